Context: an optimization exercise on an open-source flow, tuned for small area and a short achievable clock period. The choices shown serve that exercise and are no tape-out recipe.
RTL that was checked went through simulation tests only; none was proved equivalent to the original.
The runs stand in the order in which they began. Some may have run side by side, so a run need not build on the results above it, and the first need not be the original design.
The series may have gaps, and a smaller design here may also do less where the tests do not look.
The RTL of runs 2 to 4, 8, 12 to 14 and 17 was laid out without a check of its function.
Power figures rest on the tool's default switching activity, not on a simulated workload.

`flow/design.v`:
```
`timescale 1ns / 1ps
package bpcq_pkg;
   localparam int unsigned LEVEL_W  = 8;
   localparam int unsigned TIME_W   = 32;
   localparam int unsigned COUNT_W  = 16;
   localparam int unsigned CSR_IDX_W = 2;
   localparam int unsigned NUM_BUTTONS_DEF = 8;
   localparam int unsigned QUEUE_DEPTH_DEF = 16;
   localparam logic OP_SCAN = 1'b0;
   localparam logic OP_POP  = 1'b1;
   localparam logic [CSR_IDX_W-1:0] CSR_SHORT_TICKS   = 2'd0;
   localparam logic [CSR_IDX_W-1:0] CSR_LONG_TICKS    = 2'd1;
   localparam logic [CSR_IDX_W-1:0] CSR_BEEP_TICKS    = 2'd2;
   localparam logic [CSR_IDX_W-1:0] CSR_GATHER_WINDOW = 2'd3;
   localparam logic [COUNT_W-1:0] SHORT_TICKS_RST   = 16'd5;
   localparam logic [COUNT_W-1:0] LONG_TICKS_RST    = 16'd100;
   localparam logic [COUNT_W-1:0] BEEP_TICKS_RST    = 16'd10;
   localparam logic [COUNT_W-1:0] GATHER_WINDOW_RST = 16'd100;
   typedef struct packed {
      logic               op;
      logic [LEVEL_W-1:0] buttons_high;
      logic [TIME_W-1:0]  now_ms;
   } req_type;
   typedef struct packed {
      logic               beep_start;
      logic               beep_stop;
      logic               event_queued;
      logic               event_dropped;
      logic               pop_valid;
      logic [LEVEL_W-1:0] pop_mask;
      logic               pop_long;
   } rsp_type;
   typedef struct packed {
      logic [COUNT_W-1:0] short_ticks;
      logic [COUNT_W-1:0] long_ticks;
      logic [COUNT_W-1:0] beep_ticks;
      logic [COUNT_W-1:0] gather_window_ms;
   } cfg_type;
   typedef struct packed {
      logic               long_flag;
      logic [LEVEL_W-1:0] mask;
   } entry_type;
   typedef struct packed {
      logic      valid;
      entry_type entry;
   } push_type;
   typedef struct packed {
      logic empty;
      logic full;
   } qstat_type;
   typedef struct packed {
      logic beep_start;
      logic beep_stop;
      logic event_queued;
      logic event_dropped;
   } scan_flags_type;
endpackage
`timescale 1ns / 1ps
module bpcq_scan
#(
   parameter int unsigned NUM_BUTTONS = bpcq_pkg::NUM_BUTTONS_DEF
) (
   input  logic               clock,
   input  logic               reset,
   input  logic               scan_en,
   input  logic [bpcq_pkg::LEVEL_W-1:0] buttons_high,
   input  logic [bpcq_pkg::TIME_W-1:0]  now_ms,
   input  bpcq_pkg::cfg_type            cfg,
   input  bpcq_pkg::qstat_type          q_stat,
   output bpcq_pkg::push_type           push,
   output bpcq_pkg::scan_flags_type     flags
);
   localparam int unsigned LANES = (NUM_BUTTONS < bpcq_pkg::LEVEL_W) ? NUM_BUTTONS : bpcq_pkg::LEVEL_W;
   localparam logic [bpcq_pkg::COUNT_W-1:0] COUNT_MAX = '1;
   logic [bpcq_pkg::COUNT_W-1:0] hold_ff [LANES];
   logic [bpcq_pkg::COUNT_W-1:0] hold_in [LANES];
   logic [LANES-1:0]   lane_mask;
   logic [LANES-1:0]   lane_long;
   logic [LANES-1:0]   lane_rose;
   logic [bpcq_pkg::COUNT_W-1:0] beep_ff, beep_in, beep_dec;
   logic [bpcq_pkg::LEVEL_W-1:0] pend_mask_ff, pend_mask_in, mask_merged, new_mask;
   logic               pend_long_ff, pend_long_in, long_merged;
   logic [bpcq_pkg::TIME_W-1:0]  last_ff, last_in, last_merged, quiet_ms;
   logic               fire, start;
   for (genvar i = 0; i < LANES; i++) begin : g_lane
      always_comb begin
         lane_mask[i] = 1'b0;
         lane_long[i] = 1'b0;
         lane_rose[i] = 1'b0;
         hold_in[i]   = hold_ff[i];
         if (buttons_high[i]) begin
            lane_mask[i] = (hold_ff[i] >= cfg.short_ticks) ||
                           (hold_ff[i] >= cfg.long_ticks);
            lane_long[i] = (hold_ff[i] >= cfg.long_ticks);
            hold_in[i]   = '0;
         end else if (hold_ff[i] != COUNT_MAX) begin
            hold_in[i]   = hold_ff[i] + 1'b1;
            lane_rose[i] = ((hold_ff[i] + 1'b1) == cfg.short_ticks);
         end
      end
   end
   always_comb begin
      beep_dec = (beep_ff != '0) ? beep_ff - 1'b1 : '0;
      start    = (beep_dec == '0) && (|lane_rose);
      beep_in  = start ? cfg.beep_ticks : beep_dec;
   end
   always_comb begin
      new_mask     = bpcq_pkg::LEVEL_W'(lane_mask);
      mask_merged  = pend_mask_ff | new_mask;
      long_merged  = pend_long_ff | (|lane_long);
      last_merged  = (new_mask != '0) ? now_ms : last_ff;
      quiet_ms     = now_ms - last_merged;
      fire         = (mask_merged != '0) &&
                     (quiet_ms >= bpcq_pkg::TIME_W'(cfg.gather_window_ms));
      pend_mask_in = fire ? '0 : mask_merged;
      pend_long_in = fire ? 1'b0 : long_merged;
      last_in      = last_merged;
   end
   always_comb begin
      push.valid           = scan_en && fire && !q_stat.full;
      push.entry.mask      = mask_merged;
      push.entry.long_flag = long_merged;
      flags.beep_start     = start;
      flags.beep_stop      = (beep_ff == bpcq_pkg::COUNT_W'(1));
      flags.event_queued   = fire && !q_stat.full;
      flags.event_dropped  = fire && q_stat.full;
   end
   always_ff @(posedge clock) begin
      if (reset) begin
         for (int i = 0; i < LANES; i++) begin
            hold_ff[i] <= '0;
         end
         beep_ff      <= '0;
         pend_mask_ff <= '0;
         pend_long_ff <= 1'b0;
         last_ff      <= '0;
      end else if (scan_en) begin
         for (int i = 0; i < LANES; i++) begin
            hold_ff[i] <= hold_in[i];
         end
         beep_ff      <= beep_in;
         pend_mask_ff <= pend_mask_in;
         pend_long_ff <= pend_long_in;
         last_ff      <= last_in;
      end
   end
endmodule
`timescale 1ns / 1ps
module bpcq_queue
#(
   parameter int unsigned QUEUE_DEPTH = bpcq_pkg::QUEUE_DEPTH_DEF
) (
   input  logic      clock,
   input  logic      reset,
   input  bpcq_pkg::push_type  push,
   input  logic      pop_en,
   output bpcq_pkg::qstat_type q_stat,
   output bpcq_pkg::entry_type rd_entry
);
   localparam int unsigned PTR_W = (QUEUE_DEPTH > 1) ? $clog2(QUEUE_DEPTH) : 1;
   localparam logic [PTR_W-1:0] PTR_LAST = PTR_W'(QUEUE_DEPTH - 1);
   logic [bpcq_pkg::LEVEL_W:0] mem [0:QUEUE_DEPTH-1];
   bpcq_pkg::entry_type        rd_entry_ff;
   logic [PTR_W-1:0] head_ff, head_in, tail_ff, tail_in, head_next, tail_next;
   logic             pop_ok;
   always_comb begin
      head_next    = (head_ff == PTR_LAST) ? '0 : head_ff + 1'b1;
      tail_next    = (tail_ff == PTR_LAST) ? '0 : tail_ff + 1'b1;
      q_stat.empty = (head_ff == tail_ff);
      q_stat.full  = (head_next == tail_ff);
      pop_ok       = pop_en && !q_stat.empty;
      head_in      = push.valid ? head_next : head_ff;
      tail_in      = pop_ok ? tail_next : tail_ff;
   end
   always_ff @(posedge clock) begin
      if (reset) begin
         head_ff <= '0;
         tail_ff <= '0;
      end else begin
         head_ff <= head_in;
         tail_ff <= tail_in;
      end
   end
   always_ff @(posedge clock) begin
      if (push.valid) begin
         mem[head_ff] <= push.entry;
      end
      if (pop_en) begin
         rd_entry_ff <= mem[tail_ff];
      end
   end
   assign rd_entry = rd_entry_ff;
endmodule
`timescale 1ns / 1ps
module button_press_classifier_queue_unit
#(
   parameter int unsigned NUM_BUTTONS = bpcq_pkg::NUM_BUTTONS_DEF,
   parameter int unsigned QUEUE_DEPTH = bpcq_pkg::QUEUE_DEPTH_DEF
) (
   input  logic        clock,
   input  logic        reset,
   input  logic        req_valid,
   output logic        req_stall,
   input  logic [40:0] req_payload_bits,
   output logic        rsp_valid,
   input  logic        rsp_stall,
   output logic [13:0] rsp_payload_bits,
   input  logic        csr_valid,
   output logic        csr_ready,
   input  logic [1:0]  csr_index,
   input  logic [15:0] csr_wdata
);
   bpcq_pkg::req_type        req_payload;
   bpcq_pkg::rsp_type        rsp_payload;
   assign req_payload      = req_payload_bits;
   assign rsp_payload_bits = rsp_payload;
   bpcq_pkg::cfg_type        cfg_ff;
   bpcq_pkg::push_type       push;
   bpcq_pkg::qstat_type      q_stat;
   bpcq_pkg::scan_flags_type flags, flags_ff;
   bpcq_pkg::entry_type      rd_entry;
   logic           req_fire, scan_en, pop_en;
   logic           rsp_valid_ff, rsp_valid_in, pop_valid_ff;
   assign req_stall = rsp_valid_ff && rsp_stall;
   assign req_fire  = req_valid && !req_stall;
   assign scan_en   = req_fire && (req_payload.op == bpcq_pkg::OP_SCAN);
   assign pop_en    = req_fire && (req_payload.op == bpcq_pkg::OP_POP);
   assign csr_ready = 1'b1;
   always_ff @(posedge clock) begin
      if (reset) begin
         cfg_ff.short_ticks      <= bpcq_pkg::SHORT_TICKS_RST;
         cfg_ff.long_ticks       <= bpcq_pkg::LONG_TICKS_RST;
         cfg_ff.beep_ticks       <= bpcq_pkg::BEEP_TICKS_RST;
         cfg_ff.gather_window_ms <= bpcq_pkg::GATHER_WINDOW_RST;
      end else if (csr_valid && csr_ready) begin
         case (csr_index)
            bpcq_pkg::CSR_SHORT_TICKS:   cfg_ff.short_ticks      <= csr_wdata;
            bpcq_pkg::CSR_LONG_TICKS:    cfg_ff.long_ticks       <= csr_wdata;
            bpcq_pkg::CSR_BEEP_TICKS:    cfg_ff.beep_ticks       <= csr_wdata;
            bpcq_pkg::CSR_GATHER_WINDOW: cfg_ff.gather_window_ms <= csr_wdata;
            default:           cfg_ff                  <= cfg_ff;
         endcase
      end
   end
   bpcq_scan #(
      .NUM_BUTTONS (NUM_BUTTONS)
   ) u_scan (
      .clock        (clock),
      .reset        (reset),
      .scan_en      (scan_en),
      .buttons_high (req_payload.buttons_high),
      .now_ms       (req_payload.now_ms),
      .cfg          (cfg_ff),
      .q_stat       (q_stat),
      .push         (push),
      .flags        (flags)
   );
   bpcq_queue #(
      .QUEUE_DEPTH (QUEUE_DEPTH)
   ) u_queue (
      .clock    (clock),
      .reset    (reset),
      .push     (push),
      .pop_en   (pop_en),
      .q_stat   (q_stat),
      .rd_entry (rd_entry)
   );
   always_comb begin
      rsp_valid_in = rsp_valid_ff;
      if (req_fire) begin
         rsp_valid_in = 1'b1;
      end else if (rsp_valid_ff && !rsp_stall) begin
         rsp_valid_in = 1'b0;
      end
   end
   always_ff @(posedge clock) begin
      if (reset) begin
         rsp_valid_ff <= 1'b0;
      end else begin
         rsp_valid_ff <= rsp_valid_in;
      end
   end
   always_ff @(posedge clock) begin
      if (req_fire) begin
         flags_ff     <= scan_en ? flags : '0;
         pop_valid_ff <= pop_en && !q_stat.empty;
      end
   end
   always_comb begin
      rsp_payload.beep_start    = flags_ff.beep_start;
      rsp_payload.beep_stop     = flags_ff.beep_stop;
      rsp_payload.event_queued  = flags_ff.event_queued;
      rsp_payload.event_dropped = flags_ff.event_dropped;
      rsp_payload.pop_valid     = pop_valid_ff;
      rsp_payload.pop_mask      = pop_valid_ff ? rd_entry.mask : '0;
      rsp_payload.pop_long      = pop_valid_ff ? rd_entry.long_flag : 1'b0;
   end
   assign rsp_valid = rsp_valid_ff;
endmodule
```
`flow/constraint.sdc`:
```
create_clock -name core_clock -period 10.5 [get_ports {clock}]
set_input_delay 2.1000 -clock core_clock [delete_from_list [all_inputs] [get_ports {clock}]]
set_output_delay 2.1000 -clock core_clock [all_outputs]
set_load 0.01 [all_outputs]
```
`flow/config.mk`:
```
export PLATFORM = sky130hd
export DESIGN_NAME = button_press_classifier_queue_unit
export DESIGN_NICKNAME = button_press_classifier_queue_unit
export VERILOG_FILES = /design/flow/design.v
export SDC_FILE = /design/flow/constraint.sdc
export NUM_CORES = 4
export LEC_CHECK = 0
export CAP_MARGIN = 20
export CORE_MARGIN = 2
export CORE_UTILIZATION = 40
export SLEW_MARGIN = 20
```
`flow/run.sh`:
```
#!/bin/bash
# synth_recipe.tcl (not shown) runs the flow's synth.tcl, then flattens the netlist and writes it again
# the make line also repeats each setting of config.mk as NAME=value (left out here)
make -C /OpenROAD-flow-scripts/flow DESIGN_CONFIG=/design/flow/config.mk WORK_HOME=/design/flow/orfs CLKGATE_MAP_FILE= SYNTH_SCRIPT=/design/flow/synth_recipe.tcl finish
```
==> results of run 1 <==
## critical path, stage by stage
cell,delay [ns]
clkdlybuf4s50_1,0.66
nand3_1,0.14
or4_1,0.52
o21ai_1,0.26
nor2_1,0.10
nor4b_2,0.17
buf_4,0.20
nand3_2,0.20
buf_4,0.43
mux2i_1,0.28
ha_1,0.20
a21o_1,0.12
a31oi_1,0.06
o21ai_0,0.71
a41oi_1,0.09
o221ai_1,0.45
xor2_1,0.19
ha_1,0.26
a21o_1,0.18
a21o_1,0.18
a221oi_1,0.23
o221ai_1,0.16
nor4_1,0.29
nand3_1,0.10
or4_1,0.47
nor4_4,0.37
a21oi_2,0.32
and3_1,0.44
## registers in the layout (all words and copies together), names as in the netlist
signal	cells
cfg_ff	64
u_scan.hold_ff	128
u_scan.pend_mask_ff	8
u_queue.mem	144
u_queue.head_ff	4
u_queue.rd_entry_ff	9
u_scan.pend_long_ff	1
u_scan.beep_ff	16
u_queue.tail_ff	4
rsp_valid_ff	1
flags_ff	4
u_scan.last_ff	32
pop_valid_ff	1
## worst max path at each step
stage | to | slack [ns] | cells after the start | start
floorplan | u_queue.mem[14][0] | 1.48 | 29 | req_payload_bits[37]
global placement | u_queue.mem[4][7] | 0.47 | 28 | req_payload_bits[38]
detailed placement | u_queue.mem[4][7] | 0.43 | 27 | req_payload_bits[38]
CTS | u_queue.mem[10][3] | 1.05 | 28 | req_payload_bits[38]
global route | u_queue.mem[4][5] | 0.47 | 28 | req_payload_bits[38]
finish | u_queue.mem[2][6] | 0.93 | 28 | req_payload_bits[38]
## cell families after synthesis
group,Yosys count,synth area share [%]
buf+inv,256,3.363
mux,93,5.147
xor+xnor,222,6.683
flops,416,34.06
compound gates,816,16.87
simple gates,1157,20.25
fa+ha+maj,316,13.61
other cells,1,0.01289
## power breakdown
group	leakage, nW	switching, W	total, W	internal, W
clock	0.791	0.000732	0.00176	0.00103
combinational	8.10	0.000406	0.000656	0.000251
sequential	3.59	0.0000231	0.00172	0.00169
## layer usage
layer	vias to the layer above	GRT usage, %	share of wire (%)
met2	849	37.65	45
met4	0	7.794	3.3
met3	144	3.202	6.9
met5	-	0	0
met1	11980	34.00	45
li1	12100	-	-
## cell type report
cell class | count | share of cell area, %
Clock buffer | 70 | 4.159
Clock inverter | 19 | 0.9226
Inverter | 98 | 1.130
Multi-Input combinational cell | 2605 | 56.11
Sequential cell | 416 | 30.45
Tap cell | 950 | 3.652
Timing Repair Buffer | 128 | 3.571
## cells in the mapped netlist, types with 12 or more instances
cell type	number	share of area [%]
a211oi_1	53	1.4
edfxtp_1	158	16
o21a_1	14	0.36
nor2_1	277	3.6
clkbuf_1	139	1.8
ha_1	315	14
nand2b_1	44	0.95
a22oi_1	12	0.31
nand3_1	94	1.6
o21ai_0	190	3.3
buf_1	13	0.17
xor2_1	84	2.5
mux2i_1	45	1.5
nor3b_1	13	0.34
or3_1	51	1.1
and2_1	28	0.60
nor4_1	42	0.90
a21o_1	54	1.4
mux4_2	45	3.5
nor3_1	66	1.1
a31oi_1	40	0.86
a21oi_1	326	5.6
and4_1	12	0.36
nand3b_1	63	1.6
nor2b_1	29	0.62
and3_1	50	1.1
nand2_1	285	3.7
a211o_1	14	0.42
xnor2_1	138	4.2
dfxtp_1	258	18
nand4_1	54	1.2
inv_1	98	1.3
o211ai_1	15	0.39
## per-stage QoR
| stage | instances | util [%] |
|---|---|---|
| after global routing | 4286 | 45.37 |
| after CTS | 4286 | 45.36 |
| after floorplan | 3277 | - |
| final | 4286 | 45.37 |
| after detailed placement | 4197 | 43.06 |
| after global placement | 4197 | 43.06 |
==> reports/results.tsv, run 1 <==
metric	value	unit
crit share post-route	91.10	%
Tot Pwr	0.004131	W
GPL Wtd Cong	0.9155	
commonest non-fill, non-tap cell in the layout	a21oi_1	
Mapped Avg Cell Area	8.879	um^2
worst skew pair latency	0.63	ns
CP endpoint kind	register	
Routed Antenna Nets	0	
worst r2r path cells	30	
Post-CTS Setup Bufs	0	
fraction of layout cells with a size suffix above 1	6.505	%
Layout area overhead	11.86	%
Static Leak	12.48	nW
wire per inst	21.36	um
count of cell types in the netlist	84	
starting DRC count in detailed routing	2325	
CTS Sinks	416	
Hold EP	cfg_ff[40]	
Clock Skews	0.02436	ns
# rows	98	
all-layer global routing usage	23.99	%
global-route wire length before repair	139.2	mm
Clock Path Buffers	3	
dpl ws	0.4263	ns
number of global-route vias before repair	22930	
most frequent cells in the layout	326 x a21oi_1, 315 x ha_1, 285 x nand2_1, 276 x nor2_1, 256 x dfxtp_1	
CTS Buf Count	48	
FILL cells	6943	
Post-synth ARST share	0	%
EDFF count, synth	158	
syn_nets	3657	
DRT Wirelength	91.54	mm
Peak VDD IR	0.1305	mV
reg2reg end	u_queue.mem[2][6]	
Die Height	273.7	um
Post-CTS Resized	0	
r2r setup slk	1.36	ns
area of the multi-input gates	18260	um^2
Tmin final	9.565	ns
Core Area	71730	um^2
Placed Area	30880	um^2
Reg area	9912	um^2
drt drc	0	
Port Buffers	79	
RSZ-0062 raised after global routing	false	
Vias	25080	
CTS tree	built	
die area	74910	um^2
crit path DAT	9.89	ns
Clock H-tree levels	2	
Max Cap Viol	0	
Seq/Total Area, Yosys	34.06	%
Fmax	0.1045	GHz
initial antenna violation count	0	
Clock transition at path regs	0.06	ns
Via density	5.850	
Worst slew margin	30.58	%
1st-pass router iterations	9	
Worst Setup Start Kind	primary input	
FF+latch count, synth	416	
worst r2r src	cfg_ff[53]	
Synth Instances	3277	
boundary pin count	81	
DIE WIDTH	273.7	um
Crit path required time	10.82	ns
synth warn	5	
Hold Fails Final Rpt	0	
HP Start	cfg_ff[40]	
Setup TNS Final	0	ns
ant diodes	0	
final slew viol count	0	
half-perimeter wire length after placement	63.15	mm
PnR worst setup slack	0.9349	ns
Initial Util	40.56	%
CTS root buffer	clkbuf_16	
Pwr Density	126.9	nW/um^2
status	timing/DRC/antenna clean	
gr ovfl total	0	
crit path kind	in -> reg	
WHS	0.4550	ns
ys flop type	dfxtp_1	
largest net degree at the start of global routing	122	
synthesized area	29100	um^2
Worst-Margin Slew	1.041	ns
Post-CTS Hold Fix Bufs	0	
hold path cells	2	
nets	3677	
Final Setup Violations	0	
HP Class	reg -> reg	
final instance area	32550	um^2
CP max FO	26	
==> run 2, diff against run 1 <==
==> flow/design.v (replaced) <==
`timescale 1ns / 1ps
package bpcq_pkg;
   localparam int unsigned LEVEL_W  = 8;
   localparam int unsigned TIME_W   = 32;
   localparam int unsigned COUNT_W  = 16;
   localparam int unsigned CSR_IDX_W = 2;
   localparam int unsigned NUM_BUTTONS_DEF = 8;
   localparam int unsigned QUEUE_DEPTH_DEF = 16;
   localparam logic OP_SCAN = 1'b0;
   localparam logic OP_POP  = 1'b1;
   localparam logic [CSR_IDX_W-1:0] CSR_SHORT_TICKS   = 2'd0;
   localparam logic [CSR_IDX_W-1:0] CSR_LONG_TICKS    = 2'd1;
   localparam logic [CSR_IDX_W-1:0] CSR_BEEP_TICKS    = 2'd2;
   localparam logic [CSR_IDX_W-1:0] CSR_GATHER_WINDOW = 2'd3;
   localparam logic [COUNT_W-1:0] SHORT_TICKS_RST   = 16'd5;
   localparam logic [COUNT_W-1:0] LONG_TICKS_RST    = 16'd100;
   localparam logic [COUNT_W-1:0] BEEP_TICKS_RST    = 16'd10;
   localparam logic [COUNT_W-1:0] GATHER_WINDOW_RST = 16'd100;
   typedef struct packed {
      logic               op;
      logic [LEVEL_W-1:0] buttons_high;
      logic [TIME_W-1:0]  now_ms;
   } req_type;
   typedef struct packed {
      logic               beep_start;
      logic               beep_stop;
      logic               event_queued;
      logic               event_dropped;
      logic               pop_valid;
      logic [LEVEL_W-1:0] pop_mask;
      logic               pop_long;
   } rsp_type;
   typedef struct packed {
      logic [COUNT_W-1:0] short_ticks;
      logic [COUNT_W-1:0] long_ticks;
      logic [COUNT_W-1:0] beep_ticks;
      logic [COUNT_W-1:0] gather_window_ms;
   } cfg_type;
   typedef struct packed {
      logic               long_flag;
      logic [LEVEL_W-1:0] mask;
   } entry_type;
   typedef struct packed {
      logic      valid;
      entry_type entry;
   } push_type;
   typedef struct packed {
      logic empty;
      logic full;
   } qstat_type;
   typedef struct packed {
      logic beep_start;
      logic beep_stop;
      logic event_queued;
      logic event_dropped;
   } scan_flags_type;
endpackage
`timescale 1ns / 1ps
module bpcq_lane (
   input  logic        clock,
   input  logic        reset,
   input  logic        scan_en,
   input  logic        lvl,
   input  logic [15:0] short_m1,
   input  logic        short_nz,
   input  logic [15:0] long_ticks,
   output logic        mask,
   output logic        long_f,
   output logic        rose
);
   logic [15:0] hold_ff;
   logic [16:0] inc;
   logic        ge_s, ge_l, eq_s, gt_s;
   bpcq_ge u_ge_s (.a(hold_ff), .nb(~short_m1), .cin(1'b0), .ge(gt_s));
   bpcq_ge u_ge_l (.a(hold_ff), .nb(~long_ticks), .cin(1'b1), .ge(ge_l));
   assign eq_s = (hold_ff == short_m1);
   always_comb begin
      inc    = {1'b0, hold_ff} + 17'd1;
      ge_s   = !short_nz || gt_s;
      mask   = lvl && (ge_s || ge_l);
      long_f = lvl && ge_l;
      rose   = !lvl && short_nz && eq_s;
   end
   always_ff @(posedge clock) begin
      if (reset) begin
         hold_ff <= '0;
      end else if (scan_en) begin
         hold_ff <= lvl ? 16'd0 : (inc[15:0] | {16{inc[16]}});
      end
   end
endmodule
module bpcq_ge (
   input  logic [15:0] a,
   input  logic [15:0] nb,
   input  logic        cin,
   output logic        ge
);
   logic [16:0] c;
   always_comb begin
      c[0] = cin;
      for (int i = 0; i < 16; i++) begin
         c[i+1] = (a[i] & nb[i]) | (a[i] & c[i]) | (nb[i] & c[i]);
      end
      ge = c[16];
   end
endmodule
`timescale 1ns / 1ps
module bpcq_queue (
   input  logic       clock,
   input  logic       reset,
   input  logic [8:0] wr_entry,
   input  logic       push,
   input  logic       pop,
   output logic       empty,
   output logic       full,
   output logic [8:0] last_pop
);
   logic [8:0] mem [0:15];
   logic [3:0] head_ff, tail_ff;
   assign empty = (head_ff == tail_ff);
   assign full  = ((head_ff + 4'd1) == tail_ff);
   always_ff @(posedge clock) begin
      if (reset) begin
         head_ff <= '0;
         tail_ff <= '0;
      end else begin
         if (push) head_ff <= head_ff + 4'd1;
         if (pop && !empty) tail_ff <= tail_ff + 4'd1;
      end
   end
   always_ff @(posedge clock) begin
      mem[head_ff] <= wr_entry;
   end
   assign last_pop = mem[tail_ff - 4'd1];
endmodule
`timescale 1ns / 1ps
module button_press_classifier_queue_unit (
   input  logic        clock,
   input  logic        reset,
   input  logic        req_valid,
   output logic        req_stall,
   input  logic [40:0] req_payload_bits,
   output logic        rsp_valid,
   input  logic        rsp_stall,
   output logic [13:0] rsp_payload_bits,
   input  logic        csr_valid,
   output logic        csr_ready,
   input  logic [1:0]  csr_index,
   input  logic [15:0] csr_wdata
);
   logic        op;
   logic [7:0]  lvl;
   logic [31:0] now;
   assign op  = req_payload_bits[40];
   assign lvl = req_payload_bits[39:32];
   assign now = req_payload_bits[31:0];
   logic rsp_valid_ff, req_fire, scan_en, pop_en;
   assign req_stall = rsp_valid_ff && rsp_stall;
   assign req_fire  = req_valid && !req_stall;
   assign scan_en   = req_fire && !op;
   assign pop_en    = req_fire && op;
   assign csr_ready = 1'b1;
   assign rsp_valid = rsp_valid_ff;
   always_ff @(posedge clock) begin
      if (reset) rsp_valid_ff <= 1'b0;
      else       rsp_valid_ff <= req_fire || (rsp_valid_ff && rsp_stall);
   end
   logic [15:0] short_ff, long_ff, beep_t_ff, win_ff;
   always_ff @(posedge clock) begin
      if (reset) begin
         short_ff  <= 16'd5;
         long_ff   <= 16'd100;
         beep_t_ff <= 16'd10;
         win_ff    <= 16'd100;
      end else if (csr_valid) begin
         case (csr_index)
            2'd0: short_ff  <= csr_wdata;
            2'd1: long_ff   <= csr_wdata;
            2'd2: beep_t_ff <= csr_wdata;
            default: win_ff <= csr_wdata;
         endcase
      end
   end
   logic [15:0] short_m1;
   logic        short_nz;
   logic [7:0]  mask, long_v, rose;
   assign short_m1 = short_ff - 16'd1;
   assign short_nz = (short_ff != 16'd0);
   for (genvar i = 0; i < 8; i++) begin : g_lane
      bpcq_lane u_lane (
         .clock      (clock),
         .reset      (reset),
         .scan_en    (scan_en),
         .lvl        (lvl[i]),
         .short_m1   (short_m1),
         .short_nz   (short_nz),
         .long_ticks (long_ff),
         .mask       (mask[i]),
         .long_f     (long_v[i]),
         .rose       (rose[i])
      );
   end
   logic [15:0] beep_ff;
   logic        beep_le1, start, beep_stop;
   assign beep_le1  = (beep_ff[15:1] == 15'd0);
   assign beep_stop = (beep_ff == 16'd1);
   assign start     = beep_le1 && (rose != 8'd0);
   logic [7:0]  pmask_ff, mm;
   logic        plong_ff, lm, fire, quiet;
   logic [31:0] last_ff, quiet_ms;
   logic        empty, full;
   assign mm       = pmask_ff | mask;
   assign lm       = plong_ff | (long_v != 8'd0);
   assign quiet_ms = now - last_ff;
   assign quiet    = (quiet_ms >= {16'd0, win_ff});
   assign fire     = (mask != 8'd0) ? (win_ff == 16'd0)
                                    : ((pmask_ff != 8'd0) && quiet);
   always_ff @(posedge clock) begin
      if (reset) begin
         beep_ff  <= '0;
         pmask_ff <= '0;
         plong_ff <= 1'b0;
         last_ff  <= '0;
      end else if (scan_en) begin
         beep_ff  <= start ? beep_t_ff : (beep_le1 ? 16'd0 : beep_ff - 16'd1);
         pmask_ff <= fire ? 8'd0 : mm;
         plong_ff <= fire ? 1'b0 : lm;
         if (mask != 8'd0) last_ff <= now;
      end
   end
   logic [8:0] last_pop;
   bpcq_queue u_queue (
      .clock    (clock),
      .reset    (reset),
      .wr_entry ({lm, mm}),
      .push     (scan_en && fire && !full),
      .pop      (pop_en),
      .empty    (empty),
      .full     (full),
      .last_pop (last_pop)
   );
   logic bs_ff, bp_ff, eq_ff, ed_ff, pv_ff;
   always_ff @(posedge clock) begin
      if (!req_stall) begin
         bs_ff <= !op && start;
         bp_ff <= !op && beep_stop;
         eq_ff <= !op && fire && !full;
         ed_ff <= !op && fire && full;
         pv_ff <= op && !empty;
      end
   end
   assign rsp_payload_bits = {bs_ff, bp_ff, eq_ff, ed_ff, pv_ff,
                              pv_ff ? {last_pop[7:0], last_pop[8]} : 9'd0};
endmodule
==> run 2 against run 1 <==
Against the previous run:
- non-clock buffer count down 16
- combinational power down 27%
- cell area down 11%
- critical path type unchanged
==> reports/results.tsv, run 2 <==
metric	value	unit	change
CTS root buffer	clkbuf_16		unchanged
cell family with most CP delay	compound AO/OA/AOI/OAI gates		was simple AND/OR/NAND/NOR gates
Post-CTS Resized	0		unchanged
drt drc	0		unchanged
Peak VDD IR	0.1216	mV	was 0.1305 mV
Port Buffers	79		unchanged
nets	3258		was 3,677
crit path DAT	7.16	ns	was 9.89 ns
EDFF count, synth	149		was 158
commonest non-fill, non-tap cell in the layout	a21oi_1		unchanged
synthesized area	26010	um^2	was 29,100 um^2
peak per-stage delay on the critical path	0.42	ns	was 0.71 ns
Synth top cells by count	342 x a21oi_1, 301 x nor2_1, 262 x nand2_1		was 326 x a21oi_1, 315 x ha_1, 285 x nand2_1
top post-synthesis cells by area	dfxtp_1 20%, edfxtp_1 17%, ha_1 8.8%		was dfxtp_1 18%, edfxtp_1 16%, ha_1 14%
Largest register FFs	144		unchanged
Clock Path Buffers	3		unchanged
Critical Path Slowest Stage Cell	clkdlybuf4s50_1		was o21ai_0
wire per inst	20.85	um	was 21.36 um
starting DRC count in detailed routing	1953		was 2,325
DIE WIDTH	259.0	um	was 273.7 um
Routed Antenna Nets	0		unchanged
CP max FO	6		was 26
Core Area	64350	um^2	was 71,730 um^2
switching power	0.001042	W	was 0.001161 W
Fmax	0.1501	GHz	was 0.1045 GHz
fraction of layout cells with a size suffix above 1	7.319	%	was 6.505%
final instance area	29070	um^2	was 32,550 um^2
number of global-route vias before repair	22650		was 22,930
ys flop type	dfxtp_1		unchanged
Mapped Avg Cell Area	8.537	um^2	was 8.879 um^2
Post-synth ARST share	0	%	unchanged
Top Registers	u_queue.mem (144), g_lane.u_lane.hold_ff (128), last_ff (32)		was u_queue.mem (144), u_scan.hold_ff (128), cfg_ff (64)
Hold Fails Final Rpt	0		unchanged
Clock H-tree levels	2		unchanged
worst skew pair latency	0.63	ns	about the same
grt met2 use	37.86	%	was 37.65%
Post-CTS Setup Bufs	0		unchanged
Placed Area	27430	um^2	was 30,880 um^2
crit path kind	in -> reg		unchanged
GRT Max-Usage Layer	met2		unchanged
CTS Buf Count	46		was 48
count of cell types in the netlist	94		was 84
CTS Sinks	407		was 416
all-layer global routing usage	23.63	%	was 23.99%
half-perimeter wire length after placement	54.40	mm	was 63.15 mm
global-route wire length before repair	126.0	mm	was 139.2 mm
FF+latch count, synth	407		was 416
largest net degree at the start of global routing	88		was 122
Worst-Margin Slew	1.059	ns	was 1.041 ns
Crit path required time	11.00	ns	was 10.82 ns
Pwr Density	132.9	nW/um^2	was 126.9 nW/um^2
internal power	0.002821	W	was 0.002970 W
count leader, synth	a21oi_1		unchanged
boundary pin count	81		unchanged
post-synth top area cell	dfxtp_1		unchanged
DRT Wirelength	81.42	mm	was 91.54 mm
sw frac	26.99	%	was 28.10%
Max Cap Viol	0		unchanged
Via density	6.131		was 5.850
Vias	23930		was 25,080
post-synth top area share	19.85	%	was 17.75%
met1 track demand over resource	31.05	%	was 34.00%
Post-CTS Hold Fix Bufs	0		unchanged
# rows	93		was 98
Layout area overhead	11.73	%	was 11.86%
GPL Wtd Cong	0.9314		was 0.9155
CTS tree	built		unchanged
CP endpoint kind	register		unchanged
Clock Skews	0.03213	ns	was 0.02436 ns
die area	67090	um^2	was 74,910 um^2
Static Leak	10.39	nW	was 12.48 nW
RSZ-0062 raised after global routing	false		unchanged
final slew viol count	0		unchanged
Clk pwr share	44.3	%	was 42.6%
Worst Setup Start Kind	primary input		unchanged
status	timing/DRC/antenna clean		unchanged
Clock transition at path regs	0.06	ns	about the same
Largest Register	u_queue.mem		unchanged
syn_nets	3296		was 3,657
GRT met3 Usage	4.335	%	was 3.202%
Worst slew margin	28.65	%	was 30.58%
Setup TNS Final	0	ns	unchanged
Initial Util	40.43	%	was 40.56%
Seq/Total Area, Yosys	37.05	%	was 34.06%
Die Height	259.0	um	was 273.7 um
worst path bufs/invs	3		unchanged
gr ovfl total	0		unchanged
Synth Instances	3047		was 3,277
initial antenna violation count	4		was 0
combinational share of power	12.4	%	was 15.9%
1st-pass router iterations	6		was 9
Final Setup Violations	0		unchanged
HP Class	reg -> reg		unchanged
CP dominant cell by count	a21oi_1		was a21o_1
register share of total power	43.3	%	was 41.5%
most frequent cells in the layout	342 x a21oi_1, 299 x nor2_1, 262 x nand2_1, 257 x dfxtp_1, 184 x ha_1		was 326 x a21oi_1, 315 x ha_1, 285 x nand2_1, 276 x nor2_1, 256 x dfxtp_1
crit share post-route	63.43	%	was 91.10%
synth warn	4		was 5
FILL cells	6109		was 6,943
Tmin final	6.660	ns	was 9.565 ns
run 2: changes by cell type after synthesis, sizes merged, moves of 39 or more:
cell    change
ha        -131
o21ai     -113
xnor2     -104
nor3       +80
xor2       -58
nand3b     -50
inv        +45
a21o       -43
o22ai      +41
a31oi      +39
run 2: cells by family after synthesis:
family,synth area share [%]
multiplexers,3.487
buffers and inverters,5.209
other,0.01442
AO/OA/AOI/OAI,20.94
AND/OR/NAND/NOR,21.39
flip-flops,37.05
XOR/XNOR,2.020
adder cells (fa/ha/maj),9.889
run 2: area by class of cell:
cell class / instances / area (um^2) / area share, %
Antenna cell: 2 / 5.005 / 0.01722
Timing Repair Buffer: 112 / 1052 / 3.620
Clock inverter: 20 / 267.8 / 0.9212
Inverter: 147 / 551.8 / 1.898
Sequential cell: 407 / 9641 / 33.17
Tap cell: 855 / 1070 / 3.681
Clock buffer: 66 / 1336 / 4.597
Multi-Input combinational cell: 2295 / 15140 / 52.10
run 2: path summary, 6_finish.rpt:
check             slack (ns)            endpoint  cells past startpoint           startpoint
setup / recovery        3.84  u_queue.head_ff[3]                     27  req_payload_bits[0]
hold / removal          0.46        beep_t_ff[6]                      2         beep_t_ff[6]
setup reg to reg        4.81         last_ff[22]                     20          short_ff[0]
hold reg to reg         0.46        beep_t_ff[6]                      2         beep_t_ff[6]
run 2: metrics by stage:
step	setup slack (ns)	hold slack (ns)	utilization [%]	total power (W)	std cells
after floorplan	4.274	0.4366	-	0.002018	3047
after global routing	3.369	0.4804	45.17	0.004003	3903
final	3.840	0.4560	45.17	0.003863	3904
after detailed placement	3.300	0.4469	42.63	0.002175	3815
after CTS	3.924	0.4546	45.13	0.003887	3901
after global placement	3.363	0.4472	42.63	0.002166	3815
run 2: worst reg2reg max path, delay by kind of cell (launching register included):
family / cells / cell delay, ns
buf+inv: 3 / 0.65
xor+xnor: 1 / 0.07
fa+ha+maj: 2 / 0.57
compound gates: 4 / 1.28
flops: 1 / 0.96
simple gates: 10 / 2.01
run 2: power groups by stage:
stage	clock (W)	combinational [W]	sequential (W)
after floorplan	0	0.000325	0.00169
after global placement	0	0.000460	0.00171
after detailed placement	0	0.000468	0.00171
after CTS	0.00174	0.000471	0.00167
after global routing	0.00180	0.000527	0.00167
final	0.00171	0.000479	0.00167
run 2: per-layer routing:
metal	vias up	wire (um)
met2	980	37110
met5	-	15
met3	221	6016
met1	11510	34800
li1	11230	-
met4	2	3474
==> run 3, diff against run 2 <==
--- a/flow/config.mk
+++ b/flow/config.mk
@@ -6,6 +6,8 @@
 export NUM_CORES = 4
 export LEC_CHECK = 0
+export ABC_CLOCK_PERIOD_IN_PS = 4500
 export CAP_MARGIN = 20
 export CORE_MARGIN = 2
 export CORE_UTILIZATION = 40
+export SETUP_SLACK_MARGIN = 5
 export SLEW_MARGIN = 20
==> run 3 against run 2 <==
Against the previous run:
- still clean on timing, DRC and antenna
- critical path depth is the same
- final cell count is 0.54% higher
- setup slack improved by 1.0 ns
- cell area up 1.8%
- largest power group is now sequential cells
- highest routed layer is now met4
==> reports/results.tsv, run 3 <==
metric	value	unit	change
status	timing/DRC/antenna clean		unchanged
CTS root buffer	clkbuf_16		unchanged
global-route wire length before repair	127.8	mm	was 126.0 mm
post-synth top area share	19.85	%	unchanged
half-perimeter wire length after placement	54.50	mm	was 54.40 mm
Worst slew margin	32.37	%	was 28.65%
Layout Utilization	46.00	%	was 45.17%
worst skew pair latency	0.62	ns	was 0.63 ns
crit share post-route	53.62	%	was 63.43%
initial antenna violation count	1		was 4
Clock H-tree levels	2		unchanged
Worst Setup Start Kind	primary input		unchanged
FILL cells	6120		was 6,109
boundary pin count	81		unchanged
Clock Path Buffers	3		unchanged
Crit path required time	11.01	ns	was 11.00 ns
commonest non-fill, non-tap cell in the layout	a21oi_1		unchanged
Routed Antenna Nets	0		unchanged
ys flop type	dfxtp_1		unchanged
dpl ws	3.567	ns	was 3.300 ns
final slew viol count	0		unchanged
Tmin final	5.630	ns	was 6.660 ns
GPL Wtd Cong	0.9019		was 0.9314
count of cell types in the netlist	94		unchanged
peak per-stage delay on the critical path	0.39	ns	was 0.42 ns
Setup TNS Final	0	ns	unchanged
Largest register FFs	144		unchanged
PnR worst setup slack	4.870	ns	was 3.840 ns
Layout area overhead	13.78	%	was 11.73%
EDFF count, synth	149		unchanged
Max Cap Viol	0		unchanged
DRT Wirelength	82.58	mm	was 81.42 mm
Seq/Total Area, Yosys	37.05	%	unchanged
Die Height	259.0	um	unchanged
1st-pass router iterations	7		was 6
die area	67090	um^2	unchanged
CTS tree	built		unchanged
HP Class	reg -> reg		unchanged
Vias	23960		was 23,930
all-layer global routing usage	23.89	%	was 23.63%
wire per inst	21.04	um	was 20.85 um
Pwr Density	130.0	nW/um^2	was 132.9 nW/um^2
most frequent cells in the layout	332 x a21oi_1, 296 x nor2_1, 261 x nand2_1, 257 x dfxtp_1, 171 x ha_1		was 342 x a21oi_1, 299 x nor2_1, 262 x nand2_1, 257 x dfxtp_1, 184 x ha_1
DIE WIDTH	259.0	um	unchanged
CP endpoint kind	register		unchanged
cell family with most CP delay	compound AO/OA/AOI/OAI gates		unchanged
Peak VDD IR	0.1043	mV	was 0.1216 mV
Synth top cells by count	342 x a21oi_1, 301 x nor2_1, 262 x nand2_1		unchanged
worst path bufs/invs	3		unchanged
Largest Register	u_queue.mem		unchanged
drt drc	0		unchanged
Port Buffers	79		unchanged
fraction of layout cells with a size suffix above 1	9.580	%	was 7.319%
Synth Instances	3047		unchanged
CP max FO	6		unchanged
nets	3282		was 3,258
Fmax	0.1776	GHz	was 0.1501 GHz
WHS	0.4561	ns	was 0.4560 ns
Hold Fails Final Rpt	0		unchanged
crit path DAT	6.14	ns	was 7.16 ns
Post-synth ARST share	0	%	unchanged
Clock Skews	0.03078	ns	was 0.03213 ns
gr ovfl total	0		unchanged
Final Setup Violations	0		unchanged
CTS Sinks	407		unchanged
crit path kind	in -> reg		unchanged
syn_nets	3296		unchanged
RSZ-0062 raised after global routing	true		was false
Critical Path Slowest Stage Cell	fa_2		was clkdlybuf4s50_1
number of global-route vias before repair	22810		was 22,650
Tot Pwr	0.003847	W	was 0.003863 W
synthesized area	26010	um^2	unchanged
CTS Buf Count	45		was 46
Static Leak	10.60	nW	was 10.39 nW
largest net degree at the start of global routing	98		was 88
synth warn	4		unchanged
count leader, synth	a21oi_1		unchanged
Clock transition at path regs	0.06	ns	about the same
Core Area	64350	um^2	unchanged
FF+latch count, synth	407		unchanged
Initial Util	40.43	%	unchanged
Via density	6.105		was 6.131
starting DRC count in detailed routing	2149		was 1,953
Post-CTS Hold Fix Bufs	0		unchanged
Mapped Avg Cell Area	8.537	um^2	unchanged
post-synth top area cell	dfxtp_1		unchanged
Top Registers	u_queue.mem (144), g_lane.u_lane.hold_ff (128), last_ff (32)		unchanged
Worst-Margin Slew	1.011	ns	was 1.059 ns
# rows	93		unchanged
top post-synthesis cells by area	dfxtp_1 20%, edfxtp_1 17%, ha_1 8.8%		unchanged
-- run 3: layer usage --
layer | share of wire [%] | vias to the layer above | track usage [%]
met5 | 0 | - | 0
met4 | 3.7 | 0 | 9.281
met3 | 7.2 | 175 | 3.710
met1 | 44 | 11610 | 32.14
li1 | - | 11280 | -
met2 | 45 | 895 | 38.55
-- run 3: repair_timing --
| action | in CTS | in global routing |
|---|---|---|
| gates resized for setup | 33 | 40 |
| setup buffers | 7 | 9 |
| setup endpoints to repair | 25 | 25 |
| pin swaps | 31 | 27 |
| gates cloned | 1 | 0 |
-- run 3: layout make-up --
cell class / instances / area, um^2 / share of cell area (%)
repair buffers: 136 / 1270 / 4.290
clock inverters: 20 / 262.8 / 0.8877
diodes: 1 / 2.502 / 0.008454
clock buffers: 63 / 1316 / 4.447
inverters: 147 / 564.3 / 1.906
flip-flops and latches: 407 / 9641 / 32.57
multi-input cells: 2296 / 15470 / 52.28
well taps: 855 / 1070 / 3.614
-- run 3: kinds of logic (layout without fill, tap and decap cells) --
logic type	Yosys count	after routing	synth area share [%]
adders and majority gates	210	210	9.889
buffers and inverters	345	366	5.209
DFF	407	407	37.05
other	1	2	0.01442
muxes	44	44	3.487
xor gates and xnor gates	60	60	2.020
AOI/OAI and AO/OA	847	848	20.94
and+or+nand+nor	1133	1133	21.39
-- run 3: path summary, 6_finish.rpt --
path / slack, ns / endpoint / startpoint / cells past startpoint
hold / removal: 0.46 / beep_t_ff[8] / beep_t_ff[8] / 2
hold reg to reg: 0.46 / beep_t_ff[8] / beep_t_ff[8] / 2
setup / recovery: 4.87 / u_queue.head_ff[3] / req_payload_bits[0] / 27
setup reg to reg: 5.22 / last_ff[9] / short_ff[0] / 21
-- run 3: metrics by stage --
step,cell area (um^2),instances
after global routing,29600,3925
final,29600,3925
after floorplan,26080,3047
after global placement,27540,3823
after detailed placement,27540,3823
after CTS,29300,3914
-- run 3: worst min-delay path, cell delays in order, from the launching register on --
cell and delay, ns:
dfxtp_1 0.31, nand2_1 0.05, a21oi_1 0.05
-- run 3: power by group --
part | leakage, nW | internal (W) | switching, W
clock | 0.765 | 0.000964 | 0.000703
sequential | 3.51 | 0.00165 | 0.0000245
combinational | 6.33 | 0.000196 | 0.000315
total | 10.6 | 0.00280 | 0.00104
==> run 4, diff against run 3 <==
--- a/flow/design.v
+++ b/flow/design.v
@@ -103,4 +103,36 @@
       end
       ge = c[16];
+   end
+endmodule
+module bpcq_cout #(
+   parameter int N = 16
+) (
+   input  logic [N-1:0] x,
+   input  logic [N-1:0] y,
+   input  logic         cin,
+   output logic         cout
+);
+   logic g, p;
+   bpcq_gp #(.N(N)) u_gp (.x(x), .y(y), .g(g), .p(p));
+   assign cout = g | (p & cin);
+endmodule
+module bpcq_gp #(
+   parameter int N = 16
+) (
+   input  logic [N-1:0] x,
+   input  logic [N-1:0] y,
+   output logic         g,
+   output logic         p
+);
+   if (N == 1) begin : g_leaf
+      assign g = x[0] & y[0];
+      assign p = x[0] | y[0];
+   end else begin : g_node
+      localparam int L = N / 2;
+      logic gl, pl, gh, ph;
+      bpcq_gp #(.N(L))     u_lo (.x(x[L-1:0]), .y(y[L-1:0]), .g(gl), .p(pl));
+      bpcq_gp #(.N(N - L)) u_hi (.x(x[N-1:L]), .y(y[N-1:L]), .g(gh), .p(ph));
+      assign g = gh | (ph & gl);
+      assign p = ph & pl;
    end
 endmodule
@@ -208,10 +240,22 @@
    logic [7:0]  pmask_ff, mm;
    logic        plong_ff, lm, fire, quiet;
-   logic [31:0] last_ff, quiet_ms;
+   logic [31:0] last_ff;
    logic        empty, full;
    assign mm       = pmask_ff | mask;
    assign lm       = plong_ff | (long_v != 8'd0);
-   assign quiet_ms = now - last_ff;
-   assign quiet    = (quiet_ms >= {16'd0, win_ff});
+   logic [31:0] csa_a, csa_b, csa_c, csa_s, csa_k;
+   logic        ge_nl, c32, t32, t33;
+   always_comb begin
+      csa_a = now;
+      csa_b = ~last_ff;
+      csa_c = {16'hFFFF, ~win_ff};
+      csa_s = csa_a ^ csa_b ^ csa_c;
+      csa_k = (csa_a & csa_b) | (csa_a & csa_c) | (csa_b & csa_c);
+   end
+   bpcq_cout #(.N(31)) u_c32 (.x(csa_s[31:1]), .y(csa_k[30:0]), .cin(1'b1), .cout(c32));
+   bpcq_cout #(.N(32)) u_nl  (.x(now), .y(~last_ff), .cin(1'b1), .cout(ge_nl));
+   assign t32   = csa_k[31] ^ c32;
+   assign t33   = csa_k[31] & c32;
+   assign quiet = ge_nl ? t33 : t32;
    assign fire     = (mask != 8'd0) ? (win_ff == 16'd0)
                                     : ((pmask_ff != 8'd0) && quiet);
==> run 4 against run 3 <==
Against the previous run:
- largest cell class unchanged
- non-clock buffer count fell by 25
- clock-buffer cell count grew 3
- still clean on timing, DRC and antenna
- wire length shrank 4.4%
- total power rose by 1.3%
- cell area down 1.0%
- critical path depth is 7 lower
- sequential power about the same
- clock power increased by 9.6%
- maximum frequency rose by 1.2%
- sequential share of layout area up 0.35 points
- combinational power shrank 23%
- flip-flop and latch count stayed put
==> reports/results.tsv, run 4 <==
metric	value	unit	change
# rows	93		unchanged
crit share post-route	52.97	%	was 53.62%
Pwr Density	133.0	nW/um^2	was 130.0 nW/um^2
FF+latch count, synth	407		unchanged
Tot Pwr	0.003895	W	was 0.003847 W
Final Setup Violations	0		unchanged
count of cell types in the netlist	93		was 94
CTS Buf Count	47		was 45
final slew viol count	0		unchanged
WHS	0.4557	ns	was 0.4561 ns
Setup TNS Final	0	ns	unchanged
Static Leak	10.60	nW	about the same
Post-synth ARST share	0	%	unchanged
Critical Path Slowest Stage Cell	fa_1		was fa_2
Seq/Total Area, Yosys	37.15	%	was 37.05%
gr ovfl total	0		unchanged
global-route wire length before repair	124.2	mm	was 127.8 mm
Max Cap Viol	0		unchanged
initial antenna violation count	2		was 1
Hold Fails Final Rpt	0		unchanged
Worst Setup Start Kind	primary input		unchanged
GPL Wtd Cong	0.9384		was 0.9019
Vias	23010		was 23,960
top post-synthesis cells by area	dfxtp_1 20%, edfxtp_1 17%, ha_1 9.7%		was dfxtp_1 20%, edfxtp_1 17%, ha_1 8.8%
Peak VDD IR	0.1240	mV	was 0.1043 mV
Synth Instances	2970		was 3,047
all-layer global routing usage	23.19	%	was 23.89%
drt drc	0		unchanged
switching power	0.0009834	W	was 0.001043 W
Post-CTS Hold Fix Bufs	0		unchanged
Layout area overhead	12.90	%	was 13.78%
EDFF count, synth	149		unchanged
CTS root buffer	clkbuf_16		unchanged
Clk pwr share	47.0	%	was 43.3%
Fmax	0.1798	GHz	was 0.1776 GHz
synthesized area	25940	um^2	was 26,010 um^2
HP Class	reg -> reg		unchanged
Core Area	64230	um^2	was 64,350 um^2
wire length on met1	34.00	mm	was 36.15 mm
fraction of layout cells with a size suffix above 1	7.442	%	was 9.580%
DIE WIDTH	258.7	um	was 259.0 um
Clock H-tree levels	2		unchanged
half-perimeter wire length after placement	54.07	mm	was 54.50 mm
FILL cells	6152		was 6,120
Tmin final	5.562	ns	was 5.630 ns
Largest Register	u_queue.mem		unchanged
CP endpoint kind	register		unchanged
Via density	5.991		was 6.105
Clock Path Buffers	3		unchanged
commonest non-fill, non-tap cell in the layout	nor2_1		was a21oi_1
uppermost layer routed	met4		unchanged
boundary pin count	81		unchanged
most frequent cells in the layout	324 x nor2_1, 256 x dfxtp_1, 254 x a21oi_1, 244 x nand2_1, 201 x ha_1		was 332 x a21oi_1, 296 x nor2_1, 261 x nand2_1, 257 x dfxtp_1, 171 x ha_1
crit path kind	in -> reg		unchanged
RSZ-0062 raised after global routing	true		unchanged
Die Height	258.7	um	was 259.0 um
Clock transition at path regs	0.06	ns	about the same
met3 wire length	5.315	mm	was 5.906 mm
1st-pass router iterations	6		was 7
nets	3224		was 3,282
count leader, synth	nor2_1		was a21oi_1
ys flop type	dfxtp_1		unchanged
routed wl met2	36.09	mm	was 37.44 mm
peak per-stage delay on the critical path	0.49	ns	was 0.39 ns
Worst slew margin	30.26	%	was 32.37%
worst-path cell chain	buf_8 -> inv_8 -> fa_1 -> inv_2 -> a21oi_2 -> a2bb2oi_2 -> maj3_2 -> maj3_2 -> maj3_2 -> maj3_2 -> o221ai_2 -> nand3_1 -> a31oi_1 -> o211ai_1 -> ha_1 -> nand2_2 -> mux2i_4 -> nand3_4 -> o41ai_2 -> mux2_1		
Port Buffers	79		unchanged
die area	66910	um^2	was 67,090 um^2
Synth top cells by count	326 x nor2_1, 258 x dfxtp_1, 255 x a21oi_1		was 342 x a21oi_1, 301 x nor2_1, 262 x nand2_1
Mapped Avg Cell Area	8.735	um^2	was 8.537 um^2
post-synth top area share	19.91	%	was 19.85%
sw frac	25.25	%	was 27.10%
Clock Skews	0.05149	ns	was 0.03078 ns
starting DRC count in detailed routing	2461		was 2,149
Largest register FFs	144		unchanged
worst skew pair latency	0.62	ns	about the same
syn_nets	3250		was 3,296
Top Registers	u_queue.mem (144), g_lane.u_lane.hold_ff (128), last_ff (32)		unchanged
Initial Util	40.39	%	was 40.43%
internal power	0.002912	W	was 0.002805 W
CP max FO	5		was 6
largest net degree at the start of global routing	95		was 98
post-synth top area cell	dfxtp_1		unchanged
CTS Sinks	407		unchanged
status	timing/DRC/antenna clean		unchanged
wire per inst	20.57	um	was 21.04 um
crit path DAT	6.06	ns	was 6.14 ns
combinational share of power	10.0	%	was 13.3%
DRT Wirelength	78.98	mm	was 82.58 mm
CP dominant cell by count	maj3_2		
CTS tree	built		unchanged
Routed Antenna Nets	0		unchanged
cell family with most CP delay	adder cells		was compound AO/OA/AOI/OAI gates
number of global-route vias before repair	22060		was 22,810
register share of total power	42.9	%	was 43.4%
worst path bufs/invs	3		unchanged
Crit path required time	11.00	ns	was 11.01 ns
synth warn	4		unchanged
Worst-Margin Slew	1.041	ns	was 1.011 ns
## run 4: worst reg2reg max path, cell delays in order (launching register included)
cell	delay, ns
dfxtp_1	0.38
or4_1	0.67
nor3_1	0.52
nor2_1	0.08
buf_4	0.25
ha_1	0.22
or3_1	0.36
or4_1	0.41
o221ai_1	0.20
nor2_1	0.08
a21oi_1	0.22
o211ai_1	0.33
nor4_4	0.58
nand3_4	0.19
o41ai_2	0.36
mux2_1	0.34
## run 4: stage by stage
| stage | instances | worst slack (ns) | utilization [%] | instance area [um^2] |
|---|---|---|---|---|
| after global placement | 3748 | 3.664 | 42.72 | 27440 |
| after CTS | 3837 | 4.931 | 45.48 | 29210 |
| after floorplan | 2970 | 4.688 | - | 25970 |
| after global routing | 3840 | 4.801 | 45.60 | 29290 |
| after detailed placement | 3748 | 3.679 | 42.72 | 27440 |
| final | 3840 | 4.938 | 45.60 | 29290 |
## run 4: final cells by class
class	instances	area (um^2)	area share [%]
multi-input combinational	2203	15110	51.60
sequential	407	9642	32.92
clock buffer	66	1370	4.678
tap	855	1070	3.652
timing repair buffer	111	1033	3.529
inverter	174	660.6	2.256
clock inverter	22	394.1	1.346
antenna	2	5.005	0.01709
## run 4: cells by family (layout without fill, tap and decap cells)
kind of cell	Yosys count	in the layout	share of synthesized area [%]
and+or+nand+nor	1122	1122	21.17
AOI/OAI and AO/OA	709	709	17.90
other	1	3	0.01445
adders and majority gates	263	263	12.66
buffers and inverters	360	373	5.310
DFF	407	407	37.15
muxes	74	74	4.606
xor gates and xnor gates	34	34	1.177
## run 4: worst paths after layout
check | slack (ns) | endpoint | startpoint | cells past startpoint
max reg2reg | 5.18 | u_queue.head_ff[3] | short_ff[2] | 15
min | 0.46 | beep_t_ff[4] | beep_t_ff[4] | 2
min reg2reg | 0.46 | beep_t_ff[4] | beep_t_ff[4] | 2
max | 4.94 | u_queue.head_ff[3] | req_payload_bits[2] | 20
## run 4: repair_timing
| action | CTS | global route |
|---|---|---|
| setup endpoints to repair | 16 | 54 |
| pin swaps | 9 | 8 |
| endpoints found under the hold margin | 0 | 0 |
| resized for setup | 17 | 11 |
| setup buffers | 1 | 0 |
## run 4: power groups by stage
stage               clock, W  sequential, W  combinational [W]
finish               0.00183        0.00167           0.000391
global route         0.00193        0.00167           0.000433
CTS                  0.00188        0.00167           0.000386
detailed placement         0        0.00170           0.000383
global placement           0        0.00170           0.000376
floorplan                  0        0.00169           0.000256
## run 4: routing by layer
metal / global-route usage, % / vias to the layer above
met3: 2.993 / 212
met5: 0 / -
met2: 37.96 / 937
met1: 30.79 / 10980
met4: 10.00 / 0
li1: - / 10870
==> run 5, diff against run 4 <==
--- a/flow/design.v
+++ b/flow/design.v
@@ -62,23 +62,28 @@
    input  logic        scan_en,
    input  logic        lvl,
-   input  logic [15:0] short_m1,
+   input  logic [15:0] nsm1,
    input  logic        short_nz,
-   input  logic [15:0] long_ticks,
+   input  logic [15:0] nlong,
    output logic        mask,
    output logic        long_f,
    output logic        rose
 );
-   logic [15:0] hold_ff;
-   logic [16:0] inc;
-   logic        ge_s, ge_l, eq_s, gt_s;
-   bpcq_ge u_ge_s (.a(hold_ff), .nb(~short_m1), .cin(1'b0), .ge(gt_s));
-   bpcq_ge u_ge_l (.a(hold_ff), .nb(~long_ticks), .cin(1'b1), .ge(ge_l));
-   assign eq_s = (hold_ff == short_m1);
+   logic [15:0] hold_ff, hold_in;
+   logic [16:0] c;
+   logic        g_s, p_s, g_l, p_l, ge_s, ge_l, eq_s;
+   bpcq_gp #(.N(16)) u_cmp_s (.x(hold_ff), .y(nsm1),  .g(g_s), .p(p_s));
+   bpcq_gp #(.N(16)) u_cmp_l (.x(hold_ff), .y(nlong), .g(g_l), .p(p_l));
    always_comb begin
-      inc    = {1'b0, hold_ff} + 17'd1;
-      ge_s   = !short_nz || gt_s;
+      ge_s   = !short_nz || g_s;
+      eq_s   = p_s && !g_s;
+      ge_l   = g_l || p_l;
       mask   = lvl && (ge_s || ge_l);
       long_f = lvl && ge_l;
       rose   = !lvl && short_nz && eq_s;
+      c[0] = 1'b1;
+      for (int i = 0; i < 16; i++) begin
+         c[i+1]     = c[i] & hold_ff[i];
+         hold_in[i] = (hold_ff[i] ^ c[i]) | c[16];
+      end
    end
    always_ff @(posedge clock) begin
@@ -86,21 +91,6 @@
          hold_ff <= '0;
       end else if (scan_en) begin
-         hold_ff <= lvl ? 16'd0 : (inc[15:0] | {16{inc[16]}});
-      end
-   end
-endmodule
-module bpcq_ge (
-   input  logic [15:0] a,
-   input  logic [15:0] nb,
-   input  logic        cin,
-   output logic        ge
-);
-   logic [16:0] c;
-   always_comb begin
-      c[0] = cin;
-      for (int i = 0; i < 16; i++) begin
-         c[i+1] = (a[i] & nb[i]) | (a[i] & c[i]) | (nb[i] & c[i]);
-      end
-      ge = c[16];
+         hold_ff <= lvl ? 16'd0 : hold_in;
+      end
    end
 endmodule
@@ -198,37 +188,35 @@
       else       rsp_valid_ff <= req_fire || (rsp_valid_ff && rsp_stall);
    end
-   logic [15:0] short_ff, long_ff, beep_t_ff, win_ff;
-   always_ff @(posedge clock) begin
-      if (reset) begin
-         short_ff  <= 16'd5;
-         long_ff   <= 16'd100;
+   logic [15:0] nsm1_ff, nlong_ff, beep_t_ff, nwin_ff;
+   always_ff @(posedge clock) begin
+      if (reset) begin
+         nsm1_ff   <= -16'd5;
+         nlong_ff  <= ~16'd100;
          beep_t_ff <= 16'd10;
-         win_ff    <= 16'd100;
+         nwin_ff   <= ~16'd100;
       end else if (csr_valid) begin
          case (csr_index)
-            2'd0: short_ff  <= csr_wdata;
-            2'd1: long_ff   <= csr_wdata;
+            2'd0: nsm1_ff   <= -csr_wdata;
+            2'd1: nlong_ff  <= ~csr_wdata;
             2'd2: beep_t_ff <= csr_wdata;
-            default: win_ff <= csr_wdata;
+            default: nwin_ff <= ~csr_wdata;
          endcase
       end
    end
-   logic [15:0] short_m1;
    logic        short_nz;
    logic [7:0]  mask, long_v, rose;
-   assign short_m1 = short_ff - 16'd1;
-   assign short_nz = (short_ff != 16'd0);
+   assign short_nz = (nsm1_ff != 16'd0);
    for (genvar i = 0; i < 8; i++) begin : g_lane
       bpcq_lane u_lane (
-         .clock      (clock),
-         .reset      (reset),
-         .scan_en    (scan_en),
-         .lvl        (lvl[i]),
-         .short_m1   (short_m1),
-         .short_nz   (short_nz),
-         .long_ticks (long_ff),
-         .mask       (mask[i]),
-         .long_f     (long_v[i]),
-         .rose       (rose[i])
+         .clock    (clock),
+         .reset    (reset),
+         .scan_en  (scan_en),
+         .lvl      (lvl[i]),
+         .nsm1     (nsm1_ff),
+         .short_nz (short_nz),
+         .nlong    (nlong_ff),
+         .mask     (mask[i]),
+         .long_f   (long_v[i]),
+         .rose     (rose[i])
       );
    end
@@ -242,6 +230,6 @@
    logic [31:0] last_ff;
    logic        empty, full;
-   assign mm       = pmask_ff | mask;
-   assign lm       = plong_ff | (long_v != 8'd0);
+   assign mm = pmask_ff | mask;
+   assign lm = plong_ff | (long_v != 8'd0);
    logic [31:0] csa_a, csa_b, csa_c, csa_s, csa_k;
    logic        ge_nl, c32, t32, t33;
@@ -249,5 +237,5 @@
       csa_a = now;
       csa_b = ~last_ff;
-      csa_c = {16'hFFFF, ~win_ff};
+      csa_c = {16'hFFFF, nwin_ff};
       csa_s = csa_a ^ csa_b ^ csa_c;
       csa_k = (csa_a & csa_b) | (csa_a & csa_c) | (csa_b & csa_c);
@@ -258,6 +246,6 @@
    assign t33   = csa_k[31] & c32;
    assign quiet = ge_nl ? t33 : t32;
-   assign fire     = (mask != 8'd0) ? (win_ff == 16'd0)
-                                    : ((pmask_ff != 8'd0) && quiet);
+   assign fire = (mask != 8'd0) ? (nwin_ff == 16'hFFFF)
+                                : ((pmask_ff != 8'd0) && quiet);
    always_ff @(posedge clock) begin
       if (reset) begin
==> run 5 against run 4 <==
Against the previous run:
- synthesized cell count shrank 15%
- core utilization grew 0.15 points
- flip-flop and latch count is the same
- critical path type is now in -> out
- largest power group is now sequential cells
- highest routed layer unchanged
==> reports/results.tsv, run 5 <==
metric	value	unit	change
CP dominant cell by count	clkdlybuf4s50_1		was maj3_2
Critical Path Slowest Stage Cell	clkdlybuf4s50_1		was fa_1
post-synth top area cell	dfxtp_1		unchanged
EDFF count, synth	149		unchanged
Mapped Avg Cell Area	9.123	um^2	was 8.735 um^2
top post-synthesis cells by area	dfxtp_1 22%, edfxtp_1 19%, ha_1 11%		was dfxtp_1 20%, edfxtp_1 17%, ha_1 9.7%
internal power	0.002881	W	was 0.002912 W
all-layer global routing usage	21.96	%	was 23.19%
wire per inst	20.33	um	was 20.57 um
Worst slew margin	22.88	%	was 30.26%
Die Height	244.4	um	was 258.7 um
status	timing/DRC/antenna clean		unchanged
nets	2802		was 3,224
WHS	0.4579	ns	was 0.4557 ns
worst r2r path cells	12		was 15
DRT Wirelength	67.65	mm	was 78.98 mm
register share of total power	44.8	%	was 42.9%
Post-synth ARST share	0	%	unchanged
Clock H-tree levels	2		unchanged
HP Class	reg -> reg		unchanged
boundary pin count	81		unchanged
final slew viol count	0		unchanged
Clk pwr share	39.5	%	was 47.0%
PnR worst setup slack	5.069	ns	was 4.938 ns
RSZ-0062 raised after global routing	false		was true
crit path kind	in -> out		was in -> reg
combinational share of power	15.7	%	was 10.0%
GPL Wtd Cong	0.8946		was 0.9384
sw frac	28.55	%	was 25.25%
synthesized area	23120	um^2	was 25,940 um^2
Synth top cells by count	382 x nor2_1, 258 x dfxtp_1, 231 x nand2_1		was 326 x nor2_1, 258 x dfxtp_1, 255 x a21oi_1
Worst-Margin Slew	1.155	ns	was 1.041 ns
ys flop type	dfxtp_1		unchanged
Layout area overhead	13.53	%	was 12.90%
switching power	0.001152	W	was 0.0009834 W
CTS Buf Count	46		was 47
Setup crit start	rsp_stall		was req_payload_bits[2]
Tmin final	5.431	ns	was 5.562 ns
post-synth top area share	22.34	%	was 19.91%
final instance area	26240	um^2	was 29,290 um^2
drt drc	0		unchanged
crit path capture	req_stall		was u_queue.head_ff[3]
syn_nets	2809		was 3,250
Largest register FFs	144		unchanged
Clock Skews	0.01588	ns	was 0.05149 ns
Max Cap Viol	0		unchanged
CP endpoint kind	output port		was register
Setup TNS Final	0	ns	unchanged
Largest Register	u_queue.mem		unchanged
number of global-route vias before repair	18670		was 22,060
CTS root buffer	clkbuf_16		unchanged
Static Leak	10.36	nW	was 10.60 nW
dpl ws	4.156	ns	was 3.679 ns
Crit path required time	8.40	ns	was 11.00 ns
fraction of layout cells with a size suffix above 1	8.155	%	was 7.442%
die area	59730	um^2	was 66,910 um^2
largest net degree at the start of global routing	79		was 95
Port Buffers	79		unchanged
Vias	19780		was 23,010
synth warn	3		was 4
# rows	88		was 93
worst-path cell chain	clkdlybuf4s50_1 -> nand2_4 -> inv_1 -> clkdlybuf4s50_1		was buf_8 -> inv_8 -> fa_1 -> inv_2 -> a21oi_2 -> a2bb2oi_2 -> maj3_2 -> maj3_2 -> maj3_2 -> maj3_2 -> o221ai_2 -> nand3_1 -> a31oi_1 -> o211ai_1 -> ha_1 -> nand2_2 -> mux2i_4 -> nand3_4 -> o41ai_2 -> mux2_1
reg2reg end	eq_ff		was u_queue.head_ff[3]
Layout Utilization	45.75	%	was 45.60%
Post-CTS Hold Fix Bufs	0		unchanged
DIE WIDTH	244.4	um	was 258.7 um
most frequent cells in the layout	380 x nor2_1, 257 x dfxtp_1, 229 x nand2_1, 195 x ha_1, 177 x o22ai_1		was 324 x nor2_1, 256 x dfxtp_1, 254 x a21oi_1, 244 x nand2_1, 201 x ha_1
crit path DAT	3.33	ns	was 6.06 ns
Placed Area	24500	um^2	was 27,440 um^2
Peak VDD IR	0.1175	mV	was 0.1240 mV
count leader, synth	nor2_1		unchanged
Fmax	0.1841	GHz	was 0.1798 GHz
ant diodes	0		was 2
Synth Instances	2534		was 2,970
Final Setup Violations	0		unchanged
Clock Path Buffers	3		unchanged
r2r setup slk	5.88	ns	was 5.18 ns
peak per-stage delay on the critical path	0.54	ns	was 0.49 ns
Seq/Total Area, Yosys	41.70	%	was 37.15%
commonest non-fill, non-tap cell in the layout	nor2_1		unchanged
initial antenna violation count	0		was 2
Pwr Density	153.7	nW/um^2	was 133.0 nW/um^2
global-route wire length before repair	103.9	mm	was 124.2 mm
CTS tree	built		unchanged
Top Registers	u_queue.mem (144), g_lane.u_lane.hold_ff (128), last_ff (32)		unchanged
Hold Fails Final Rpt	0		unchanged
FF+latch count, synth	407		unchanged
worst r2r src	nsm1_ff[4]		was short_ff[2]
CP max FO	8		was 5
HP Start	beep_t_ff[13]		was beep_t_ff[4]
1st-pass router iterations	6		unchanged
gr ovfl total	0		unchanged
starting DRC count in detailed routing	1537		was 2,461
crit share post-route	51.72	%	was 52.97%
Worst Setup Start Kind	primary input		unchanged
Clock transition at path regs	0.06	ns	about the same
Via density	5.945		was 5.991
Initial Util	40.30	%	was 40.39%
worst skew pair latency	0.59	ns	was 0.62 ns
half-perimeter wire length after placement	43.73	mm	was 54.07 mm
Routed Antenna Nets	0		unchanged
Core Area	57370	um^2	was 64,230 um^2
CTS Sinks	407		unchanged
count of cell types in the netlist	80		was 93
run 5: cell type report:
cell class / instances / area, um^2
Sequential cell: 407 / 9641
Multi-Input combinational cell: 1852 / 12590
Timing Repair Buffer: 122 / 1194
Clock inverter: 27 / 256.5
Clock buffer: 57 / 1242
Fill cell: 5416 / 31120
Tap cell: 765 / 957.2
Inverter: 98 / 367.9
run 5: layer usage:
| layer | GRT usage (%) | part of all wire [%] |
|---|---|---|
| met1 | 29.68 | 44 |
| met2 | 35.68 | 45 |
| met3 | 2.919 | 6.6 |
| met4 | 8.590 | 3.9 |
| met5 | 0 | 0 |
run 5: cell families (layout without fill, tap and decap cells):
group                      after synthesis  count (layout)  synth area share [%]
AOI/OAI and AO/OA                      690             690                 19.80
xor gates and xnor gates                31              31                 1.174
adders and majority gates              216             216                 12.12
buffers and inverters                  275             304                 4.595
DFF                                    407             407                 41.70
muxes                                   44              44                 3.870
other                                    1               1               0.01622
and+or+nand+nor                        870             870                 16.72
run 5: timing repair:
item,4_1_cts,5_1_grt
pin swaps,4,9
endpoints found under the setup margin,24,24
gates resized for setup,30,16
gates cloned,0,3
setup buffers,0,1
run 5: per-stage QoR:
step | std cells | power (W)
5_1_grt | 3328 | 0.004198
3_5_place_dp | 3239 | 0.002452
3_3_place_gp | 3239 | 0.002431
4_1_cts | 3323 | 0.004047
6_report | 3328 | 0.004033
2_1_floorplan | 2534 | 0.002236
run 5: how the worst min path moves through the flow:
| stage | to | depth (start not counted) | slack (ns) |
|---|---|---|---|
| 6_report | beep_t_ff[13] | 2 | 0.46 |
| 5_1_grt | beep_t_ff[13] | 2 | 0.48 |
| 3_5_place_dp | beep_t_ff[0] | 2 | 0.45 |
| 3_3_place_gp | beep_t_ff[4] | 2 | 0.45 |
| 4_1_cts | beep_t_ff[0] | 2 | 0.46 |
| 2_1_floorplan | beep_t_ff[9] | 2 | 0.44 |
run 5: critical path: cells and delay by family:
| family | cells | cell delay (ns) |
|---|---|---|
| buffers and inverters | 3 | 1.14 |
| AND/OR/NAND/NOR | 1 | 0.10 |
run 5: power groups by stage:
stage,clock network (W),logic (W),registers [W]
2_1_floorplan,0,0.000427,0.00181
3_3_place_gp,0,0.000598,0.00183
3_5_place_dp,0,0.000615,0.00184
4_1_cts,0.00162,0.000620,0.00180
5_1_grt,0.00168,0.000698,0.00181
6_report,0.00159,0.000634,0.00181
==> run 6, diff against run 5 <==
==> flow/flow/run.sh (new file) <==
#!/bin/bash
# Own layout flow: the standard ORFS layout (standard.sh, unchanged
# synthesis) with two layout knobs changed on make's command line:
#  - the setup repair margin, so that repair_timing works towards the
#    period the design can reach rather than stopping 5 ns short of 10.5 ns;
#  - the port buffer cell, a plain buffer instead of the delay buffer that
#    buffer_ports picks by default. Every port is still buffered.
# The full make output goes to run_flow.log in the work folder; ORFS's own
# per-step logs stay under orfs/logs.
set -euo pipefail
MARGIN=${OWN_SETUP_MARGIN:-6.0}
bash standard.sh \
  "SETUP_SLACK_MARGIN=${MARGIN}" \
  "BUFFER_PORTS_ARGS=-buffer_cell sky130_fd_sc_hd__buf_2" \
  finish > run_flow.log 2>&1
==> flow/standard.sh (new file) <==
#!/bin/bash
# synth_recipe.tcl (not shown) runs the flow's synth.tcl, then flattens the netlist and writes it again
# the make line also repeats each setting of config.mk as NAME=value (left out here)
make -C /OpenROAD-flow-scripts/flow DESIGN_CONFIG=/design/flow/config.mk WORK_HOME=/design/flow/orfs CLKGATE_MAP_FILE= SYNTH_SCRIPT=/design/flow/synth_recipe.tcl "${@:-finish}"
removed: flow/run.sh
==> run 6 against run 5 <==
Against the previous run:
- via count unchanged
- critical path type is now in -> reg
- largest cell class unchanged
- non-clock buffer count up 38
- worst hold slack better by 0.0025 ns
- still clean
- clock power about the same
- maximum frequency up 5.5%
- critical path depth up 13
==> reports/results.tsv, run 6 <==
metric	value	unit	change
Routed Antenna Nets	0		unchanged
FF+latch count, synth	407		unchanged
Top Registers	u_queue.mem (144), g_lane.u_lane.hold_ff (128), last_ff (32)		unchanged
Max Cap Viol	0		unchanged
final slew viol count	0		unchanged
Vias	19780		unchanged
switching power	0.001171	W	was 0.001152 W
Layout Utilization	46.41	%	was 45.75%
boundary pin count	81		unchanged
GPL Wtd Cong	0.8645		was 0.8946
Pwr Density	151.5	nW/um^2	was 153.7 nW/um^2
count leader, synth	nor2_1		unchanged
Clock transition at path regs	0.06	ns	about the same
Post-synth ARST share	0	%	unchanged
RSZ-0062 raised after global routing	true		was false
hold path cells	2		unchanged
crit path DAT	5.64	ns	was 3.33 ns
HP Start	beep_t_ff[9]		was beep_t_ff[13]
Die Height	244.4	um	unchanged
Fmax	0.1942	GHz	was 0.1841 GHz
top post-synthesis cells by area	dfxtp_1 22%, edfxtp_1 19%, ha_1 11%		unchanged
r2r setup slk	6.13	ns	was 5.88 ns
CP max FO	3		was 8
most frequent cells in the layout	377 x nor2_1, 256 x dfxtp_1, 217 x nand2_1, 194 x ha_1, 176 x o22ai_1		was 380 x nor2_1, 257 x dfxtp_1, 229 x nand2_1, 195 x ha_1, 177 x o22ai_1
Synth Instances	2534		unchanged
starting DRC count in detailed routing	1639		was 1,537
Hold Fails Final Rpt	0		unchanged
post-synth top area share	22.34	%	unchanged
global-route wire length before repair	106.4	mm	was 103.9 mm
Layout area overhead	15.18	%	was 13.53%
EDFF count, synth	149		unchanged
Clock H-tree levels	2		unchanged
Layout Cells excl Fill	3369		was 3,328
wire per inst	20.30	um	was 20.33 um
1st-pass router iterations	6		unchanged
internal power	0.002862	W	was 0.002881 W
Via density	5.872		was 5.945
DIE WIDTH	244.4	um	unchanged
worst-path cell chain	buf_8 -> fa_1 -> a21oi_2 -> a21oi_2 -> maj3_2 -> a2111oi_4 -> o31ai_2 -> o21ai_1 -> nand2_1 -> a211oi_2 -> o41ai_2 -> ha_2 -> nand2_2 -> mux2i_4 -> nand3_2 -> a21oi_2 -> mux2_2		was clkdlybuf4s50_1 -> nand2_4 -> inv_1 -> clkdlybuf4s50_1
peak per-stage delay on the critical path	0.50	ns	was 0.54 ns
CTS root buffer	clkbuf_16		unchanged
CTS tree	built		unchanged
register share of total power	44.5	%	was 44.8%
synth warn	3		unchanged
Seq/Total Area, Yosys	41.70	%	unchanged
worst skew pair latency	0.62	ns	was 0.59 ns
Worst-Margin Slew	1.052	ns	was 1.155 ns
gr ovfl total	0		unchanged
crit share post-route	49.03	%	was 51.72%
Static Leak	10.59	nW	was 10.36 nW
synthesized area	23120	um^2	unchanged
post-synth top area cell	dfxtp_1		unchanged
half-perimeter wire length after placement	43.86	mm	was 43.73 mm
Port Buffers	79		unchanged
initial antenna violation count	4		was 0
placed cells	3247		was 3,239
Mapped Avg Cell Area	9.123	um^2	unchanged
Synth top cells by count	382 x nor2_1, 258 x dfxtp_1, 231 x nand2_1		unchanged
number of global-route vias before repair	19050		was 18,670
Largest register FFs	144		unchanged
Tmin final	5.148	ns	was 5.431 ns
Worst Setup Start Kind	primary input		unchanged
commonest non-fill, non-tap cell in the layout	nor2_1		unchanged
Core Area	57370	um^2	unchanged
Clock Path Buffers	3		unchanged
Clock Skews	0.03880	ns	was 0.01588 ns
Setup TNS Final	0	ns	unchanged
Largest Register	u_queue.mem		unchanged
worst r2r path cells	13		was 12
crit path kind	in -> reg		was in -> out
worst r2r src	nsm1_ff[15]		was nsm1_ff[4]
CTS Buf Count	46		unchanged
combinational share of power	16.3	%	was 15.7%
Hold EP	beep_t_ff[9]		was beep_t_ff[13]
all-layer global routing usage	22.56	%	was 21.96%
Critical Path Slowest Stage Cell	fa_1		was clkdlybuf4s50_1
status	timing/DRC/antenna clean		unchanged
fraction of layout cells with a size suffix above 1	13.65	%	was 8.155%
DRT Wirelength	68.39	mm	was 67.65 mm
ys flop type	dfxtp_1		unchanged
CTS Sinks	407		unchanged
drt drc	0		unchanged
Final Setup Violations	0		unchanged
CP endpoint kind	register		was output port
Crit path required time	11.00	ns	was 8.40 ns
largest net degree at the start of global routing	99		was 79
# rows	88		unchanged
sw frac	29.05	%	was 28.55%
Initial Util	40.30	%	unchanged
reg2reg end	eq_ff		unchanged
Peak VDD IR	0.1218	mV	was 0.1175 mV
Clk pwr share	39.2	%	was 39.5%
count of cell types in the netlist	80		unchanged
syn_nets	2809		unchanged
nets	2841		was 2,802
die area	59730	um^2	unchanged
HP Class	reg -> reg		unchanged
Tot Pwr	0.004033	W	about the same
Worst slew margin	29.66	%	was 22.88%
CP dominant cell by count	a21oi_2		was clkdlybuf4s50_1
## run 6: final cells by class
class	instances	area [um^2]
clock inverters	22	220.2
well taps	765	957.2
diodes	4	10.01
fillers	5366	30740
multi-input cells	1853	12780
repair buffers	160	1395
inverters	98	370.4
flip-flops and latches	407	9647
clock buffers	60	1245
## run 6: timing repair
item                       in CTS  in global routing
pin swaps                      41                 20
setup endpoints to repair      53                 57
setup buffers                  21                  5
resized for setup              70                 41
cloned                          9                  0
hold buffers                    0                  0
## run 6: power by group through the flow
stage / logic [W] / clock network, W / registers, W
after floorplan: 0.000430 / 0 / 0.00181
after global placement: 0.000595 / 0 / 0.00183
after detailed placement: 0.000612 / 0 / 0.00183
after CTS: 0.000634 / 0.00161 / 0.00180
after global routing: 0.000724 / 0.00168 / 0.00181
final: 0.000656 / 0.00158 / 0.00180
## run 6: worst max-delay path, delay by kind of cell
family,cells,cell delay [ns]
compound gates,8,1.42
fa+ha+maj,3,1.20
mux,2,0.52
simple gates,3,0.31
buf+inv,1,0.10
## run 6: cell families (layout without fill, tap and decap cells)
logic type | Yosys count | in the layout | share of synthesized area [%]
mux | 44 | 44 | 3.870
xor+xnor | 31 | 31 | 1.174
buf+inv | 275 | 340 | 4.595
other cells | 1 | 5 | 0.01622
fa+ha+maj | 216 | 216 | 12.12
simple gates | 870 | 870 | 16.72
flops | 407 | 407 | 41.70
compound gates | 690 | 691 | 19.80
## run 6: worst max path at each step
stage                     cells after the start                 end                  from  slack [ns]
final                                        17  u_queue.head_ff[3]   req_payload_bits[2]        5.35
after global routing                         17  u_queue.head_ff[3]   req_payload_bits[2]        5.25
after CTS                                    16  u_queue.head_ff[3]   req_payload_bits[8]        5.44
after detailed placement                     18            plong_ff  req_payload_bits[15]        4.42
after global placement                       18               eq_ff  req_payload_bits[15]        4.39
after floorplan                              16  u_queue.head_ff[3]   req_payload_bits[2]        5.33
## run 6: through the flow
| step | hold slack [ns] | setup WS [ns] | cell area (um^2) |
|---|---|---|---|
| 2_1_floorplan | 0.4357 | 5.329 | 23140 |
| 3_3_place_gp | 0.4515 | 4.394 | 24160 |
| 3_5_place_dp | 0.4511 | 4.419 | 24190 |
| 4_1_cts | 0.4627 | 5.442 | 26380 |
| 5_1_grt | 0.4772 | 5.250 | 26620 |
| 6_report | 0.4603 | 5.352 | 26630 |
## run 6: layer usage
layer | vias to the layer above | global-route usage (%) | part of all wire (%)
met5 | - | 0 | 0
met2 | 710 | 37.47 | 47
met3 | 131 | 3.161 | 6.5
met4 | 0 | 8.052 | 2.9
met1 | 9516 | 30.00 | 44
li1 | 9427 | - | -
==> run 7, diff against run 6 <==
==> flow/run.sh (new file) <==
#!/bin/bash
# synth_recipe.tcl (not shown) runs the flow's synth.tcl, then flattens the netlist and writes it again
# the make line also repeats each setting of config.mk as NAME=value (left out here)
make -C /OpenROAD-flow-scripts/flow DESIGN_CONFIG=/design/flow/config.mk WORK_HOME=/design/flow/orfs CLKGATE_MAP_FILE= SYNTH_SCRIPT=/design/flow/synth_recipe.tcl finish
--- a/flow/config.mk
+++ b/flow/config.mk
@@ -10,4 +10,7 @@
 export CORE_MARGIN = 2
 export CORE_UTILIZATION = 40
+export CTS_BUF_LIST = sky130_fd_sc_hd__clkbuf_8
+export CTS_CLUSTER_DIAMETER = 50
+export CTS_CLUSTER_SIZE = 16
 export SETUP_SLACK_MARGIN = 5
 export SLEW_MARGIN = 20
removed: flow/flow/run.sh
removed: flow/standard.sh
==> run 7 against run 6 <==
Against the previous run:
- clock skew down 0.0042 ns
- critical path depth is 13 lower
- final cell count shrank 0.80%
- cell area fell by 2.7%
- clock-buffer cell count decreased by 10
- non-clock buffer count fell by 28
- core utilization is 1.2 points lower
- flip-flop and latch count is the same
- clock power decreased by 23%
- first-iteration DRC count is 3.8% lower
==> reports/results.tsv, run 7 <==
metric	value	unit	change
worst-path cell chain	clkdlybuf4s50_1 -> nand2_4 -> inv_1 -> clkdlybuf4s50_1		was buf_8 -> fa_1 -> a21oi_2 -> a21oi_2 -> maj3_2 -> a2111oi_4 -> o31ai_2 -> o21ai_1 -> nand2_1 -> a211oi_2 -> o41ai_2 -> ha_2 -> nand2_2 -> mux2i_4 -> nand3_2 -> a21oi_2 -> mux2_2
wire per inst	20.23	um	was 20.30 um
Clock H-tree levels	2		unchanged
worst skew pair latency	0.68	ns	was 0.62 ns
global-route wire length before repair	104.6	mm	was 106.4 mm
FF+latch count, synth	407		unchanged
drt drc	0		unchanged
GPL Wtd Cong	0.8946		was 0.8645
Seq/Total Area, Yosys	41.70	%	unchanged
Top Registers	u_queue.mem (144), g_lane.u_lane.hold_ff (128), last_ff (32)		unchanged
boundary pin count	81		unchanged
Max Cap Viol	0		unchanged
largest net degree at the start of global routing	79		was 99
Layout area overhead	12.11	%	was 15.18%
synthesized area	23120	um^2	unchanged
count of cell types in the netlist	80		unchanged
Tmin final	5.432	ns	was 5.148 ns
Largest Register	u_queue.mem		unchanged
initial antenna violation count	2		was 4
Port Buffers	79		unchanged
Setup TNS Final	0	ns	unchanged
number of global-route vias before repair	18690		was 19,050
FILL cells	5468		was 5,366
register share of total power	49.3	%	was 44.5%
Clock transition at path regs	0.10	ns	was 0.06 ns
Via density	5.946		was 5.872
Hold Fails Final Rpt	0		unchanged
half-perimeter wire length after placement	43.73	mm	was 43.86 mm
CTS Buf Count	47		was 46
worst path bufs/invs	3		was 1
post-synth top area share	22.34	%	unchanged
syn_nets	2809		unchanged
Fmax	0.1841	GHz	was 0.1942 GHz
most frequent cells in the layout	380 x nor2_1, 257 x dfxtp_1, 230 x nand2_1, 195 x ha_1, 177 x o22ai_1		was 377 x nor2_1, 256 x dfxtp_1, 217 x nand2_1, 194 x ha_1, 176 x o22ai_1
RSZ-0062 raised after global routing	true		unchanged
CTS Sinks	407		unchanged
crit path DAT	3.33	ns	was 5.64 ns
sw frac	32.14	%	was 29.05%
PnR worst setup slack	5.068	ns	was 5.352 ns
# rows	88		unchanged
nets	2813		was 2,841
Initial Util	40.30	%	unchanged
switching power	0.001175	W	was 0.001171 W
Worst Setup Start Kind	primary input		unchanged
Critical Path Slowest Stage Cell	clkdlybuf4s50_1		was fa_1
1st-pass router iterations	6		unchanged
EDFF count, synth	149		unchanged
Peak VDD IR	0.1018	mV	was 0.1218 mV
Post-synth ARST share	0	%	unchanged
Clk pwr share	33.4	%	was 39.2%
Mapped Avg Cell Area	9.123	um^2	unchanged
DIE WIDTH	244.4	um	unchanged
CP dominant cell by count	clkdlybuf4s50_1		was a21oi_2
post-synth top area cell	dfxtp_1		unchanged
Static Leak	10.26	nW	was 10.59 nW
final slew viol count	0		unchanged
Routed Antenna Nets	0		unchanged
commonest non-fill, non-tap cell in the layout	nor2_1		unchanged
WHS	0.4640	ns	was 0.4603 ns
Die Height	244.4	um	unchanged
DRT Wirelength	67.62	mm	was 68.39 mm
Synth Instances	2534		unchanged
starting DRC count in detailed routing	1576		was 1,639
Post-CTS Hold Fix Bufs	0		unchanged
count leader, synth	nor2_1		unchanged
die area	59730	um^2	unchanged
Worst-Margin Slew	1.174	ns	was 1.052 ns
internal power	0.002480	W	was 0.002862 W
Crit path required time	8.40	ns	was 11.00 ns
combinational share of power	17.3	%	was 16.3%
fraction of layout cells with a size suffix above 1	8.851	%	was 13.65%
HP Class	reg -> reg		unchanged
peak per-stage delay on the critical path	0.54	ns	was 0.50 ns
CP max FO	8		was 3
final instance area	25920	um^2	was 26,630 um^2
CTS tree	built		unchanged
Tot Pwr	0.003655	W	was 0.004033 W
CTS root buffer	clkbuf_8		was clkbuf_16
gr ovfl total	0		unchanged
Clock Path Buffers	3		unchanged
Final Setup Violations	0		unchanged
Vias	19870		was 19,780
Synth top cells by count	382 x nor2_1, 258 x dfxtp_1, 231 x nand2_1		unchanged
top post-synthesis cells by area	dfxtp_1 22%, edfxtp_1 19%, ha_1 11%		unchanged
Clock Skews	0.03464	ns	was 0.03880 ns
Placed Area	24500	um^2	was 24,190 um^2
area of the multi-input gates	12570	um^2	was 12,780 um^2
synth warn	3		unchanged
CP endpoint kind	output port		was register
Pwr Density	141.0	nW/um^2	was 151.5 nW/um^2
ys flop type	dfxtp_1		unchanged
status	timing/DRC/antenna clean		unchanged
Reg area	9643	um^2	was 9647 um^2
crit share post-route	51.73	%	was 49.03%
all-layer global routing usage	22.19	%	was 22.56%
Largest register FFs	144		unchanged
Worst slew margin	21.52	%	was 29.66%
crit path kind	in -> out		was in -> reg
dpl ws	4.156	ns	was 4.419 ns
cell family with most CP delay	buffers and inverters		was compound AO/OA/AOI/OAI gates
Core Area	57370	um^2	unchanged
## run 7: cell counts after synthesis
Identical to the previous run, type by type.
## run 7: kinds of logic after synthesis
logic type | share of synthesized area (%)
xor gates and xnor gates | 1.174
other | 0.01622
AOI/OAI and AO/OA | 19.80
and+or+nand+nor | 16.72
muxes | 3.870
adders and majority gates | 12.12
DFF | 41.70
buffers and inverters | 4.595
## run 7: worst min-delay path, cell delays in order, from the launching register on
cell and delay (ns):
dfxtp_1 0.32, nand2_1 0.05, a21oi_1 0.05
## run 7: metrics by stage
stage                     std cells  utilization (%)
after floorplan                2534                -
after global placement         3239            42.67
after detailed placement       3239            42.71
after CTS                      3329            44.87
after global routing           3342            45.18
final                          3342            45.18
## run 7: final timing paths
check	slack, ns	cells after the start	end	start
worst max-delay path	5.07	4	req_stall	rsp_stall
worst min-delay path	0.46	2	beep_t_ff[13]	beep_t_ff[13]
worst max register to register	5.85	12	eq_ff	nsm1_ff[12]
worst min register to register	0.46	2	beep_t_ff[13]	beep_t_ff[13]
## run 7: layer usage
layer | global-route usage, % | vias up | wire (um)
li1 | - | 9370 | -
met1 | 29.70 | 9543 | 29380
met2 | 36.00 | 778 | 30680
met3 | 3.270 | 178 | 4906
met4 | 8.967 | 2 | 2645
met5 | 0 | - | 9
## run 7: final cells by class
type	instances	area share, %
diodes	1	0.009656
clock buffers	50	2.655
clock inverters	37	1.448
inverters	98	1.419
multi-input cells	1852	48.51
flip-flops and latches	407	37.21
well taps	765	3.693
repair buffers	132	5.055
## run 7: timing repair
action,in CTS,in global routing
resized for setup,21,19
setup buffers,0,11
gates cloned,3,0
endpoints found under the setup margin,24,24
pin swaps,3,6
## run 7: power groups by stage
stage	Sequential [W]	Combinational (W)	Clock, W
3_5_place_dp	0.00184	0.000615	0
4_1_cts	0.00180	0.000622	0.00125
3_3_place_gp	0.00183	0.000598	0
2_1_floorplan	0.00181	0.000427	0
6_report	0.00180	0.000633	0.00122
5_1_grt	0.00181	0.000698	0.00131
==> run 8, diff against run 7 <==
--- a/flow/design.v
+++ b/flow/design.v
@@ -72,6 +72,23 @@
    logic [16:0] c;
    logic        g_s, p_s, g_l, p_l, ge_s, ge_l, eq_s;
-   bpcq_gp #(.N(16)) u_cmp_s (.x(hold_ff), .y(nsm1),  .g(g_s), .p(p_s));
-   bpcq_gp #(.N(16)) u_cmp_l (.x(hold_ff), .y(nlong), .g(g_l), .p(p_l));
+   always_comb begin
+      logic [15:0] gs, ps, gl, pl;
+      gs = hold_ff & nsm1;
+      ps = hold_ff | nsm1;
+      gl = hold_ff & nlong;
+      pl = hold_ff | nlong;
+      for (int w = 1; w < 16; w = w * 2) begin
+         for (int j = 2 * w - 1; j < 16; j = j + 2 * w) begin
+            gs[j] = gs[j] | (ps[j] & gs[j-w]);
+            ps[j] = ps[j] & ps[j-w];
+            gl[j] = gl[j] | (pl[j] & gl[j-w]);
+            pl[j] = pl[j] & pl[j-w];
+         end
+      end
+      g_s = gs[15];
+      p_s = ps[15];
+      g_l = gl[15];
+      p_l = pl[15];
+   end
    always_comb begin
       ge_s   = !short_nz || g_s;
@@ -95,64 +112,139 @@
    end
 endmodule
-module bpcq_cout #(
-   parameter int N = 16
-) (
-   input  logic [N-1:0] x,
-   input  logic [N-1:0] y,
-   input  logic         cin,
-   output logic         cout
+module bpcq_core (
+   input  logic        clock,
+   input  logic        reset,
+   input  logic        scan_en,
+   input  logic        pop_en,
+   input  logic        rsp_load,
+   input  logic        op,
+   input  logic [7:0]  lvl,
+   input  logic [31:0] now,
+   input  logic [7:0]  ge_min,
+   input  logic [7:0]  ge_long,
+   input  logic [15:0] win,
+   output logic [8:0]  wr_entry,
+   output logic [3:0]  head,
+   output logic [3:0]  tail,
+   output logic        eq_flag,
+   output logic        ed_flag,
+   output logic        pv_flag
 );
-   logic g, p;
-   bpcq_gp #(.N(N)) u_gp (.x(x), .y(y), .g(g), .p(p));
-   assign cout = g | (p & cin);
+   logic [7:0]  pmask_ff, mask, mm;
+   logic        plong_ff, lm, mask_any, fire, quiet;
+   logic [31:0] last_ff;
+   logic [3:0]  head_ff, tail_ff, head_p1, tail_p1;
+   logic        empty, full, eq_ff, ed_ff, pv_ff;
+   logic [15:0] last_hi1, e_lo;
+   logic        e_wrap, win_zero;
+   bpcq_core_pre u_pre (
+      .last     (last_ff),
+      .win      (win),
+      .head     (head_ff),
+      .tail     (tail_ff),
+      .last_hi1 (last_hi1),
+      .e_lo     (e_lo),
+      .e_wrap   (e_wrap),
+      .win_zero (win_zero),
+      .head_p1  (head_p1),
+      .tail_p1  (tail_p1),
+      .empty    (empty),
+      .full     (full)
+   );
+   assign mask     = lvl & ge_min;
+   assign mask_any = (mask != 8'd0);
+   assign mm       = pmask_ff | mask;
+   assign lm       = plong_ff | ((lvl & ge_long) != 8'd0);
+   assign wr_entry = {lm, mm};
+   logic [15:0] now_lo, now_hi, g1, p1, g2, p2;
+   logic        ge_lo, ge_end, hi_zero, lo_in;
+   assign now_lo = now[15:0];
+   assign now_hi = now[31:16];
+   always_comb begin
+      g1 = now_lo & ~last_ff[15:0];
+      p1 = now_lo | ~last_ff[15:0];
+      g2 = now_lo & ~e_lo;
+      p2 = now_lo | ~e_lo;
+      for (int w = 1; w < 16; w = w * 2) begin
+         for (int j = 2 * w - 1; j < 16; j = j + 2 * w) begin
+            g1[j] = g1[j] | (p1[j] & g1[j-w]);
+            p1[j] = p1[j] & p1[j-w];
+            g2[j] = g2[j] | (p2[j] & g2[j-w]);
+            p2[j] = p2[j] & p2[j-w];
+         end
+      end
+      ge_lo   = g1[15] | p1[15];
+      ge_end  = g2[15] | p2[15];
+      hi_zero = ge_lo ? (now_hi == last_ff[31:16]) : (now_hi == last_hi1);
+      lo_in   = e_wrap ? (ge_lo | !ge_end) : (ge_lo & !ge_end);
+      quiet   = !(hi_zero && lo_in);
+   end
+   assign fire = mask_any ? win_zero : ((pmask_ff != 8'd0) && quiet);
+   always_ff @(posedge clock) begin
+      if (reset) begin
+         pmask_ff <= '0;
+         plong_ff <= 1'b0;
+         head_ff  <= '0;
+         tail_ff  <= '0;
+      end else begin
+         if (scan_en) begin
+            pmask_ff <= fire ? 8'd0 : mm;
+            plong_ff <= fire ? 1'b0 : lm;
+            if (fire && !full) head_ff <= head_p1;
+         end
+         if (pop_en && !empty) tail_ff <= tail_p1;
+      end
+   end
+   always_ff @(posedge clock) begin
+      if (scan_en && !reset && mask_any) last_ff <= now;
+   end
+   always_ff @(posedge clock) begin
+      if (rsp_load) begin
+         eq_ff <= !op && fire && !full;
+         ed_ff <= !op && fire && full;
+         pv_ff <= op && !empty;
+      end
+   end
+   assign head    = head_ff;
+   assign tail    = tail_ff;
+   assign eq_flag = eq_ff;
+   assign ed_flag = ed_ff;
+   assign pv_flag = pv_ff;
 endmodule
-module bpcq_gp #(
-   parameter int N = 16
-) (
-   input  logic [N-1:0] x,
-   input  logic [N-1:0] y,
-   output logic         g,
-   output logic         p
+module bpcq_core_pre (
+   input  logic [31:0] last,
+   input  logic [15:0] win,
+   input  logic [3:0]  head,
+   input  logic [3:0]  tail,
+   output logic [15:0] last_hi1,
+   output logic [15:0] e_lo,
+   output logic        e_wrap,
+   output logic        win_zero,
+   output logic [3:0]  head_p1,
+   output logic [3:0]  tail_p1,
+   output logic        empty,
+   output logic        full
 );
-   if (N == 1) begin : g_leaf
-      assign g = x[0] & y[0];
-      assign p = x[0] | y[0];
-   end else begin : g_node
-      localparam int L = N / 2;
-      logic gl, pl, gh, ph;
-      bpcq_gp #(.N(L))     u_lo (.x(x[L-1:0]), .y(y[L-1:0]), .g(gl), .p(pl));
-      bpcq_gp #(.N(N - L)) u_hi (.x(x[N-1:L]), .y(y[N-1:L]), .g(gh), .p(ph));
-      assign g = gh | (ph & gl);
-      assign p = ph & pl;
-   end
+   assign last_hi1       = last[31:16] + 16'd1;
+   assign {e_wrap, e_lo} = {1'b0, last[15:0]} + {1'b0, win};
+   assign win_zero       = (win == 16'd0);
+   assign head_p1        = head + 4'd1;
+   assign tail_p1        = tail + 4'd1;
+   assign empty          = (head == tail);
+   assign full           = (head_p1 == tail);
 endmodule
 `timescale 1ns / 1ps
 module bpcq_queue (
    input  logic       clock,
-   input  logic       reset,
+   input  logic [3:0] head,
+   input  logic [3:0] tail,
    input  logic [8:0] wr_entry,
-   input  logic       push,
-   input  logic       pop,
-   output logic       empty,
-   output logic       full,
    output logic [8:0] last_pop
 );
    logic [8:0] mem [0:15];
-   logic [3:0] head_ff, tail_ff;
-   assign empty = (head_ff == tail_ff);
-   assign full  = ((head_ff + 4'd1) == tail_ff);
    always_ff @(posedge clock) begin
-      if (reset) begin
-         head_ff <= '0;
-         tail_ff <= '0;
-      end else begin
-         if (push) head_ff <= head_ff + 4'd1;
-         if (pop && !empty) tail_ff <= tail_ff + 4'd1;
-      end
+      mem[head] <= wr_entry;
    end
-   always_ff @(posedge clock) begin
-      mem[head_ff] <= wr_entry;
-   end
-   assign last_pop = mem[tail_ff - 4'd1];
+   assign last_pop = mem[tail - 4'd1];
 endmodule
 `timescale 1ns / 1ps
@@ -188,5 +280,5 @@
       else       rsp_valid_ff <= req_fire || (rsp_valid_ff && rsp_stall);
    end
-   logic [15:0] nsm1_ff, nlong_ff, beep_t_ff, nwin_ff;
+   logic [15:0] nsm1_ff, nlong_ff, beep_t_ff, win_ff;
    always_ff @(posedge clock) begin
       if (reset) begin
@@ -194,5 +286,5 @@
          nlong_ff  <= ~16'd100;
          beep_t_ff <= 16'd10;
-         nwin_ff   <= ~16'd100;
+         win_ff    <= 16'd100;
       end else if (csr_valid) begin
          case (csr_index)
@@ -200,10 +292,10 @@
             2'd1: nlong_ff  <= ~csr_wdata;
             2'd2: beep_t_ff <= csr_wdata;
-            default: nwin_ff <= ~csr_wdata;
+            default: win_ff <= csr_wdata;
          endcase
       end
    end
    logic        short_nz;
-   logic [7:0]  mask, long_v, rose;
+   logic [7:0]  ge_min, ge_long, rose;
    assign short_nz = (nsm1_ff != 16'd0);
    for (genvar i = 0; i < 8; i++) begin : g_lane
@@ -216,6 +308,6 @@
          .short_nz (short_nz),
          .nlong    (nlong_ff),
-         .mask     (mask[i]),
-         .long_f   (long_v[i]),
+         .mask     (ge_min[i]),
+         .long_f   (ge_long[i]),
          .rose     (rose[i])
       );
@@ -226,61 +318,48 @@
    assign beep_stop = (beep_ff == 16'd1);
    assign start     = beep_le1 && (rose != 8'd0);
-   logic [7:0]  pmask_ff, mm;
-   logic        plong_ff, lm, fire, quiet;
-   logic [31:0] last_ff;
-   logic        empty, full;
-   assign mm = pmask_ff | mask;
-   assign lm = plong_ff | (long_v != 8'd0);
-   logic [31:0] csa_a, csa_b, csa_c, csa_s, csa_k;
-   logic        ge_nl, c32, t32, t33;
-   always_comb begin
-      csa_a = now;
-      csa_b = ~last_ff;
-      csa_c = {16'hFFFF, nwin_ff};
-      csa_s = csa_a ^ csa_b ^ csa_c;
-      csa_k = (csa_a & csa_b) | (csa_a & csa_c) | (csa_b & csa_c);
-   end
-   bpcq_cout #(.N(31)) u_c32 (.x(csa_s[31:1]), .y(csa_k[30:0]), .cin(1'b1), .cout(c32));
-   bpcq_cout #(.N(32)) u_nl  (.x(now), .y(~last_ff), .cin(1'b1), .cout(ge_nl));
-   assign t32   = csa_k[31] ^ c32;
-   assign t33   = csa_k[31] & c32;
-   assign quiet = ge_nl ? t33 : t32;
-   assign fire = (mask != 8'd0) ? (nwin_ff == 16'hFFFF)
-                                : ((pmask_ff != 8'd0) && quiet);
    always_ff @(posedge clock) begin
       if (reset) begin
-         beep_ff  <= '0;
-         pmask_ff <= '0;
-         plong_ff <= 1'b0;
-         last_ff  <= '0;
+         beep_ff <= '0;
       end else if (scan_en) begin
-         beep_ff  <= start ? beep_t_ff : (beep_le1 ? 16'd0 : beep_ff - 16'd1);
-         pmask_ff <= fire ? 8'd0 : mm;
-         plong_ff <= fire ? 1'b0 : lm;
-         if (mask != 8'd0) last_ff <= now;
+         beep_ff <= start ? beep_t_ff : (beep_le1 ? 16'd0 : beep_ff - 16'd1);
       end
    end
-   logic [8:0] last_pop;
-   bpcq_queue u_queue (
+   logic [8:0] wr_entry, last_pop;
+   logic [3:0] head, tail;
+   logic       eq_flag, ed_flag, pv_flag;
+   bpcq_core u_core (
       .clock    (clock),
       .reset    (reset),
-      .wr_entry ({lm, mm}),
-      .push     (scan_en && fire && !full),
-      .pop      (pop_en),
-      .empty    (empty),
-      .full     (full),
+      .scan_en  (scan_en),
+      .pop_en   (pop_en),
+      .rsp_load (!req_stall),
+      .op       (op),
+      .lvl      (lvl),
+      .now      (now),
+      .ge_min   (ge_min),
+      .ge_long  (ge_long),
+      .win      (win_ff),
+      .wr_entry (wr_entry),
+      .head     (head),
+      .tail     (tail),
+      .eq_flag  (eq_flag),
+      .ed_flag  (ed_flag),
+      .pv_flag  (pv_flag)
+   );
+   bpcq_queue u_queue (
+      .clock    (clock),
+      .head     (head),
+      .tail     (tail),
+      .wr_entry (wr_entry),
       .last_pop (last_pop)
    );
-   logic bs_ff, bp_ff, eq_ff, ed_ff, pv_ff;
+   logic bs_ff, bp_ff;
    always_ff @(posedge clock) begin
       if (!req_stall) begin
          bs_ff <= !op && start;
          bp_ff <= !op && beep_stop;
-         eq_ff <= !op && fire && !full;
-         ed_ff <= !op && fire && full;
-         pv_ff <= op && !empty;
       end
    end
-   assign rsp_payload_bits = {bs_ff, bp_ff, eq_ff, ed_ff, pv_ff,
-                              pv_ff ? {last_pop[7:0], last_pop[8]} : 9'd0};
+   assign rsp_payload_bits = {bs_ff, bp_ff, eq_flag, ed_flag, pv_flag,
+                              pv_flag ? {last_pop[7:0], last_pop[8]} : 9'd0};
 endmodule
==> flow/flow/run.sh (new file) <==
#!/bin/bash
# Own layout flow: the standard ORFS layout (standard.sh, unchanged
# synthesis) with two layout knobs changed on make's command line:
#  - the setup repair margin, so that repair_timing works towards the
#    period the design can reach rather than stopping 5 ns short of 10.5 ns;
#  - the port buffer cell, a plain buffer instead of the delay buffer that
#    buffer_ports picks by default. Every port is still buffered.
# The full make output goes to run_flow.log in the work folder; ORFS's own
# per-step logs stay under orfs/logs.
set -euo pipefail
MARGIN=${OWN_SETUP_MARGIN:-6.2}
bash standard.sh \
  "SETUP_SLACK_MARGIN=${MARGIN}" \
  "BUFFER_PORTS_ARGS=-buffer_cell sky130_fd_sc_hd__buf_2" \
  finish > run_flow.log 2>&1
==> flow/standard.sh (new file) <==
#!/bin/bash
# synth_recipe.tcl (not shown) runs the flow's synth.tcl, then flattens the netlist and writes it again
# the make line also repeats each setting of config.mk as NAME=value (left out here)
make -C /OpenROAD-flow-scripts/flow DESIGN_CONFIG=/design/flow/config.mk WORK_HOME=/design/flow/orfs CLKGATE_MAP_FILE= SYNTH_SCRIPT=/design/flow/synth_recipe.tcl "${@:-finish}"
--- a/flow/config.mk
+++ b/flow/config.mk
@@ -6,11 +6,8 @@
 export NUM_CORES = 4
 export LEC_CHECK = 0
-export ABC_CLOCK_PERIOD_IN_PS = 4500
 export CAP_MARGIN = 20
 export CORE_MARGIN = 2
 export CORE_UTILIZATION = 40
-export CTS_BUF_LIST = sky130_fd_sc_hd__clkbuf_8
-export CTS_CLUSTER_DIAMETER = 50
-export CTS_CLUSTER_SIZE = 16
 export SETUP_SLACK_MARGIN = 5
 export SLEW_MARGIN = 20
+export SYNTH_HIERARCHICAL = 1
removed: flow/run.sh
==> run 8 against run 7 <==
Against the previous run:
- non-clock buffer count rose by 9
- wire length rose by 3.7%
- highest routed layer unchanged
- flip-flop and latch count did not move
- sequential power fell by 5%
- synthesized cell count rose by 1.9%
- register-to-register slack improved by 0.53 ns
- clock power rose by 41%
- area after synthesis rose by 4.6%
- maximum frequency rose by 17%
- still clean on timing, DRC and antenna
- setup slack improved by 0.80 ns
==> reports/results.tsv, run 8 <==
metric	value	unit	change
all-layer global routing usage	21.93	%	was 22.19%
register share of total power	44.3	%	was 49.3%
Worst Setup Start Kind	register		was primary input
crit share post-route	44.14	%	was 51.73%
Clock Skews	0.04355	ns	was 0.03464 ns
count of cell types in the netlist	95		was 80
Mapped Avg Cell Area	9.361	um^2	was 9.123 um^2
half-perimeter wire length after placement	45.42	mm	was 43.73 mm
Pwr Density	140.3	nW/um^2	was 141.0 nW/um^2
gr ovfl total	0		unchanged
cell family with most CP delay	multiplexers		was buffers and inverters
nets	2854		was 2,813
global-route wire length before repair	109.7	mm	was 104.6 mm
Placed Area	25270	um^2	was 24,500 um^2
Reg area	9976	um^2	was 9643 um^2
combinational share of power	11.0	%	was 17.3%
Layout area overhead	13.77	%	was 12.11%
Post-synth ARST share	0	%	unchanged
Hold Fails Final Rpt	0		unchanged
Vias	20590		was 19,870
internal power	0.002832	W	was 0.002480 W
Worst-Margin Slew	1.209	ns	was 1.174 ns
Peak VDD IR	0.1147	mV	was 0.1018 mV
post-synth top area cell	edfxtp_1		was dfxtp_1
Initial Util	40.27	%	was 40.30%
top post-synthesis cells by area	edfxtp_1 22%, dfxtp_1 19%, nor2_1 9.0%		was dfxtp_1 22%, edfxtp_1 19%, ha_1 11%
most frequent cells in the layout	577 x nor2_1, 217 x dfxtp_1, 183 x mux2i_1, 181 x edfxtp_1, 154 x nand2_1		was 380 x nor2_1, 257 x dfxtp_1, 230 x nand2_1, 195 x ha_1, 177 x o22ai_1
Synth top cells by count	580 x nor2_1, 226 x dfxtp_1, 183 x mux2i_1		was 382 x nor2_1, 258 x dfxtp_1, 231 x nand2_1
Clock Path Buffers	3		unchanged
initial antenna violation count	7		was 2
CTS tree	built		unchanged
ys flop type	dfxtp_1		unchanged
Tot Pwr	0.003859	W	was 0.003655 W
area of the multi-input gates	13600	um^2	was 12,570 um^2
Tmin final	4.635	ns	was 5.432 ns
switching power	0.001027	W	was 0.001175 W
synth warn	10		was 3
HP Class	reg -> reg		unchanged
1st-pass router iterations	8		was 6
count leader, synth	nor2_1		unchanged
post-synth top area share	22.49	%	was 22.34%
DRT Wirelength	70.15	mm	was 67.62 mm
Seq/Total Area, Yosys	41.21	%	was 41.70%
Clk pwr share	44.7	%	was 33.4%
synthesized area	24170	um^2	was 23,120 um^2
peak per-stage delay on the critical path	0.56	ns	was 0.54 ns
Setup TNS Final	0	ns	unchanged
EDFF count, synth	181		was 149
Final Setup Violations	0		unchanged
fraction of layout cells with a size suffix above 1	12.59	%	was 8.851%
WHS	0.4623	ns	was 0.4640 ns
syn_nets	2782		was 2,809
worst path bufs/invs	3		unchanged
die area	62410	um^2	was 59,730 um^2
# rows	90		was 88
CTS Sinks	407		unchanged
Port Buffers	79		unchanged
FF+latch count, synth	407		unchanged
crit path kind	reg -> out		was in -> out
Fmax	0.2157	GHz	was 0.1841 GHz
CTS root buffer	clkbuf_16		was clkbuf_8
Critical Path Slowest Stage Cell	mux4_1		was clkdlybuf4s50_1
CP endpoint kind	output port		unchanged
Clock transition at path regs	0.06	ns	was 0.10 ns
Largest register FFs	144		unchanged
Top Registers	u_queue.mem (144), g_lane.u_lane.hold_ff (128), u_core.last_ff (32)		was u_queue.mem (144), g_lane.u_lane.hold_ff (128), last_ff (32)
Synth Instances	2582		was 2,534
DIE WIDTH	249.8	um	was 244.4 um
Worst slew margin	19.31	%	was 21.52%
Die Height	249.8	um	was 244.4 um
Clock H-tree levels	2		unchanged
worst skew pair latency	0.61	ns	was 0.68 ns
Largest Register	u_queue.mem		unchanged
CP max FO	8		unchanged
Routed Antenna Nets	0		unchanged
status	timing/DRC/antenna clean		unchanged
Layout Utilization	45.82	%	was 45.18%
crit path DAT	2.54	ns	was 3.33 ns
Crit path required time	8.40	ns	about the same
FILL cells	5628		was 5,468
final instance area	27500	um^2	was 25,920 um^2
number of global-route vias before repair	19840		was 18,690
Via density	5.921		was 5.946
RSZ-0062 raised after global routing	true		unchanged
Max Cap Viol	0		unchanged
r2r setup slk	6.38	ns	was 5.85 ns
Core Area	60020	um^2	was 57,370 um^2
wire per inst	20.17	um	was 20.23 um
sw frac	26.61	%	was 32.14%
boundary pin count	81		unchanged
Static Leak	10.78	nW	was 10.26 nW
final slew viol count	0		unchanged
GPL Wtd Cong	0.8571		was 0.8946
CTS Buf Count	47		unchanged
worst-path cell chain	inv_2 -> ha_4 -> xor2_4 -> buf_12 -> mux4_1 -> mux2i_1 -> and2_1 -> buf_2		was clkdlybuf4s50_1 -> nand2_4 -> inv_1 -> clkdlybuf4s50_1
starting DRC count in detailed routing	1849		was 1,576
drt drc	0		unchanged
commonest non-fill, non-tap cell in the layout	nor2_1		unchanged
largest net degree at the start of global routing	74		was 79
[run 8: logic make-up (layout without fill, tap and decap cells)]
group | Yosys count | in the layout | share of synthesized area, %
simple gates | 965 | 966 | 17.68
compound gates | 608 | 608 | 17.65
flops | 407 | 407 | 41.21
mux | 210 | 210 | 10.14
buf+inv | 179 | 289 | 3.339
fa+ha+maj | 142 | 142 | 7.325
xor+xnor | 70 | 70 | 2.645
other cells | 1 | 4 | 0.01551
[run 8: layer usage]
metal | up-vias | share of wire, % | track usage (%)
met5 | - | 0.031 | 0
met4 | 6 | 3.9 | 8.657
met3 | 171 | 7.6 | 3.703
met2 | 753 | 46 | 35.42
met1 | 9873 | 43 | 29.27
li1 | 9791 | - | -
[run 8: worst min-delay path, cell delays in order (launching register included)]
cell and delay (ns):
dfxtp_1 0.31, nand2_1 0.05, a21oi_1 0.05
[run 8: path summary, 6_finish.rpt]
check | from | end | cells past startpoint
hold reg to reg | beep_t_ff[15] | beep_t_ff[15] | 2
setup / recovery | u_core.tail_ff[0] | rsp_payload_bits[1] | 8
hold / removal | beep_t_ff[15] | beep_t_ff[15] | 2
setup reg to reg | u_core.last_ff[1] | u_core.head_ff[0] | 16
[run 8: Yosys stat by module, one instance, submodules excluded]
module                              copies in the design  flip-flops and latches  area [um^2]  cells inside
bpcq_queue                                             1                     144         5753           263
button_press_classifier_queue_unit                     1                      83         3757           468
bpcq_core                                              1                      52         2983           280
bpcq_lane                                              8                      16         1310           176
bpcq_core_pre                                          1                       0         1197           163
[run 8: cell type report]
| type | count | area share [%] |
|---|---|---|
| clock inverters | 26 | 1.160 |
| well taps | 782 | 3.558 |
| multi-input cells | 1997 | 49.44 |
| diodes | 3 | 0.02730 |
| repair buffers | 141 | 3.772 |
| clock buffers | 62 | 4.887 |
| flip-flops and latches | 407 | 36.28 |
| inverters | 60 | 0.8736 |
[run 8: through the flow]
stage                     cells  setup WS, ns
after floorplan            2582         6.184
after global placement     3352         4.815
after detailed placement   3352         4.742
after CTS                  3464         5.798
after global routing       3475         5.736
final                      3478         5.865
[run 8: power by group through the flow]
stage | registers, W | clock network, W | logic (W)
floorplan | 0.00174 | 0 | 0.000308
global placement | 0.00174 | 0 | 0.000402
detailed placement | 0.00174 | 0 | 0.000410
CTS | 0.00171 | 0.00176 | 0.000416
global route | 0.00171 | 0.00183 | 0.000466
finish | 0.00171 | 0.00172 | 0.000425
[run 8: repair_timing]
item | 4_1_cts | 5_1_grt
endpoints found under the setup margin | 57 | 77
gates resized for setup | 33 | 22
pin swaps | 8 | 14
hold buffers | 0 | 0
setup buffers | 22 | 9
hold endpoints to repair | 0 | 0
gates cloned | 2 | 1
==> run 9, diff against run 8 <==
--- a/flow/design.v
+++ b/flow/design.v
@@ -129,5 +129,6 @@
    output logic        eq_flag,
    output logic        ed_flag,
-   output logic        pv_flag
+   output logic        pv_flag,
+   output logic        empty_o
 );
    logic [7:0]  pmask_ff, mask, mm;
@@ -211,4 +212,5 @@
    assign ed_flag = ed_ff;
    assign pv_flag = pv_ff;
+   assign empty_o = empty;
 endmodule
 module bpcq_core_pre (
@@ -240,5 +242,5 @@
    input  logic [3:0] tail,
    input  logic [8:0] wr_entry,
-   output logic [8:0] last_pop
+   output logic [8:0] rd_entry
 );
    logic [8:0] mem [0:15];
@@ -246,5 +248,5 @@
       mem[head] <= wr_entry;
    end
-   assign last_pop = mem[tail - 4'd1];
+   assign rd_entry = mem[tail];
 endmodule
 `timescale 1ns / 1ps
@@ -325,7 +327,7 @@
       end
    end
-   logic [8:0] wr_entry, last_pop;
+   logic [8:0] wr_entry, rd_entry;
    logic [3:0] head, tail;
-   logic       eq_flag, ed_flag, pv_flag;
+   logic       eq_flag, ed_flag, pv_flag, empty;
    bpcq_core u_core (
       .clock    (clock),
@@ -345,5 +347,6 @@
       .eq_flag  (eq_flag),
       .ed_flag  (ed_flag),
-      .pv_flag  (pv_flag)
+      .pv_flag  (pv_flag),
+      .empty_o  (empty)
    );
    bpcq_queue u_queue (
@@ -352,14 +355,15 @@
       .tail     (tail),
       .wr_entry (wr_entry),
-      .last_pop (last_pop)
+      .rd_entry (rd_entry)
    );
-   logic bs_ff, bp_ff;
+   logic       bs_ff, bp_ff;
+   logic [8:0] pop_ff;
    always_ff @(posedge clock) begin
       if (!req_stall) begin
-         bs_ff <= !op && start;
-         bp_ff <= !op && beep_stop;
+         bs_ff  <= !op && start;
+         bp_ff  <= !op && beep_stop;
+         pop_ff <= (op && !empty) ? {rd_entry[7:0], rd_entry[8]} : 9'd0;
       end
    end
-   assign rsp_payload_bits = {bs_ff, bp_ff, eq_flag, ed_flag, pv_flag,
-                              pv_flag ? {last_pop[7:0], last_pop[8]} : 9'd0};
+   assign rsp_payload_bits = {bs_ff, bp_ff, eq_flag, ed_flag, pv_flag, pop_ff};
 endmodule
==> flow/flow/run.sh (replaced) <==
#!/bin/bash
# Own layout flow: the standard ORFS layout (standard.sh, with its
# unchanged synthesis), with these layout knobs changed on make's command
# line:
#  - the setup repair margin, so that repair_timing works towards the
#    period the design can reach rather than stopping 5 ns short of 10.5 ns;
#  - the port buffer cell: a plain buffer instead of the delay buffer that
#    buffer_ports picks by default. Every port is still buffered;
#  - clock tree synthesis: clkbuf_8 buffers in larger sink clusters and no
#    dummy loads. The clock still reaches every register through buffers.
# The full make output goes to run_flow.log in the work folder; ORFS's own
# per-step logs stay under orfs/logs.
set -euo pipefail
MARGIN=${OWN_SETUP_MARGIN:-6.0}
CTS="-sink_clustering_enable -repair_clock_nets -dont_use_dummy_load"
CTS="$CTS -buf_list sky130_fd_sc_hd__clkbuf_8"
CTS="$CTS -sink_clustering_size 20 -sink_clustering_max_diameter 60"
bash standard.sh \
  "SETUP_SLACK_MARGIN=${MARGIN}" \
  "BUFFER_PORTS_ARGS=-buffer_cell sky130_fd_sc_hd__buf_2" \
  "CTS_ARGS=${CTS}" \
  finish > run_flow.log 2>&1
--- a/flow/config.mk
+++ b/flow/config.mk
@@ -9,5 +9,4 @@
 export CORE_MARGIN = 2
 export CORE_UTILIZATION = 40
-export SETUP_SLACK_MARGIN = 5
 export SLEW_MARGIN = 20
 export SYNTH_HIERARCHICAL = 1
==> run 9 against run 8 <==
Against the previous run:
- non-clock buffer count is 17 lower
- maximum frequency is 3.2% higher
- clock power is 49% lower
- clock skew is 0.070 ns higher
- flip-flop and latch count is 9 higher
- cell area is 5.1% lower
- critical endpoint is now req_stall
- largest cell class unchanged
==> reports/results.tsv, run 9 <==
metric	value	unit	change
Layout area overhead	7.613	%	was 13.77%
initial antenna violation count	3		was 7
CP max FO	2		was 8
wire per inst	20.09	um	was 20.17 um
global-route wire length before repair	107.6	mm	was 109.7 mm
DIE WIDTH	250.3	um	was 249.8 um
HP Class	reg -> reg		unchanged
Final Setup Violations	0		unchanged
Max Cap Viol	0		unchanged
Worst Setup Start Kind	primary input		was register
PnR worst setup slack	6.008	ns	was 5.865 ns
Setup TNS Final	0	ns	unchanged
simple-gate share of the synthesized area	17.94	%	was 17.68%
HP Start	beep_t_ff[8]		was beep_t_ff[15]
combinational share of power	17.7	%	was 11.0%
half-perimeter wire length after placement	45.54	mm	was 45.42 mm
starting DRC count in detailed routing	1842		was 1,849
adder-cell share of the synthesized area	7.246	%	was 7.325%
sw frac	29.66	%	was 26.61%
Via density	5.970		was 5.921
Peak VDD IR	0.1059	mV	was 0.1147 mV
1st-pass router iterations	8		unchanged
commonest non-fill, non-tap cell in the layout	nor2_1		unchanged
r2r setup slk	6.20	ns	was 6.38 ns
Hold Fails Final Rpt	0		unchanged
Post-synth ARST share	0	%	unchanged
Synth Instances	2578		was 2,582
count of cell types in the netlist	94		was 95
post-synth top area cell	edfxtp_1		unchanged
crit path kind	in -> out		was reg -> out
worst skew pair latency	0.68	ns	was 0.61 ns
hold path cells	2		unchanged
Fmax	0.2226	GHz	was 0.2157 GHz
Setup crit start	rsp_stall		was u_core.tail_ff[0]
top post-synthesis cells by area	edfxtp_1 24%, dfxtp_1 19%, nor2_1 9.0%		was edfxtp_1 22%, dfxtp_1 19%, nor2_1 9.0%
Top Registers	u_queue.mem (144), g_lane.u_lane.hold_ff (128), u_core.last_ff (32)		unchanged
routed wl met2	30.87	mm	was 31.94 mm
RSZ-0062 raised after global routing	false		was true
Placed Area	25400	um^2	was 25,270 um^2
crit path DAT	2.39	ns	was 2.54 ns
number of global-route vias before repair	19810		was 19,840
fraction of layout cells with a size suffix above 1	9.417	%	was 12.59%
CTS tree	built		unchanged
drt drc	0		unchanged
Pwr Density	122.6	nW/um^2	was 140.3 nW/um^2
Mapped Avg Cell Area	9.410	um^2	was 9.361 um^2
register share of total power	54.7	%	was 44.3%
Static Leak	10.26	nW	was 10.78 nW
most frequent cells in the layout	577 x nor2_1, 223 x dfxtp_1, 190 x edfxtp_1, 166 x nand2_1, 134 x ha_1		was 577 x nor2_1, 217 x dfxtp_1, 183 x mux2i_1, 181 x edfxtp_1, 154 x nand2_1
Clock transition at path regs	0.10	ns	was 0.06 ns
Largest register FFs	144		unchanged
Post-CTS Hold Fix Bufs	0		unchanged
Vias	20340		was 20,590
# rows	90		unchanged
switching power	0.0009492	W	was 0.001027 W
uppermost layer routed	met5		unchanged
status	timing/DRC/antenna clean		unchanged
Initial Util	40.34	%	was 40.27%
ys flop type	dfxtp_1		unchanged
count leader, synth	nor2_1		unchanged
die area	62640	um^2	was 62,410 um^2
crit share post-route	42.78	%	was 44.14%
final instance area	26110	um^2	was 27,500 um^2
Port Buffers	79		unchanged
syn_nets	2777		was 2,782
fraction of the mapped netlist area in compound gates	18.21	%	was 17.65%
Synth top cells by count	579 x nor2_1, 226 x dfxtp_1, 190 x edfxtp_1		was 580 x nor2_1, 226 x dfxtp_1, 183 x mux2i_1
FILL cells	5824		was 5,628
CTS Buf Count	40		was 47
Routed Antenna Nets	0		unchanged
wire length on met1	30.27	mm	was 30.13 mm
internal power	0.002251	W	was 0.002832 W
gr ovfl total	0		unchanged
final slew viol count	0		unchanged
EDFF count, synth	190		was 181
Die Height	250.3	um	was 249.8 um
Crit path required time	8.40	ns	about the same
worst r2r src	u_core.last_ff[0]		was u_core.last_ff[1]
Clk pwr share	27.6	%	was 44.7%
boundary pin count	81		unchanged
synth warn	10		unchanged
Seq/Total Area, Yosys	42.17	%	was 41.21%
Tmin final	4.492	ns	was 4.635 ns
xor-xnor portion of the synthesized cell area	2.419	%	was 2.645%
Core Area	60130	um^2	was 60,020 um^2
Clock Path Buffers	3		unchanged
CTS Sinks	416		was 407
DRT Wirelength	68.46	mm	was 70.15 mm
dpl ws	5.539	ns	was 4.742 ns
met3 wire length	5.064	mm	was 5.347 mm
FF+latch count, synth	416		was 407
Worst slew margin	29.45	%	was 19.31%
reg2reg end	u_core.head_ff[0]		unchanged
mux cell area share after synthesis	8.773	%	was 10.14%
Clock Skews	0.1138	ns	was 0.04355 ns
nets	2824		was 2,854
CP endpoint kind	output port		unchanged
GPL Wtd Cong	0.9093		was 0.8571
largest net degree at the start of global routing	82		was 74
largest family of logic cells by synthesized area	compound AO/OA/AOI/OAI gates		was simple AND/OR/NAND/NOR gates
Hold EP	beep_t_ff[8]		was beep_t_ff[15]
synthesized area	24260	um^2	was 24,170 um^2
all-layer global routing usage	21.44	%	was 21.93%
Clock H-tree levels	2		unchanged
CTS root buffer	clkbuf_8		was clkbuf_16
post-synth top area share	23.52	%	was 22.49%
Largest Register	u_queue.mem		unchanged
worst r2r path cells	16		unchanged
Worst-Margin Slew	1.052	ns	was 1.209 ns
## run 9: changes by cell type in the layout (fill, tap and decap cells not counted), moves of 6 or more
cell and change:
a21oi_1 +9, a22oi_1 +17, buf_4 -11, clkbuf_16 -49
clkbuf_8 +31, clkinv_2 -10, dfxtp_1 +6, edfxtp_1 +9
mux2i_1 -57, mux4_1 +14, nand2_1 +12, o21ai_1 +7
## run 9: per-stage QoR
step / hold slack (ns) / util (%) / total power [W] / cells
6_report: 0.4632 / 43.41 / 0.003200 / 3407
5_1_grt: 0.4808 / 43.41 / 0.003346 / 3406
4_1_cts: 0.4662 / 43.27 / 0.003219 / 3401
3_5_place_dp: 0.4488 / 42.23 / 0.002344 / 3357
3_3_place_gp: 0.4458 / 42.23 / 0.002332 / 3357
2_1_floorplan: 0.4319 / - / 0.002200 / 2578
## run 9: cell families (layout without fill, tap and decap cells)
group | count (synthesis) | after routing
xor+xnor | 67 | 67
other cells | 1 | 3
compound gates | 633 | 633
simple gates | 982 | 982
mux | 162 | 162
flops | 416 | 416
buf+inv | 176 | 221
fa+ha+maj | 141 | 141
## run 9: how the worst max path moves through the flow
stage / endpoint / cells after the start / slack [ns]
final: req_stall / 4 / 6.01
after global routing: u_core.eq_ff / 17 / 6.00
after CTS: req_stall / 4 / 6.00
after detailed placement: u_core.last_ff[21] / 6 / 5.54
after global placement: g_lane[5].u_lane.hold_ff[7] / 7 / 5.64
after floorplan: u_core.head_ff[3] / 11 / 6.02
## run 9: repair_timing
| action | in CTS | in global routing |
|---|---|---|
| pin swaps | 2 | 3 |
| setup buffers | 4 | 3 |
| hold endpoints to repair | 0 | 0 |
| gates resized for setup | 8 | 11 |
| endpoints found under the setup margin | 16 | 136 |
## run 9: Yosys stat by module (local to each module, per instance)
module / times used / area (um^2)
bpcq_core: 1 / 2983
bpcq_lane: 8 / 1310
bpcq_queue: 1 / 5593
bpcq_core_pre: 1 / 1197
button_press_classifier_queue_unit: 1 / 4006
## run 9: area by class of cell
type                    instances  area, um^2  area share [%]
diodes                          2       5.005         0.01917
clock buffers                  40       550.5           2.109
inverters                      57       230.2          0.8819
multi-input cells            1986       13320           51.03
flip-flops and latches        416       10230           39.20
well taps                     782       978.4           3.748
repair buffers                124       787.0           3.015
## run 9: power by group through the flow
stage | combinational [W] | sequential [W] | clock, W
after floorplan | 0.000409 | 0.00179 | 0
after global placement | 0.000548 | 0.00178 | 0
after detailed placement | 0.000558 | 0.00179 | 0
after CTS | 0.000560 | 0.00175 | 0.000910
after global routing | 0.000628 | 0.00176 | 0.000962
final | 0.000568 | 0.00175 | 0.000882
## run 9: critical path, cell delays in order
cell and delay (ns):
buf_8 0.10, nand2_8 0.05, inv_4 0.03, buf_6 0.11
## run 9: layer usage
layer	vias up	global-route usage (%)
met4	4	7.613
met5	-	0
met3	155	4.042
met2	702	34.60
met1	9748	28.76
li1	9731	-
==> run 10, diff against run 9 <==
--- a/flow/config.mk
+++ b/flow/config.mk
@@ -10,3 +10,2 @@
 export CORE_UTILIZATION = 40
 export SLEW_MARGIN = 20
-export SYNTH_HIERARCHICAL = 1
==> run 10 against run 9 <==
Against the previous run:
- die area down 3.5%
- register-to-register slack better by 0.07 ns
- global-route usage about the same
- via count down 3.4%
- sequential share of layout area up 1.6 points
- non-clock buffer count up 1
- wire length down 4.2%
- critical path depth unchanged
- clock skew down 0.011 ns
==> reports/results.tsv, run 10 <==
metric	value	unit	change
status	timing/DRC/antenna clean		unchanged
Post-CTS Hold Fix Bufs	0		unchanged
fraction of layout cells with a size suffix above 1	10.15	%	was 9.417%
CTS tree	built		unchanged
Largest register FFs	144		unchanged
final slew viol count	0		unchanged
CTS Sinks	416		unchanged
commonest non-fill, non-tap cell in the layout	nor2_1		unchanged
boundary pin count	81		unchanged
Pwr Density	119.1	nW/um^2	was 122.6 nW/um^2
Static Leak	9.677	nW	was 10.26 nW
simple-gate share of the synthesized area	19.47	%	was 17.94%
Peak VDD IR	0.07823	mV	was 0.1059 mV
internal power	0.002170	W	was 0.002251 W
Layout Utilization	43.39	%	was 43.41%
final instance area	25080	um^2	was 26,110 um^2
combinational share of power	13.4	%	was 17.7%
Die Height	245.9	um	was 250.3 um
top post-synthesis cells by area	edfxtp_1 24%, dfxtp_1 19%, ha_1 7.3%		was edfxtp_1 24%, dfxtp_1 19%, nor2_1 9.0%
CP endpoint kind	output port		unchanged
Clock transition at path regs	0.05	ns	was 0.10 ns
GPL Wtd Cong	0.9104		was 0.9093
worst skew pair latency	0.67	ns	was 0.68 ns
largest net degree at the start of global routing	237		was 82
DRT Wirelength	65.58	mm	was 68.46 mm
crit path DAT	2.39	ns	about the same
DIE WIDTH	245.9	um	was 250.3 um
HP Class	reg -> reg		unchanged
CTS root buffer	clkbuf_8		unchanged
# rows	88		was 90
adder-cell share of the synthesized area	8.100	%	was 7.246%
Fmax	0.2225	GHz	was 0.2226 GHz
Synth top cells by count	406 x nor2_1, 226 x dfxtp_1, 214 x a21oi_1		was 579 x nor2_1, 226 x dfxtp_1, 190 x edfxtp_1
FILL cells	5495		was 5,824
crit share post-route	42.79	%	was 42.78%
Largest Register	u_queue.mem		unchanged
Setup TNS Final	0	ns	unchanged
drt drc	0		unchanged
r2r setup slk	6.27	ns	was 6.20 ns
Routed Antenna Nets	0		unchanged
CP max FO	2		unchanged
switching power	0.0008169	W	was 0.0009492 W
synthesized area	23400	um^2	was 24,260 um^2
HP Start	beep_t_ff[5]		was beep_t_ff[8]
1st-pass router iterations	6		was 8
Crit path required time	8.40	ns	about the same
RSZ-0062 raised after global routing	true		was false
count leader, synth	nor2_1		unchanged
Max Cap Viol	0		unchanged
Vias	19650		was 20,340
Worst-Margin Slew	1.121	ns	was 1.052 ns
Tot Pwr	0.002987	W	was 0.003200 W
syn_nets	2755		was 2,777
count of cell types in the netlist	83		was 94
Tmin final	4.493	ns	was 4.492 ns
die area	60450	um^2	was 62,640 um^2
Placed Area	24340	um^2	was 25,400 um^2
number of global-route vias before repair	18410		was 19,810
all-layer global routing usage	21.43	%	was 21.44%
wire per inst	19.91	um	was 20.09 um
Clock H-tree levels	2		unchanged
Synth Instances	2553		was 2,578
Clock Path Buffers	3		unchanged
Initial Util	40.48	%	was 40.34%
reg2reg end	u_core.head_ff[2]		was u_core.head_ff[0]
Final Setup Violations	0		unchanged
initial antenna violation count	12		was 3
Post-synth ARST share	0	%	unchanged
Stages on worst setup path	4		unchanged
Via density	5.968		was 5.970
sw frac	27.35	%	was 29.66%
Clk pwr share	27.9	%	was 27.6%
nets	2727		was 2,824
Worst Setup Start Kind	primary input		unchanged
most frequent cells in the layout	403 x nor2_1, 225 x dfxtp_1, 214 x a21oi_1, 205 x nand2_1, 190 x edfxtp_1		was 577 x nor2_1, 223 x dfxtp_1, 190 x edfxtp_1, 166 x nand2_1, 134 x ha_1
Port Buffers	79		unchanged
CTS Buf Count	36		was 40
register share of total power	58.7	%	was 54.7%
Hold EP	beep_t_ff[5]		was beep_t_ff[8]
Critical Path Slowest Stage Cell	buf_6		unchanged
largest family of logic cells by synthesized area	simple AND/OR/NAND/NOR gates		was compound AO/OA/AOI/OAI gates
cell family with most CP delay	buffers and inverters		unchanged
ys flop type	dfxtp_1		unchanged
mux cell area share after synthesis	4.887	%	was 8.773%
Hold Fails Final Rpt	0		unchanged
post-synth top area share	24.38	%	was 23.52%
xor-xnor portion of the synthesized cell area	2.096	%	was 2.419%
hold path cells	2		unchanged
fraction of the mapped netlist area in compound gates	17.81	%	was 18.21%
gr ovfl total	0		unchanged
worst r2r src	nlong_ff[11]		was u_core.last_ff[0]
worst r2r path cells	13		was 16
global-route wire length before repair	102.7	mm	was 107.6 mm
starting DRC count in detailed routing	1647		was 1,842
half-perimeter wire length after placement	43.38	mm	was 45.54 mm
Worst slew margin	25.17	%	was 29.45%
crit path kind	in -> out		unchanged
Clock Skews	0.1026	ns	was 0.1138 ns
FF+latch count, synth	416		unchanged
EDFF count, synth	190		unchanged
Seq/Total Area, Yosys	43.71	%	was 42.17%
worst path bufs/invs	3		unchanged
Top Registers	u_queue.mem (144), g_lane.u_lane.hold_ff (128), u_core.last_ff (32)		unchanged
post-synth top area cell	edfxtp_1		unchanged
Mapped Avg Cell Area	9.166	um^2	was 9.410 um^2
WHS	0.4559	ns	was 0.4632 ns
Layout area overhead	7.192	%	was 7.613%
synth warn	4		was 10
Core Area	57810	um^2	was 60,130 um^2
peak per-stage delay on the critical path	0.11	ns	about the same
worst-path cell chain	buf_8 -> nand2_8 -> inv_4 -> buf_6		unchanged
[run 10: cell count changes in the layout (fill, tap and decap cells not counted), sizes merged, moves of 20 or more]
cell	change
nand2	+39
nor2b	+20
a31oi	-20
mux2i	-116
o211ai	+24
nor2	-173
inv	-20
nor3	+94
a22oi	-40
a21oi	+90
[run 10: cell type report]
type / count / area [um^2] / share of cell area (%)
clock buffers: 36 / 495.5 / 1.975
diodes: 5 / 12.51 / 0.04988
flip-flops and latches: 416 / 10230 / 40.79
well taps: 765 / 957.2 / 3.816
inverters: 36 / 137.6 / 0.5487
multi-input cells: 1910 / 12420 / 49.52
repair buffers: 125 / 828.3 / 3.302
[run 10: stage by stage]
step,instances,setup WS [ns]
after floorplan,2553,5.883
after global placement,3245,4.806
after detailed placement,3245,4.752
after CTS,3284,6.005
after global routing,3293,5.997
final,3293,6.007
[run 10: worst max path at each step]
stage	start	to	slack [ns]
after floorplan	req_payload_bits[10]	u_core.head_ff[0]	5.88
after global placement	req_payload_bits[0]	u_core.head_ff[0]	4.81
after detailed placement	req_payload_bits[0]	u_core.head_ff[0]	4.75
after CTS	rsp_stall	req_stall	6.00
after global routing	rsp_stall	req_stall	6.00
final	rsp_stall	req_stall	6.01
[run 10: metal layers]
layer	up-vias	track usage [%]	share of wire (%)
met5	-	0	0.11
met4	12	7.219	3.1
met3	137	4.136	7.3
met2	658	35.54	47
met1	9455	27.94	43
li1	9390	-	-
[run 10: timing repair]
action                                  CTS  global route
gates resized for setup                  10            22
pin swaps                                 0             3
setup buffers                             3             2
endpoints found under the hold margin     0             0
endpoints found under the setup margin   16            13
[run 10: kinds of logic after synthesis]
group | count (synthesis)
AOI/OAI and AO/OA | 641
xor gates and xnor gates | 56
adders and majority gates | 154
buffers and inverters | 227
DFF | 416
muxes | 57
other | 1
and+or+nand+nor | 1001
[run 10: worst register-to-register path: stages, from the launching register on]
cell      delay, ns
dfxtp_1        0.53
buf_4          0.30
o22ai_1        0.21
o32ai_1        0.12
maj3_1         0.36
a21oi_1        0.12
o211ai_1       0.15
o21ai_0        0.84
nand3_1        0.18
or4_4          0.50
mux2i_4        0.24
buf_6          0.17
or3_1          0.32
a21oi_2        0.11
[run 10: power by group through the flow]
stage	sequential (W)	clock (W)	combinational, W
global placement	0.00179	0	0.000373
finish	0.00175	0.000834	0.000399
CTS	0.00175	0.000862	0.000387
global route	0.00176	0.000917	0.000439
floorplan	0.00177	0	0.000277
detailed placement	0.00179	0	0.000381
==> run 11, diff against run 10 <==
--- a/flow/flow/run.sh
+++ b/flow/flow/run.sh
@@ -15,5 +15,5 @@
 CTS="-sink_clustering_enable -repair_clock_nets -dont_use_dummy_load"
 CTS="$CTS -buf_list sky130_fd_sc_hd__clkbuf_8"
-CTS="$CTS -sink_clustering_size 20 -sink_clustering_max_diameter 60"
+CTS="$CTS -sink_clustering_size 16 -sink_clustering_max_diameter 50"
 bash standard.sh \
   "SETUP_SLACK_MARGIN=${MARGIN}" \
--- a/flow/config.mk
+++ b/flow/config.mk
@@ -8,4 +8,4 @@
 export CAP_MARGIN = 20
 export CORE_MARGIN = 2
-export CORE_UTILIZATION = 40
+export CORE_UTILIZATION = 60
 export SLEW_MARGIN = 20
==> run 11 against run 10 <==
Against the previous run:
- still clean on timing, DRC and antenna
- via count increased by 0.90%
- wire length decreased by 2.9%
- clock power increased by 11%
- synthesized cell count unchanged
- non-clock buffer count unchanged
- critical path depth unchanged
- sequential power about the same
- clock-buffer cell count increased by 10
- final cell count decreased by 7.3%
- cell area decreased by 0.88%
- flip-flop and latch count unchanged
- worst hold slack about the same
- critical path type unchanged
- largest cell class unchanged
==> reports/results.tsv, run 11 <==
metric	value	unit	change
status	timing/DRC/antenna clean		unchanged
initial antenna violation count	2		was 12
Synth Instances	2553		unchanged
CP endpoint kind	output port		unchanged
Routed Antenna Nets	0		unchanged
Layout Utilization	64.49	%	was 43.39%
starting DRC count in detailed routing	2067		was 1,647
DRT Wirelength	63.66	mm	was 65.58 mm
count leader, synth	nor2_1		unchanged
HP Class	reg -> reg		unchanged
crit path DAT	2.40	ns	was 2.39 ns
global-route wire length before repair	100.8	mm	was 102.7 mm
Crit path required time	8.40	ns	about the same
Pwr Density	124.0	nW/um^2	was 119.1 nW/um^2
number of global-route vias before repair	18400		was 18,410
CTS root buffer	clkbuf_8		unchanged
Largest register FFs	144		unchanged
worst skew pair latency	0.67	ns	about the same
all-layer global routing usage	31.19	%	was 21.43%
wire per inst	20.86	um	was 19.91 um
post-synth top area cell	edfxtp_1		unchanged
WHS	0.4556	ns	was 0.4559 ns
crit path capture	req_stall		unchanged
boundary pin count	81		unchanged
DIE WIDTH	201.5	um	was 245.9 um
Final Setup Violations	0		unchanged
# rows	72		was 88
EDFF count, synth	190		unchanged
Fmax	0.2224	GHz	was 0.2225 GHz
Static Leak	9.732	nW	was 9.677 nW
Peak VDD IR	0.1174	mV	was 0.07823 mV
crit path kind	in -> out		unchanged
Clock H-tree levels	2		unchanged
Top Registers	u_queue.mem (144), g_lane.u_lane.hold_ff (128), u_core.last_ff (32)		unchanged
crit share post-route	42.82	%	was 42.79%
CTS Buf Count	46		was 36
Seq/Total Area, Yosys	43.71	%	unchanged
fraction of layout cells with a size suffix above 1	10.42	%	was 10.15%
worst r2r src	nsm1_ff[3]		was nlong_ff[11]
Layout area overhead	6.250	%	was 7.192%
CP max FO	2		unchanged
Largest Register	u_queue.mem		unchanged
1st-pass router iterations	9		was 6
count of cell types in the netlist	83		unchanged
Setup TNS Final	0	ns	unchanged
top post-synthesis cells by area	edfxtp_1 24%, dfxtp_1 19%, ha_1 7.3%		unchanged
nets	2737		was 2,727
worst r2r path cells	12		was 13
Clock transition at path regs	0.10	ns	was 0.05 ns
Tmin final	4.496	ns	was 4.493 ns
die area	40600	um^2	was 60,450 um^2
gr ovfl total	0		unchanged
Via density	6.497		was 5.968
FILL cells	3248		was 5,495
Max Cap Viol	0		unchanged
Clock Path Buffers	3		unchanged
Clock Skews	0.07583	ns	was 0.1026 ns
Tot Pwr	0.003082	W	was 0.002987 W
Worst slew margin	27.60	%	was 25.17%
Port Buffers	79		unchanged
Setup crit start	rsp_stall		unchanged
syn_nets	2755		unchanged
RSZ-0062 raised after global routing	true		unchanged
Worst Setup Start Kind	primary input		unchanged
Post-synth ARST share	0	%	unchanged
Hold Fails Final Rpt	0		unchanged
reg2reg end	u_core.head_ff[0]		was u_core.head_ff[2]
Core Area	38560	um^2	was 57,810 um^2
most frequent cells in the layout	405 x nor2_1, 225 x dfxtp_1, 214 x a21oi_1, 205 x nand2_1, 190 x edfxtp_1		was 403 x nor2_1, 225 x dfxtp_1, 214 x a21oi_1, 205 x nand2_1, 190 x edfxtp_1
synthesized area	23400	um^2	unchanged
Die Height	201.5	um	was 245.9 um
final slew viol count	0		unchanged
r2r setup slk	6.21	ns	was 6.27 ns
hold path cells	2		unchanged
half-perimeter wire length after placement	42.90	mm	was 43.38 mm
Worst-Margin Slew	1.085	ns	was 1.121 ns
post-synth top area share	24.38	%	unchanged
Mapped Avg Cell Area	9.166	um^2	unchanged
GPL Wtd Cong	0.9212		was 0.9104
FF+latch count, synth	416		unchanged
synth warn	4		unchanged
CTS Sinks	416		unchanged
Synth top cells by count	406 x nor2_1, 226 x dfxtp_1, 214 x a21oi_1		unchanged
largest net degree at the start of global routing	104		was 237
CTS tree	built		unchanged
drt drc	0		unchanged
Initial Util	60.69	%	was 40.48%
commonest non-fill, non-tap cell in the layout	nor2_1		unchanged
Post-CTS Hold Fix Bufs	0		unchanged
ys flop type	dfxtp_1		unchanged
Vias	19830		was 19,650
HP Start	beep_t_ff[15]		was beep_t_ff[5]
run 11: timing repair:
action,CTS,global route
endpoints found under the setup margin,16,16
setup buffers,4,0
gates resized for setup,8,24
pin swaps,0,9
run 11: stage by stage:
| stage | area (um^2) | std cells | setup WS [ns] |
|---|---|---|---|
| 3_3_place_gp | 24040 | 3000 | 4.835 |
| 6_report | 24860 | 3052 | 6.004 |
| 4_1_cts | 24740 | 3050 | 6.007 |
| 5_1_grt | 24860 | 3051 | 5.948 |
| 2_1_floorplan | 23440 | 2553 | 5.883 |
| 3_5_place_dp | 24040 | 3000 | 4.768 |
run 11: worst min-delay path by stage:
stage / end / slack [ns]
after floorplan: beep_t_ff[15] / 0.44
after global placement: beep_t_ff[11] / 0.45
after detailed placement: beep_t_ff[14] / 0.45
after CTS: beep_ff[15] / 0.46
after global routing: beep_t_ff[8] / 0.48
final: beep_ff[15] / 0.46
run 11: power breakdown:
group	switching, W	internal, W	total [W]
clock	0.000539	0.000388	0.000926
sequential	0.0000371	0.00172	0.00176
combinational	0.000256	0.000143	0.000399
total	0.000832	0.00225	0.00308
run 11: kinds of logic after synthesis:
logic type / synth area share [%]
AOI/OAI and AO/OA: 17.81
xor gates and xnor gates: 2.096
adders and majority gates: 8.100
buffers and inverters: 3.903
DFF: 43.71
muxes: 4.887
other: 0.01602
and+or+nand+nor: 19.47
run 11: routing by layer:
| layer | global-route usage, % | wire [um] | up-vias |
|---|---|---|---|
| met5 | 0 | 27 | - |
| met3 | 6.252 | 5969 | 145 |
| li1 | - | - | 9418 |
| met1 | 44.24 | 27740 | 9500 |
| met2 | 48.68 | 28090 | 761 |
| met4 | 9.060 | 1830 | 4 |
run 11: layout make-up:
class | count | area, um^2 | area share [%]
Antenna cell | 1 | 2.502 | 0.01006
Clock buffer | 46 | 633.1 | 2.546
Inverter | 36 | 137.6 | 0.5535
Multi-Input combinational cell | 1910 | 12410 | 49.90
Sequential cell | 416 | 10230 | 41.15
Tap cell | 518 | 648.1 | 2.607
Timing Repair Buffer | 125 | 803.3 | 3.231
run 11: critical path, cell delays in order:
cell,delay [ns]
buf_8,0.10
nand2_8,0.05
inv_4,0.03
buf_6,0.11
==> run 12, diff against run 11 <==
--- a/flow/design.v
+++ b/flow/design.v
@@ -127,4 +127,5 @@
    output logic [3:0]  head,
    output logic [3:0]  tail,
+   output logic        full_o,
    output logic        eq_flag,
    output logic        ed_flag,
@@ -136,5 +137,5 @@
    logic [31:0] last_ff;
    logic [3:0]  head_ff, tail_ff, head_p1, tail_p1;
-   logic        empty, full, eq_ff, ed_ff, pv_ff;
+   logic        full_ff, to_full, empty, full, eq_ff, ed_ff, pv_ff;
    logic [15:0] last_hi1, e_lo;
    logic        e_wrap, win_zero;
@@ -144,4 +145,5 @@
       .head     (head_ff),
       .tail     (tail_ff),
+      .full_ff  (full_ff),
       .last_hi1 (last_hi1),
       .e_lo     (e_lo),
@@ -150,4 +152,5 @@
       .head_p1  (head_p1),
       .tail_p1  (tail_p1),
+      .to_full  (to_full),
       .empty    (empty),
       .full     (full)
@@ -188,11 +191,18 @@
          head_ff  <= '0;
          tail_ff  <= '0;
+         full_ff  <= 1'b0;
       end else begin
          if (scan_en) begin
             pmask_ff <= fire ? 8'd0 : mm;
             plong_ff <= fire ? 1'b0 : lm;
-            if (fire && !full) head_ff <= head_p1;
+            if (fire && !full) begin
+               head_ff <= head_p1;
+               full_ff <= to_full;
+            end
+         end
+         if (pop_en && !empty) begin
+            tail_ff <= tail_p1;
+            full_ff <= 1'b0;
          end
-         if (pop_en && !empty) tail_ff <= tail_p1;
       end
    end
@@ -213,4 +223,5 @@
    assign pv_flag = pv_ff;
    assign empty_o = empty;
+   assign full_o  = full;
 endmodule
 module bpcq_core_pre (
@@ -219,4 +230,5 @@
    input  logic [3:0]  head,
    input  logic [3:0]  tail,
+   input  logic        full_ff,
    output logic [15:0] last_hi1,
    output logic [15:0] e_lo,
@@ -225,4 +237,5 @@
    output logic [3:0]  head_p1,
    output logic [3:0]  tail_p1,
+   output logic        to_full,
    output logic        empty,
    output logic        full
@@ -231,8 +244,9 @@
    assign {e_wrap, e_lo} = {1'b0, last[15:0]} + {1'b0, win};
    assign win_zero       = (win == 16'd0);
-   assign head_p1        = head + 4'd1;
-   assign tail_p1        = tail + 4'd1;
-   assign empty          = (head == tail);
-   assign full           = (head_p1 == tail);
+   assign head_p1        = (head == 4'd14) ? 4'd0 : head + 4'd1;
+   assign tail_p1        = (tail == 4'd14) ? 4'd0 : tail + 4'd1;
+   assign to_full        = (head_p1 == tail);
+   assign empty          = (head == tail) && !full_ff;
+   assign full           = full_ff;
 endmodule
 `timescale 1ns / 1ps
@@ -241,12 +255,18 @@
    input  logic [3:0] head,
    input  logic [3:0] tail,
+   input  logic       full,
    input  logic [8:0] wr_entry,
    output logic [8:0] rd_entry
 );
-   logic [8:0] mem [0:15];
+   logic [8:0] mem [0:14];
    always_ff @(posedge clock) begin
-      mem[head] <= wr_entry;
+      if (!full) mem[head] <= wr_entry;
+   end
+   logic [8:0] rd_slot [0:15];
+   always_comb begin
+      for (int k = 0; k < 15; k++) rd_slot[k] = mem[k];
+      rd_slot[15] = mem[14];
    end
-   assign rd_entry = mem[tail];
+   assign rd_entry = rd_slot[tail];
 endmodule
 `timescale 1ns / 1ps
@@ -329,5 +349,5 @@
    logic [8:0] wr_entry, rd_entry;
    logic [3:0] head, tail;
-   logic       eq_flag, ed_flag, pv_flag, empty;
+   logic       eq_flag, ed_flag, pv_flag, empty, full;
    bpcq_core u_core (
       .clock    (clock),
@@ -345,4 +365,5 @@
       .head     (head),
       .tail     (tail),
+      .full_o   (full),
       .eq_flag  (eq_flag),
       .ed_flag  (ed_flag),
@@ -354,4 +375,5 @@
       .head     (head),
       .tail     (tail),
+      .full     (full),
       .wr_entry (wr_entry),
       .rd_entry (rd_entry)
--- a/flow/config.mk
+++ b/flow/config.mk
@@ -8,4 +8,4 @@
 export CAP_MARGIN = 20
 export CORE_MARGIN = 2
-export CORE_UTILIZATION = 60
+export CORE_UTILIZATION = 40
 export SLEW_MARGIN = 20
==> run 12 against run 11 <==
Against the previous run:
- first-iteration DRC count decreased by 9.6%
- non-clock buffer count shrank 4
- sequential power is 3% lower
- sequential share of layout area shrank 1.3 points
- critical path depth stayed put
==> reports/results.tsv, run 12 <==
metric	value	unit	change
crit share post-route	42.76	%	was 42.82%
Critical Path Slowest Stage Cell	buf_8		was buf_6
Clock H-tree levels	2		unchanged
Clock Skews	0.1272	ns	was 0.07583 ns
initial antenna violation count	5		was 2
cell family with most CP delay	buffers and inverters		unchanged
Initial Util	40.44	%	was 60.69%
# rows	88		was 72
Via density	6.095		was 6.497
Layout area overhead	7.352	%	was 6.250%
Vias	20790		was 19,830
largest net degree at the start of global routing	112		was 104
Clock transition at path regs	0.09	ns	was 0.10 ns
Die Height	245.5	um	was 201.5 um
final slew viol count	0		unchanged
half-perimeter wire length after placement	45.15	mm	was 42.90 mm
FF+latch count, synth	408		was 416
Worst Setup Start Kind	primary input		unchanged
synth warn	5		was 4
grt met2 use	35.57	%	was 48.68%
global-route wire length before repair	107.7	mm	was 100.8 mm
CP max FO	2		unchanged
worst skew pair latency	0.70	ns	was 0.67 ns
top post-synthesis cells by area	edfxtp_1 23%, dfxtp_1 19%, ha_1 7.1%		was edfxtp_1 24%, dfxtp_1 19%, ha_1 7.3%
Synth top cells by count	429 x nor2_1, 243 x a21oi_1, 227 x dfxtp_1		was 406 x nor2_1, 226 x dfxtp_1, 214 x a21oi_1
Post-synth ARST share	0	%	unchanged
CTS Buf Count	45		was 46
count of cell types in the netlist	92		was 83
Routed Antenna Nets	0		unchanged
status	timing/DRC/antenna clean		unchanged
register share of total power	57.6	%	was 57.0%
peak per-stage delay on the critical path	0.10	ns	was 0.11 ns
internal power	0.002158	W	was 0.002250 W
Hold Fails Final Rpt	0		unchanged
ys flop type	dfxtp_1		unchanged
Top Registers	u_queue.mem (135), g_lane.u_lane.hold_ff (128), u_core.last_ff (32)		was u_queue.mem (144), g_lane.u_lane.hold_ff (128), u_core.last_ff (32)
met1 track demand over resource	31.16	%	was 44.24%
die area	60280	um^2	was 40,600 um^2
Clock Path Buffers	3		unchanged
Static Leak	9.377	nW	was 9.732 nW
FILL cells	5666		was 3,248
GRT Max-Usage Layer	met2		unchanged
Max Cap Viol	0		unchanged
wire per inst	20.46	um	was 20.86 um
CTS Sinks	408		was 416
PnR worst setup slack	6.010	ns	was 6.004 ns
worst path bufs/invs	3		unchanged
nets	2842		was 2,737
Mapped Avg Cell Area	8.658	um^2	was 9.166 um^2
commonest non-fill, non-tap cell in the layout	nor2_1		unchanged
Largest Register	u_queue.mem		unchanged
1st-pass router iterations	8		was 9
Peak VDD IR	0.08492	mV	was 0.1174 mV
Pwr Density	118.0	nW/um^2	was 124.0 nW/um^2
post-synth top area cell	edfxtp_1		unchanged
count leader, synth	nor2_1		unchanged
most frequent cells in the layout	427 x nor2_1, 241 x a21oi_1, 226 x dfxtp_1, 203 x nand2_1, 189 x nor3_1		was 405 x nor2_1, 225 x dfxtp_1, 214 x a21oi_1, 205 x nand2_1, 190 x edfxtp_1
Setup TNS Final	0	ns	unchanged
DRT Wirelength	69.78	mm	was 63.66 mm
post-synth top area share	23.29	%	was 24.38%
all-layer global routing usage	22.47	%	was 31.19%
CP endpoint kind	output port		unchanged
Port Buffers	79		unchanged
crit path DAT	2.39	ns	was 2.40 ns
synthesized area	23330	um^2	was 23,400 um^2
Worst slew margin	24.65	%	was 27.60%
sw frac	27.02	%	was 26.99%
drt drc	0		unchanged
Fmax	0.2227	GHz	was 0.2224 GHz
Tmin final	4.490	ns	was 4.496 ns
CTS tree	built		unchanged
Tot Pwr	0.002957	W	was 0.003082 W
EDFF count, synth	181		was 190
starting DRC count in detailed routing	1868		was 2,067
GPL Wtd Cong	0.8548		was 0.9212
fraction of layout cells with a size suffix above 1	8.967	%	was 10.42%
syn_nets	2892		was 2,755
DIE WIDTH	245.5	um	was 201.5 um
Clk pwr share	31.3	%	was 30.1%
RSZ-0062 raised after global routing	true		unchanged
Synth Instances	2695		was 2,553
Worst-Margin Slew	1.129	ns	was 1.085 ns
number of global-route vias before repair	19270		was 18,400
Seq/Total Area, Yosys	42.77	%	was 43.71%
Core Area	57700	um^2	was 38,560 um^2
Crit path required time	8.40	ns	about the same
switching power	0.0007989	W	was 0.0008318 W
GRT met3 Usage	3.776	%	was 6.252%
crit path kind	in -> out		unchanged
Largest register FFs	135		was 144
CTS root buffer	clkbuf_8		unchanged
combinational share of power	11.1	%	was 12.9%
dpl ws	5.366	ns	was 4.768 ns
Final Setup Violations	0		unchanged
gr ovfl total	0		unchanged
HP Class	reg -> reg		unchanged
worst-path cell chain	buf_8 -> nand2_8 -> inv_4 -> buf_6		unchanged
boundary pin count	81		unchanged
[run 12: cell count changes after synthesis, moves of 12 or more]
cell,change
mux4_2,-45
nor3_1,+41
a21oi_1,+29
clkbuf_1,+28
nor2_1,+23
a22oi_1,+22
o21ai_0,+22
a22o_1,+13
and2_1,-12
[run 12: layer usage]
metal | routed length [um] | up-vias
met2 | 31190 | 828
met5 | 24 | -
met3 | 5689 | 142
met1 | 30760 | 9958
met4 | 2113 | 4
li1 | - | 9859
[run 12: repair_timing]
action | CTS | global route
setup endpoints to repair | 2 | 17
setup buffers | 1 | 0
hold buffers | 0 | 0
resized for setup | 8 | 19
pin swaps | 0 | 7
cloned | 0 | 1
[run 12: through the flow]
step / util [%] / hold WS [ns] / area (um^2) / cells
after floorplan: - / 0.4363 / 23380 / 2695
after global placement: 42.04 / 0.4452 / 24250 / 3360
after detailed placement: 42.04 / 0.4491 / 24250 / 3360
after CTS: 43.18 / 0.4613 / 24910 / 3406
after global routing: 43.41 / 0.4782 / 25050 / 3410
final: 43.41 / 0.4582 / 25050 / 3411
[run 12: cell type report]
type                            count  area [um^2]  share of cell area (%)
Antenna cell                        3        7.507                 0.02997
Inverter                           37        141.4                  0.5645
Sequential cell                   408         9981                   39.85
Clock buffer                       45        619.3                   2.473
Multi-Input combinational cell   2032        12600                   50.31
Tap cell                          765        957.2                   3.821
Timing Repair Buffer              121        739.5                   2.952
[run 12: tightest hold or removal path: cells and delay by family (launching register included)]
kind	cells	cell delay [ns]
flip-flops	1	0.32
AND/OR/NAND/NOR	1	0.05
AO/OA/AOI/OAI	1	0.05
[run 12: path summary, 6_finish.rpt]
path | end | slack (ns) | cells after the start | from
setup reg to reg | u_core.head_ff[3] | 6.09 | 13 | nsm1_ff[9]
hold reg to reg | beep_t_ff[9] | 0.46 | 2 | beep_t_ff[9]
hold / removal | beep_t_ff[9] | 0.46 | 2 | beep_t_ff[9]
setup / recovery | req_stall | 6.01 | 4 | rsp_stall
[run 12: cell families (layout without fill, tap and decap cells)]
| logic type | Yosys count | after routing | synth area share (%) |
|---|---|---|---|
| AND/OR/NAND/NOR | 1041 | 1041 | 20.39 |
| AO/OA/AOI/OAI | 766 | 767 | 21.71 |
| adder cells (fa/ha/maj) | 144 | 144 | 7.636 |
| flip-flops | 408 | 408 | 42.77 |
| XOR/XNOR | 54 | 54 | 2.027 |
| multiplexers | 25 | 25 | 1.105 |
| other | 1 | 4 | 0.01607 |
| buffers and inverters | 256 | 203 | 4.344 |
[run 12: power by group through the flow]
stage / clock, W / sequential, W / combinational, W
2_1_floorplan: 0 / 0.00171 / 0.000240
3_3_place_gp: 0 / 0.00174 / 0.000311
3_5_place_dp: 0 / 0.00174 / 0.000317
4_1_cts: 0.000955 / 0.00170 / 0.000320
5_1_grt: 0.00101 / 0.00170 / 0.000361
6_report: 0.000926 / 0.00170 / 0.000329
==> run 13, diff against run 12 <==
--- a/flow/design.v
+++ b/flow/design.v
@@ -69,6 +69,5 @@
    output logic        rose
 );
-   logic [15:0] hold_ff, hold_in;
-   logic [16:0] c;
+   logic [15:0] hold_ff;
    logic        g_s, p_s, g_l, p_l, ge_s, ge_l, eq_s;
    always_comb begin
@@ -98,16 +97,16 @@
       long_f = lvl && ge_l;
       rose   = !lvl && short_nz && eq_s;
-      c[0] = 1'b1;
-      for (int i = 0; i < 16; i++) begin
-         c[i+1]     = c[i] & hold_ff[i];
-         hold_in[i] = (hold_ff[i] ^ c[i]) | c[16];
-      end
    end
+   logic [16:0] ones;
+   logic        inc_en, clr;
+   always_comb begin
+      ones[0] = 1'b1;
+      for (int k = 0; k < 16; k++) ones[k+1] = ones[k] & hold_ff[k];
+   end
+   assign inc_en = scan_en && !lvl && !ones[16];
+   assign clr    = reset || (scan_en && lvl);
    always_ff @(posedge clock) begin
-      if (reset) begin
-         hold_ff <= '0;
-      end else if (scan_en) begin
-         hold_ff <= lvl ? 16'd0 : hold_in;
-      end
+      if (clr) hold_ff <= '0;
+      else     hold_ff <= hold_ff ^ ({16{inc_en}} & ones[15:0]);
    end
 endmodule
==> run 13 against run 12 <==
Against the previous run:
- still clean on timing, DRC and antenna
- clock power about the same
- area after synthesis down 4.1%
- synthesized cell count down 3.9%
- core utilization up 0.50 points
- final cell count down 3.2%
- via count down 3.2%
- clock-buffer cell count unchanged
- critical endpoint is now u_core.head_ff[1]
- largest power group unchanged
- highest routed layer unchanged
==> reports/results.tsv, run 13 <==
metric	value	unit	change
Clock transition at path regs	0.09	ns	about the same
RSZ-0062 raised after global routing	true		unchanged
Setup TNS Final	0	ns	unchanged
peak per-stage delay on the critical path	0.51	ns	was 0.10 ns
simple-gate share of the synthesized area	20.65	%	was 20.39%
crit path kind	in -> reg		was in -> out
Largest register FFs	135		unchanged
Tmin final	4.593	ns	was 4.490 ns
drt drc	0		unchanged
CP max FO	5		was 2
crit path DAT	5.13	ns	was 2.39 ns
worst-path cell chain	buf_8 -> nor2b_4 -> maj3_2 -> a221oi_4 -> a2111oi_4 -> or2_4 -> or4_4 -> a221oi_2 -> o221ai_2 -> or3_4 -> a21oi_4 -> buf_4 -> nor2_1 -> o32ai_1		was buf_8 -> nand2_8 -> inv_4 -> buf_6
HP Class	reg -> reg		unchanged
Worst-Margin Slew	1.146	ns	was 1.129 ns
Setup crit start	req_payload_bits[6]		was rsp_stall
count leader, synth	nor2_1		unchanged
Port Buffers	79		unchanged
worst r2r src	u_core.last_ff[3]		was nsm1_ff[9]
post-synth top area share	24.29	%	was 23.29%
PnR worst setup slack	5.907	ns	was 6.010 ns
Fmax	0.2177	GHz	was 0.2227 GHz
Crit path required time	11.04	ns	was 8.40 ns
crit share post-route	43.74	%	was 42.76%
commonest non-fill, non-tap cell in the layout	nor2_1		unchanged
# rows	86		was 88
mux cell area share after synthesis	0.7884	%	was 1.105%
Die Height	240.5	um	was 245.5 um
Core Area	55200	um^2	was 57,700 um^2
largest net degree at the start of global routing	63		was 112
Vias	20140		was 20,790
FILL cells	5385		was 5,666
Tot Pwr	0.002935	W	was 0.002957 W
synthesized area	22380	um^2	was 23,330 um^2
Critical Path Slowest Stage Cell	or4_4		was buf_8
GPL Wtd Cong	0.9066		was 0.8548
CTS tree	built		unchanged
Clock H-tree levels	2		unchanged
1st-pass router iterations	6		was 8
DRT Wirelength	69.64	mm	was 69.78 mm
CTS root buffer	clkbuf_8		unchanged
most frequent cells in the layout	371 x nor2_1, 265 x nand2_1, 225 x dfxtp_1, 181 x edfxtp_1, 109 x a21oi_1		was 427 x nor2_1, 241 x a21oi_1, 226 x dfxtp_1, 203 x nand2_1, 189 x nor3_1
Initial Util	40.54	%	was 40.44%
fraction of layout cells with a size suffix above 1	10.20	%	was 8.967%
initial antenna violation count	6		was 5
WHS	0.4609	ns	was 0.4582 ns
half-perimeter wire length after placement	46.36	mm	was 45.15 mm
DIE WIDTH	240.5	um	was 245.5 um
Post-CTS Hold Fix Bufs	0		unchanged
nets	2645		was 2,842
Clock Skews	0.09777	ns	was 0.1272 ns
Synth Instances	2590		was 2,695
Synth top cells by count	374 x nor2_1, 266 x nand2_1, 227 x dfxtp_1		was 429 x nor2_1, 243 x a21oi_1, 227 x dfxtp_1
largest family of logic cells by synthesized area	compound AO/OA/AOI/OAI gates		unchanged
Post-synth ARST share	0	%	unchanged
CP endpoint kind	register		was output port
FF+latch count, synth	408		unchanged
number of global-route vias before repair	18780		was 19,270
status	timing/DRC/antenna clean		unchanged
Static Leak	8.477	nW	was 9.377 nW
boundary pin count	81		unchanged
Pwr Density	121.1	nW/um^2	was 118.0 nW/um^2
adder-cell share of the synthesized area	2.264	%	was 7.636%
Mapped Avg Cell Area	8.640	um^2	was 8.658 um^2
Largest Register	u_queue.mem		unchanged
wire per inst	21.09	um	was 20.46 um
dpl ws	5.039	ns	was 5.366 ns
die area	57850	um^2	was 60,280 um^2
Max Cap Viol	0		unchanged
CTS Sinks	408		unchanged
Peak VDD IR	0.07900	mV	was 0.08492 mV
Clock Path Buffers	3		unchanged
EDFF count, synth	181		unchanged
fraction of the mapped netlist area in compound gates	20.66	%	was 21.71%
Top Registers	u_queue.mem (135), g_lane.u_lane.hold_ff (128), u_core.last_ff (32)		unchanged
HP Start	beep_t_ff[5]		was beep_t_ff[9]
final slew viol count	0		unchanged
syn_nets	2683		was 2,892
Worst slew margin	23.29	%	was 24.65%
Seq/Total Area, Yosys	44.60	%	was 42.77%
Layout Utilization	43.91	%	was 43.41%
ys flop type	dfxtp_1		unchanged
global-route wire length before repair	106.3	mm	was 107.7 mm
Final Setup Violations	0		unchanged
xor-xnor portion of the synthesized cell area	6.106	%	was 2.027%
worst skew pair latency	0.66	ns	was 0.70 ns
Via density	6.098		was 6.095
Worst Setup Start Kind	primary input		unchanged
Routed Antenna Nets	0		unchanged
synth warn	5		unchanged
count of cell types in the netlist	86		was 92
top post-synthesis cells by area	edfxtp_1 24%, dfxtp_1 20%, nor2_1 6.3%		was edfxtp_1 23%, dfxtp_1 19%, ha_1 7.1%
Layout area overhead	8.325	%	was 7.352%
CTS Buf Count	45		unchanged
Hold Fails Final Rpt	0		unchanged
post-synth top area cell	edfxtp_1		unchanged
gr ovfl total	0		unchanged
all-layer global routing usage	23.47	%	was 22.47%
starting DRC count in detailed routing	2214		was 1,868
run 13: cell count changes after synthesis, moves of 55 or more:
cell     delta
nand3_1    +60
a21oi_1   -131
nor3_1    -126
nor2_1     -55
xor2_1     +58
ha_1      -104
nand2_1    +62
run 13: logic make-up after synthesis:
kind of cell / after synthesis
mux: 17
other cells: 1
xor+xnor: 156
simple gates: 1014
compound gates: 668
buf+inv: 284
fa+ha+maj: 42
flops: 408
run 13: metal layers:
metal  vias to the layer above  wire length (um)  global-route usage (%)
met4                         6              2158                   8.300
met1                      9718             29580                   31.03
met3                       171              5912                   4.524
li1                       9380                 -                       -
met2                       860             31950                   38.28
met5                         -                39                       0
run 13: critical path: cells and delay by family:
family                   cells  cell delay, ns
AND/OR/NAND/NOR              5            1.33
AO/OA/AOI/OAI                6            1.13
adder cells (fa/ha/maj)      1            0.31
buffers and inverters        2            0.25
run 13: per-stage QoR:
stage | std cells | cell area, um^2
after floorplan | 2590 | 22440
after global placement | 3239 | 23270
after detailed placement | 3240 | 23280
after CTS | 3292 | 24070
after global routing | 3301 | 24240
final | 3302 | 24240
run 13: layout make-up:
type / instances / area [um^2] / area share [%]
multi-input combinational: 1898 / 11560 / 47.68
sequential: 408 / 9982 / 41.18
tap: 748 / 935.9 / 3.861
timing repair buffer: 144 / 927.1 / 3.825
clock buffer: 45 / 619.3 / 2.555
inverter: 55 / 209.0 / 0.8620
antenna: 4 / 10.01 / 0.04129
run 13: final timing paths:
check	end	slack, ns	depth (start not counted)
min	beep_t_ff[5]	0.46	2
min reg2reg	beep_t_ff[5]	0.46	2
max reg2reg	u_core.head_ff[1]	6.25	14
max	u_core.head_ff[1]	5.91	14
run 13: power breakdown:
group | total [W] | internal (W) | switching, W
clock network | 0.000927 | 0.000380 | 0.000547
registers | 0.00169 | 0.00167 | 0.0000248
logic | 0.000318 | 0.000111 | 0.000207
total | 0.00294 | 0.00216 | 0.000779
run 13: what timing repair did:
item,4_1_cts,5_1_grt
pin swaps,12,16
resized for setup,28,17
setup buffers,7,5
endpoints found under the setup margin,17,30
==> run 14, diff against run 13 <==
--- a/flow/config.mk
+++ b/flow/config.mk
@@ -10,2 +10,3 @@
 export CORE_UTILIZATION = 40
 export SLEW_MARGIN = 20
+export SYNTH_HIERARCHICAL = 1
==> run 14 against run 13 <==
Against the previous run:
- cell area grew 4.9%
- synthesized cell count grew 2.6%
- sequential power is essentially flat
- worst hold slack lost 0.0044 ns
- wire length grew 0.53%
- sequential share of layout area shrank 1.9 points
- clock-buffer cell count shrank 1
- critical path type is now in -> out
- critical endpoint is now req_stall
- largest cell class unchanged
==> reports/results.tsv, run 14 <==
metric	value	unit	change
status	timing/DRC/antenna clean		unchanged
number of global-route vias before repair	19700		was 18,780
FILL cells	5759		was 5,385
drt drc	0		unchanged
sw frac	27.85	%	was 26.53%
Synth Instances	2658		was 2,590
Mapped Avg Cell Area	8.977	um^2	was 8.640 um^2
switching power	0.0008524	W	was 0.0007789 W
Reg area	9991	um^2	was 9982 um^2
Largest register FFs	135		unchanged
nets	2754		was 2,645
CTS root buffer	clkbuf_8		unchanged
GRT met3 Usage	3.760	%	was 4.524%
count leader, synth	nor2_1		unchanged
final slew viol count	0		unchanged
Top Registers	u_queue.mem (135), g_lane.u_lane.hold_ff (128), u_core.last_ff (32)		unchanged
all-layer global routing usage	22.31	%	was 23.47%
Hold Fails Final Rpt	0		unchanged
HP Class	reg -> reg		unchanged
EDFF count, synth	181		unchanged
Layout area overhead	6.576	%	was 8.325%
CP endpoint kind	output port		was register
Setup TNS Final	0	ns	unchanged
area of the multi-input gates	12840	um^2	was 11,560 um^2
Static Leak	8.874	nW	was 8.477 nW
synth warn	11		was 5
grt met2 use	35.29	%	was 38.28%
Via density	6.069		was 6.098
Largest Register	u_queue.mem		unchanged
initial antenna violation count	5		was 6
register share of total power	56.3	%	was 57.6%
top post-synthesis cells by area	edfxtp_1 23%, dfxtp_1 19%, nor2_1 5.5%		was edfxtp_1 24%, dfxtp_1 20%, nor2_1 6.3%
fraction of layout cells with a size suffix above 1	10.94	%	was 10.20%
Post-CTS Hold Fix Bufs	0		unchanged
Tot Pwr	0.003061	W	was 0.002935 W
RSZ-0062 raised after global routing	false		was true
Clk pwr share	29.6	%	was 31.6%
starting DRC count in detailed routing	1842		was 2,214
Clock Skews	0.1188	ns	was 0.09777 ns
CTS Sinks	408		unchanged
Clock H-tree levels	2		unchanged
GRT Max-Usage Layer	met2		unchanged
final instance area	25430	um^2	was 24,240 um^2
internal power	0.002209	W	was 0.002157 W
Clock transition at path regs	0.05	ns	was 0.09 ns
global-route wire length before repair	109.0	mm	was 106.3 mm
# rows	89		was 86
Tmin final	4.494	ns	was 4.593 ns
Clock Path Buffers	3		unchanged
GPL Wtd Cong	0.9153		was 0.9066
ys flop type	dfxtp_1		unchanged
crit path kind	in -> out		was in -> reg
Die Height	248.2	um	was 240.5 um
Vias	20850		was 20,140
count of cell types in the netlist	99		was 86
Core Area	59020	um^2	was 55,200 um^2
largest net degree at the start of global routing	68		was 63
FF+latch count, synth	408		unchanged
boundary pin count	81		unchanged
DRT Wirelength	70.00	mm	was 69.64 mm
wire per inst	20.38	um	was 21.09 um
Routed Antenna Nets	0		unchanged
CTS tree	built		unchanged
Layout Utilization	43.09	%	was 43.91%
Seq/Total Area, Yosys	41.82	%	was 44.60%
Crit path required time	8.40	ns	was 11.04 ns
die area	61620	um^2	was 57,850 um^2
syn_nets	2751		was 2,683
Initial Util	40.43	%	was 40.54%
met1 track demand over resource	30.32	%	was 31.03%
Peak VDD IR	0.07178	mV	was 0.07900 mV
half-perimeter wire length after placement	47.02	mm	was 46.36 mm
Final Setup Violations	0		unchanged
Worst slew margin	29.45	%	was 23.29%
synthesized area	23860	um^2	was 22,380 um^2
crit path DAT	2.39	ns	was 5.13 ns
commonest non-fill, non-tap cell in the layout	nor2_1		unchanged
Worst-Margin Slew	1.054	ns	was 1.146 ns
Pwr Density	120.4	nW/um^2	was 121.1 nW/um^2
Worst Setup Start Kind	primary input		unchanged
Port Buffers	79		unchanged
gr ovfl total	0		unchanged
Fmax	0.2225	GHz	was 0.2177 GHz
Post-synth ARST share	0	%	unchanged
CTS Buf Count	44		was 45
DIE WIDTH	248.2	um	was 240.5 um
post-synth top area cell	edfxtp_1		unchanged
WHS	0.4565	ns	was 0.4609 ns
most frequent cells in the layout	350 x nor2_1, 218 x nand2_1, 218 x dfxtp_1, 181 x edfxtp_1, 119 x a21oi_1		was 371 x nor2_1, 265 x nand2_1, 225 x dfxtp_1, 181 x edfxtp_1, 109 x a21oi_1
combinational share of power	14.0	%	was 10.8%
CP max FO	2		was 5
post-synth top area share	22.78	%	was 24.29%
Max Cap Viol	0		unchanged
worst skew pair latency	0.68	ns	was 0.66 ns
1st-pass router iterations	6		unchanged
Placed Area	24650	um^2	was 23,280 um^2
crit share post-route	42.80	%	was 43.74%
Synth top cells by count	351 x nor2_1, 227 x dfxtp_1, 219 x nand2_1		was 374 x nor2_1, 266 x nand2_1, 227 x dfxtp_1
-- run 14: worst max-delay path, cell delays in order --
cell,delay (ns)
buf_8,0.10
nand2_8,0.05
inv_4,0.03
buf_6,0.11
-- run 14: repair_timing --
item                       in CTS  in global routing
gates resized for setup        11                 14
hold endpoints to repair        0                  0
pin swaps                       2                  2
setup buffers                   3                  3
setup endpoints to repair      17                 17
-- run 14: final timing paths --
kind	start	end	slack, ns	depth (start not counted)
setup / recovery	rsp_stall	req_stall	6.01	4
hold / removal	beep_t_ff[9]	beep_t_ff[9]	0.46	2
setup reg to reg	u_core.last_ff[0]	u_core.pmask_ff[7]	6.23	18
hold reg to reg	beep_t_ff[9]	beep_t_ff[9]	0.46	2
-- run 14: cells by family (layout without fill, tap and decap cells) --
family,Yosys count,in the layout,synth area share (%)
AO/OA/AOI/OAI,725,725,21.34
flip-flops,408,408,41.82
adder cells (fa/ha/maj),45,45,2.223
XOR/XNOR,140,140,5.139
multiplexers,46,46,2.134
AND/OR/NAND/NOR,1053,1053,22.65
buffers and inverters,240,241,4.667
other,1,4,0.01572
-- run 14: power by group through the flow --
stage / combinational, W / clock (W) / sequential, W
floorplan: 0.000310 / 0 / 0.00175
global placement: 0.000409 / 0 / 0.00176
CTS: 0.000420 / 0.000941 / 0.00172
detailed placement: 0.000417 / 0 / 0.00176
finish: 0.000429 / 0.000907 / 0.00172
global route: 0.000470 / 0.000993 / 0.00173
-- run 14: area by class of cell --
| class | instances | share of cell area, % |
|---|---|---|
| multi-input cells | 2010 | 50.48 |
| repair buffers | 115 | 2.795 |
| well taps | 773 | 3.803 |
| diodes | 3 | 0.02952 |
| clock buffers | 44 | 2.381 |
| flip-flops and latches | 408 | 39.29 |
| inverters | 82 | 1.220 |
-- run 14: Yosys stat by module (local to each module, per instance) --
module | times used | flip-flops and latches | cells inside
bpcq_core | 1 | 53 | 277
button_press_classifier_queue_unit | 1 | 92 | 475
bpcq_lane | 8 | 16 | 170
bpcq_core_pre | 1 | 0 | 197
bpcq_queue | 1 | 135 | 349
-- run 14: per-stage QoR --
step,setup slack [ns],instances
floorplan,6.061,2658
global placement,5.677,3381
detailed placement,5.596,3381
CTS,5.963,3428
global route,5.995,3433
finish,6.006,3435
-- run 14: layer usage --
| metal | wire [um] | up-vias | share of wire [%] |
|---|---|---|---|
| li1 | - | 9857 | - |
| met1 | 30660 | 9992 | 44 |
| met2 | 31130 | 817 | 44 |
| met3 | 5490 | 175 | 7.8 |
| met4 | 2681 | 6 | 3.8 |
| met5 | 41 | - | 0.059 |
==> run 15, diff against run 14 <==
==> flow/design.v (replaced) <==
`timescale 1ns / 1ps
package bpcq_pkg;
   localparam int unsigned LEVEL_W  = 8;
   localparam int unsigned TIME_W   = 32;
   localparam int unsigned COUNT_W  = 16;
   localparam int unsigned CSR_IDX_W = 2;
   localparam int unsigned NUM_BUTTONS_DEF = 8;
   localparam int unsigned QUEUE_DEPTH_DEF = 16;
   localparam logic OP_SCAN = 1'b0;
   localparam logic OP_POP  = 1'b1;
   localparam logic [CSR_IDX_W-1:0] CSR_SHORT_TICKS   = 2'd0;
   localparam logic [CSR_IDX_W-1:0] CSR_LONG_TICKS    = 2'd1;
   localparam logic [CSR_IDX_W-1:0] CSR_BEEP_TICKS    = 2'd2;
   localparam logic [CSR_IDX_W-1:0] CSR_GATHER_WINDOW = 2'd3;
   localparam logic [COUNT_W-1:0] SHORT_TICKS_RST   = 16'd5;
   localparam logic [COUNT_W-1:0] LONG_TICKS_RST    = 16'd100;
   localparam logic [COUNT_W-1:0] BEEP_TICKS_RST    = 16'd10;
   localparam logic [COUNT_W-1:0] GATHER_WINDOW_RST = 16'd100;
   typedef struct packed {
      logic               op;
      logic [LEVEL_W-1:0] buttons_high;
      logic [TIME_W-1:0]  now_ms;
   } req_type;
   typedef struct packed {
      logic               beep_start;
      logic               beep_stop;
      logic               event_queued;
      logic               event_dropped;
      logic               pop_valid;
      logic [LEVEL_W-1:0] pop_mask;
      logic               pop_long;
   } rsp_type;
   typedef struct packed {
      logic [COUNT_W-1:0] short_ticks;
      logic [COUNT_W-1:0] long_ticks;
      logic [COUNT_W-1:0] beep_ticks;
      logic [COUNT_W-1:0] gather_window_ms;
   } cfg_type;
   typedef struct packed {
      logic               long_flag;
      logic [LEVEL_W-1:0] mask;
   } entry_type;
   typedef struct packed {
      logic      valid;
      entry_type entry;
   } push_type;
   typedef struct packed {
      logic empty;
      logic full;
   } qstat_type;
   typedef struct packed {
      logic beep_start;
      logic beep_stop;
      logic event_queued;
      logic event_dropped;
   } scan_flags_type;
endpackage
`timescale 1ns / 1ps
module bpcq_pre (
   input  logic [31:0] last,
   input  logic [15:0] win,
   input  logic [3:0]  head,
   input  logic [3:0]  tail,
   input  logic        full_ff,
   output logic [15:0] last_hi1,
   output logic [15:0] e_lo,
   output logic        e_wrap,
   output logic        win_zero,
   output logic [3:0]  head_p1,
   output logic [3:0]  tail_p1,
   output logic        to_full,
   output logic        empty,
   output logic        full
);
   assign last_hi1       = last[31:16] + 16'd1;
   assign {e_wrap, e_lo} = {1'b0, last[15:0]} + {1'b0, win};
   assign win_zero       = (win == 16'd0);
   assign head_p1        = (head == 4'd14) ? 4'd0 : head + 4'd1;
   assign tail_p1        = (tail == 4'd14) ? 4'd0 : tail + 4'd1;
   assign to_full        = (head_p1 == tail);
   assign empty          = (head == tail) && !full_ff;
   assign full           = full_ff;
endmodule
`timescale 1ns / 1ps
`timescale 1ns / 1ps
module button_press_classifier_queue_unit (
   input  logic        clock,
   input  logic        reset,
   input  logic        req_valid,
   output logic        req_stall,
   input  logic [40:0] req_payload_bits,
   output logic        rsp_valid,
   input  logic        rsp_stall,
   output logic [13:0] rsp_payload_bits,
   input  logic        csr_valid,
   output logic        csr_ready,
   input  logic [1:0]  csr_index,
   input  logic [15:0] csr_wdata
);
   logic        op;
   logic [7:0]  lvl;
   logic [31:0] now;
   assign op  = req_payload_bits[40];
   assign lvl = req_payload_bits[39:32];
   assign now = req_payload_bits[31:0];
   logic rsp_valid_ff, req_fire, scan_en, pop_en;
   assign req_stall = rsp_valid_ff && rsp_stall;
   assign req_fire  = req_valid && !req_stall;
   assign scan_en   = req_fire && !op;
   assign pop_en    = req_fire && op;
   assign csr_ready = 1'b1;
   assign rsp_valid = rsp_valid_ff;
   always_ff @(posedge clock) begin
      if (reset) rsp_valid_ff <= 1'b0;
      else       rsp_valid_ff <= req_fire || (rsp_valid_ff && rsp_stall);
   end
   logic [15:0] nsm1_ff, nlong_ff, beep_t_ff, win_ff;
   always_ff @(posedge clock) begin
      if (reset) begin
         nsm1_ff   <= -16'd5;
         nlong_ff  <= ~16'd100;
         beep_t_ff <= 16'd10;
         win_ff    <= 16'd100;
      end else if (csr_valid) begin
         case (csr_index)
            2'd0: nsm1_ff   <= -csr_wdata;
            2'd1: nlong_ff  <= ~csr_wdata;
            2'd2: beep_t_ff <= csr_wdata;
            default: win_ff <= csr_wdata;
         endcase
      end
   end
   logic        short_nz;
   logic [7:0]  ge_min, ge_long, rose;
   assign short_nz = (nsm1_ff != 16'd0);
   for (genvar i = 0; i < 8; i++) begin : g_lane
      logic [15:0] hold_ff;
      logic        g_s, p_s, g_l, p_l;
      always_comb begin
         logic [15:0] gs, ps, gl, pl;
         gs = hold_ff & nsm1_ff;
         ps = hold_ff | nsm1_ff;
         gl = hold_ff & nlong_ff;
         pl = hold_ff | nlong_ff;
         for (int w = 1; w < 16; w = w * 2) begin
            for (int j = 2 * w - 1; j < 16; j = j + 2 * w) begin
               gs[j] = gs[j] | (ps[j] & gs[j-w]);
               ps[j] = ps[j] & ps[j-w];
               gl[j] = gl[j] | (pl[j] & gl[j-w]);
               pl[j] = pl[j] & pl[j-w];
            end
         end
         g_s = gs[15];
         p_s = ps[15];
         g_l = gl[15];
         p_l = pl[15];
      end
      assign ge_long[i] = g_l || p_l;
      assign ge_min[i]  = !short_nz || g_s || ge_long[i];
      assign rose[i]    = !lvl[i] && short_nz && p_s && !g_s;
      logic [16:0] ones;
      logic        inc_en, clr;
      always_comb begin
         ones[0] = 1'b1;
         for (int k = 0; k < 16; k++) ones[k+1] = ones[k] & hold_ff[k];
      end
      assign inc_en = scan_en && !lvl[i] && !ones[16];
      assign clr    = reset || (scan_en && lvl[i]);
      always_ff @(posedge clock) begin
         if (clr) hold_ff <= '0;
         else     hold_ff <= hold_ff ^ ({16{inc_en}} & ones[15:0]);
      end
   end
   logic [15:0] beep_ff;
   logic        beep_le1, start, beep_stop;
   assign beep_le1  = (beep_ff[15:1] == 15'd0);
   assign beep_stop = (beep_ff == 16'd1);
   assign start     = beep_le1 && (rose != 8'd0);
   always_ff @(posedge clock) begin
      if (reset) begin
         beep_ff <= '0;
      end else if (scan_en) begin
         beep_ff <= start ? beep_t_ff : (beep_le1 ? 16'd0 : beep_ff - 16'd1);
      end
   end
   logic [7:0]  pmask_ff, mask, mm;
   logic        plong_ff, lm, mask_any, fire, quiet;
   logic [31:0] last_ff;
   logic [3:0]  head_ff, tail_ff, head_p1, tail_p1;
   logic        full_ff, to_full, empty, full;
   logic [15:0] last_hi1, e_lo;
   logic        e_wrap, win_zero;
   bpcq_pre u_pre (
      .last     (last_ff),
      .win      (win_ff),
      .head     (head_ff),
      .tail     (tail_ff),
      .full_ff  (full_ff),
      .last_hi1 (last_hi1),
      .e_lo     (e_lo),
      .e_wrap   (e_wrap),
      .win_zero (win_zero),
      .head_p1  (head_p1),
      .tail_p1  (tail_p1),
      .to_full  (to_full),
      .empty    (empty),
      .full     (full)
   );
   assign mask     = lvl & ge_min;
   assign mask_any = (mask != 8'd0);
   assign mm       = pmask_ff | mask;
   assign lm       = plong_ff | ((lvl & ge_long) != 8'd0);
   logic [15:0] now_lo, now_hi, g1, p1, g2, p2;
   logic        ge_lo, ge_end, hi_zero, lo_in;
   assign now_lo = now[15:0];
   assign now_hi = now[31:16];
   always_comb begin
      g1 = now_lo & ~last_ff[15:0];
      p1 = now_lo | ~last_ff[15:0];
      g2 = now_lo & ~e_lo;
      p2 = now_lo | ~e_lo;
      for (int w = 1; w < 16; w = w * 2) begin
         for (int j = 2 * w - 1; j < 16; j = j + 2 * w) begin
            g1[j] = g1[j] | (p1[j] & g1[j-w]);
            p1[j] = p1[j] & p1[j-w];
            g2[j] = g2[j] | (p2[j] & g2[j-w]);
            p2[j] = p2[j] & p2[j-w];
         end
      end
      ge_lo   = g1[15] | p1[15];
      ge_end  = g2[15] | p2[15];
      hi_zero = ge_lo ? (now_hi == last_ff[31:16]) : (now_hi == last_hi1);
      lo_in   = e_wrap ? (ge_lo | !ge_end) : (ge_lo & !ge_end);
      quiet   = !(hi_zero && lo_in);
   end
   assign fire = mask_any ? win_zero : ((pmask_ff != 8'd0) && quiet);
   always_ff @(posedge clock) begin
      if (reset) begin
         pmask_ff <= '0;
         plong_ff <= 1'b0;
         head_ff  <= '0;
         tail_ff  <= '0;
         full_ff  <= 1'b0;
      end else begin
         if (scan_en) begin
            pmask_ff <= fire ? 8'd0 : mm;
            plong_ff <= fire ? 1'b0 : lm;
            if (fire && !full) begin
               head_ff <= head_p1;
               full_ff <= to_full;
            end
         end
         if (pop_en && !empty) begin
            tail_ff <= tail_p1;
            full_ff <= 1'b0;
         end
      end
   end
   always_ff @(posedge clock) begin
      if (scan_en && !reset && mask_any) last_ff <= now;
   end
   logic [8:0] mem [0:14];
   logic [8:0] rd_slot [0:15];
   logic [8:0] rd_entry;
   always_ff @(posedge clock) begin
      if (!full) mem[head_ff] <= {lm, mm};
   end
   always_comb begin
      for (int k = 0; k < 15; k++) rd_slot[k] = mem[k];
      rd_slot[15] = mem[14];
   end
   assign rd_entry = rd_slot[tail_ff];
   logic       bs_ff, bp_ff, eq_ff, ed_ff, pv_ff;
   logic [8:0] pop_ff;
   always_ff @(posedge clock) begin
      if (!req_stall) begin
         bs_ff  <= !op && start;
         bp_ff  <= !op && beep_stop;
         eq_ff  <= !op && fire && !full;
         ed_ff  <= !op && fire && full;
         pv_ff  <= op && !empty;
         pop_ff <= (op && !empty) ? {rd_entry[7:0], rd_entry[8]} : 9'd0;
      end
   end
   assign rsp_payload_bits = {bs_ff, bp_ff, eq_ff, ed_ff, pv_ff, pop_ff};
endmodule
==> run 15 against run 14 <==
Against the previous run:
- combinational power down 28%
- setup slack worse by 0.00053 ns
- still clean on timing, DRC and antenna
- final cell count down 1.9%
- area after synthesis down 3.9%
- worst hold slack better by 0.0014 ns
- sequential power about the same
- cell area down 3.7%
- die area down 3.8%
==> reports/results.tsv, run 15 <==
metric	value	unit	change
Clock Skews	0.1068	ns	was 0.1188 ns
reg2reg end	pmask_ff[0]		was u_core.pmask_ff[7]
wire length on met1	29.57	mm	was 30.66 mm
most frequent cells in the layout	372 x nor2_1, 276 x nand2_1, 222 x dfxtp_1, 181 x edfxtp_1, 132 x a21oi_1		was 350 x nor2_1, 218 x nand2_1, 218 x dfxtp_1, 181 x edfxtp_1, 119 x a21oi_1
Seq/Total Area, Yosys	43.53	%	was 41.82%
CTS tree	built		unchanged
worst skew pair latency	0.68	ns	about the same
CTS Sinks	408		unchanged
Post-synth ARST share	0	%	unchanged
Setup TNS Final	0	ns	unchanged
sw frac	26.24	%	was 27.85%
Crit path required time	8.40	ns	about the same
GPL Wtd Cong	0.9160		was 0.9153
Vias	20220		was 20,850
final slew viol count	0		unchanged
worst r2r src	last_ff[0]		was u_core.last_ff[0]
Critical Path Slowest Stage Cell	buf_6		unchanged
Pwr Density	120.0	nW/um^2	was 120.4 nW/um^2
Final Setup Violations	0		unchanged
worst r2r path cells	18		unchanged
FF+latch count, synth	408		unchanged
Mapped Avg Cell Area	8.616	um^2	was 8.977 um^2
routed wl met2	31.27	mm	was 31.13 mm
# rows	87		was 89
Synth top cells by count	374 x nor2_1, 277 x nand2_1, 227 x dfxtp_1		was 351 x nor2_1, 227 x dfxtp_1, 219 x nand2_1
Core Area	56500	um^2	was 59,020 um^2
global-route wire length before repair	106.6	mm	was 109.0 mm
Synth Instances	2661		was 2,658
crit path capture	req_stall		unchanged
CTS root buffer	clkbuf_8		unchanged
Port Buffers	79		unchanged
uppermost layer routed	met5		unchanged
r2r setup slk	6.05	ns	was 6.23 ns
1st-pass router iterations	6		unchanged
Setup crit start	rsp_stall		unchanged
nets	2708		was 2,754
largest net degree at the start of global routing	64		was 68
CP max FO	2		unchanged
Layout Utilization	43.33	%	was 43.09%
starting DRC count in detailed routing	2002		was 1,842
HP Class	reg -> reg		unchanged
count of cell types in the netlist	94		was 99
CTS Buf Count	47		was 44
commonest non-fill, non-tap cell in the layout	nor2_1		unchanged
die area	59250	um^2	was 61,620 um^2
Largest register FFs	135		unchanged
half-perimeter wire length after placement	45.86	mm	was 47.02 mm
all-layer global routing usage	22.59	%	was 22.31%
Worst slew margin	22.13	%	was 29.45%
worst-path cell chain	buf_8 -> nand2_8 -> inv_4 -> buf_6		unchanged
top post-synthesis cells by area	edfxtp_1 24%, dfxtp_1 20%, nor2_1 6.1%		was edfxtp_1 23%, dfxtp_1 19%, nor2_1 5.5%
count leader, synth	nor2_1		unchanged
Worst Setup Start Kind	primary input		unchanged
Via density	5.997		was 6.069
post-synth top area share	23.71	%	was 22.78%
Fmax	0.2225	GHz	about the same
initial antenna violation count	4		was 5
Routed Antenna Nets	0		unchanged
peak per-stage delay on the critical path	0.11	ns	about the same
Post-CTS Hold Fix Bufs	0		unchanged
Peak VDD IR	0.09447	mV	was 0.07178 mV
number of global-route vias before repair	19090		was 19,700
Initial Util	40.58	%	was 40.43%
combinational share of power	10.5	%	was 14.0%
synthesized area	22930	um^2	was 23,860 um^2
switching power	0.0007709	W	was 0.0008524 W
DRT Wirelength	68.90	mm	was 70.00 mm
EDFF count, synth	181		unchanged
fraction of layout cells with a size suffix above 1	9.644	%	was 10.94%
FILL cells	5448		was 5,759
register share of total power	57.6	%	was 56.3%
crit share post-route	42.81	%	was 42.80%
synth warn	8		was 11
Die Height	243.4	um	was 248.2 um
Top Registers	mem (135), g_lane.hold_ff (128), last_ff (32)		was u_queue.mem (135), g_lane.u_lane.hold_ff (128), u_core.last_ff (32)
syn_nets	2754		was 2,751
met3 wire length	5.390	mm	was 5.490 mm
Clk pwr share	31.9	%	was 29.6%
placed cells	3311		was 3,381
status	timing/DRC/antenna clean		unchanged
post-synth top area cell	edfxtp_1		unchanged
Largest Register	mem		was u_queue.mem
Max Cap Viol	0		unchanged
drt drc	0		unchanged
crit path DAT	2.39	ns	about the same
Layout area overhead	6.777	%	was 6.576%
internal power	0.002167	W	was 0.002209 W
Tmin final	4.495	ns	was 4.494 ns
DIE WIDTH	243.4	um	was 248.2 um
Worst-Margin Slew	1.166	ns	was 1.054 ns
CP endpoint kind	output port		unchanged
wire per inst	20.44	um	was 20.38 um
Clock Path Buffers	3		unchanged
Clock H-tree levels	2		unchanged
Static Leak	8.747	nW	was 8.874 nW
ys flop type	dfxtp_1		unchanged
Layout Cells excl Fill	3371		was 3,435
crit path kind	in -> out		unchanged
Clock transition at path regs	0.05	ns	about the same
gr ovfl total	0		unchanged
Hold Fails Final Rpt	0		unchanged
RSZ-0062 raised after global routing	true		was false
boundary pin count	81		unchanged
run 15: cell count changes after synthesis, sizes merged, moves of 18 or more:
cell and change:
clkbuf +56, a211oi +20, buf +18, nand2 +57
xor2 +34, nor3 +22, nand2b -22, o21ai -20
nor2 +20, o2111ai -18
run 15: stage by stage:
step	power, W	setup WS, ns	area (um^2)	hold WS [ns]
after floorplan	0.001926	6.002	22950	0.4366
after global placement	0.002017	5.310	23620	0.4461
after detailed placement	0.002024	5.318	23630	0.4473
after CTS	0.002962	6.006	24340	0.4586
after global routing	0.003051	5.889	24480	0.4812
final	0.002938	6.005	24480	0.4579
run 15: timing repair:
item	in CTS	in global routing
resized for setup	8	19
endpoints found under the setup margin	16	17
setup buffers	5	5
cloned	0	0
pin swaps	5	15
run 15: power by group through the flow:
| stage | registers (W) | clock network [W] | logic (W) |
|---|---|---|---|
| 6_report | 0.00169 | 0.000938 | 0.000308 |
| 5_1_grt | 0.00169 | 0.00102 | 0.000338 |
| 4_1_cts | 0.00169 | 0.000971 | 0.000301 |
| 3_5_place_dp | 0.00173 | 0 | 0.000298 |
| 3_3_place_gp | 0.00173 | 0 | 0.000292 |
| 2_1_floorplan | 0.00171 | 0 | 0.000214 |
run 15: kinds of logic after synthesis:
group | share of synthesized area (%)
and+or+nand+nor | 21.20
AOI/OAI and AO/OA | 19.64
DFF | 43.53
buffers and inverters | 5.566
xor gates and xnor gates | 6.532
adders and majority gates | 2.145
muxes | 1.375
other | 0.01636
run 15: Yosys stat by module (local to each module, per instance):
module	flops+latches	copies in the design	cells	area, um^2
bpcq_pre	0	1	197	1336
button_press_classifier_queue_unit	408	1	2464	21590
run 15: worst max-delay path, delay by kind of cell:
kind,cells,cell delay (ns)
buf+inv,3,0.24
simple gates,1,0.05
run 15: how the worst min path moves through the flow:
stage,from,slack [ns],endpoint,cells past startpoint
6_report,beep_t_ff[7],0.46,beep_t_ff[7],2
5_1_grt,beep_t_ff[11],0.48,beep_t_ff[11],2
4_1_cts,beep_t_ff[9],0.46,beep_t_ff[9],2
3_5_place_dp,beep_t_ff[9],0.45,beep_t_ff[9],2
3_3_place_gp,beep_t_ff[9],0.45,beep_t_ff[9],2
2_1_floorplan,beep_t_ff[15],0.44,beep_ff[15],2
run 15: layer usage:
layer / global-route usage [%] / vias to the layer above
li1: - / 9531
met2: 36.12 / 838
met5: 0 / -
met1: 30.55 / 9651
met3: 3.690 / 190
met4: 8.805 / 6
run 15: area by class of cell:
class / count / area [um^2] / area share [%]
Clock buffer: 47 / 646.9 / 2.642
Tap cell: 756 / 945.9 / 3.864
Timing Repair Buffer: 137 / 863.3 / 3.526
Antenna cell: 2 / 5.005 / 0.02044
Sequential cell: 408 / 9986 / 40.79
Inverter: 66 / 250.2 / 1.022
Multi-Input combinational cell: 1955 / 11790 / 48.14
==> run 16, diff against run 15 <==
--- a/flow/design.v
+++ b/flow/design.v
@@ -58,27 +58,26 @@
 `timescale 1ns / 1ps
 module bpcq_pre (
-   input  logic [31:0] last,
+   input  logic [15:0] last_lo,
    input  logic [15:0] win,
-   input  logic [3:0]  head,
-   input  logic [3:0]  tail,
-   input  logic        full_ff,
-   output logic [15:0] last_hi1,
    output logic [15:0] e_lo,
-   output logic        e_wrap,
-   output logic        win_zero,
-   output logic [3:0]  head_p1,
-   output logic [3:0]  tail_p1,
-   output logic        to_full,
-   output logic        empty,
-   output logic        full
+   output logic        e_wrap
 );
-   assign last_hi1       = last[31:16] + 16'd1;
-   assign {e_wrap, e_lo} = {1'b0, last[15:0]} + {1'b0, win};
-   assign win_zero       = (win == 16'd0);
-   assign head_p1        = (head == 4'd14) ? 4'd0 : head + 4'd1;
-   assign tail_p1        = (tail == 4'd14) ? 4'd0 : tail + 4'd1;
-   assign to_full        = (head_p1 == tail);
-   assign empty          = (head == tail) && !full_ff;
-   assign full           = full_ff;
+   logic [15:0] g, p, x;
+   always_comb begin
+      g = last_lo & win;
+      p = last_lo | win;
+      x = p & ~g;
+      for (int w = 1; w < 16; w = w * 2) begin
+         for (int j = 0; j < 16; j++) begin
+            if ((j / w) % 2 == 1) begin
+               g[j] = g[j] | (p[j] & g[(j / w) * w - 1]);
+               p[j] = p[j] & p[(j / w) * w - 1];
+            end
+         end
+      end
+      e_lo[0] = x[0];
+      for (int j = 1; j < 16; j++) e_lo[j] = x[j] ^ g[j-1];
+      e_wrap = g[15];
+   end
 endmodule
 `timescale 1ns / 1ps
@@ -189,31 +188,33 @@
    logic [3:0]  head_ff, tail_ff, head_p1, tail_p1;
    logic        full_ff, to_full, empty, full;
-   logic [15:0] last_hi1, e_lo;
+   logic [15:0] e_lo;
    logic        e_wrap, win_zero;
    bpcq_pre u_pre (
-      .last     (last_ff),
+      .last_lo  (last_ff[15:0]),
       .win      (win_ff),
-      .head     (head_ff),
-      .tail     (tail_ff),
-      .full_ff  (full_ff),
-      .last_hi1 (last_hi1),
       .e_lo     (e_lo),
-      .e_wrap   (e_wrap),
-      .win_zero (win_zero),
-      .head_p1  (head_p1),
-      .tail_p1  (tail_p1),
-      .to_full  (to_full),
-      .empty    (empty),
-      .full     (full)
+      .e_wrap   (e_wrap)
    );
+   assign win_zero = (win_ff == 16'd0);
+   assign head_p1  = (head_ff == 4'd14) ? 4'd0 : head_ff + 4'd1;
+   assign tail_p1  = (tail_ff == 4'd14) ? 4'd0 : tail_ff + 4'd1;
+   assign to_full  = (head_p1 == tail_ff);
+   assign empty    = (head_ff == tail_ff) && !full_ff;
+   assign full     = full_ff;
    assign mask     = lvl & ge_min;
    assign mask_any = (mask != 8'd0);
    assign mm       = pmask_ff | mask;
    assign lm       = plong_ff | ((lvl & ge_long) != 8'd0);
-   logic [15:0] now_lo, now_hi, g1, p1, g2, p2;
-   logic        ge_lo, ge_end, hi_zero, lo_in;
+   logic [15:0] now_lo, now_hi, g1, p1, g2, p2, hd;
+   logic [16:0] inc_m;
+   logic        ge_lo, ge_end, hi_eq0, hi_eq1, hi_zero, lo_in;
    assign now_lo = now[15:0];
    assign now_hi = now[31:16];
    always_comb begin
+      inc_m[0] = 1'b1;
+      for (int k = 0; k < 16; k++) inc_m[k+1] = inc_m[k] & last_ff[16+k];
+      hd     = now_hi ^ last_ff[31:16];
+      hi_eq0 = (hd == 16'd0);
+      hi_eq1 = (hd == inc_m[15:0]);
       g1 = now_lo & ~last_ff[15:0];
       p1 = now_lo | ~last_ff[15:0];
@@ -230,5 +231,5 @@
       ge_lo   = g1[15] | p1[15];
       ge_end  = g2[15] | p2[15];
-      hi_zero = ge_lo ? (now_hi == last_ff[31:16]) : (now_hi == last_hi1);
+      hi_zero = ge_lo ? hi_eq0 : hi_eq1;
       lo_in   = e_wrap ? (ge_lo | !ge_end) : (ge_lo & !ge_end);
       quiet   = !(hi_zero && lo_in);
==> run 16 against run 15 <==
Against the previous run:
- still clean on timing, DRC and antenna
- clock skew down 0.018 ns
- clock-buffer cell count rose by 1
- maximum frequency hardly changed
- combinational power about the same
- final cell count down 1.5%
- cell area down 0.10%
- clock power rose by 2%
- largest power group unchanged
==> reports/results.tsv, run 16 <==
metric	value	unit	change
status	timing/DRC/antenna clean		unchanged
Post-synth ARST share	0	%	unchanged
crit path DAT	2.39	ns	about the same
Reg area	9982	um^2	was 9986 um^2
Synth top cells by count	340 x nor2_1, 242 x nand2_1, 227 x dfxtp_1		was 374 x nor2_1, 277 x nand2_1, 227 x dfxtp_1
Post-CTS Hold Fix Bufs	0		unchanged
GPL Wtd Cong	0.8981		was 0.9160
1st-pass router iterations	9		was 6
global-route wire length before repair	107.5	mm	was 106.6 mm
synth warn	9		was 8
nets	2665		was 2,708
syn_nets	2712		was 2,754
Mapped Avg Cell Area	8.729	um^2	was 8.616 um^2
RSZ-0062 raised after global routing	true		unchanged
FF+latch count, synth	408		unchanged
number of global-route vias before repair	18430		was 19,090
Via density	5.993		was 5.997
HP Class	reg -> reg		unchanged
Seq/Total Area, Yosys	43.91	%	was 43.53%
Core Area	56280	um^2	was 56,500 um^2
worst-path cell chain	buf_8 -> nand2_8 -> inv_4 -> buf_6		unchanged
cell family with most CP delay	buffers and inverters		unchanged
Clock transition at path regs	0.08	ns	was 0.05 ns
CTS root buffer	clkbuf_8		unchanged
FILL cells	5554		was 5,448
all-layer global routing usage	23.03	%	was 22.59%
Worst slew margin	7.284	%	was 22.13%
Crit path required time	8.40	ns	about the same
Vias	19900		was 20,220
Tmin final	4.491	ns	was 4.495 ns
internal power	0.002178	W	was 0.002167 W
ys flop type	dfxtp_1		unchanged
synthesized area	22730	um^2	was 22,930 um^2
DRT Wirelength	69.64	mm	was 68.90 mm
Hold Fails Final Rpt	0		unchanged
starting DRC count in detailed routing	2045		was 2,002
Clock Path Buffers	3		unchanged
largest net degree at the start of global routing	61		was 64
half-perimeter wire length after placement	46.37	mm	was 45.86 mm
CTS Sinks	408		unchanged
Setup TNS Final	0	ns	unchanged
crit path kind	in -> out		unchanged
Worst Setup Start Kind	primary input		unchanged
top post-synthesis cells by area	edfxtp_1 24%, dfxtp_1 20%, nor2_1 5.6%		was edfxtp_1 24%, dfxtp_1 20%, nor2_1 6.1%
worst skew pair latency	0.68	ns	about the same
Clk pwr share	32.3	%	was 31.9%
combinational share of power	10.4	%	was 10.5%
post-synth top area share	23.91	%	was 23.71%
Largest Register	mem		unchanged
most frequent cells in the layout	336 x nor2_1, 241 x nand2_1, 225 x dfxtp_1, 181 x edfxtp_1, 102 x o22ai_1		was 372 x nor2_1, 276 x nand2_1, 222 x dfxtp_1, 181 x edfxtp_1, 132 x a21oi_1
Synth Instances	2604		was 2,661
Largest register FFs	135		unchanged
wire per inst	20.97	um	was 20.44 um
EDFF count, synth	181		unchanged
Fmax	0.2227	GHz	was 0.2225 GHz
initial antenna violation count	9		was 4
Routed Antenna Nets	0		unchanged
DIE WIDTH	242.4	um	was 243.4 um
post-synth top area cell	edfxtp_1		unchanged
Critical Path Slowest Stage Cell	buf_8		was buf_6
peak per-stage delay on the critical path	0.10	ns	was 0.11 ns
fraction of layout cells with a size suffix above 1	10.14	%	was 9.644%
boundary pin count	81		unchanged
Clock H-tree levels	2		unchanged
Top Registers	mem (135), g_lane.hold_ff (128), last_ff (32)		unchanged
Worst-Margin Slew	1.379	ns	was 1.166 ns
Peak VDD IR	0.08972	mV	was 0.09447 mV
commonest non-fill, non-tap cell in the layout	nor2_1		unchanged
# rows	87		unchanged
CTS Buf Count	48		was 47
register share of total power	57.2	%	was 57.6%
Pwr Density	121.2	nW/um^2	was 120.0 nW/um^2
sw frac	26.52	%	was 26.24%
count leader, synth	nor2_1		unchanged
crit share post-route	42.77	%	was 42.81%
CP max FO	2		unchanged
CTS tree	built		unchanged
Initial Util	40.39	%	was 40.58%
worst path bufs/invs	3		unchanged
Layout area overhead	7.602	%	was 6.777%
Final Setup Violations	0		unchanged
Static Leak	8.558	nW	was 8.747 nW
WHS	0.4608	ns	was 0.4579 ns
Clock Skews	0.08860	ns	was 0.1068 ns
switching power	0.0007859	W	was 0.0007709 W
area of the multi-input gates	11610	um^2	was 11,790 um^2
CP endpoint kind	output port		unchanged
drt drc	0		unchanged
die area	58750	um^2	was 59,250 um^2
Port Buffers	79		unchanged
gr ovfl total	0		unchanged
Die Height	242.4	um	was 243.4 um
final slew viol count	0		unchanged
Max Cap Viol	0		unchanged
count of cell types in the netlist	95		was 94
==> run 16: path summary, 6_finish.rpt <==
| check | cells past startpoint | slack (ns) | end | from |
|---|---|---|---|---|
| worst max-delay path | 4 | 6.01 | req_stall | rsp_stall |
| worst min-delay path | 2 | 0.46 | beep_t_ff[8] | beep_t_ff[8] |
| worst max register to register | 18 | 6.16 | head_ff[0] | last_ff[0] |
| worst min register to register | 2 | 0.46 | beep_t_ff[8] | beep_t_ff[8] |
==> run 16: logic make-up (layout without fill, tap and decap cells) <==
| family | after synthesis | count (layout) | share of synthesized area [%] |
|---|---|---|---|
| buffers and inverters | 331 | 282 | 5.780 |
| AO/OA/AOI/OAI | 642 | 642 | 19.87 |
| XOR/XNOR | 155 | 155 | 6.006 |
| flip-flops | 408 | 408 | 43.91 |
| other | 1 | 11 | 0.01650 |
| adder cells (fa/ha/maj) | 54 | 54 | 2.995 |
| multiplexers | 28 | 28 | 1.332 |
| AND/OR/NAND/NOR | 985 | 985 | 20.09 |
==> run 16: final cells by class <==
class,instances,share of cell area [%]
antenna,10,0.1023
clock buffer,48,2.701
inverter,96,1.484
multi-input combinational,1865,47.48
sequential,408,40.81
tap,756,3.868
timing repair buffer,138,3.556
==> run 16: layer usage <==
layer	part of all wire [%]	vias to the layer above	wire length, um	GRT usage, %
li1	-	9347	-	-
met1	42	9533	29130	30.47
met2	47	874	32710	37.33
met3	8.0	149	5578	3.678
met4	3.2	0	2216	9.749
met5	0	-	0	0
==> run 16: what timing repair did <==
item / 4_1_cts / 5_1_grt
gates resized for setup: 21 / 15
cloned: 0 / 0
endpoints found under the setup margin: 17 / 52
endpoints found under the hold margin: 0 / 0
pin swaps: 14 / 12
setup buffers: 9 / 2
==> run 16: worst register-to-register path, delay by kind of cell (launching register included) <==
kind,cells,cell delay (ns)
adders and majority gates,2,0.49
muxes,2,0.62
and+or+nand+nor,1,0.20
xor gates and xnor gates,1,0.14
buffers and inverters,2,0.22
AOI/OAI and AO/OA,10,2.16
DFF,1,0.40
==> run 16: power by group through the flow <==
stage	clock, W	combinational [W]	sequential (W)
2_1_floorplan	0	0.000208	0.00171
3_3_place_gp	0	0.000288	0.00173
3_5_place_dp	0	0.000295	0.00173
4_1_cts	0.000992	0.000302	0.00170
5_1_grt	0.00105	0.000339	0.00170
6_report	0.000958	0.000308	0.00170
==> run 16: Yosys stat by module, one instance, submodules excluded <==
module,cells,times used,flip-flops and latches,area (um^2)
bpcq_pre,116,1,0,952.2
button_press_classifier_queue_unit,2488,1,408,21780
==> run 16: per-stage QoR <==
stage	setup slack [ns]	total power, W	util [%]	area [um^2]	std cells
2_1_floorplan	6.055	0.001921	-	22740	2604
3_3_place_gp	5.622	0.002018	41.74	23490	3251
3_5_place_dp	5.439	0.002026	41.78	23510	3252
4_1_cts	5.999	0.002990	43.24	24340	3309
5_1_grt	5.962	0.003084	43.46	24460	3321
6_report	6.009	0.002963	43.46	24460	3321
==> run 17, diff against run 16 <==
--- a/flow/design.v
+++ b/flow/design.v
@@ -186,5 +186,5 @@
    logic        plong_ff, lm, mask_any, fire, quiet;
    logic [31:0] last_ff;
-   logic [3:0]  head_ff, tail_ff, head_p1, tail_p1;
+   logic [3:0]  head_ff, tail_ff, head_p1, tail_p1, tail_m1;
    logic        full_ff, to_full, empty, full;
    logic [15:0] e_lo;
@@ -199,4 +199,5 @@
    assign head_p1  = (head_ff == 4'd14) ? 4'd0 : head_ff + 4'd1;
    assign tail_p1  = (tail_ff == 4'd14) ? 4'd0 : tail_ff + 4'd1;
+   assign tail_m1  = (tail_ff == 4'd0) ? 4'd14 : tail_ff - 4'd1;
    assign to_full  = (head_p1 == tail_ff);
    assign empty    = (head_ff == tail_ff) && !full_ff;
@@ -263,25 +264,27 @@
    logic [8:0] mem [0:14];
    logic [8:0] rd_slot [0:15];
-   logic [8:0] rd_entry;
-   always_ff @(posedge clock) begin
-      if (!full) mem[head_ff] <= {lm, mm};
+   logic [8:0] last_pop;
+   logic       bs_ff, bp_ff, eq_ff, ed_ff, pv_ff;
+   logic shown_at_head;
+   assign shown_at_head = pv_ff && (head_ff == tail_m1);
+   always_ff @(posedge clock) begin
+      if (!full && (scan_en || !shown_at_head)) mem[head_ff] <= {lm, mm};
    end
    always_comb begin
-      for (int k = 0; k < 15; k++) rd_slot[k] = mem[k];
-      rd_slot[15] = mem[14];
-   end
-   assign rd_entry = rd_slot[tail_ff];
-   logic       bs_ff, bp_ff, eq_ff, ed_ff, pv_ff;
-   logic [8:0] pop_ff;
+      rd_slot[0] = mem[14];
+      for (int k = 1; k < 15; k++) rd_slot[k] = mem[k-1];
+      rd_slot[15] = mem[13];
+   end
+   assign last_pop = rd_slot[tail_ff];
    always_ff @(posedge clock) begin
       if (!req_stall) begin
-         bs_ff  <= !op && start;
-         bp_ff  <= !op && beep_stop;
-         eq_ff  <= !op && fire && !full;
-         ed_ff  <= !op && fire && full;
-         pv_ff  <= op && !empty;
-         pop_ff <= (op && !empty) ? {rd_entry[7:0], rd_entry[8]} : 9'd0;
-      end
-   end
-   assign rsp_payload_bits = {bs_ff, bp_ff, eq_ff, ed_ff, pv_ff, pop_ff};
+         bs_ff <= !op && start;
+         bp_ff <= !op && beep_stop;
+         eq_ff <= !op && fire && !full;
+         ed_ff <= !op && fire && full;
+         pv_ff <= op && !empty;
+      end
+   end
+   assign rsp_payload_bits = {bs_ff, bp_ff, eq_ff, ed_ff, pv_ff,
+                              pv_ff ? {last_pop[7:0], last_pop[8]} : 9'd0};
 endmodule
--- a/flow/flow/run.sh
+++ b/flow/flow/run.sh
@@ -7,5 +7,5 @@
 #  - the port buffer cell: a plain buffer instead of the delay buffer that
 #    buffer_ports picks by default. Every port is still buffered;
-#  - clock tree synthesis: clkbuf_8 buffers in larger sink clusters and no
+#  - clock tree synthesis: clkbuf_8 buffers at the sinks, clkbuf_4 in the tree, in larger sink clusters and no
 #    dummy loads. The clock still reaches every register through buffers.
 # The full make output goes to run_flow.log in the work folder; ORFS's own
@@ -14,9 +14,9 @@
 MARGIN=${OWN_SETUP_MARGIN:-6.0}
 CTS="-sink_clustering_enable -repair_clock_nets -dont_use_dummy_load"
-CTS="$CTS -buf_list sky130_fd_sc_hd__clkbuf_8"
+CTS="$CTS -buf_list sky130_fd_sc_hd__clkbuf_8 -tree_buf sky130_fd_sc_hd__clkbuf_4"
 CTS="$CTS -sink_clustering_size 16 -sink_clustering_max_diameter 50"
 bash standard.sh \
   "SETUP_SLACK_MARGIN=${MARGIN}" \
-  "BUFFER_PORTS_ARGS=-buffer_cell sky130_fd_sc_hd__buf_2" \
+  "BUFFER_PORTS_ARGS=-buffer_cell sky130_fd_sc_hd__buf_1" \
   "CTS_ARGS=${CTS}" \
   finish > run_flow.log 2>&1
==> run 17 against run 16 <==
Against the previous run:
- highest routed layer unchanged
- critical path type is now reg -> out
- via count increased by 0.70%
- critical endpoint is now rsp_payload_bits[7]
- clock power decreased by 7.2%
- area after synthesis decreased by 1.7%
- worst hold slack improved by 0.0047 ns
- die area decreased by 1.7%
- clock-buffer cell count decreased by 5
- global-route usage increased by 1.1 points
- wire length increased by 2.9%
- synthesized cell count decreased by 1.1%
- critical path depth increased by 5
==> reports/results.tsv, run 17 <==
metric	value	unit	change
Via density	6.073		was 5.993
drt drc	0		unchanged
sw frac	26.61	%	was 26.52%
final slew viol count	0		unchanged
starting DRC count in detailed routing	2188		was 2,045
Clock H-tree levels	2		unchanged
Max Cap Viol	0		unchanged
Crit path required time	8.40	ns	about the same
RSZ-0062 raised after global routing	true		unchanged
commonest non-fill, non-tap cell in the layout	nor2_1		unchanged
Pwr Density	115.4	nW/um^2	was 121.2 nW/um^2
HP Start	beep_t_ff[12]		was beep_t_ff[8]
worst r2r src	last_ff[0]		unchanged
r2r setup slk	6.20	ns	was 6.16 ns
Worst slew margin	29.54	%	was 7.284%
largest net degree at the start of global routing	61		unchanged
Mapped Avg Cell Area	8.678	um^2	was 8.729 um^2
Fmax	0.2073	GHz	was 0.2227 GHz
count leader, synth	nor2_1		unchanged
CTS tree	built		unchanged
Die Height	240.4	um	was 242.4 um
Top Registers	mem (135), g_lane.hold_ff (128), last_ff (32)		unchanged
CTS Sinks	399		was 408
internal power	0.002094	W	was 0.002178 W
number of global-route vias before repair	18590		was 18,430
dpl ws	5.247	ns	was 5.439 ns
CP dominant cell by count	buf_12		
worst path bufs/invs	5		was 3
FILL cells	5301		was 5,554
PnR worst setup slack	5.675	ns	was 6.009 ns
boundary pin count	81		unchanged
Hold EP	beep_t_ff[12]		was beep_t_ff[8]
placed cells	3210		was 3,252
Layout Cells excl Fill	3300		was 3,321
Synth Instances	2575		was 2,604
synthesized area	22350	um^2	was 22,730 um^2
crit share post-route	45.95	%	was 42.77%
Tmin final	4.825	ns	was 4.491 ns
Port Buffers	79		unchanged
half-perimeter wire length after placement	46.45	mm	was 46.37 mm
status	timing/DRC/antenna clean		unchanged
global-route wire length before repair	107.7	mm	was 107.5 mm
all-layer global routing usage	24.12	%	was 23.03%
switching power	0.0007592	W	was 0.0007859 W
Worst Setup Start Kind	register		was primary input
Largest register FFs	135		unchanged
Post-synth ARST share	0	%	unchanged
CTS root buffer	clkbuf_8		unchanged
hold path cells	2		unchanged
Static Leak	8.662	nW	was 8.558 nW
ys flop type	dfxtp_1		unchanged
1st-pass router iterations	7		was 9
Clk pwr share	31.2	%	was 32.3%
Worst-Margin Slew	1.055	ns	was 1.379 ns
combinational share of power	11.1	%	was 10.4%
gr ovfl total	0		unchanged
GPL Wtd Cong	0.9183		was 0.8981
CP max FO	6		was 2
crit path kind	reg -> out		was in -> out
worst r2r path cells	20		was 18
FF+latch count, synth	399		was 408
die area	57770	um^2	was 58,750 um^2
# rows	86		was 87
cell family with most CP delay	compound AO/OA/AOI/OAI gates		was buffers and inverters
fraction of layout cells with a size suffix above 1	10.75	%	was 10.14%
initial antenna violation count	5		was 9
Setup TNS Final	0	ns	unchanged
EDFF count, synth	172		was 181
most frequent cells in the layout	345 x nor2_1, 255 x nand2_1, 221 x dfxtp_1, 172 x edfxtp_1, 100 x a21oi_1		was 336 x nor2_1, 241 x nand2_1, 225 x dfxtp_1, 181 x edfxtp_1, 102 x o22ai_1
Setup crit start	tail_ff[1]		was rsp_stall
Clock Skews	0.08343	ns	was 0.08860 ns
Hold Fails Final Rpt	0		unchanged
CTS Buf Count	43		was 48
Largest Register	mem		unchanged
post-synth top area share	23.11	%	was 23.91%
Core Area	55200	um^2	was 56,280 um^2
Layout area overhead	10.61	%	was 7.602%
wire per inst	21.72	um	was 20.97 um
DRT Wirelength	71.67	mm	was 69.64 mm
syn_nets	2688		was 2,712
Clock transition at path regs	0.08	ns	about the same
top post-synthesis cells by area	edfxtp_1 23%, dfxtp_1 20%, nor2_1 6.0%		was edfxtp_1 24%, dfxtp_1 20%, nor2_1 5.6%
DIE WIDTH	240.4	um	was 242.4 um
CP endpoint kind	output port		unchanged
Final Setup Violations	0		unchanged
Synth top cells by count	356 x nor2_1, 256 x nand2_1, 227 x dfxtp_1		was 340 x nor2_1, 242 x nand2_1, 227 x dfxtp_1
post-synth top area cell	edfxtp_1		unchanged
peak per-stage delay on the critical path	0.39	ns	was 0.10 ns
reg2reg end	head_ff[2]		was head_ff[0]
worst-path cell chain	buf_12 -> ha_4 -> buf_12 -> buf_8 -> buf_6 -> a22o_1 -> a222oi_1 -> a41oi_2 -> buf_2		was buf_8 -> nand2_8 -> inv_4 -> buf_6
count of cell types in the netlist	99		was 95
synth warn	9		unchanged
Layout Utilization	44.78	%	was 43.46%
Routed Antenna Nets	0		unchanged
Seq/Total Area, Yosys	43.45	%	was 43.91%
Peak VDD IR	0.08096	mV	was 0.08972 mV
Initial Util	40.48	%	was 40.39%
crit path DAT	2.72	ns	was 2.39 ns
register share of total power	57.7	%	was 57.2%
nets	2665		unchanged
Clock Path Buffers	3		unchanged
worst skew pair latency	0.67	ns	was 0.68 ns
HP Class	reg -> reg		unchanged
Critical Path Slowest Stage Cell	dfxtp_4		was buf_8
Vias	20040		was 19,900
==> run 17: changes by cell type in the layout (fill, tap and decap cells not counted), sizes merged, moves of 9 or more <==
cell    before  now
nand2      242  256
nor3        96   65
inv         95   86
nand4       30   20
a22oi       87   74
edfxtp     181  172
buf        138  162
nor2       340  356
o22ai      102   82
a21oi       98  107
==> run 17: layer usage <==
metal | vias to the layer above | routed length [um] | share of wire (%) | global-route usage, %
met5 | - | 0 | 0 | 0
met4 | 0 | 3245 | 4.5 | 11.16
met1 | 9551 | 29730 | 41 | 31.64
met3 | 213 | 6436 | 9.0 | 4.386
li1 | 9257 | - | - | -
met2 | 1021 | 32260 | 45 | 38.57
==> run 17: per-stage QoR <==
step | cell area [um^2] | total power [W] | hold WS, ns
floorplan | 22380 | 0.001883 | 0.4317
global placement | 22980 | 0.001977 | 0.4485
detailed placement | 22990 | 0.001984 | 0.4539
CTS | 24230 | 0.002869 | 0.4651
global route | 24720 | 0.002958 | 0.4833
finish | 24720 | 0.002853 | 0.4656
==> run 17: cell type report <==
class	count	area [um^2]	share of cell area, %
sequential	399	9727	39.35
antenna	2	5.005	0.02025
inverter	88	347.8	1.407
timing repair buffer	168	1262	5.108
tap	748	935.9	3.786
clock buffer	43	591.8	2.394
multi-input combinational	1852	11850	47.93
==> run 17: what timing repair did <==
| item | 4_1_cts | 5_1_grt |
|---|---|---|
| setup endpoints to repair | 26 | 58 |
| setup buffers | 20 | 17 |
| gates resized for setup | 97 | 75 |
| gates cloned | 4 | 3 |
| hold buffers | 0 | 0 |
| pin swaps | 29 | 44 |
==> run 17: modules after synthesis, one instance, submodules excluded <==
module                              flip-flops and latches  times used
button_press_classifier_queue_unit                     399           1
bpcq_pre                                                 0           1
==> run 17: worst max path at each step <==
stage	to	slack, ns	cells past startpoint
global route	rsp_payload_bits[7]	5.59	9
floorplan	req_stall	6.01	2
finish	rsp_payload_bits[7]	5.68	9
global placement	full_ff	5.36	11
CTS	rsp_payload_bits[1]	5.61	9
detailed placement	full_ff	5.25	11
==> run 17: power groups by stage <==
stage / clock network (W) / registers [W] / logic (W)
2_1_floorplan: 0 / 0.00167 / 0.000212
3_3_place_gp: 0 / 0.00168 / 0.000295
3_5_place_dp: 0 / 0.00168 / 0.000301
4_1_cts: 0.000915 / 0.00165 / 0.000307
5_1_grt: 0.000962 / 0.00165 / 0.000346
6_report: 0.000889 / 0.00165 / 0.000317
==> run 17: kinds of logic after synthesis <==
| family | Yosys count | share of synthesized area (%) |
|---|---|---|
| DFF | 399 | 43.45 |
| adders and majority gates | 61 | 3.415 |
| muxes | 12 | 0.5599 |
| other | 1 | 0.01678 |
| and+or+nand+nor | 978 | 20.12 |
| buffers and inverters | 324 | 5.789 |
| AOI/OAI and AO/OA | 642 | 20.43 |
| xor gates and xnor gates | 158 | 6.226 |
==> run 17: worst min-delay path: stages, from the launching register on <==
cell,delay (ns)
dfxtp_1,0.32
nand2_1,0.05
a21oi_1,0.05
==> run 18, diff against run 17 <==
--- a/flow/design.v
+++ b/flow/design.v
@@ -186,5 +186,5 @@
    logic        plong_ff, lm, mask_any, fire, quiet;
    logic [31:0] last_ff;
-   logic [3:0]  head_ff, tail_ff, head_p1, tail_p1, tail_m1;
+   logic [3:0]  head_ff, tail_ff, head_p1, tail_p1;
    logic        full_ff, to_full, empty, full;
    logic [15:0] e_lo;
@@ -199,5 +199,4 @@
    assign head_p1  = (head_ff == 4'd14) ? 4'd0 : head_ff + 4'd1;
    assign tail_p1  = (tail_ff == 4'd14) ? 4'd0 : tail_ff + 4'd1;
-   assign tail_m1  = (tail_ff == 4'd0) ? 4'd14 : tail_ff - 4'd1;
    assign to_full  = (head_p1 == tail_ff);
    assign empty    = (head_ff == tail_ff) && !full_ff;
@@ -264,27 +263,25 @@
    logic [8:0] mem [0:14];
    logic [8:0] rd_slot [0:15];
-   logic [8:0] last_pop;
+   logic [8:0] rd_entry;
+   always_ff @(posedge clock) begin
+      if (!full) mem[head_ff] <= {lm, mm};
+   end
+   always_comb begin
+      for (int k = 0; k < 15; k++) rd_slot[k] = mem[k];
+      rd_slot[15] = mem[14];
+   end
+   assign rd_entry = rd_slot[tail_ff];
    logic       bs_ff, bp_ff, eq_ff, ed_ff, pv_ff;
-   logic shown_at_head;
-   assign shown_at_head = pv_ff && (head_ff == tail_m1);
-   always_ff @(posedge clock) begin
-      if (!full && (scan_en || !shown_at_head)) mem[head_ff] <= {lm, mm};
-   end
-   always_comb begin
-      rd_slot[0] = mem[14];
-      for (int k = 1; k < 15; k++) rd_slot[k] = mem[k-1];
-      rd_slot[15] = mem[13];
-   end
-   assign last_pop = rd_slot[tail_ff];
+   logic [8:0] pop_ff;
    always_ff @(posedge clock) begin
       if (!req_stall) begin
-         bs_ff <= !op && start;
-         bp_ff <= !op && beep_stop;
-         eq_ff <= !op && fire && !full;
-         ed_ff <= !op && fire && full;
-         pv_ff <= op && !empty;
-      end
-   end
-   assign rsp_payload_bits = {bs_ff, bp_ff, eq_ff, ed_ff, pv_ff,
-                              pv_ff ? {last_pop[7:0], last_pop[8]} : 9'd0};
+         bs_ff  <= !op && start;
+         bp_ff  <= !op && beep_stop;
+         eq_ff  <= !op && fire && !full;
+         ed_ff  <= !op && fire && full;
+         pv_ff  <= op && !empty;
+         pop_ff <= (op && !empty) ? {rd_entry[7:0], rd_entry[8]} : 9'd0;
+      end
+   end
+   assign rsp_payload_bits = {bs_ff, bp_ff, eq_ff, ed_ff, pv_ff, pop_ff};
 endmodule
--- a/flow/flow/run.sh
+++ b/flow/flow/run.sh
@@ -7,5 +7,5 @@
 #  - the port buffer cell: a plain buffer instead of the delay buffer that
 #    buffer_ports picks by default. Every port is still buffered;
-#  - clock tree synthesis: clkbuf_8 buffers at the sinks, clkbuf_4 in the tree, in larger sink clusters and no
+#  - clock tree synthesis: clkbuf_4 and clkbuf_8 buffers in small sink clusters and no
 #    dummy loads. The clock still reaches every register through buffers.
 # The full make output goes to run_flow.log in the work folder; ORFS's own
@@ -14,6 +14,6 @@
 MARGIN=${OWN_SETUP_MARGIN:-6.0}
 CTS="-sink_clustering_enable -repair_clock_nets -dont_use_dummy_load"
-CTS="$CTS -buf_list sky130_fd_sc_hd__clkbuf_8 -tree_buf sky130_fd_sc_hd__clkbuf_4"
-CTS="$CTS -sink_clustering_size 16 -sink_clustering_max_diameter 50"
+CTS="$CTS -buf_list {sky130_fd_sc_hd__clkbuf_4 sky130_fd_sc_hd__clkbuf_8}"
+CTS="$CTS -sink_clustering_size 12 -sink_clustering_max_diameter 45"
 bash standard.sh \
   "SETUP_SLACK_MARGIN=${MARGIN}" \
==> run 18 against run 17 <==
Against the previous run:
- global-route usage down 1.1 points
- combinational power down 4%
- synthesized cell count up 1.1%
- area after synthesis up 1.7%
- register-to-register slack worse by 0.10 ns
- core utilization down 1.3 points
- sequential share of layout area up 1.4 points
- worst hold slack worse by 0.0069 ns
- die area up 1.7%
- via count down 1.0%
- sequential power up 3%
- clock-buffer cell count up 16
==> reports/results.tsv, run 18 <==
metric	value	unit	change
Core Area	56280	um^2	was 55,200 um^2
commonest non-fill, non-tap cell in the layout	nor2_1		unchanged
GRT met3 Usage	3.800	%	was 4.386%
half-perimeter wire length after placement	46.33	mm	was 46.45 mm
CP dominant cell by count	buf_6		was buf_12
Setup TNS Final	0	ns	unchanged
Mapped Avg Cell Area	8.729	um^2	was 8.678 um^2
Max Cap Viol	0		unchanged
Clock H-tree levels	2		unchanged
worst r2r src	last_ff[0]		unchanged
gr ovfl total	0		unchanged
Largest Register	mem		unchanged
count of cell types in the netlist	95		was 99
Worst-Margin Slew	1.142	ns	was 1.055 ns
Post-CTS Hold Fix Bufs	0		unchanged
number of global-route vias before repair	18710		was 18,590
Pwr Density	125.5	nW/um^2	was 115.4 nW/um^2
nets	2682		was 2,665
CTS tree	built		unchanged
Routed Antenna Nets	0		unchanged
# rows	87		was 86
drt drc	0		unchanged
DIE WIDTH	242.4	um	was 240.4 um
Clock transition at path regs	0.07	ns	was 0.08 ns
Critical Path Slowest Stage Cell	buf_6		was dfxtp_4
top post-synthesis cells by area	edfxtp_1 24%, dfxtp_1 20%, nor2_1 5.6%		was edfxtp_1 23%, dfxtp_1 20%, nor2_1 6.0%
HP Class	reg -> reg		unchanged
Layout area overhead	7.685	%	was 10.61%
Seq/Total Area, Yosys	43.91	%	was 43.45%
Peak VDD IR	0.08519	mV	was 0.08096 mV
CP endpoint kind	output port		unchanged
GRT Max-Usage Layer	met2		unchanged
Hold Fails Final Rpt	0		unchanged
internal power	0.002261	W	was 0.002094 W
switching power	0.0008108	W	was 0.0007592 W
CTS root buffer	clkbuf_8		unchanged
global-route wire length before repair	107.6	mm	was 107.7 mm
die area	58750	um^2	was 57,770 um^2
Tot Pwr	0.003072	W	was 0.002853 W
DRT Wirelength	69.80	mm	was 71.67 mm
Static Leak	8.436	nW	was 8.662 nW
wire per inst	20.95	um	was 21.72 um
starting DRC count in detailed routing	1851		was 2,188
initial antenna violation count	2		was 5
RSZ-0062 raised after global routing	true		unchanged
Crit path required time	8.40	ns	about the same
count leader, synth	nor2_1		unchanged
synth warn	9		unchanged
Final Setup Violations	0		unchanged
Setup crit start	rsp_stall		was tail_ff[1]
Clk pwr share	34.9	%	was 31.2%
Clock Path Buffers	3		unchanged
Tmin final	4.502	ns	was 4.825 ns
Synth Instances	2604		was 2,575
Layout Cells excl Fill	3331		was 3,300
post-synth top area cell	edfxtp_1		unchanged
Top Registers	mem (135), g_lane.hold_ff (128), last_ff (32)		unchanged
post-synth top area share	23.91	%	was 23.11%
worst skew pair latency	0.69	ns	was 0.67 ns
sw frac	26.40	%	was 26.61%
Via density	5.956		was 6.073
WHS	0.4587	ns	was 0.4656 ns
synthesized area	22730	um^2	was 22,350 um^2
crit path DAT	2.40	ns	was 2.72 ns
Post-synth ARST share	0	%	unchanged
CTS Buf Count	59		was 43
CTS Sinks	408		was 399
worst path bufs/invs	3		was 5
combinational share of power	9.9	%	was 11.1%
Fmax	0.2221	GHz	was 0.2073 GHz
placed cells	3252		was 3,210
fraction of layout cells with a size suffix above 1	7.582	%	was 10.75%
ys flop type	dfxtp_1		unchanged
Worst slew margin	23.59	%	was 29.54%
FF+latch count, synth	408		was 399
cell family with most CP delay	buffers and inverters		was compound AO/OA/AOI/OAI gates
Largest register FFs	135		unchanged
grt met2 use	37.45	%	was 38.57%
Synth top cells by count	340 x nor2_1, 242 x nand2_1, 227 x dfxtp_1		was 356 x nor2_1, 256 x nand2_1, 227 x dfxtp_1
Die Height	242.4	um	was 240.4 um
EDFF count, synth	181		was 172
Vias	19840		was 20,040
boundary pin count	81		unchanged
HP Start	beep_t_ff[7]		was beep_t_ff[12]
most frequent cells in the layout	336 x nor2_1, 241 x nand2_1, 225 x dfxtp_1, 181 x edfxtp_1, 102 x o22ai_1		was 345 x nor2_1, 255 x nand2_1, 221 x dfxtp_1, 172 x edfxtp_1, 100 x a21oi_1
all-layer global routing usage	23.02	%	was 24.12%
GPL Wtd Cong	0.9168		was 0.9183
Port Buffers	79		unchanged
peak per-stage delay on the critical path	0.11	ns	was 0.39 ns
Worst Setup Start Kind	primary input		was register
final slew viol count	0		unchanged
met1 track demand over resource	30.01	%	was 31.64%
CP max FO	2		was 6
register share of total power	55.2	%	was 57.7%
Initial Util	40.39	%	was 40.48%
FILL cells	5471		was 5,301
Clock Skews	0.09721	ns	was 0.08343 ns
worst-path cell chain	buf_6 -> nand2_4 -> inv_2 -> buf_6		was buf_12 -> ha_4 -> buf_12 -> buf_8 -> buf_6 -> a22o_1 -> a222oi_1 -> a41oi_2 -> buf_2
crit path kind	in -> out		was reg -> out
1st-pass router iterations	6		was 7
crit share post-route	42.88	%	was 45.95%
status	timing/DRC/antenna clean		unchanged
largest net degree at the start of global routing	61		unchanged
syn_nets	2712		was 2,688
[run 18: tightest hold or removal path, delay by kind of cell, from the launching register on]
kind | cells | cell delay (ns)
flops | 1 | 0.31
compound gates | 1 | 0.05
simple gates | 1 | 0.05
[run 18: cell type report]
cell class | count | area, um^2 | area share (%)
sequential | 408 | 9982 | 40.78
tap | 756 | 945.9 | 3.865
antenna | 3 | 7.507 | 0.03067
inverter | 96 | 360.3 | 1.472
multi-input combinational | 1865 | 11560 | 47.21
clock buffer | 59 | 812.0 | 3.318
timing repair buffer | 144 | 812.0 | 3.318
[run 18: routing by layer]
layer / wire [um] / part of all wire [%]
met5: 0 / 0
met4: 2663 / 3.8
met3: 5055 / 7.2
met2: 32270 / 46
met1: 29810 / 43
[run 18: modules after synthesis (local to each module, per instance)]
module	cells inside	cell area [um^2]
button_press_classifier_queue_unit	2488	21780
bpcq_pre	116	952.2
[run 18: worst paths after layout]
| path | depth (start not counted) | endpoint | slack, ns |
|---|---|---|---|
| worst max register to register | 19 | head_ff[0] | 6.10 |
| worst min-delay path | 2 | beep_t_ff[7] | 0.46 |
| worst max-delay path | 4 | req_stall | 6.00 |
| worst min register to register | 2 | beep_t_ff[7] | 0.46 |
[run 18: cell families after synthesis]
kind of cell / Yosys count / synth area share (%)
AOI/OAI and AO/OA: 642 / 19.87
xor gates and xnor gates: 155 / 6.006
adders and majority gates: 54 / 2.995
buffers and inverters: 331 / 5.780
DFF: 408 / 43.91
muxes: 28 / 1.332
other: 1 / 0.01650
and+or+nand+nor: 985 / 20.09
[run 18: power by group through the flow]
stage               clock network [W]  logic [W]  registers, W
floorplan                           0   0.000208       0.00171
global placement                    0   0.000286       0.00173
detailed placement                  0   0.000291       0.00173
CTS                           0.00110   0.000298       0.00170
global route                  0.00116   0.000334       0.00170
finish                        0.00107   0.000304       0.00170
[run 18: per-stage QoR]
stage / utilization [%] / cell area [um^2] / setup slack, ns
after global routing: 43.49 / 24470 / 5.857
after CTS: 43.33 / 24380 / 5.998
final: 43.49 / 24480 / 5.998
after global placement: 41.58 / 23400 / 5.589
after floorplan: - / 22740 / 6.055
after detailed placement: 41.58 / 23400 / 5.484
[run 18: repair_timing]
item                       in CTS  in global routing
setup buffers                  11                  5
pin swaps                      14                  7
gates cloned                    0                  0
setup endpoints to repair      17                 49
gates resized for setup        19                  6
==> run 19, diff against run 18 <==
--- a/flow/flow/run.sh
+++ b/flow/flow/run.sh
@@ -7,5 +7,5 @@
 #  - the port buffer cell: a plain buffer instead of the delay buffer that
 #    buffer_ports picks by default. Every port is still buffered;
-#  - clock tree synthesis: clkbuf_4 and clkbuf_8 buffers in small sink clusters and no
+#  - clock tree synthesis: clkbuf_8 buffers at the sinks, clkbuf_4 in the tree, in larger sink clusters and no
 #    dummy loads. The clock still reaches every register through buffers.
 # The full make output goes to run_flow.log in the work folder; ORFS's own
@@ -14,6 +14,6 @@
 MARGIN=${OWN_SETUP_MARGIN:-6.0}
 CTS="-sink_clustering_enable -repair_clock_nets -dont_use_dummy_load"
-CTS="$CTS -buf_list {sky130_fd_sc_hd__clkbuf_4 sky130_fd_sc_hd__clkbuf_8}"
-CTS="$CTS -sink_clustering_size 12 -sink_clustering_max_diameter 45"
+CTS="$CTS -buf_list sky130_fd_sc_hd__clkbuf_8 -tree_buf sky130_fd_sc_hd__clkbuf_4"
+CTS="$CTS -sink_clustering_size 16 -sink_clustering_max_diameter 50"
 bash standard.sh \
   "SETUP_SLACK_MARGIN=${MARGIN}" \
==> run 19 against run 18 <==
Against the previous run:
- via count hardly changed
- maximum frequency is the same
- combinational power is essentially flat
- core utilization down 0.31 points
- first-iteration DRC count shrank 4.1%
==> reports/results.tsv, run 19 <==
metric	value	unit	change
Largest Register	mem		unchanged
half-perimeter wire length after placement	46.33	mm	unchanged
HP Class	reg -> reg		unchanged
fraction of layout cells with a size suffix above 1	6.992	%	was 7.582%
crit path DAT	2.40	ns	about the same
CP max FO	2		unchanged
post-synth top area cell	edfxtp_1		unchanged
GPL Wtd Cong	0.9168		unchanged
Static Leak	8.346	nW	was 8.436 nW
ys flop type	dfxtp_1		unchanged
Clock transition at path regs	0.07	ns	about the same
CTS tree	built		unchanged
Crit path required time	8.40	ns	about the same
Layout area overhead	6.909	%	was 7.685%
count leader, synth	nor2_1		unchanged
dpl ws	5.484	ns	unchanged
Core Area	56280	um^2	unchanged
crit share post-route	42.88	%	unchanged
Vias	19860		was 19,840
mux cell area share after synthesis	1.332	%	unchanged
die area	58750	um^2	unchanged
hold path cells	2		unchanged
combinational share of power	10.3	%	was 9.9%
post-synth top area share	23.91	%	unchanged
EDFF count, synth	181		unchanged
crit path kind	in -> out		unchanged
drt drc	0		unchanged
HP Start	beep_t_ff[7]		unchanged
DIE WIDTH	242.4	um	unchanged
Tmin final	4.502	ns	unchanged
Synth Instances	2604		unchanged
Largest register FFs	135		unchanged
Port Buffers	79		unchanged
Fmax	0.2221	GHz	unchanged
DRT Wirelength	69.55	mm	was 69.80 mm
1st-pass router iterations	7		was 6
RSZ-0062 raised after global routing	true		unchanged
CTS Sinks	408		unchanged
sw frac	26.60	%	was 26.40%
CTS Buf Count	48		was 59
Max Cap Viol	0		unchanged
xor-xnor portion of the synthesized cell area	6.006	%	unchanged
Peak VDD IR	0.08517	mV	was 0.08519 mV
number of global-route vias before repair	18610		was 18,710
commonest non-fill, non-tap cell in the layout	nor2_1		unchanged
Clk pwr share	32.5	%	was 34.9%
most frequent cells in the layout	336 x nor2_1, 241 x nand2_1, 225 x dfxtp_1, 181 x edfxtp_1, 102 x o22ai_1		unchanged
boundary pin count	81		unchanged
Top Registers	mem (135), g_lane.hold_ff (128), last_ff (32)		unchanged
# rows	87		unchanged
Synth top cells by count	340 x nor2_1, 242 x nand2_1, 227 x dfxtp_1		unchanged
FILL cells	5472		was 5,471
Worst Setup Start Kind	primary input		unchanged
Mapped Avg Cell Area	8.729	um^2	unchanged
PnR worst setup slack	5.998	ns	unchanged
gr ovfl total	0		unchanged
worst skew pair latency	0.67	ns	was 0.69 ns
switching power	0.0007873	W	was 0.0008108 W
top post-synthesis cells by area	edfxtp_1 24%, dfxtp_1 20%, nor2_1 5.6%		unchanged
initial antenna violation count	2		unchanged
register share of total power	57.3	%	was 55.2%
all-layer global routing usage	22.98	%	was 23.02%
synthesized area	22730	um^2	unchanged
internal power	0.002173	W	was 0.002261 W
Clock H-tree levels	2		unchanged
starting DRC count in detailed routing	1775		was 1,851
Setup crit start	rsp_stall		unchanged
syn_nets	2712		unchanged
FF+latch count, synth	408		unchanged
Seq/Total Area, Yosys	43.91	%	unchanged
Layout Utilization	43.18	%	was 43.49%
Final Setup Violations	0		unchanged
largest net degree at the start of global routing	61		unchanged
simple-gate share of the synthesized area	20.09	%	unchanged
Setup TNS Final	0	ns	unchanged
CTS root buffer	clkbuf_8		unchanged
fraction of the mapped netlist area in compound gates	19.87	%	unchanged
Post-synth ARST share	0	%	unchanged
Worst slew margin	22.55	%	was 23.59%
status	timing/DRC/antenna clean		unchanged
Worst-Margin Slew	1.158	ns	was 1.142 ns
Pwr Density	121.8	nW/um^2	was 125.5 nW/um^2
worst r2r src	win_ff[0]		was last_ff[0]
Clock Path Buffers	3		unchanged
adder-cell share of the synthesized area	2.995	%	unchanged
Routed Antenna Nets	0		unchanged
Via density	5.985		was 5.956
Die Height	242.4	um	unchanged
Initial Util	40.39	%	unchanged
Clock Skews	0.07087	ns	was 0.09721 ns
placed cells	3252		unchanged
final slew viol count	0		unchanged
wire per inst	20.96	um	was 20.95 um
count of cell types in the netlist	95		unchanged
nets	2670		was 2,682
Hold Fails Final Rpt	0		unchanged
synth warn	9		unchanged
largest family of logic cells by synthesized area	simple AND/OR/NAND/NOR gates		unchanged
worst r2r path cells	20		was 19
CP endpoint kind	output port		unchanged
Layout Cells excl Fill	3318		was 3,331
global-route wire length before repair	107.3	mm	was 107.6 mm
## run 19: cell count changes in the layout (fill, tap and decap cells not counted)
cell | before | now
o41ai_1 | 0 | 1
ha_2 | 1 | 0
o31ai_1 | 14 | 15
diode_2 | 3 | 2
o41ai_2 | 2 | 1
clkbuf_8 | 59 | 48
inv_1 | 92 | 93
inv_2 | 3 | 2
o31ai_2 | 1 | 0
ha_1 | 39 | 40
buf_4 | 63 | 62
## run 19: logic make-up after synthesis
family	after synthesis
fa+ha+maj	54
xor+xnor	155
simple gates	985
mux	28
flops	408
other cells	1
compound gates	642
buf+inv	331
## run 19: per-stage QoR
stage / power (W) / hold WS [ns] / area, um^2
after floorplan: 0.001921 / 0.4360 / 22740
after global placement: 0.002015 / 0.4488 / 23400
after detailed placement: 0.002021 / 0.4501 / 23400
after CTS: 0.002982 / 0.4598 / 24210
after global routing: 0.003074 / 0.4723 / 24300
final: 0.002960 / 0.4586 / 24300
## run 19: per-module statistics from Yosys (local to each module, per instance)
module / times used / cell area [um^2] / flip-flops and latches
button_press_classifier_queue_unit: 1 / 21780 / 408
bpcq_pre: 1 / 952.2 / 0
## run 19: critical path, cell delays in order
cell and delay, ns:
buf_6 0.10, nand2_4 0.06, inv_2 0.04, buf_6 0.11
## run 19: layout make-up
cell class	count	area, um^2	area share, %
antenna	2	5.005	0.02060
clock buffer	48	660.6	2.719
inverter	96	360.3	1.483
multi-input combinational	1865	11540	47.50
sequential	408	9982	41.08
tap	756	945.9	3.893
timing repair buffer	143	804.5	3.311
## run 19: power groups by stage
stage,Sequential (W),Clock (W),Combinational (W)
finish,0.00170,0.000961,0.000304
global route,0.00170,0.00104,0.000334
CTS,0.00169,0.000990,0.000298
detailed placement,0.00173,0,0.000291
global placement,0.00173,0,0.000286
floorplan,0.00171,0,0.000208
## run 19: what timing repair did
item / in CTS / in global routing
hold buffers: 0 / 0
pin swaps: 18 / 9
gates resized for setup: 18 / 3
setup buffers: 10 / 5
hold endpoints to repair: 0 / 0
endpoints found under the setup margin: 17 / 48
## run 19: final timing paths
| check | end | slack [ns] |
|---|---|---|
| hold / removal | beep_t_ff[7] | 0.46 |
| setup reg to reg | pmask_ff[0] | 6.20 |
| hold reg to reg | beep_t_ff[7] | 0.46 |
| setup / recovery | req_stall | 6.00 |
## run 19: metal layers
| layer | vias up | share of wire (%) | GRT usage, % | routed length [um] |
|---|---|---|---|---|
| li1 | 9341 | - | - | - |
| met1 | 9506 | 43 | 29.94 | 29700 |
| met2 | 838 | 46 | 37.58 | 32240 |
| met3 | 173 | 7.1 | 3.755 | 4954 |
| met4 | 0 | 3.8 | 10.08 | 2650 |
| met5 | - | 0 | 0 | 0 |
==> run 20, diff against run 19 <==
--- a/flow/config.mk
+++ b/flow/config.mk
@@ -6,7 +6,7 @@
 export NUM_CORES = 4
 export LEC_CHECK = 0
-export CAP_MARGIN = 20
+export CAP_MARGIN = 5
 export CORE_MARGIN = 2
 export CORE_UTILIZATION = 40
-export SLEW_MARGIN = 20
+export SLEW_MARGIN = 5
 export SYNTH_HIERARCHICAL = 1
==> run 20 against run 19 <==
Against the previous run:
- clock skew down 0.0075 ns
- worst hold slack improved by 0.0014 ns
- clock-buffer cell count is 1 lower
- area after synthesis stayed put
- critical path type unchanged
- critical endpoint unchanged
==> reports/results.tsv, run 20 <==
metric	value	unit	change
DRT Wirelength	69.90	mm	was 69.55 mm
CTS root buffer	clkbuf_8		unchanged
internal power	0.002164	W	was 0.002173 W
sw frac	26.64	%	was 26.60%
Pwr Density	121.4	nW/um^2	was 121.8 nW/um^2
Tmin final	4.503	ns	was 4.502 ns
1st-pass router iterations	7		unchanged
Largest Register	mem		unchanged
Vias	20000		was 19,860
WHS	0.4599	ns	was 0.4586 ns
FF+latch count, synth	408		unchanged
Via density	6.033		was 5.985
Seq/Total Area, Yosys	43.91	%	unchanged
Tot Pwr	0.002950	W	was 0.002960 W
status	timing/DRC/antenna clean		unchanged
drt drc	0		unchanged
Routed Antenna Nets	0		unchanged
Clk pwr share	32.2	%	was 32.5%
wire per inst	21.09	um	was 20.96 um
Worst slew margin	12.69	%	was 22.55%
die area	58750	um^2	unchanged
count leader, synth	nor2_1		unchanged
nets	2667		was 2,670
Top Registers	mem (135), g_lane.hold_ff (128), last_ff (32)		unchanged
CP max FO	2		unchanged
Post-synth ARST share	0	%	unchanged
met3 wire length	5.652	mm	was 4.954 mm
Initial Util	40.39	%	unchanged
area of the multi-input gates	11560	um^2	was 11,540 um^2
global-route wire length before repair	108.0	mm	was 107.3 mm
RSZ-0062 raised after global routing	true		unchanged
FILL cells	5493		was 5,472
HP Class	reg -> reg		unchanged
dpl ws	5.484	ns	about the same
Clock Skews	0.06332	ns	was 0.07087 ns
Synth Instances	2604		unchanged
routed wl met2	32.00	mm	was 32.24 mm
fraction of layout cells with a size suffix above 1	6.883	%	was 6.992%
synthesized area	22730	um^2	unchanged
post-synth top area share	23.91	%	unchanged
combinational share of power	10.3	%	about the same
GPL Wtd Cong	0.9168		unchanged
CP endpoint kind	output port		unchanged
CTS Buf Count	47		was 48
Max Cap Viol	0		unchanged
EDFF count, synth	181		unchanged
Largest register FFs	135		unchanged
# rows	87		unchanged
most frequent cells in the layout	339 x nor2_1, 241 x nand2_1, 225 x dfxtp_1, 181 x edfxtp_1, 102 x o22ai_1		was 336 x nor2_1, 241 x nand2_1, 225 x dfxtp_1, 181 x edfxtp_1, 102 x o22ai_1
crit path kind	in -> out		unchanged
Mapped Avg Cell Area	8.729	um^2	unchanged
final slew viol count	0		unchanged
wire length on met1	29.26	mm	was 29.70 mm
synth warn	9		unchanged
number of global-route vias before repair	18690		was 18,610
fraction of the mapped netlist area in compound gates	19.87	%	unchanged
largest net degree at the start of global routing	61		unchanged
Hold Fails Final Rpt	0		unchanged
boundary pin count	81		unchanged
Layout area overhead	6.853	%	was 6.909%
uppermost layer routed	met4		unchanged
CTS tree	built		unchanged
Clock Path Buffers	3		unchanged
Final Setup Violations	0		unchanged
CTS Sinks	408		unchanged
mux cell area share after synthesis	1.332	%	unchanged
gr ovfl total	0		unchanged
Synth top cells by count	340 x nor2_1, 242 x nand2_1, 227 x dfxtp_1		unchanged
starting DRC count in detailed routing	1963		was 1,775
syn_nets	2712		unchanged
DIE WIDTH	242.4	um	unchanged
top post-synthesis cells by area	edfxtp_1 24%, dfxtp_1 20%, nor2_1 5.6%		unchanged
Static Leak	8.330	nW	was 8.346 nW
Die Height	242.4	um	unchanged
largest family of logic cells by synthesized area	simple AND/OR/NAND/NOR gates		unchanged
adder-cell share of the synthesized area	2.995	%	unchanged
switching power	0.0007857	W	was 0.0007873 W
half-perimeter wire length after placement	46.35	mm	was 46.33 mm
crit path DAT	2.40	ns	about the same
initial antenna violation count	1		was 2
Worst-Margin Slew	1.305	ns	was 1.158 ns
crit share post-route	42.89	%	was 42.88%
Setup TNS Final	0	ns	unchanged
Clock transition at path regs	0.07	ns	about the same
Core Area	56280	um^2	unchanged
worst skew pair latency	0.66	ns	was 0.67 ns
commonest non-fill, non-tap cell in the layout	nor2_1		unchanged
Worst Setup Start Kind	primary input		unchanged
xor-xnor portion of the synthesized cell area	6.006	%	unchanged
all-layer global routing usage	23.03	%	was 22.98%
Crit path required time	8.40	ns	about the same
count of cell types in the netlist	95		unchanged
PnR worst setup slack	5.997	ns	was 5.998 ns
post-synth top area cell	edfxtp_1		unchanged
ys flop type	dfxtp_1		unchanged
Fmax	0.2221	GHz	about the same
Reg area	9982	um^2	unchanged
Clock H-tree levels	2		unchanged
Peak VDD IR	0.07648	mV	was 0.08517 mV
simple-gate share of the synthesized area	20.09	%	unchanged
register share of total power	57.5	%	was 57.3%
Port Buffers	79		unchanged
run 20: path summary, 6_finish.rpt:
check / startpoint / endpoint / slack (ns) / depth (start not counted)
setup / recovery: rsp_stall / req_stall / 6.00 / 4
hold / removal: beep_t_ff[8] / beep_t_ff[8] / 0.46 / 2
setup reg to reg: nsm1_ff[14] / beep_ff[3] / 6.13 / 9
hold reg to reg: beep_t_ff[8] / beep_t_ff[8] / 0.46 / 2
run 20: layer usage:
metal | vias to the layer above | global-route usage [%]
met3 | 200 | 3.578
met1 | 9569 | 30.21
met5 | - | 0
met2 | 915 | 37.45
met4 | 0 | 10.33
li1 | 9317 | -
run 20: power groups by stage:
| stage | Clock (W) | Sequential (W) | Combinational [W] |
|---|---|---|---|
| floorplan | 0 | 0.00171 | 0.000208 |
| global placement | 0 | 0.00173 | 0.000286 |
| detailed placement | 0 | 0.00173 | 0.000292 |
| CTS | 0.000978 | 0.00169 | 0.000298 |
| global route | 0.00103 | 0.00170 | 0.000334 |
| finish | 0.000949 | 0.00170 | 0.000305 |
run 20: critical path, stage by stage:
cell and delay [ns]:
buf_6 0.10, nand2_4 0.07, inv_4 0.03, buf_6 0.11
run 20: stage by stage:
| stage | instances | util (%) | cell area [um^2] |
|---|---|---|---|
| 4_1_cts | 3309 | 43.02 | 24210 |
| 2_1_floorplan | 2604 | - | 22740 |
| 3_5_place_dp | 3252 | 41.58 | 23400 |
| 3_3_place_gp | 3252 | 41.58 | 23400 |
| 6_report | 3315 | 43.16 | 24290 |
| 5_1_grt | 3315 | 43.16 | 24290 |
run 20: area by class of cell:
| cell class | instances | share of cell area (%) |
|---|---|---|
| Antenna cell | 2 | 0.02061 |
| Clock buffer | 47 | 2.663 |
| Inverter | 96 | 1.494 |
| Multi-Input combinational cell | 1865 | 47.59 |
| Sequential cell | 408 | 41.10 |
| Tap cell | 756 | 3.895 |
| Timing Repair Buffer | 141 | 3.235 |
run 20: repair_timing:
action | CTS | global route
endpoints found under the setup margin | 16 | 49
hold buffers | 0 | 0
resized for setup | 19 | 11
pin swaps | 15 | 12
setup buffers | 10 | 4
run 20: logic make-up (layout without fill, tap and decap cells):
logic type,Yosys count,count (layout)
AND/OR/NAND/NOR,985,985
multiplexers,28,28
adder cells (fa/ha/maj),54,54
flip-flops,408,408
AO/OA/AOI/OAI,642,642
buffers and inverters,331,284
other,1,3
XOR/XNOR,155,155
run 20: per-module statistics from Yosys (local to each module, per instance):
module,cells inside,times used,area [um^2],flops+latches
button_press_classifier_queue_unit,2488,1,21780,408
bpcq_pre,116,1,952.2,0
==> run 21, diff against run 20 <==
--- a/flow/flow/run.sh
+++ b/flow/flow/run.sh
@@ -15,5 +15,5 @@
 CTS="-sink_clustering_enable -repair_clock_nets -dont_use_dummy_load"
 CTS="$CTS -buf_list sky130_fd_sc_hd__clkbuf_8 -tree_buf sky130_fd_sc_hd__clkbuf_4"
-CTS="$CTS -sink_clustering_size 16 -sink_clustering_max_diameter 50"
+CTS="$CTS -sink_clustering_size 20 -sink_clustering_max_diameter 55"
 bash standard.sh \
   "SETUP_SLACK_MARGIN=${MARGIN}" \
--- a/flow/config.mk
+++ b/flow/config.mk
@@ -6,7 +6,7 @@
 export NUM_CORES = 4
 export LEC_CHECK = 0
-export CAP_MARGIN = 5
+export CAP_MARGIN = 20
 export CORE_MARGIN = 2
 export CORE_UTILIZATION = 40
-export SLEW_MARGIN = 5
+export SLEW_MARGIN = 20
 export SYNTH_HIERARCHICAL = 1
==> run 21 against run 20 <==
Against the previous run:
- still clean
- setup slack got worse by 0.010 ns
- clock power shrank 3.9%
- wire length fell by 0.37%
- maximum frequency decreased by 0.23%
- total power down 1.3%
- first-iteration DRC count down 9.0%
- core utilization is 0.12 points lower
- clock-buffer cell count is 4 lower
==> reports/results.tsv, run 21 <==
metric	value	unit	change
status	timing/DRC/antenna clean		unchanged
FF+latch count, synth	408		unchanged
routed wl met2	32.18	mm	was 32.00 mm
post-synth top area share	23.91	%	unchanged
Synth Instances	2604		unchanged
synthesized area	22730	um^2	unchanged
CTS tree	built		unchanged
final instance area	24220	um^2	was 24,290 um^2
CTS Buf Count	43		was 47
drt drc	0		unchanged
Worst Setup Start Kind	register		was primary input
half-perimeter wire length after placement	46.33	mm	was 46.35 mm
RSZ-0062 raised after global routing	true		unchanged
Tmin final	4.513	ns	was 4.503 ns
DIE WIDTH	242.4	um	unchanged
Top Registers	mem (135), g_lane.hold_ff (128), last_ff (32)		unchanged
CTS Sinks	408		unchanged
boundary pin count	81		unchanged
Via density	5.964		was 6.033
fraction of layout cells with a size suffix above 1	6.776	%	was 6.883%
gr ovfl total	0		unchanged
EDFF count, synth	181		unchanged
die area	58750	um^2	unchanged
Die Height	242.4	um	unchanged
largest net degree at the start of global routing	61		unchanged
count leader, synth	nor2_1		unchanged
peak per-stage delay on the critical path	0.37	ns	was 0.11 ns
HP Class	reg -> reg		unchanged
post-synth top area cell	edfxtp_1		unchanged
Crit path required time	10.99	ns	was 8.40 ns
Critical Path Slowest Stage Cell	o41a_4		was buf_6
Routed Antenna Nets	0		unchanged
Final Setup Violations	0		unchanged
Layout Utilization	43.04	%	was 43.16%
crit path kind	reg -> reg		was in -> out
Peak VDD IR	0.08970	mV	was 0.07648 mV
Largest Register	mem		unchanged
wire per inst	21.03	um	was 21.09 um
Static Leak	8.306	nW	was 8.330 nW
CP max FO	7		was 2
crit share post-route	42.98	%	was 42.89%
Vias	19750		was 20,000
initial antenna violation count	2		was 1
CTS root buffer	clkbuf_8		unchanged
Core Area	56280	um^2	unchanged
DRT Wirelength	69.64	mm	was 69.90 mm
Post-synth ARST share	0	%	unchanged
Largest register FFs	135		unchanged
Layout area overhead	6.556	%	was 6.853%
worst skew pair latency	0.66	ns	about the same
most frequent cells in the layout	336 x nor2_1, 241 x nand2_1, 225 x dfxtp_1, 181 x edfxtp_1, 102 x o22ai_1		was 339 x nor2_1, 241 x nand2_1, 225 x dfxtp_1, 181 x edfxtp_1, 102 x o22ai_1
1st-pass router iterations	8		was 7
final slew viol count	0		unchanged
nets	2663		was 2,667
Max Cap Viol	0		unchanged
Worst-Margin Slew	1.133	ns	was 1.305 ns
worst path bufs/invs	4		was 3
all-layer global routing usage	22.96	%	was 23.03%
Clock transition at path regs	0.11	ns	was 0.07 ns
Port Buffers	79		unchanged
Placed Area	23400	um^2	about the same
CP dominant cell by count	buf_4		was buf_6
starting DRC count in detailed routing	1786		was 1,963
WHS	0.4659	ns	was 0.4599 ns
cell family with most CP delay	compound AO/OA/AOI/OAI gates		was buffers and inverters
Worst slew margin	24.20	%	was 12.69%
Clock Path Buffers	3		unchanged
worst-path cell chain	ha_1 -> inv_1 -> fa_2 -> o21ba_4 -> nor4_4 -> o21ai_2 -> o21ba_4 -> o41a_4 -> xnor2_2 -> a222oi_1 -> buf_4 -> o2111a_1 -> o41ai_4 -> a21o_1 -> a31oi_4 -> o21ai_2 -> buf_4 -> nor4b_4 -> buf_4 -> nor3_1		was buf_6 -> nand2_4 -> inv_4 -> buf_6
r2r setup slk	5.99	ns	was 6.13 ns
Initial Util	40.39	%	unchanged
Clock Skews	0.08123	ns	was 0.06332 ns
crit path DAT	5.01	ns	was 2.40 ns
CP endpoint kind	register		was output port
Post-CTS Hold Fix Bufs	0		unchanged
dpl ws	5.484	ns	about the same
Fmax	0.2216	GHz	was 0.2221 GHz
Synth top cells by count	340 x nor2_1, 242 x nand2_1, 227 x dfxtp_1		unchanged
commonest non-fill, non-tap cell in the layout	nor2_1		unchanged
uppermost layer routed	met4		unchanged
number of global-route vias before repair	18590		was 18,690
top post-synthesis cells by area	edfxtp_1 24%, dfxtp_1 20%, nor2_1 5.6%		unchanged
Pwr Density	120.2	nW/um^2	was 121.4 nW/um^2
syn_nets	2712		unchanged
count of cell types in the netlist	95		unchanged
wire length on met1	29.81	mm	was 29.26 mm
PnR worst setup slack	5.987	ns	was 5.997 ns
GPL Wtd Cong	0.9168		unchanged
# rows	87		unchanged
Mapped Avg Cell Area	8.729	um^2	unchanged
Clock H-tree levels	2		unchanged
Seq/Total Area, Yosys	43.91	%	unchanged
ys flop type	dfxtp_1		unchanged
met3 wire length	4.909	mm	was 5.652 mm
Hold Fails Final Rpt	0		unchanged
Setup TNS Final	0	ns	unchanged
global-route wire length before repair	107.2	mm	was 108.0 mm
synth warn	9		unchanged
## run 21: cell counts after synthesis
Identical to the previous run, type by type.
## run 21: modules after synthesis, one instance, submodules excluded
| module | flops+latches | cells inside |
|---|---|---|
| bpcq_pre | 0 | 116 |
| button_press_classifier_queue_unit | 408 | 2488 |
## run 21: per-layer routing
metal  vias up  global-route usage, %
met5         -                      0
met4         0                  10.04
met3       182                  3.656
met2       795                  37.63
met1      9448                  29.92
li1       9323                      -
## run 21: cell type report
type / instances / area, um^2
tap: 756 / 945.9
antenna: 2 / 5.005
inverter: 96 / 360.3
multi-input combinational: 1865 / 11550
clock buffer: 43 / 591.8
timing repair buffer: 141 / 785.8
fill: 5492 / 32060
sequential: 408 / 9982
## run 21: where the power goes
| group | internal [W] | switching (W) |
|---|---|---|
| clock | 0.000364 | 0.000548 |
| sequential | 0.00167 | 0.0000292 |
| combinational | 0.000103 | 0.000201 |
## run 21: logic make-up after synthesis
group / count (synthesis) / share of synthesized area, %
muxes: 28 / 1.332
buffers and inverters: 331 / 5.780
other: 1 / 0.01650
adders and majority gates: 54 / 2.995
xor gates and xnor gates: 155 / 6.006
AOI/OAI and AO/OA: 642 / 19.87
and+or+nand+nor: 985 / 20.09
DFF: 408 / 43.91
## run 21: per-stage QoR
stage	power, W	instances
floorplan	0.001921	2604
global placement	0.002015	3252
detailed placement	0.002021	3252
CTS	0.002925	3302
global route	0.003021	3311
finish	0.002910	3311
## run 21: worst min-delay path: cells and delay by family (launching register included)
kind | cells | cell delay [ns]
AND/OR/NAND/NOR | 1 | 0.05
flip-flops | 1 | 0.33
AO/OA/AOI/OAI | 1 | 0.05
## run 21: timing repair
action                     4_1_cts  5_1_grt
resized for setup               11       10
setup endpoints to repair       16       49
setup buffers                    7        6
pin swaps                        5       12
## run 21: worst paths after layout
path	startpoint	cells after the start	to
worst max-delay path	last_ff[0]	20	pmask_ff[4]
worst min-delay path	beep_t_ff[8]	2	beep_t_ff[8]
worst max register to register	last_ff[0]	20	pmask_ff[4]
worst min register to register	beep_t_ff[8]	2	beep_t_ff[8]
==> run 22, diff against run 21 <==
--- a/flow/flow/run.sh
+++ b/flow/flow/run.sh
@@ -15,5 +15,5 @@
 CTS="-sink_clustering_enable -repair_clock_nets -dont_use_dummy_load"
 CTS="$CTS -buf_list sky130_fd_sc_hd__clkbuf_8 -tree_buf sky130_fd_sc_hd__clkbuf_4"
-CTS="$CTS -sink_clustering_size 20 -sink_clustering_max_diameter 55"
+CTS="$CTS -sink_clustering_size 16 -sink_clustering_max_diameter 50"
 bash standard.sh \
   "SETUP_SLACK_MARGIN=${MARGIN}" \
--- a/flow/config.mk
+++ b/flow/config.mk
@@ -9,4 +9,5 @@
 export CORE_MARGIN = 2
 export CORE_UTILIZATION = 40
+export PLACE_DENSITY = 0.75
 export SLEW_MARGIN = 20
 export SYNTH_HIERARCHICAL = 1
==> run 22 against run 21 <==
Against the previous run:
- still clean on timing, DRC and antenna
- critical path depth is 3 lower
- non-clock buffer count is 12 lower
- maximum frequency is 0.78% lower
- global-route usage is 2.2 points lower
- die area stayed put
- highest routed layer is now met5
- register-to-register slack worse by 0.04 ns
- sequential power hardly changed
- synthesized cell count stayed put
- flip-flop and latch count stayed put
==> reports/results.tsv, run 22 <==
metric	value	unit	change
worst skew pair latency	0.61	ns	was 0.66 ns
Largest Register	mem		unchanged
Layout area overhead	5.923	%	was 6.556%
GPL Wtd Cong	0.9105		was 0.9168
ys flop type	dfxtp_1		unchanged
largest net degree at the start of global routing	61		unchanged
Crit path required time	10.97	ns	was 10.99 ns
fraction of layout cells with a size suffix above 1	6.265	%	was 6.776%
placed cells	3246		was 3,252
crit path capture	head_ff[0]		was pmask_ff[4]
post-synth top area share	23.91	%	unchanged
worst r2r src	last_ff[0]		unchanged
top post-synthesis cells by area	edfxtp_1 24%, dfxtp_1 20%, nor2_1 5.6%		unchanged
synth warn	9		unchanged
Max Cap Viol	0		unchanged
count leader, synth	nor2_1		unchanged
peak per-stage delay on the critical path	0.55	ns	was 0.37 ns
combinational share of power	10.4	%	about the same
worst r2r path cells	17		was 20
FF+latch count, synth	408		unchanged
crit path DAT	5.02	ns	was 5.01 ns
Worst Setup Start Kind	register		unchanged
Worst slew margin	24.50	%	was 24.20%
Top Registers	mem (135), g_lane.hold_ff (128), last_ff (32)		unchanged
Post-CTS Hold Fix Bufs	0		unchanged
Clock transition at path regs	0.09	ns	was 0.11 ns
half-perimeter wire length after placement	41.51	mm	was 46.33 mm
Initial Util	40.39	%	unchanged
Critical Path Slowest Stage Cell	a222oi_1		was o41a_4
Setup TNS Final	0	ns	unchanged
Clock Skews	0.07784	ns	was 0.08123 ns
nets	2648		was 2,663
r2r setup slk	5.95	ns	was 5.99 ns
starting DRC count in detailed routing	2430		was 1,786
worst-path cell chain	ha_1 -> inv_1 -> fa_2 -> o21ba_4 -> nor4_4 -> o21ai_2 -> o21ba_4 -> o41a_4 -> xnor2_2 -> a222oi_1 -> o2111a_1 -> o41ai_2 -> a21o_1 -> a31oi_4 -> o211ai_1 -> mux2_4 -> mux2_4		was ha_1 -> inv_1 -> fa_2 -> o21ba_4 -> nor4_4 -> o21ai_2 -> o21ba_4 -> o41a_4 -> xnor2_2 -> a222oi_1 -> buf_4 -> o2111a_1 -> o41ai_4 -> a21o_1 -> a31oi_4 -> o21ai_2 -> buf_4 -> nor4b_4 -> buf_4 -> nor3_1
crit share post-route	43.32	%	was 42.98%
final instance area	24080	um^2	was 24,220 um^2
Synth Instances	2604		unchanged
Mapped Avg Cell Area	8.729	um^2	unchanged
final slew viol count	0		unchanged
switching power	0.0007434	W	was 0.0007779 W
DRT Wirelength	63.59	mm	was 69.64 mm
RSZ-0062 raised after global routing	true		unchanged
Seq/Total Area, Yosys	43.91	%	unchanged
Peak VDD IR	0.07606	mV	was 0.08970 mV
DIE WIDTH	242.4	um	unchanged
Clock H-tree levels	2		unchanged
global-route wire length before repair	98.60	mm	was 107.2 mm
reg2reg end	head_ff[0]		was pmask_ff[4]
Tmin final	4.549	ns	was 4.513 ns
number of global-route vias before repair	17950		was 18,590
most frequent cells in the layout	334 x nor2_1, 241 x nand2_1, 225 x dfxtp_1, 181 x edfxtp_1, 102 x o22ai_1		was 336 x nor2_1, 241 x nand2_1, 225 x dfxtp_1, 181 x edfxtp_1, 102 x o22ai_1
Synth top cells by count	340 x nor2_1, 242 x nand2_1, 227 x dfxtp_1		unchanged
commonest non-fill, non-tap cell in the layout	nor2_1		unchanged
CP max FO	4		was 7
drt drc	0		unchanged
CP endpoint kind	register		unchanged
die area	58750	um^2	unchanged
register share of total power	59.4	%	was 58.2%
Pwr Density	118.4	nW/um^2	was 120.2 nW/um^2
CTS root buffer	clkbuf_8		unchanged
Post-synth ARST share	0	%	unchanged
syn_nets	2712		unchanged
EDFF count, synth	181		unchanged
Die Height	242.4	um	unchanged
Placed Area	23360	um^2	was 23,400 um^2
# rows	87		unchanged
Routed Antenna Nets	0		unchanged
all-layer global routing usage	20.73	%	was 22.96%
synthesized area	22730	um^2	unchanged
wire per inst	19.29	um	was 21.03 um
CTS Sinks	408		unchanged
sw frac	26.09	%	was 26.73%
1st-pass router iterations	11		was 8
internal power	0.002106	W	was 0.002133 W
count of cell types in the netlist	95		unchanged
CTS Buf Count	40		was 43
Largest register FFs	135		unchanged
Reg area	9982	um^2	unchanged
area of the multi-input gates	11540	um^2	was 11,550 um^2
Core Area	56280	um^2	unchanged
Setup crit start	last_ff[0]		unchanged
Worst-Margin Slew	1.128	ns	was 1.133 ns
FILL cells	5443		was 5,492
Fmax	0.2198	GHz	was 0.2216 GHz
Final Setup Violations	0		unchanged
CTS tree	built		unchanged
gr ovfl total	0		unchanged
post-synth top area cell	edfxtp_1		unchanged
Port Buffers	79		unchanged
HP Class	reg -> reg		unchanged
Clk pwr share	30.2	%	was 31.3%
boundary pin count	81		unchanged
Layout Cells excl Fill	3296		was 3,311
Vias	19780		was 19,750
Static Leak	8.221	nW	was 8.306 nW
initial antenna violation count	4		was 2
Hold Fails Final Rpt	0		unchanged
Clock Path Buffers	3		unchanged
crit path kind	reg -> reg		unchanged
Via density	6.001		was 5.964
status	timing/DRC/antenna clean		unchanged
## run 22: cell counts after synthesis
No cell type changed its count.
## run 22: worst min path at each step
stage,from,to,cells after the start
floorplan,beep_t_ff[0],beep_t_ff[0],2
detailed placement,beep_t_ff[10],beep_t_ff[10],2
CTS,beep_t_ff[5],beep_ff[5],2
finish,beep_t_ff[5],beep_ff[5],2
global placement,beep_t_ff[9],beep_t_ff[9],2
global route,beep_t_ff[7],beep_ff[7],2
## run 22: cell families after synthesis
group	Yosys count	share of synthesized area [%]
and+or+nand+nor	985	20.09
other	1	0.01650
AOI/OAI and AO/OA	642	19.87
xor gates and xnor gates	155	6.006
adders and majority gates	54	2.995
buffers and inverters	331	5.780
DFF	408	43.91
muxes	28	1.332
## run 22: layout make-up
class                      count  area share [%]
inverter                      96           1.497
antenna                        2         0.02079
sequential                   408           41.46
multi-input combinational   1865           47.92
tap                          756           3.929
timing repair buffer         129           2.890
clock buffer                  40           2.287
## run 22: power groups by stage
stage                     clock network [W]  logic, W  registers (W)
after detailed placement                  0  0.000284        0.00173
final                              0.000860  0.000297        0.00169
after floorplan                           0  0.000208        0.00171
after global placement                    0  0.000281        0.00173
after global routing               0.000935  0.000324        0.00169
after CTS                          0.000876  0.000287        0.00169
## run 22: metal layers
layer  up-vias  share of wire (%)  global-route usage, %
met5         -              0.046                      0
met4         4                3.9                  8.061
met3       203                 11                  5.118
met2      1067                 44                  32.45
met1      9217                 41                  27.51
li1       9288                  -                      -
## run 22: worst max-delay path, delay by kind of cell, from the launching register on
kind / cells / cell delay, ns
adders and majority gates: 2 / 0.51
xor gates and xnor gates: 1 / 0.15
AOI/OAI and AO/OA: 10 / 2.47
and+or+nand+nor: 1 / 0.28
muxes: 2 / 0.62
DFF: 1 / 0.35
buffers and inverters: 1 / 0.05
## run 22: timing repair
action | CTS | global route
endpoints found under the setup margin | 12 | 18
pin swaps | 3 | 8
resized for setup | 9 | 9
setup buffers | 2 | 5
## run 22: per-module statistics from Yosys (local to each module, per instance)
module / copies in the design / cells / area, um^2
bpcq_pre: 1 / 116 / 952.2
button_press_classifier_queue_unit: 1 / 2488 / 21780
## run 22: per-stage QoR
step	total power [W]	setup WS (ns)	hold slack, ns	util (%)
2_1_floorplan	0.001921	6.055	0.4360	-
3_3_place_gp	0.002007	5.642	0.4442	41.50
3_5_place_dp	0.002012	5.585	0.4470	41.50
4_1_cts	0.002854	6.002	0.4423	42.58
5_1_grt	0.002954	5.781	0.4694	42.78
6_report	0.002850	5.951	0.4503	42.78

==> static timing again, ports no longer ideal <==
The flow's constraints put no driver on any port. The routed layouts listed below were extracted and timed again, unchanged, in two steps.
Step 1 sets driving cells, clkbuf_16 on the clock port and buf_2 on the other inputs (assumed; they add their load-dependent delay and slew).
Step 2, shift: input delay + t, output delay - t, t = (earliest + latest rising clock arrival at the registers) / 2. This alone moves slack from input paths to output paths.
a / b / c = ideal ports / drivers / drivers and shift; a / b = the first two.
| run | t, ns | setup WS [ns] | cell pins on the clock port's net |
|---|---|---|---|
| run 1 | 0.677 | 0.935 / 0.957 / 0.279 | 1 |
| run 2 | 0.671 | 3.840 / 3.870 / 3.199 | 1 |
| run 3 | 0.659 | 4.870 / 4.877 / 4.217 | 1 |
| run 4 | 0.661 | 4.938 / 4.952 / 4.291 | 1 |
| run 5 | 0.637 | 5.069 / 5.040 / 4.565 | 1 |
| run 6 | 0.655 | 5.352 / 5.372 / 4.717 | 1 |
| run 7 | 0.724 | 5.068 / 5.041 / 4.409 | 1 |
| run 8 | 0.652 | 5.865 / 5.803 / 5.723 | 1 |
| run 9 | 0.678 | 6.008 / 5.965 / 5.534 | 1 |
| run 10 | 0.672 | 6.007 / 5.963 / 5.398 | 1 |
| run 11 | 0.687 | 6.004 / 5.960 / 5.341 | 1 |
| run 12 | 0.689 | 6.010 / 5.968 / 5.495 | 1 |
| run 13 | 0.676 | 5.907 / 5.928 / 5.251 | 1 |
| run 14 | 0.669 | 6.006 / 5.960 / 5.680 | 1 |
| run 15 | 0.682 | 6.005 / 5.963 / 5.390 | 1 |
| run 16 | 0.698 | 6.009 / 5.966 / 5.587 | 1 |
| run 17 | 0.681 | 5.675 / 5.619 / 5.441 | 1 |
| run 18 | 0.708 | 5.998 / 5.966 / 5.555 | 1 |
| run 19 | 0.698 | 5.998 / 5.966 / 5.601 | 1 |
| run 20 | 0.684 | 5.997 / 5.965 / 5.581 | 1 |
| run 21 | 0.675 | 5.987 / 5.966 / 5.603 | 1 |
| run 22 | 0.633 | 5.951 / 5.951 / 5.561 | 1 |
After both steps every run listed still meets setup and hold. For run 11, which loses most, drivers alone change the setup slack by -0.044 ns; drivers and shift together by -0.663 ns.
